This is an optimization exercise on Yosys and OpenROAD, whose aim is small area, not a production implementation. Where RTL was checked, it was by simulation tests only, not by an equivalence proof against the original. Runs are listed by start time; runs that overlapped did not see each other's results, and the first one shown may already differ from the original design. Not every run is shown, and edits may drop behaviour that the tests do not exercise. Function not checked in runs 1 and 4 to 6: the RTL went through the layout flow alone. Power figures rest on the tool's default switching activity, not on a simulated workload.

$ cat flow/design.v
package mem_responder_pkg;
  typedef enum logic [1:0] {
    ST_CLEAR = 2'd0,
    ST_LOAD  = 2'd1,
    ST_RUN   = 2'd2
  } state_e;
  localparam logic [7:0] DEF_INIT_VAL = 8'h00;
  localparam logic [7:0] DEF_NOP_VAL  = 8'h00;
endpackage
module mem_array_2r1w #(
  parameter int ADDR_W = 8,
  parameter int DATA_W = 8,
  parameter int DEPTH  = 256
) (
  input  logic              clk,
  input  logic              we_i,
  input  logic [ADDR_W-1:0] waddr_i,
  input  logic [DATA_W-1:0] wdata_i,
  input  logic [ADDR_W-1:0] raddr_a_i,
  output logic [DATA_W-1:0] rdata_a_o,
  input  logic [ADDR_W-1:0] raddr_b_i,
  output logic [DATA_W-1:0] rdata_b_o
);
  logic [DATA_W-1:0] mem_q [DEPTH];
  always_ff @(posedge clk) begin
    if (we_i) begin
      mem_q[waddr_i] <= wdata_i;
    end
  end
  assign rdata_a_o = mem_q[raddr_a_i];
  assign rdata_b_o = mem_q[raddr_b_i];
endmodule
module mem_responder #(
  parameter int                ADDR_W   = 8,
  parameter int                DATA_W   = 8,
  parameter int                DEPTH    = 256,
  parameter logic [DATA_W-1:0] INIT_VAL = DATA_W'(mem_responder_pkg::DEF_INIT_VAL),
  parameter logic [DATA_W-1:0] NOP_VAL  = DATA_W'(mem_responder_pkg::DEF_NOP_VAL)
) (
  input  logic              clk,
  input  logic              rst,
  input  logic [ADDR_W-1:0] addr_a,
  output logic [DATA_W-1:0] instr_out,
  input  logic [ADDR_W-1:0] addr_b,
  input  logic              we_b,
  input  logic [DATA_W-1:0] write_data_b,
  output logic [DATA_W-1:0] data_out_b,
  input  logic              load_en,
  input  logic              load_valid,
  input  logic [DATA_W-1:0] load_data,
  input  logic              load_last,
  output logic              load_ready,
  output logic              mem_ready,
  output logic [ADDR_W:0]   load_count
);
  localparam logic [ADDR_W-1:0] LAST_ADDR = ADDR_W'(DEPTH - 1);
  mem_responder_pkg::state_e            state_q, state_d;
  logic [ADDR_W-1:0] ptr_q, ptr_d;
  logic [ADDR_W:0]   cnt_q, cnt_d;
  logic              wr_en;
  logic [ADDR_W-1:0] wr_addr;
  logic [DATA_W-1:0] wr_data;
  logic [DATA_W-1:0] rd_a, rd_b;
  always_comb begin
    state_d = state_q;
    ptr_d   = ptr_q;
    cnt_d   = cnt_q;
    wr_en   = 1'b0;
    wr_addr = ptr_q;
    wr_data = INIT_VAL;
    case (state_q)
      mem_responder_pkg::ST_CLEAR: begin
        wr_en = 1'b1;
        ptr_d = ptr_q + 1'b1;
        if (ptr_q == LAST_ADDR) begin
          state_d = load_en ? mem_responder_pkg::ST_LOAD : mem_responder_pkg::ST_RUN;
        end
      end
      mem_responder_pkg::ST_LOAD: begin
        if (load_valid) begin
          wr_en   = 1'b1;
          wr_data = load_data;
          ptr_d   = ptr_q + 1'b1;
          cnt_d   = cnt_q + 1'b1;
          if (load_last || ptr_q == LAST_ADDR) begin
            state_d = mem_responder_pkg::ST_RUN;
          end
        end
      end
      mem_responder_pkg::ST_RUN: begin
        wr_en   = we_b;
        wr_addr = addr_b;
        wr_data = write_data_b;
      end
      default: begin
        state_d = mem_responder_pkg::ST_CLEAR;
        ptr_d   = '0;
      end
    endcase
  end
  always_ff @(posedge clk) begin
    if (!rst) begin
      state_q <= mem_responder_pkg::ST_CLEAR;
      ptr_q   <= '0;
      cnt_q   <= '0;
    end else begin
      state_q <= state_d;
      ptr_q   <= ptr_d;
      cnt_q   <= cnt_d;
    end
  end
  mem_array_2r1w #(
    .ADDR_W (ADDR_W),
    .DATA_W (DATA_W),
    .DEPTH  (DEPTH)
  ) u_mem (
    .clk       (clk),
    .we_i      (wr_en),
    .waddr_i   (wr_addr),
    .wdata_i   (wr_data),
    .raddr_a_i (addr_a),
    .rdata_a_o (rd_a),
    .raddr_b_i (addr_b),
    .rdata_b_o (rd_b)
  );
  assign mem_ready  = (state_q == mem_responder_pkg::ST_RUN);
  assign load_ready = (state_q == mem_responder_pkg::ST_LOAD);
  assign load_count = cnt_q;
  assign instr_out  = mem_ready ? rd_a : NOP_VAL;
  assign data_out_b = mem_ready ? rd_b : '0;
endmodule
$ cat flow/run.sh
#!/bin/bash
# synth_recipe.tcl (not shown) runs the flow's synth.tcl, then flattens the netlist and writes it again
# the make line also repeats each setting of config.mk as NAME=value (left out here)
make -C /OpenROAD-flow-scripts/flow DESIGN_CONFIG=/design/flow/config.mk WORK_HOME=/design/flow/orfs CLKGATE_MAP_FILE= SYNTH_SCRIPT=/design/flow/synth_recipe.tcl finish
$ cat flow/config.mk
export PLATFORM = sky130hd
export DESIGN_NAME = mem_responder
export DESIGN_NICKNAME = mem_responder
export VERILOG_FILES = /design/flow/design.v
export SDC_FILE = /design/flow/constraint.sdc
export NUM_CORES = 4
export LEC_CHECK = 0
export CAP_MARGIN = 40
export CORE_MARGIN = 2
export CORE_UTILIZATION = 45
export SLEW_MARGIN = 40
export SYNTH_HIERARCHICAL = 1
export SYNTH_MINIMUM_KEEP_SIZE = 0
$ cat flow/constraint.sdc
create_clock -name core_clock -period 11.0 [get_ports {clk}]
set_input_delay 2.2000 -clock core_clock [delete_from_list [all_inputs] [get_ports {clk}]]
set_output_delay 2.2000 -clock core_clock [all_outputs]
set_load 0.01 [all_outputs]
==> flow_summary.yaml, run 1 <==
placed_design:
  dpl_worst_slack_ps: 2000
  placed_cells: 7688
  gp_congestion: 0.935
  hpwl_um: 202000
  portBuffers: 64
timing:
  rsz0062_at_grt: "false"
  tightest_slew_ps: 936
  post-route-period-util_pct: 82.2
  maxSlewHeadroom_pct: 37.2
  setup_ws_ps: 1960
  clock_skew_ps: 24.5
  hold_viol: 0
  finalSetupViolCount: 0
  min_period_ps: 9040
  max_freq_ghz: 0.111
  whs_ps: 502
  final_max_slew_viol_count: 0
  tns_ps: 0
global_route:
  antenna_found_initial: 10
  grt_first_pass_wirelength_um: 440000
  grt_max_degree: 168
  grt_use_total_pct: 28.3
  gr-total-overflow: 0
  grt_pass1_vias: 56000
finish:
  nNetsFinal: 5101
  drive_gt1_share_pct: 36.2
  layout.cells.most_common_list: "edfxtp_1 (2,048), mux4_2 (1,051), mux2i_1 (238), clkbuf_16 (220), nor2_2 (217)"
  fillers: 17300
  fin_cells: 8097
  area_growth_pct: 12.0
  layout_commonest_cell: "edfxtp_1"
worst_setup_path:
  cp_slowest_cell: "nor4_1"
  cp_top_family: "buffers and inverters"
  worst-path-buf-inv: 5
  worstSetupEndpointType: "output pin"
  slowest_delay_ps: 720
  path_common_cell: "buf_4"
  crit_path_start_kind: "input port"
  worstPathRequired_ps: 8800
  worstPathMaxFanout: 31
  cp.arrival_ps: 6840
  critPathKind: "in -> out"
  crit_chain: "buf_6 > buf_4 > inv_2 > nor2_1 > buf_4 > a22oi_1 > a21oi_1 > nor3_1 > nor4_1 > and2_1 > clkdlybuf4s50_1"
synth:
  ys_seq_area_share_pct: 63.2
  ys_types: 76
  synth-seq-cells: 2067
  yosys_warnings: 8
  synth_edf_count: 2048
  synth-async-reset-ratio_pct: 0
  synth_cells: 4987
  synthFlopType: "edfxtp_1"
  syn_avg_cell_area_sq_um: 19.6
  synth_area_sq_um: 98000
clock_network:
  cts_setup_buffers: 0
  cts_sinks: 2067
  cts_resized: 0
  numCtsBuffers: 217
  ctsRootBufferMaster: "clkbuf_16"
  clkTransAtPathRegs_ps: 60
  cts_hold_buf: 0
  htree_levels: 4
  cts_tree: "done"
  clock_latency_ps: 890
  clockBufferDepth: 3
pwr:
  power.leakage_uw: 0.0294
  clkPwrFrac_pct: 44.6
  combPwrFrac_pct: 5.5
  p_per_area_nw_per_um2: 156
  power.internal_uw: 13300
  switchingPower_uw: 3810
  swShare_pct: 22.2
  p_seq_share_pct: 49.9
  vdd_drop_max_mv: 0.139
floorplan:
  rows: 171
  start_util_pct: 45.2
  core_sq_um: 217000
  die_y_um: 471
  die_w_um: 471
  die_area_sq_um: 221000
  io_pins: 65
drt:
  drc: 0
  drt-total-wl_um: 315000
  wire_per_inst_um: 38.9
  drt_iter0_drc: 8146
  vias: 56100
  routed_via_density: 6.92
  first_pass_iters: 6
  ant_nets: 0
hold_path:
  hold_path_class: "reg -> reg"
run_status:
  outcome: "no timing/DRC/antenna violations"
job:
  maxCapViolCount: 0
==> path summary, 6_finish.rpt <==
check                                      endpoint       start  cells past startpoint  slack (ps)
worst min-delay path                       cnt_q[1]    cnt_q[1]                      2         500
worst max-delay path                   instr_out[7]   addr_a[2]                     11        1960
worst min register to register             cnt_q[1]    cnt_q[1]                      2         500
worst max register to register  u_mem.mem_q[134][3]  state_q[1]                      8        6320
==> sequential cells by signal (all words and copies together), names as in the netlist <==
| signal | cells |
|---|---|
| cnt_q | 9 |
| ptr_q | 8 |
| state_q | 2 |
| u_mem.mem_q | 2048 |
==> per-stage QoR <==
step	utilization (%)	cell area [sq um]	total power (uW)
2_1_floorplan	-	98000	9290
3_3_place_gp	46.7	101000	9620
3_5_place_dp	47.2	102000	9640
4_1_cts	50.5	110000	17200
5_1_grt	50.6	110000	17500
6_report	50.6	110000	17100
==> logic make-up after synthesis <==
logic type                 share of synthesized area (%)
adders and majority gates                         0.0766
DFF                                                 63.2
xor gates and xnor gates                           0.107
buffers and inverters                               2.76
and+or+nand+nor                                     3.13
AOI/OAI and AO/OA                                   3.69
muxes                                               27.1
==> routing by layer <==
layer / track usage (%) / vias up / share of wire, %
li1: - / 21700 / -
met3: 5.90 / 659 / 9.8
met4: 12.3 / 4 / 5.0
met5: 0 / - / 0.0044
met1: 39.3 / 30300 / 39
met2: 43.4 / 3374 / 46
==> power by group through the flow <==
stage          Sequential (uW)  Combinational, uW  Clock [uW]
2_1_floorplan             8700                585           0
3_3_place_gp              8710                916           0
3_5_place_dp              8710                930           0
4_1_cts                   8540                931        7700
5_1_grt                   8530                964        8000
6_report                  8540                943        7640
==> Yosys cell counts (9+ instances only) <==
cell / n / area (sq um)
buf_1: 27 / 101
o211ai_1: 13 / 97.6
buf_2: 105 / 526
nor3_1: 22 / 110
nor2_1: 304 / 1140
and2_1: 37 / 231
o22ai_1: 48 / 300
a211oi_1: 31 / 233
dfxtp_1: 19 / 380
o21ai_0: 38 / 190
clkbuf_1: 141 / 529
nand2b_1: 12 / 75.1
nand2_1: 128 / 480
nand3_1: 56 / 280
mux2i_1: 238 / 2380
o31ai_1: 11 / 82.6
edfxtp_1: 2048 / 61500
a22oi_1: 70 / 526
buf_8: 35 / 526
a221o_1: 10 / 100
a21oi_1: 81 / 405
a221oi_1: 32 / 280
a2bb2oi_1: 9 / 78.8
mux4_2: 1051 / 23700
mux2_2: 43 / 484
o221ai_1: 65 / 569
buf_4: 42 / 315
nand4_1: 14 / 87.6
nor2b_1: 38 / 238
a22o_1: 22 / 193
xnor2_1: 10 / 87.6
buf_6: 45 / 507
==> worst register-to-register path, delay by kind of cell, from the launching register on <==
| family | cells | cell delay [ps] |
|---|---|---|
| fa+ha+maj | 1 | 230 |
| buf+inv | 2 | 1070 |
| simple gates | 5 | 2590 |
| flops | 1 | 410 |
==> layout make-up <==
| cell class | count | area, sq um | area share, % |
|---|---|---|---|
| flip-flops and latches | 2067 | 61900 | 56.4 |
| inverters | 10 | 41.3 | 0.0376 |
| clock inverters | 142 | 1670 | 1.52 |
| multi-input cells | 2507 | 34200 | 31.2 |
| clock buffers | 259 | 5630 | 5.13 |
| diodes | 4 | 10.0 | 0.00912 |
| repair buffers | 254 | 2700 | 2.46 |
| well taps | 2854 | 3570 | 3.25 |
==> run 2: changes to the inputs <==
--- a/flow/design.v
+++ b/flow/design.v
@@ -9,2 +9,113 @@
 endpackage
+module mem_bit_next (
+  input  logic q,
+  input  logic we,
+  input  logic we_n,
+  input  logic wd,
+  output logic d
+);
+  assign d = ~((q | we) & (wd | we_n));
+endmodule
+module mem_sel_dec (
+  input  logic hi,
+  input  logic lo,
+  output logic sel_n
+);
+  assign sel_n = ~(hi & lo);
+endmodule
+module mem_rd_pair (
+  input  logic q0,
+  input  logic sel0_n,
+  input  logic q1,
+  input  logic sel1_n,
+  output logic y
+);
+  assign y = ~((q0 | sel0_n) & (q1 | sel1_n));
+endmodule
+module mem_inv (
+  input  logic a,
+  output logic y
+);
+  assign y = ~a;
+endmodule
+module mem_nor2 (
+  input  logic [1:0] a,
+  output logic       y
+);
+  assign y = ~|a;
+endmodule
+module mem_nand4 (
+  input  logic [3:0] a,
+  output logic       y
+);
+  assign y = ~&a;
+endmodule
+module mem_predec #(
+  parameter int W = 4
+) (
+  input  logic           en,
+  input  logic [W-1:0]   a,
+  output logic [2**W-1:0] y
+);
+  always_comb begin
+    for (int i = 0; i < 2**W; i++) begin
+      y[i] = en && (a == W'(i));
+    end
+  end
+endmodule
+module mem_rd_port #(
+  parameter int ADDR_W = 8,
+  parameter int DATA_W = 8,
+  parameter int DEPTH  = 256
+) (
+  input  logic                     en_i,
+  input  logic [ADDR_W-1:0]        addr_i,
+  input  logic [DEPTH*DATA_W-1:0]  q_i,       
+  output logic [DATA_W-1:0]        t_o
+);
+  localparam int LW = ADDR_W / 2;
+  localparam int HW = ADDR_W - LW;
+  localparam int NP = DEPTH / 2;    
+  localparam int N1 = NP / 2;       
+  localparam int N2 = N1 / 4;       
+  localparam int N3 = N2 / 2;       
+  localparam int N4 = N3 / 4;       
+  logic [2**HW-1:0] hi;
+  logic [2**LW-1:0] lo;
+  logic [DEPTH-1:0] sel_n;
+  mem_predec #(.W(HW)) u_hi (.en(en_i), .a(addr_i[ADDR_W-1:LW]), .y(hi));
+  mem_predec #(.W(LW)) u_lo (.en(1'b1), .a(addr_i[LW-1:0]),      .y(lo));
+  for (genvar w = 0; w < DEPTH; w++) begin : g_sel
+    mem_sel_dec u_dec (.hi(hi[w >> LW]), .lo(lo[w % (2**LW)]), .sel_n(sel_n[w]));
+  end
+  for (genvar b = 0; b < DATA_W; b++) begin : g_bit
+    logic [NP-1:0] l0;
+    logic [N1-1:0] l1;
+    logic [N2-1:0] l2;
+    logic [N3-1:0] l3;
+    logic [N4-1:0] l4;
+    for (genvar p = 0; p < NP; p++) begin : g_leaf
+      mem_rd_pair u_leaf (
+        .q0     (q_i[(2*p)*DATA_W+b]),
+        .sel0_n (sel_n[2*p]),
+        .q1     (q_i[(2*p+1)*DATA_W+b]),
+        .sel1_n (sel_n[2*p+1]),
+        .y      (l0[p])
+      );
+    end
+    for (genvar i = 0; i < N1; i++) begin : g_l1
+      mem_nor2 u_g (.a(l0[2*i+1:2*i]), .y(l1[i]));
+    end
+    for (genvar i = 0; i < N2; i++) begin : g_l2
+      mem_nand4 u_g (.a(l1[4*i+3:4*i]), .y(l2[i]));
+    end
+    for (genvar i = 0; i < N3; i++) begin : g_l3
+      mem_nor2 u_g (.a(l2[2*i+1:2*i]), .y(l3[i]));
+    end
+    for (genvar i = 0; i < N4; i++) begin : g_l4
+      mem_nand4 u_g (.a(l3[4*i+3:4*i]), .y(l4[i]));
+    end
+    mem_nor2 u_out (.a(l4), .y(t_o[b]));
+  end
+endmodule
 module mem_array_2r1w #(
@@ -15,2 +126,3 @@
   input  logic              clk,
+  input  logic              rst,
   input  logic              we_i,
@@ -18,2 +130,3 @@
   input  logic [DATA_W-1:0] wdata_i,
+  input  logic              ren_i,
   input  logic [ADDR_W-1:0] raddr_a_i,
@@ -23,10 +136,44 @@
 );
-  logic [DATA_W-1:0] mem_q [DEPTH];
+  localparam int LW = ADDR_W / 2;
+  localparam int HW = ADDR_W - LW;
+  logic                    phase_q;
+  logic [DEPTH*DATA_W-1:0] mem_q, mem_d;
+  logic [2**HW-1:0]        whi;
+  logic [2**LW-1:0]        wlo;
+  logic [DEPTH-1:0]        we, we_n;
+  logic [DATA_W-1:0]       wd;
+  logic [DATA_W-1:0]       t_a, t_b;
+  logic                    rflip;
   always_ff @(posedge clk) begin
-    if (we_i) begin
-      mem_q[waddr_i] <= wdata_i;
-    end
-  end
-  assign rdata_a_o = mem_q[raddr_a_i];
-  assign rdata_b_o = mem_q[raddr_b_i];
+    if (!rst) phase_q <= 1'b0;
+    else      phase_q <= ~phase_q;
+  end
+  assign wd = wdata_i ^ {DATA_W{phase_q}};
+  mem_predec #(.W(HW)) u_whi (.en(we_i), .a(waddr_i[ADDR_W-1:LW]), .y(whi));
+  mem_predec #(.W(LW)) u_wlo (.en(1'b1), .a(waddr_i[LW-1:0]),      .y(wlo));
+  for (genvar w = 0; w < DEPTH; w++) begin : g_word
+    mem_sel_dec u_dec (.hi(whi[w >> LW]), .lo(wlo[w % (2**LW)]), .sel_n(we_n[w]));
+    mem_inv     u_inv (.a(we_n[w]), .y(we[w]));
+    for (genvar b = 0; b < DATA_W; b++) begin : g_bit
+      mem_bit_next u_next (
+        .q    (mem_q[w*DATA_W+b]),
+        .we   (we[w]),
+        .we_n (we_n[w]),
+        .wd   (wd[b]),
+        .d    (mem_d[w*DATA_W+b])
+      );
+    end
+  end
+  always_ff @(posedge clk) begin
+    mem_q <= mem_d;
+  end
+  mem_rd_port #(.ADDR_W(ADDR_W), .DATA_W(DATA_W), .DEPTH(DEPTH)) u_rd_a (
+    .en_i (ren_i), .addr_i (raddr_a_i), .q_i (mem_q), .t_o (t_a)
+  );
+  mem_rd_port #(.ADDR_W(ADDR_W), .DATA_W(DATA_W), .DEPTH(DEPTH)) u_rd_b (
+    .en_i (ren_i), .addr_i (raddr_b_i), .q_i (mem_q), .t_o (t_b)
+  );
+  assign rflip     = phase_q | ~ren_i;
+  assign rdata_a_o = t_a ^ {DATA_W{rflip}};
+  assign rdata_b_o = t_b ^ {DATA_W{rflip}};
 endmodule
@@ -58,3 +205,3 @@
   logic [ADDR_W-1:0] ptr_q, ptr_d;
-  logic [ADDR_W:0]   cnt_q, cnt_d;
+  logic              full_q, full_d;
   logic              wr_en;
@@ -66,3 +213,3 @@
     ptr_d   = ptr_q;
-    cnt_d   = cnt_q;
+    full_d  = full_q;
     wr_en   = 1'b0;
@@ -83,3 +230,5 @@
           ptr_d   = ptr_q + 1'b1;
-          cnt_d   = cnt_q + 1'b1;
+          if (ptr_q == LAST_ADDR) begin
+            full_d = 1'b1;
+          end
           if (load_last || ptr_q == LAST_ADDR) begin
@@ -104,3 +253,3 @@
       ptr_q   <= '0;
-      cnt_q   <= '0;
+      full_q  <= 1'b0;
     end else begin
@@ -108,5 +257,8 @@
       ptr_q   <= ptr_d;
-      cnt_q   <= cnt_d;
-    end
-  end
+      full_q  <= full_d;
+    end
+  end
+  assign mem_ready  = (state_q == mem_responder_pkg::ST_RUN);
+  assign load_ready = (state_q == mem_responder_pkg::ST_LOAD);
+  assign load_count = {full_q, (state_q == mem_responder_pkg::ST_CLEAR) ? {ADDR_W{1'b0}} : ptr_q};
   mem_array_2r1w #(
@@ -117,2 +269,3 @@
     .clk       (clk),
+    .rst       (rst),
     .we_i      (wr_en),
@@ -120,2 +273,3 @@
     .wdata_i   (wr_data),
+    .ren_i     (mem_ready),
     .raddr_a_i (addr_a),
@@ -125,7 +279,4 @@
   );
-  assign mem_ready  = (state_q == mem_responder_pkg::ST_RUN);
-  assign load_ready = (state_q == mem_responder_pkg::ST_LOAD);
-  assign load_count = cnt_q;
-  assign instr_out  = mem_ready ? rd_a : NOP_VAL;
-  assign data_out_b = mem_ready ? rd_b : '0;
-endmodule
+  assign instr_out  = rd_a | (mem_ready ? {DATA_W{1'b0}} : NOP_VAL);
+  assign data_out_b = rd_b;
+endmodule
==> flow_summary.yaml, run 2 <==
pwr:
  vdd_drop_max_mv: 0.159
  switchingPower_uw: 3640
  power.internal_uw: 12200
  swShare_pct: 23.0
  p_seq_share_pct: 48.2
  power.leakage_uw: 0.0371
  combPwrFrac_pct: 3.4
  p_per_area_nw_per_um2: 172
  clkPwrFrac_pct: 48.4
hold_path:
  hold_path_class: "reg -> reg"
  hold_depth: 1
timing:
  clock_skew_ps: 30.5
  hold_viol: 0
  max_freq_ghz: 0.103
  min_period_ps: 9740
  tightest_slew_ps: 1010
  finalSetupViolCount: 0
  maxSlewHeadroom_pct: 32.3
  rsz0062_at_grt: "false"
  setup_ws_ps: 1260
  final_max_slew_viol_count: 0
  post-route-period-util_pct: 88.6
clock_network:
  htree_levels: 4
  cts_hold_buf: 0
  ctsRootBufferMaster: "clkbuf_16"
  cts_sinks: 2060
  cts_setup_buffers: 0
  clock_latency_ps: 890
  clkTransAtPathRegs_ps: 60
  clockBufferDepth: 3
  cts_tree: "done"
  cts_resized: 0
  numCtsBuffers: 207
synth:
  ys_seq_area_share_pct: 52.5
  synth-compound-area-share_pct: 32.8
  synth_xor_area_share_pct: 0.334
  synth_cells: 8907
  synth_most_common_cell: "o22ai_1"
  synth_area_sq_um: 78600
  synth_fa_ha_area_share_pct: 0.0796
  muxShareOfSynthArea_pct: 0.115
  synth-seq-cells: 2060
  synth_edf_count: 0
  syn_avg_cell_area_sq_um: 8.82
  synth_comb_area_leader: "compound AO/OA/AOI/OAI gates"
  synth-async-reset-ratio_pct: 0
  synth-simple-area-share_pct: 12.9
  synthFlopType: "dfxtp_1"
  synth_area_leader_cell: "dfxtp_1"
  yosys-top-cells-count: "o22ai_1 (4,096), dfxtp_1 (2,060), nor2_1 (1,249)"
  ys_types: 39
  netlist.area_leader.share_pct: 52.5
  synth_area_leaders: "dfxtp_1 (52%), o22ai_1 (33%), nor2_1 (6.0%), nand2_1 (3.7%), nand4_1 (2.3%)"
  yosys_warnings: 9
finish:
  top_regs: "u_mem.mem_q x2048, ptr_q x8, state_q x2"
  multiInputGateArea_sq_um: 36900
  drive_gt1_share_pct: 6.33
  largest_reg_flops: 2048
  fin_util_pct: 52.9
  register_area_sq_um: 41200
  largest-register: "u_mem.mem_q"
  nNetsFinal: 9379
  fillers: 16300
  layout.cells.most_common_list: "o22ai_1 (4,096), dfxtp_1 (2,059), nor2_1 (1,204), nand2_1 (780), nand4_1 (289)"
  area_growth_pct: 16.8
  fin_cells: 11900
  layout_commonest_cell: "o22ai_1"
  stdcell_area_sq_um: 91800
floorplan:
  die_area_sq_um: 178000
  die_y_um: 422
  rows: 153
  core_sq_um: 174000
  die_w_um: 422
  start_util_pct: 45.3
  io_pins: 65
worst_setup_path:
  critPathKind: "in -> out"
  ff2ff_path_depth: 9
  cp.arrival_ps: 7540
  worstPathMaxFanout: 10
  crit_path_start_kind: "input port"
  worstSetupEndpointType: "output pin"
  worstPathRequired_ps: 8800
placed_design:
  gp_congestion: 1.08
  postPlaceCellArea_sq_um: 84300
  portBuffers: 64
  hpwl_um: 270000
  dpl_worst_slack_ps: 1580
  placed_cells: 11400
global_route:
  grt_pass1_vias: 78200
  grt_max_degree: 124
  grt_use_total_pct: 42.3
  grt_first_pass_wirelength_um: 555000
  antenna_found_initial: 35
  gr-total-overflow: 0
drt:
  routed_via_density: 7.24
  vias: 85900
  first_pass_iters: 7
  ant_nets: 0
  wire_per_inst_um: 33.5
  drc: 0
  drt-total-wl_um: 397000
  drt_iter0_drc: 12400
job:
  maxCapViolCount: 0
run_status:
  outcome: "no timing/DRC/antenna violations"
-- run 2: path summary, 6_finish.rpt --
check,from,endpoint,slack [ps]
worst min-delay path,full_q,full_q,470
worst max register to register,state_q[1],u_mem.mem_q[1907],6320
worst min register to register,full_q,full_q,470
worst max-delay path,addr_b[0],data_out_b[0],1260
-- run 2: cell families (layout without fill, tap and decap cells) --
kind of cell	count (synthesis)	count (layout)
flops	2060	2060
simple gates	2416	2416
compound gates	4115	4115
mux	8	8
xor+xnor	30	30
buf+inv	270	870
fa+ha+maj	5	5
other cells	3	36
-- run 2: per-layer routing --
metal / track usage, % / vias up / share of wire, %
met4: 28.9 / 26 / 7.6
met2: 62.2 / 5982 / 42
met1: 54.5 / 41500 / 39
met5: 0 / - / 0.046
met3: 10.9 / 1363 / 11
li1: - / 37000 / -
-- run 2: power groups by stage --
stage	clock [uW]	sequential [uW]	combinational, uW
5_1_grt	7990	7640	536
3_5_place_dp	0	7790	511
4_1_cts	7670	7630	511
3_3_place_gp	0	7790	494
2_1_floorplan	0	7770	250
6_report	7660	7630	534
-- run 2: critical path: stages --
cell	delay, ps
clkdlybuf4s50_1	620
nand2b_1	440
nor2_4	880
buf_4	450
nand2_1	260
o22ai_1	290
nor2_1	110
nand4_1	310
nor2_1	230
nand4_1	270
nor2_1	100
xnor2_1	650
clkdlybuf4s50_1	690
-- run 2: area by class of cell --
cell class | count | area share [%]
timing repair buffer | 221 | 2.51
clock inverter | 96 | 1.49
clock buffer | 293 | 6.55
inverter | 260 | 1.06
antenna | 24 | 0.0654
multi-input combinational | 6586 | 40.2
sequential | 2060 | 44.9
tap | 2325 | 3.17
-- run 2: metrics by stage --
stage / total power (uW) / hold slack, ps / setup TNS (ps)
2_1_floorplan: 8020 / 442 / -458450
3_3_place_gp: 8280 / 451 / 0
3_5_place_dp: 8300 / 455 / 0
4_1_cts: 15800 / 470 / 0
5_1_grt: 16200 / 481 / 0
6_report: 15800 / 467 / 0
-- run 2: per-module statistics from Yosys, one instance, submodules excluded, a selection --
module	times used	area [sq um]	flops+latches
mem_rd_pair	2048	6.26	0
mem_inv	256	3.75	0
mem_sel_dec	768	3.75	0
mem_nand4	288	6.26	0
mem_responder	1	907	11
mem_bit_next	2048	6.26	0
mem_nor2	1168	3.75	0
==> run 3: changes to the inputs <==
--- a/flow/config.mk
+++ b/flow/config.mk
@@ -7,6 +7,7 @@
 export LEC_CHECK = 0
-export CAP_MARGIN = 40
+export CAP_MARGIN = 20
 export CORE_MARGIN = 2
 export CORE_UTILIZATION = 45
-export SLEW_MARGIN = 40
+export CTS_BUF_LIST = sky130_fd_sc_hd__clkbuf_4
+export SLEW_MARGIN = 20
 export SYNTH_HIERARCHICAL = 1
==> flow_summary.yaml, run 3 <==
synth:
  synth_area_leader_cell: "dfxtp_1"
  synth_comb_area_leader: "compound AO/OA/AOI/OAI gates"
  synth_fa_ha_area_share_pct: 0.0796
  synth_xor_area_share_pct: 0.334
  synth-seq-cells: 2060
  synth_cells: 8907
  ys_seq_area_share_pct: 52.5
  synth-async-reset-ratio_pct: 0
  synth_area_leaders: "dfxtp_1 (52%), o22ai_1 (33%), nor2_1 (6.0%), nand2_1 (3.7%), nand4_1 (2.3%)"
  netlist.area_leader.share_pct: 52.5
  synth_edf_count: 0
  syn_avg_cell_area_sq_um: 8.82
  synth-simple-area-share_pct: 12.9
  yosys_warnings: 9
  ys_types: 39
  muxShareOfSynthArea_pct: 0.115
  synth_area_sq_um: 78600
  yosys-top-cells-count: "o22ai_1 (4,096), dfxtp_1 (2,060), nor2_1 (1,249)"
  synth-compound-area-share_pct: 32.8
  synthFlopType: "dfxtp_1"
  synth_most_common_cell: "o22ai_1"
timing:
  clock_skew_ps: 65.4
  tightest_slew_ps: 1280
  final_max_slew_viol_count: 0
  post-route-period-util_pct: 88.6
  tns_ps: 0
  setup_ws_ps: 1250
  min_period_ps: 9750
  maxSlewHeadroom_pct: 14.4
  finalSetupViolCount: 0
  hold_viol: 0
  whs_ps: 465
  rsz0062_at_grt: "false"
  max_freq_ghz: 0.103
finish:
  register_area_sq_um: 41200
  area_growth_pct: 15.2
  layout_commonest_cell: "o22ai_1"
  layout.cells.most_common_list: "o22ai_1 (4,096), dfxtp_1 (2,059), nor2_1 (1,204), nand2_1 (780), clkbuf_4 (772)"
  drive_gt1_share_pct: 10.5
  largest_reg_flops: 2048
  top_regs: "u_mem.mem_q x2048, ptr_q x8, state_q x2"
  largest-register: "u_mem.mem_q"
  fillers: 16800
  multiInputGateArea_sq_um: 36900
  nNetsFinal: 9706
floorplan:
  die_y_um: 422
  io_pins: 65
  die_w_um: 422
  start_util_pct: 45.3
  core_sq_um: 174000
  rows: 153
  die_area_sq_um: 178000
clock_network:
  clock_latency_ps: 1460
  cts_hold_buf: 0
  numCtsBuffers: 554
  cts_tree: "done"
  cts_sinks: 2060
  htree_levels: 6
  clockBufferDepth: 4
  ctsRootBufferMaster: "clkbuf_4"
  cts_resized: 0
  cts_setup_buffers: 0
  clkTransAtPathRegs_ps: 60
pwr:
  switchingPower_uw: 3710
  combPwrFrac_pct: 3.5
  p_seq_share_pct: 51.7
  totalPowerFinal_uw: 14800
  power.internal_uw: 11100
  vdd_drop_max_mv: 0.112
  clkPwrFrac_pct: 44.8
  power.leakage_uw: 0.0372
  p_per_area_nw_per_um2: 163
  swShare_pct: 25.1
global_route:
  grt_pass1_vias: 80900
  grt_max_degree: 129
  grt_first_pass_wirelength_um: 561000
  grt_use_total_pct: 42.8
  antenna_found_initial: 26
  gr-total-overflow: 0
drt:
  drt-total-wl_um: 401000
  wl_met1_um: 156000
  routed_via_density: 7.12
  topRoutingLayerUsed: "met5"
  first_pass_iters: 10
  vias: 88100
  wire_per_inst_um: 32.4
  drt_iter0_drc: 12400
  drc: 0
  dr_wl_met2_um: 169000
  wl_met3_um: 43900
  ant_nets: 0
placed_design:
  gp_congestion: 1.08
  portBuffers: 64
  hpwl_um: 267000
  dpl_worst_slack_ps: 1450
worst_setup_path:
  cp.arrival_ps: 7550
  worstPathRequired_ps: 8800
  critPathKind: "in -> out"
  reg2reg_slack_ps: 6260
  startpoint: "addr_b[0]"
  r2r_start: "state_q[1]"
  worstSetupEndpointType: "output pin"
  crit_path_start_kind: "input port"
  worstPathMaxFanout: 11
hold_path:
  hp-start: "full_q"
  hold_path_class: "reg -> reg"
run_status:
  outcome: "no timing/DRC/antenna violations"
job:
  maxCapViolCount: 0
[run 3: cell counts after synthesis]
Identical to the previous run, type by type.
[run 3: layout make-up]
class,count,share of cell area [%]
clock buffer,772,6.40
inverter,260,1.08
sequential,2060,45.6
multi-input combinational,6586,40.8
clock inverter,129,0.780
timing repair buffer,201,2.08
tap,2325,3.21
antenna,43,0.119
[run 3: metrics by stage]
stage,utilization (%),cell area (sq um),instances
2_1_floorplan,-,78700,8916
3_3_place_gp,48.3,83800,11400
3_5_place_dp,48.3,83900,11400
4_1_cts,52.0,90400,12300
5_1_grt,52.1,90400,12300
6_report,52.1,90500,12400
[run 3: cells by family (layout without fill, tap and decap cells)]
family	count (synthesis)	in the layout
AO/OA/AOI/OAI	4115	4115
XOR/XNOR	30	30
adder cells (fa/ha/maj)	5	5
buffers and inverters	270	1362
flip-flops	2060	2060
multiplexers	8	8
other	3	55
AND/OR/NAND/NOR	2416	2416
[run 3: modules after synthesis (local to each module, per instance), excerpt]
module | cell area [sq um] | cells inside | flip-flops and latches
mem_bit_next | 6.26 | 1 | 0
mem_inv | 3.75 | 1 | 0
mem_nor2 | 3.75 | 1 | 0
mem_responder | 907 | 112 | 11
mem_sel_dec | 3.75 | 1 | 0
mem_rd_pair | 6.26 | 1 | 0
mem_nand4 | 6.26 | 1 | 0
[run 3: per-layer routing]
layer  vias to the layer above  global-route usage, %
met4                        16                   32.0
met1                     42200                   54.0
li1                      38000                      -
met5                         -                      0
met2                      6377                   62.2
met3                      1452                   11.7
[run 3: path summary, 6_finish.rpt]
check,to,cells past startpoint
setup / recovery,data_out_b[2],13
hold / removal,full_q,1
setup reg to reg,u_mem.mem_q[750],9
hold reg to reg,full_q,1
[run 3: worst max-delay path, cell delays in order]
cell and delay, ps:
clkdlybuf4s50_1 740, nand2_1 350, nor2_4 1030, buf_4 470, nand2_1 270, o22ai_1 220, nor2_1 100, nand4_1 240
nor2_1 260, nand4_1 180, nor2_1 60, xnor2_1 700, clkdlybuf4s50_1 680
[run 3: power groups by stage]
| stage | clock, uW | combinational (uW) | sequential (uW) |
|---|---|---|---|
| after global routing | 7080 | 524 | 7640 |
| after global placement | 0 | 494 | 7790 |
| after floorplan | 0 | 250 | 7770 |
| after detailed placement | 0 | 505 | 7790 |
| final | 6620 | 523 | 7630 |
| after CTS | 6690 | 505 | 7630 |
==> run 4: changes to the inputs <==
--- a/flow/design.v
+++ b/flow/design.v
@@ -40,13 +40,13 @@
 endmodule
-module mem_nor2 (
-  input  logic [1:0] a,
+module mem_or16 (
+  input  logic [15:0] a,
+  output logic        y
+);
+  assign y = |a;
+endmodule
+module mem_or8 (
+  input  logic [7:0] a,
   output logic       y
 );
-  assign y = ~|a;
-endmodule
-module mem_nand4 (
-  input  logic [3:0] a,
-  output logic       y
-);
-  assign y = ~&a;
+  assign y = |a;
 endmodule
@@ -73,3 +73,3 @@
   input  logic [DEPTH*DATA_W-1:0]  q_i,       
-  output logic [DATA_W-1:0]        t_o
+  output logic [DATA_W-1:0]        hit_o
 );
@@ -78,6 +78,3 @@
   localparam int NP = DEPTH / 2;    
-  localparam int N1 = NP / 2;       
-  localparam int N2 = N1 / 4;       
-  localparam int N3 = N2 / 2;       
-  localparam int N4 = N3 / 4;       
+  localparam int N1 = NP / 16;      
   logic [2**HW-1:0] hi;
@@ -93,5 +90,2 @@
     logic [N1-1:0] l1;
-    logic [N2-1:0] l2;
-    logic [N3-1:0] l3;
-    logic [N4-1:0] l4;
     for (genvar p = 0; p < NP; p++) begin : g_leaf
@@ -106,14 +100,5 @@
     for (genvar i = 0; i < N1; i++) begin : g_l1
-      mem_nor2 u_g (.a(l0[2*i+1:2*i]), .y(l1[i]));
-    end
-    for (genvar i = 0; i < N2; i++) begin : g_l2
-      mem_nand4 u_g (.a(l1[4*i+3:4*i]), .y(l2[i]));
-    end
-    for (genvar i = 0; i < N3; i++) begin : g_l3
-      mem_nor2 u_g (.a(l2[2*i+1:2*i]), .y(l3[i]));
-    end
-    for (genvar i = 0; i < N4; i++) begin : g_l4
-      mem_nand4 u_g (.a(l3[4*i+3:4*i]), .y(l4[i]));
-    end
-    mem_nor2 u_out (.a(l4), .y(t_o[b]));
+      mem_or16 u_g (.a(l0[16*i+15:16*i]), .y(l1[i]));
+    end
+    mem_or8 u_out (.a(l1), .y(hit_o[b]));
   end
@@ -144,3 +129,3 @@
   logic [DATA_W-1:0]       wd;
-  logic [DATA_W-1:0]       t_a, t_b;
+  logic [DATA_W-1:0]       hit_a, hit_b;
   logic                    rflip;
@@ -170,10 +155,10 @@
   mem_rd_port #(.ADDR_W(ADDR_W), .DATA_W(DATA_W), .DEPTH(DEPTH)) u_rd_a (
-    .en_i (ren_i), .addr_i (raddr_a_i), .q_i (mem_q), .t_o (t_a)
+    .en_i (ren_i), .addr_i (raddr_a_i), .q_i (mem_q), .hit_o (hit_a)
   );
   mem_rd_port #(.ADDR_W(ADDR_W), .DATA_W(DATA_W), .DEPTH(DEPTH)) u_rd_b (
-    .en_i (ren_i), .addr_i (raddr_b_i), .q_i (mem_q), .t_o (t_b)
+    .en_i (ren_i), .addr_i (raddr_b_i), .q_i (mem_q), .hit_o (hit_b)
   );
   assign rflip     = phase_q | ~ren_i;
-  assign rdata_a_o = t_a ^ {DATA_W{rflip}};
-  assign rdata_b_o = t_b ^ {DATA_W{rflip}};
+  assign rdata_a_o = ~(hit_a ^ {DATA_W{rflip}});
+  assign rdata_b_o = ~(hit_b ^ {DATA_W{rflip}});
 endmodule
==> flow/flow/run.sh (new file) <==
#!/bin/bash
# Own layout flow: the standard flow (standard.sh: the standard synthesis,
# floorplan, placement, CTS, routing) with two knobs changed:
#  - clock tree synthesis without dummy load cells, with small clock buffers
#    and larger sink clusters;
#  - the port buffers use the smallest buffer cell.
# Each tool's full output stays in orfs/logs; make's own output goes to
# standard.log in this folder.
set -euo pipefail
export CTS_ARGS="-sink_clustering_enable -repair_clock_nets -dont_use_dummy_load -buf_list sky130_fd_sc_hd__clkbuf_8 -sink_clustering_size 20 -sink_clustering_max_diameter 50"
export BUFFER_PORTS_ARGS="-buffer_cell sky130_fd_sc_hd__buf_1"
bash standard.sh > standard.log 2>&1
==> flow/standard.sh (new file) <==
#!/bin/bash
# synth_recipe.tcl (not shown) runs the flow's synth.tcl, then flattens the netlist and writes it again
# the make line also repeats each setting of config.mk as NAME=value (left out here)
make -C /OpenROAD-flow-scripts/flow DESIGN_CONFIG=/design/flow/config.mk WORK_HOME=/design/flow/orfs CLKGATE_MAP_FILE= SYNTH_SCRIPT=/design/flow/synth_recipe.tcl "${@:-finish}"
--- a/flow/config.mk
+++ b/flow/config.mk
@@ -10,3 +10,2 @@
 export CORE_UTILIZATION = 45
-export CTS_BUF_LIST = sky130_fd_sc_hd__clkbuf_4
 export SLEW_MARGIN = 20
removed: flow/run.sh
==> flow_summary.yaml, run 4 <==
timing:
  rsz0062_at_grt: "false"
  final_max_slew_viol_count: 0
  maxSlewHeadroom_pct: 10.3
  max_freq_ghz: 0.0974
  min_period_ps: 10270
  tightest_slew_ps: 1330
  clock_skew_ps: 84.5
  tns_ps: 0
  finalSetupViolCount: 0
  hold_viol: 0
  post-route-period-util_pct: 93.4
  setup_ws_ps: 730
floorplan:
  io_pins: 65
  die_w_um: 417
  die_y_um: 417
  rows: 151
  die_area_sq_um: 174000
  start_util_pct: 45.3
  core_sq_um: 169000
finish:
  nNetsFinal: 8567
  largest_reg_flops: 2048
  largest-register: "u_mem.mem_q"
  top_regs: "u_mem.mem_q x2048, ptr_q x8, state_q x2"
  layout_commonest_cell: "o22ai_1"
  area_growth_pct: 9.51
  layout.cells.most_common_list: "o22ai_1 (4,096), dfxtp_1 (2,060), nand2_1 (796), nor4_1 (540), inv_1 (260)"
  fin_cells: 10800
  drive_gt1_share_pct: 4.92
  fillers: 16100
run_status:
  outcome: "no timing/DRC/antenna violations"
global_route:
  grt_use_total_pct: 42.0
  gr-total-overflow: 0
  grt_max_degree: 131
  antenna_found_initial: 24
  grt_first_pass_wirelength_um: 536000
  grt_pass1_vias: 74300
placed_design:
  placed_cells: 10600
  hpwl_um: 261000
  gp_congestion: 1.08
  portBuffers: 64
  dpl_worst_slack_ps: 1510
worst_setup_path:
  regToRegEndpoint: "u_mem.mem_q[808]"
  cp.arrival_ps: 8070
  reg2reg_slack_ps: 6520
  worstPathMaxFanout: 10
  worstSetupEndpointType: "output pin"
  r2r_start: "state_q[1]"
  critPathKind: "in -> out"
  ff2ff_path_depth: 9
  worstPathRequired_ps: 8800
  crit_path_start_kind: "input port"
pwr:
  vdd_drop_max_mv: 0.130
  power.leakage_uw: 0.0337
  totalPowerFinal_uw: 12000
  p_per_area_nw_per_um2: 143
drt:
  drc: 0
  routed_via_density: 7.68
  wire_per_inst_um: 35.6
  ant_nets: 0
  first_pass_iters: 7
  drt_iter0_drc: 13400
  vias: 82700
  drt-total-wl_um: 383000
synth:
  yosys-top-cells-count: "o22ai_1 (4,096), dfxtp_1 (2,060), nand2_1 (796)"
  synth_cells: 8139
  synth-async-reset-ratio_pct: 0
  synth_area_leader_cell: "dfxtp_1"
  synth_most_common_cell: "o22ai_1"
  synth-seq-cells: 2060
  synth_area_sq_um: 76700
  synth_area_leaders: "dfxtp_1 (54%), o22ai_1 (33%), nor4_1 (4.5%), nand2_1 (3.9%), inv_1 (1.3%)"
  ys_seq_area_share_pct: 53.8
  synthFlopType: "dfxtp_1"
  netlist.area_leader.share_pct: 53.8
  synth_edf_count: 0
  ys_types: 40
  syn_avg_cell_area_sq_um: 9.42
  yosys_warnings: 9
clock_network:
  clock_latency_ps: 1050
  htree_levels: 4
  numCtsBuffers: 176
  clkTransAtPathRegs_ps: 40
  cts_setup_buffers: 0
  clockBufferDepth: 3
  cts_sinks: 2060
  ctsRootBufferMaster: "clkbuf_8"
  cts_hold_buf: 0
  cts_resized: 0
  cts_tree: "done"
hold_path:
  hold_path_class: "reg -> reg"
  hold-path-endpoint: "u_mem.mem_q[1872]"
  hp-start: "u_mem.mem_q[1872]"
  hold_depth: 1
job:
  maxCapViolCount: 0
## run 4: cell count changes in the layout (fill, tap and decap cells not counted), moves of 18 or more
cell and delta:
buf_1 +64, clkdlybuf4s50_1 -64, nand4_1 -160, clkinv_1 -88, clkbuf_8 +176, nor4_1 +537, clkbuf_4 -771, nor2_1 -1165
clkinv_2 -18, diode_2 -18
## run 4: stage by stage
step	area (sq um)	hold WS (ps)	util (%)
3_5_place_dp	81400	458	48.1
5_1_grt	83900	481	49.6
4_1_cts	83800	471	49.5
6_report	83900	471	49.6
2_1_floorplan	76700	442	-
3_3_place_gp	81300	450	48.0
## run 4: cell type report
class | instances | area (sq um) | share of cell area, %
clock buffers | 176 | 2420 | 2.89
diodes | 25 | 62.6 | 0.0745
repair buffers | 208 | 1460 | 1.74
multi-input cells | 5818 | 35000 | 41.7
inverters | 260 | 976 | 1.16
well taps | 2218 | 2780 | 3.31
flip-flops and latches | 2060 | 41200 | 49.1
## run 4: power breakdown
group	switching [uW]	total (uW)	internal, uW
Clock	2460	3880	1420
Combinational	378	501	122
Sequential	84.4	7630	7540
Total	2920	12000	9090
## run 4: critical path, stage by stage
cell,delay [ps]
buf_1,380
nand2b_1,460
nor2_4,100
buf_4,210
buf_4,320
nand2_1,310
o22ai_1,190
nor4_1,1040
nand4_1,700
nor4_1,1160
nand2_1,500
xnor2_1,290
buf_1,170
## run 4: how the worst max path moves through the flow
stage,startpoint,depth (start not counted),slack (ps),to
after floorplan,load_valid,6,-900,u_mem.mem_q[1004]
after global placement,addr_a[0],12,1030,instr_out[6]
after detailed placement,addr_a[1],12,1510,instr_out[2]
after CTS,addr_b[0],13,1500,data_out_b[1]
after global routing,addr_a[0],12,1070,instr_out[2]
final,addr_b[0],13,730,data_out_b[5]
## run 4: cell families (layout without fill, tap and decap cells)
logic type      count (synthesis)  count (layout)  share of synthesized area (%)
other cells                     3              37                         0.0147
mux                             8               8                          0.118
flops                        2060            2060                           53.8
fa+ha+maj                       5               5                         0.0816
simple gates                 1648            1648                           10.7
compound gates               4115            4115                           33.6
buf+inv                       270             644                           1.38
xor+xnor                       30              30                          0.343
## run 4: layer usage
metal | routed length (um) | vias up | track usage (%)
li1 | - | 35100 | -
met1 | 150000 | 39700 | 55.2
met2 | 155000 | 6292 | 59.1
met3 | 46300 | 1463 | 11.8
met4 | 31600 | 32 | 29.5
met5 | 241 | - | 0.0834
## run 4: Yosys stat by module (local to each module, per instance), excerpt
module | times used | cell area [sq um] | cells
mem_rd_pair | 2048 | 6.26 | 1
mem_inv | 256 | 3.75 | 1
mem_or16 | 128 | 31.3 | 5
mem_bit_next | 2048 | 6.26 | 1
mem_responder | 1 | 907 | 112
mem_or8 | 16 | 16.3 | 3
mem_sel_dec | 768 | 3.75 | 1
==> run 5: changes to the inputs <==
==> flow/run.sh (new file) <==
#!/bin/bash
# synth_recipe.tcl (not shown) runs the flow's synth.tcl, then flattens the netlist and writes it again
# the make line also repeats each setting of config.mk as NAME=value (left out here)
make -C /OpenROAD-flow-scripts/flow DESIGN_CONFIG=/design/flow/config.mk WORK_HOME=/design/flow/orfs CLKGATE_MAP_FILE= SYNTH_SCRIPT=/design/flow/synth_recipe.tcl finish
--- a/flow/config.mk
+++ b/flow/config.mk
@@ -10,2 +10,5 @@
 export CORE_UTILIZATION = 45
+export CTS_BUF_LIST = sky130_fd_sc_hd__clkbuf_8
+export CTS_CLUSTER_DIAMETER = 50
+export CTS_CLUSTER_SIZE = 20
 export SLEW_MARGIN = 20
removed: flow/flow/run.sh
removed: flow/standard.sh
==> flow_summary.yaml, run 5 <==
synth:
  yosys-top-cells-count: "o22ai_1 (4,096), dfxtp_1 (2,060), nand2_1 (796)"
  ys_types: 40
  synth_area_sq_um: 76700
  synth_area_leader_cell: "dfxtp_1"
  synth-simple-area-share_pct: 10.7
  synth_comb_area_leader: "compound AO/OA/AOI/OAI gates"
  synth_fa_ha_area_share_pct: 0.0816
  synth_area_leaders: "dfxtp_1 (54%), o22ai_1 (33%), nor4_1 (4.5%), nand2_1 (3.9%), inv_1 (1.3%)"
  netlist.area_leader.share_pct: 53.8
  synth_cells: 8139
  synth-async-reset-ratio_pct: 0
  muxShareOfSynthArea_pct: 0.118
  synth_xor_area_share_pct: 0.343
  synthFlopType: "dfxtp_1"
  synth-seq-cells: 2060
  syn_avg_cell_area_sq_um: 9.42
  yosys_warnings: 9
  synth_edf_count: 0
  synth_most_common_cell: "o22ai_1"
  ys_seq_area_share_pct: 53.8
  synth-compound-area-share_pct: 33.6
finish:
  drive_gt1_share_pct: 6.76
  stdcell_area_sq_um: 86500
  layout_commonest_cell: "o22ai_1"
  largest-register: "u_mem.mem_q"
  fillers: 15900
  layout.cells.most_common_list: "o22ai_1 (4,096), dfxtp_1 (2,060), nand2_1 (796), nor4_1 (543), inv_1 (263)"
  nNetsFinal: 8586
  top_regs: "u_mem.mem_q x2048, ptr_q x8, state_q x2"
  area_growth_pct: 12.9
  largest_reg_flops: 2048
pwr:
  totalPowerFinal_uw: 13500
  p_per_area_nw_per_um2: 155
  power.leakage_uw: 0.0349
  vdd_drop_max_mv: 0.161
drt:
  ant_nets: 0
  routed_via_density: 7.59
  drt-total-wl_um: 391000
  drc: 0
  first_pass_iters: 10
  vias: 83000
  drt_iter0_drc: 12700
  wire_per_inst_um: 35.7
clock_network:
  cts_hold_buf: 0
  cts_resized: 0
  ctsRootBufferMaster: "clkbuf_8"
  htree_levels: 4
  cts_sinks: 2060
  cts_tree: "done"
  numCtsBuffers: 178
  cts_setup_buffers: 0
  clock_latency_ps: 1020
  clkTransAtPathRegs_ps: 90
  clockBufferDepth: 3
worst_setup_path:
  cp.arrival_ps: 8140
  crit_path_start_kind: "input port"
  crit_chain: "clkdlybuf4s50_1 > nand2b_1 > nor2_4 > buf_4 > nand2_1 > o22ai_1 > nor4_1 > nand4_1 > nor4_1 > buf_4 > nand2_1 > xnor2_1 > clkdlybuf4s50_1"
  worst-path-buf-inv: 4
  worstSetupEndpointType: "output pin"
  cp_slowest_cell: "nor4_1"
  cp_top_family: "simple AND/OR/NAND/NOR gates"
  critPathKind: "in -> out"
  slowest_delay_ps: 930
  reg2reg_slack_ps: 6460
  worstPathRequired_ps: 8800
  worstPathMaxFanout: 9
placed_design:
  hpwl_um: 269000
  postPlaceCellArea_sq_um: 82000
  gp_congestion: 1.06
  portBuffers: 64
  dpl_worst_slack_ps: 922
global_route:
  antenna_found_initial: 22
  grt_first_pass_wirelength_um: 543000
  grt_use_total_pct: 42.7
  grt_max_degree: 139
  grt_pass1_vias: 74600
  gr-total-overflow: 0
timing:
  whs_ps: 477
  finalSetupViolCount: 0
  max_freq_ghz: 0.0967
  hold_viol: 0
  min_period_ps: 10340
  setup_ws_ps: 660
  maxSlewHeadroom_pct: 10.4
  clock_skew_ps: 39.0
  post-route-period-util_pct: 94.0
  final_max_slew_viol_count: 0
  tightest_slew_ps: 1330
  rsz0062_at_grt: "false"
run_status:
  outcome: "no timing/DRC/antenna violations"
floorplan:
  die_y_um: 417
  io_pins: 65
  start_util_pct: 45.3
  core_sq_um: 169000
  die_area_sq_um: 174000
  die_w_um: 417
  rows: 151
hold_path:
  hold_path_class: "reg -> reg"
job:
  maxCapViolCount: 0
-- run 5: per-layer routing --
metal,up-vias,share of wire (%),global-route usage (%)
li1,35300,-,-
met1,40000,39,54.8
met2,6210,42,62.4
met3,1426,11,11.5
met4,28,8.1,29.0
met5,-,0.056,0
-- run 5: Yosys stat by module (local to each module, per instance), a selection --
module | cells | cell area (sq um) | flops+latches
mem_bit_next | 1 | 6.26 | 0
mem_inv | 1 | 3.75 | 0
mem_or16 | 5 | 31.3 | 0
mem_or8 | 3 | 16.3 | 0
mem_rd_pair | 1 | 6.26 | 0
mem_responder | 112 | 907 | 11
mem_sel_dec | 1 | 3.75 | 0
-- run 5: worst reg2reg max path: stages, from the launching register on --
cell and delay, ps:
dfxtp_1 430, ha_1 450, buf_4 420, a21oi_1 120, a21oi_1 520, or3b_4 510, nor2_2 970, nand2_1 460
inv_1 330, o22ai_1 160
-- run 5: final cells by class --
class | count | area, sq um | share of cell area [%]
antenna | 25 | 62.6 | 0.0723
sequential | 2060 | 41200 | 47.7
tap | 2218 | 2780 | 3.21
clock inverter | 144 | 1850 | 2.13
clock buffer | 189 | 2600 | 3.01
inverter | 260 | 976 | 1.13
multi-input combinational | 5818 | 35000 | 40.4
timing repair buffer | 225 | 2030 | 2.35
-- run 5: final timing paths --
check	startpoint	endpoint	depth (start not counted)
max	addr_b[0]	data_out_b[5]	13
min reg2reg	u_mem.mem_q[399]	u_mem.mem_q[399]	1
min	u_mem.mem_q[399]	u_mem.mem_q[399]	1
max reg2reg	state_q[1]	u_mem.mem_q[360]	9
-- run 5: where the power goes --
group,total (uW),switching (uW),internal (uW)
Combinational,508,378,130
Clock,5320,3120,2200
Sequential,7630,87.8,7540
Total,13500,3590,9870
-- run 5: through the flow --
step / cells / util (%) / TNS [ps]
final: 10900 / 51.1 / 0
after CTS: 10900 / 51.1 / 0
after floorplan: 8148 / - / -458450
after global placement: 10600 / 48.4 / 0
after global routing: 10900 / 51.1 / 0
after detailed placement: 10600 / 48.4 / 0
-- run 5: cell families (layout without fill, tap and decap cells) --
logic type	Yosys count	in the layout
adder cells (fa/ha/maj)	5	5
AND/OR/NAND/NOR	1648	1648
AO/OA/AOI/OAI	4115	4115
buffers and inverters	270	818
multiplexers	8	8
XOR/XNOR	30	30
other	3	37
flip-flops	2060	2060
==> run 6: changes to the inputs <==
==> flow/flow/run.sh (new file) <==
#!/bin/bash
# Own layout flow: the standard flow (standard.sh: the standard synthesis,
# floorplan, placement, CTS, routing) with two knobs changed:
#  - clock tree synthesis without dummy load cells, with small clock buffers
#    and larger sink clusters;
#  - the port buffers use the smallest buffer cell.
# Each tool's full output stays in orfs/logs; make's own output goes to
# standard.log in this folder.
set -euo pipefail
export CTS_ARGS="-sink_clustering_enable -repair_clock_nets -dont_use_dummy_load -buf_list sky130_fd_sc_hd__clkbuf_16 -root_buf sky130_fd_sc_hd__clkbuf_16 -sink_clustering_buffer sky130_fd_sc_hd__clkbuf_8 -sink_clustering_size 20 -sink_clustering_max_diameter 50"
export BUFFER_PORTS_ARGS="-buffer_cell sky130_fd_sc_hd__buf_1"
bash standard.sh > standard.log 2>&1
==> flow/standard.sh (new file) <==
#!/bin/bash
# synth_recipe.tcl (not shown) runs the flow's synth.tcl, then flattens the netlist and writes it again
# the make line also repeats each setting of config.mk as NAME=value (left out here)
make -C /OpenROAD-flow-scripts/flow DESIGN_CONFIG=/design/flow/config.mk WORK_HOME=/design/flow/orfs CLKGATE_MAP_FILE= SYNTH_SCRIPT=/design/flow/synth_recipe.tcl "${@:-finish}"
==> flow/config.mk (replaced) <==
export PLATFORM = sky130hd
export DESIGN_NAME = mem_responder
export DESIGN_NICKNAME = mem_responder
export VERILOG_FILES = /design/flow/design.v
export SDC_FILE = /design/flow/constraint.sdc
export NUM_CORES = 4
export LEC_CHECK = 0
export CAP_MARGIN = 10
export CORE_MARGIN = 2
export CORE_UTILIZATION = 50
export SLEW_MARGIN = 10
export SYNTH_HIERARCHICAL = 1
export SYNTH_MINIMUM_KEEP_SIZE = 0
removed: flow/run.sh
==> flow_summary.yaml, run 6 <==
run_status:
  outcome: "no timing/DRC/antenna violations"
job:
  maxCapViolCount: 0
synth:
  yosys-top-cells-count: "o22ai_1 (4,096), dfxtp_1 (2,060), nand2_1 (796)"
  synth-seq-cells: 2060
  netlist.area_leader.share_pct: 53.8
  yosys_warnings: 9
  ys_seq_area_share_pct: 53.8
  syn_avg_cell_area_sq_um: 9.42
  synth-async-reset-ratio_pct: 0
  ys_types: 40
  synthFlopType: "dfxtp_1"
  synth_cells: 8139
  synth_area_leader_cell: "dfxtp_1"
  synth_area_sq_um: 76700
  synth_edf_count: 0
  synth_most_common_cell: "o22ai_1"
  synth_area_leaders: "dfxtp_1 (54%), o22ai_1 (33%), nor4_1 (4.5%), nand2_1 (3.9%), inv_1 (1.3%)"
timing:
  final_max_slew_viol_count: 0
  maxSlewHeadroom_pct: 13.6
  tightest_slew_ps: 1280
  finalSetupViolCount: 0
  max_freq_ghz: 0.104
  clock_skew_ps: 65.1
  min_period_ps: 9610
  post-route-period-util_pct: 87.4
  hold_viol: 0
  whs_ps: 471
  rsz0062_at_grt: "false"
floorplan:
  rows: 143
  die_area_sq_um: 156000
  io_pins: 65
  die_y_um: 396
  core_sq_um: 152000
  start_util_pct: 50.4
  die_w_um: 396
global_route:
  grt_first_pass_wirelength_um: 531000
  grt_pass1_vias: 74800
  gr-total-overflow: 0
  antenna_found_initial: 26
  grt_max_degree: 142
  grt_use_total_pct: 45.8
worst_setup_path:
  slowest_delay_ps: 1170
  worstSetupEndpointType: "output pin"
  worstPathMaxFanout: 16
  worstPathRequired_ps: 8800
  crit_path_start_kind: "input port"
  crit_chain: "buf_1 > nand2b_1 > nor2_4 > buf_4 > nand2_1 > o22ai_1 > nor4_1 > nand4_1 > nor4_2 > nand2_1 > xnor2_1 > buf_1"
  cp_slowest_cell: "nor4_2"
  critPathKind: "in -> out"
  cp.arrival_ps: 7410
finish:
  top_regs: "u_mem.mem_q x2048, ptr_q x8, state_q x2"
  stdcell_area_sq_um: 83800
  area_growth_pct: 9.31
  drive_gt1_share_pct: 4.77
  layout_commonest_cell: "o22ai_1"
  largest-register: "u_mem.mem_q"
  nNetsFinal: 8557
  layout.cells.most_common_list: "o22ai_1 (4,096), dfxtp_1 (2,059), nand2_1 (796), nor4_1 (541), inv_1 (260)"
  fin_util_pct: 55.1
  largest_reg_flops: 2048
placed_design:
  hpwl_um: 258000
  portBuffers: 64
  gp_congestion: 1.09
  postPlaceCellArea_sq_um: 81200
hold_path:
  hold_path_class: "reg -> reg"
clock_network:
  clkTransAtPathRegs_ps: 80
  clockBufferDepth: 3
  cts_sinks: 2060
  ctsRootBufferMaster: "clkbuf_16"
  cts_resized: 0
  numCtsBuffers: 174
  cts_setup_buffers: 0
  htree_levels: 4
  clock_latency_ps: 810
  cts_tree: "done"
  cts_hold_buf: 0
pwr:
  totalPowerFinal_uw: 12100
  power.leakage_uw: 0.0337
  vdd_drop_max_mv: 0.177
  p_per_area_nw_per_um2: 145
drt:
  routed_via_density: 7.94
  vias: 83800
  drt_iter0_drc: 13500
  drt-total-wl_um: 379000
  ant_nets: 0
  wire_per_inst_um: 35.9
  drc: 0
  first_pass_iters: 10
## run 6: cell types whose count changed in the layout (fill, tap and decap cells not counted), moves of 18 or more
cell,change
inv_8,-21
clkdlybuf4s50_1,-64
clkinv_8,-18
inv_6,-23
buf_1,+64
clkbuf_8,-32
clkinvlp_4,-23
buf_4,-20
## run 6: routing by layer
metal	vias to the layer above	GRT usage [%]	part of all wire, %
met1	40300	59.7	38
met5	-	0	0.036
met3	1630	14.5	14
met4	20	30.8	8.2
li1	35100	-	-
met2	6817	64.7	40
## run 6: final timing paths
| check | cells past startpoint | startpoint | slack, ps | endpoint |
|---|---|---|---|---|
| worst max-delay path | 12 | addr_b[0] | 1390 | data_out_b[5] |
| worst min-delay path | 1 | full_q | 470 | full_q |
| worst max register to register | 9 | state_q[1] | 6110 | u_mem.mem_q[751] |
| worst min register to register | 1 | full_q | 470 | full_q |
## run 6: metrics by stage
stage	std cells	setup TNS [ps]	setup WS, ps
after floorplan	8148	-458450	-895
after global placement	10400	0	1870
after detailed placement	10400	0	1950
after CTS	10500	0	1920
after global routing	10500	0	1520
final	10600	0	1390
## run 6: per-module statistics from Yosys (local to each module, per instance), excerpt
module | cells inside | times used | flip-flops and latches | cell area (sq um)
mem_bit_next | 1 | 2048 | 0 | 6.26
mem_or8 | 3 | 16 | 0 | 16.3
mem_inv | 1 | 256 | 0 | 3.75
mem_sel_dec | 1 | 768 | 0 | 3.75
mem_responder | 112 | 1 | 11 | 907
mem_or16 | 5 | 128 | 0 | 31.3
mem_rd_pair | 1 | 2048 | 0 | 6.26
## run 6: layout make-up
class / instances / area (sq um)
fillers: 13800 / 68300
flip-flops and latches: 2060 / 41200
multi-input cells: 5818 / 35000
clock buffers: 174 / 2590
well taps: 2030 / 2540
repair buffers: 200 / 1410
inverters: 260 / 976
diodes: 21 / 52.6
## run 6: cells by family (layout without fill, tap and decap cells)
| family | after synthesis | count (layout) | share of synthesized area, % |
|---|---|---|---|
| other | 3 | 33 | 0.0147 |
| buffers and inverters | 270 | 634 | 1.38 |
| xor gates and xnor gates | 30 | 30 | 0.343 |
| and+or+nand+nor | 1648 | 1648 | 10.7 |
| adders and majority gates | 5 | 5 | 0.0816 |
| muxes | 8 | 8 | 0.118 |
| AOI/OAI and AO/OA | 4115 | 4115 | 33.6 |
| DFF | 2060 | 2060 | 53.8 |
## run 6: critical path: cells and delay by family
| kind | cells | cell delay (ps) |
|---|---|---|
| AO/OA/AOI/OAI | 1 | 140 |
| buffers and inverters | 3 | 970 |
| XOR/XNOR | 1 | 470 |
| AND/OR/NAND/NOR | 7 | 3560 |
## run 6: report_power, final
part,switching [uW],internal [uW],leakage (uW),total [uW]
sequential,86.0,7540,0.0189,7630
clock,2450,1560,0.00134,4000
combinational,369,119,0.0135,489
total,2900,9220,0.0337,12100
==> run 7: changes to the inputs <==
--- a/flow/design.v
+++ b/flow/design.v
@@ -34,7 +34,7 @@
 endmodule
-module mem_inv (
-  input  logic a,
-  output logic y
-);
-  assign y = ~a;
+module mem_nor2 (
+  input  logic [1:0] a,
+  output logic       y
+);
+  assign y = ~|a;
 endmodule
@@ -65,11 +65,9 @@
 endmodule
-module mem_rd_port #(
+module mem_dec #(
   parameter int ADDR_W = 8,
-  parameter int DATA_W = 8,
   parameter int DEPTH  = 256
 ) (
-  input  logic                     en_i,
-  input  logic [ADDR_W-1:0]        addr_i,
-  input  logic [DEPTH*DATA_W-1:0]  q_i,       
-  output logic [DATA_W-1:0]        hit_o
+  input  logic              en_i,
+  input  logic [ADDR_W-1:0] addr_i,
+  output logic [DEPTH-1:0]  sel_n_o
 );
@@ -77,7 +75,4 @@
   localparam int HW = ADDR_W - LW;
-  localparam int NP = DEPTH / 2;    
-  localparam int N1 = NP / 16;      
   logic [2**HW-1:0] hi;
   logic [2**LW-1:0] lo;
-  logic [DEPTH-1:0] sel_n;
   mem_predec #(.W(HW)) u_hi (.en(en_i), .a(addr_i[ADDR_W-1:LW]), .y(hi));
@@ -85,4 +80,15 @@
   for (genvar w = 0; w < DEPTH; w++) begin : g_sel
-    mem_sel_dec u_dec (.hi(hi[w >> LW]), .lo(lo[w % (2**LW)]), .sel_n(sel_n[w]));
-  end
+    mem_sel_dec u_dec (.hi(hi[w >> LW]), .lo(lo[w % (2**LW)]), .sel_n(sel_n_o[w]));
+  end
+endmodule
+module mem_rd_tree #(
+  parameter int DATA_W = 8,
+  parameter int DEPTH  = 256
+) (
+  input  logic [DEPTH-1:0]         sel_n_i,
+  input  logic [DEPTH*DATA_W-1:0]  q_i,       
+  output logic [DATA_W-1:0]        hit_o
+);
+  localparam int NP = DEPTH / 2;    
+  localparam int N1 = NP / 16;      
   for (genvar b = 0; b < DATA_W; b++) begin : g_bit
@@ -93,5 +99,5 @@
         .q0     (q_i[(2*p)*DATA_W+b]),
-        .sel0_n (sel_n[2*p]),
+        .sel0_n (sel_n_i[2*p]),
         .q1     (q_i[(2*p+1)*DATA_W+b]),
-        .sel1_n (sel_n[2*p+1]),
+        .sel1_n (sel_n_i[2*p+1]),
         .y      (l0[p])
@@ -118,12 +124,9 @@
   output logic [DATA_W-1:0] rdata_a_o,
-  input  logic [ADDR_W-1:0] raddr_b_i,
-  output logic [DATA_W-1:0] rdata_b_o
-);
-  localparam int LW = ADDR_W / 2;
-  localparam int HW = ADDR_W - LW;
+  output logic [DATA_W-1:0] rdata_b_o    
+);
   logic                    phase_q;
   logic [DEPTH*DATA_W-1:0] mem_q, mem_d;
-  logic [2**HW-1:0]        whi;
-  logic [2**LW-1:0]        wlo;
-  logic [DEPTH-1:0]        we, we_n;
+  logic [DEPTH-1:0]        wsel_n, rsel_a_n;
+  logic [DEPTH-1:0]        we;
+  logic                    we_i_n;
   logic [DATA_W-1:0]       wd;
@@ -135,8 +138,9 @@
   end
-  assign wd = wdata_i ^ {DATA_W{phase_q}};
-  mem_predec #(.W(HW)) u_whi (.en(we_i), .a(waddr_i[ADDR_W-1:LW]), .y(whi));
-  mem_predec #(.W(LW)) u_wlo (.en(1'b1), .a(waddr_i[LW-1:0]),      .y(wlo));
+  assign wd     = we_i ? (wdata_i ^ {DATA_W{phase_q}}) : {DATA_W{1'b1}};
+  assign we_i_n = ~we_i;
+  mem_dec #(.ADDR_W(ADDR_W), .DEPTH(DEPTH)) u_wdec (
+    .en_i (1'b1), .addr_i (waddr_i), .sel_n_o (wsel_n)
+  );
   for (genvar w = 0; w < DEPTH; w++) begin : g_word
-    mem_sel_dec u_dec (.hi(whi[w >> LW]), .lo(wlo[w % (2**LW)]), .sel_n(we_n[w]));
-    mem_inv     u_inv (.a(we_n[w]), .y(we[w]));
+    mem_nor2 u_we (.a({wsel_n[w], we_i_n}), .y(we[w]));
     for (genvar b = 0; b < DATA_W; b++) begin : g_bit
@@ -145,3 +149,3 @@
         .we   (we[w]),
-        .we_n (we_n[w]),
+        .we_n (wsel_n[w]),
         .wd   (wd[b]),
@@ -154,7 +158,10 @@
   end
-  mem_rd_port #(.ADDR_W(ADDR_W), .DATA_W(DATA_W), .DEPTH(DEPTH)) u_rd_a (
-    .en_i (ren_i), .addr_i (raddr_a_i), .q_i (mem_q), .hit_o (hit_a)
-  );
-  mem_rd_port #(.ADDR_W(ADDR_W), .DATA_W(DATA_W), .DEPTH(DEPTH)) u_rd_b (
-    .en_i (ren_i), .addr_i (raddr_b_i), .q_i (mem_q), .hit_o (hit_b)
+  mem_dec #(.ADDR_W(ADDR_W), .DEPTH(DEPTH)) u_rdec_a (
+    .en_i (ren_i), .addr_i (raddr_a_i), .sel_n_o (rsel_a_n)
+  );
+  mem_rd_tree #(.DATA_W(DATA_W), .DEPTH(DEPTH)) u_rd_a (
+    .sel_n_i (rsel_a_n), .q_i (mem_q), .hit_o (hit_a)
+  );
+  mem_rd_tree #(.DATA_W(DATA_W), .DEPTH(DEPTH)) u_rd_b (
+    .sel_n_i (wsel_n), .q_i (mem_q), .hit_o (hit_b)
   );
@@ -162,3 +169,3 @@
   assign rdata_a_o = ~(hit_a ^ {DATA_W{rflip}});
-  assign rdata_b_o = ~(hit_b ^ {DATA_W{rflip}});
+  assign rdata_b_o = ~(hit_b ^ {DATA_W{phase_q}}) & {DATA_W{ren_i}};
 endmodule
@@ -261,3 +268,2 @@
     .rdata_a_o (rd_a),
-    .raddr_b_i (addr_b),
     .rdata_b_o (rd_b)
--- a/flow/flow/run.sh
+++ b/flow/flow/run.sh
@@ -9,3 +9,3 @@
 set -euo pipefail
-export CTS_ARGS="-sink_clustering_enable -repair_clock_nets -dont_use_dummy_load -buf_list sky130_fd_sc_hd__clkbuf_16 -root_buf sky130_fd_sc_hd__clkbuf_16 -sink_clustering_buffer sky130_fd_sc_hd__clkbuf_8 -sink_clustering_size 20 -sink_clustering_max_diameter 50"
+export CTS_ARGS="-sink_clustering_enable -repair_clock_nets -dont_use_dummy_load -buf_list sky130_fd_sc_hd__clkbuf_16 -root_buf sky130_fd_sc_hd__clkbuf_16 -sink_clustering_buffer sky130_fd_sc_hd__clkbuf_8 -sink_clustering_size 16 -sink_clustering_max_diameter 45"
 export BUFFER_PORTS_ARGS="-buffer_cell sky130_fd_sc_hd__buf_1"
==> flow_summary.yaml, run 7 <==
placed_design:
  hpwl_um: 224000
  dpl_worst_slack_ps: 1690
  portBuffers: 64
  gp_congestion: 1.05
clock_network:
  clockBufferDepth: 3
  cts_resized: 0
  cts_hold_buf: 0
  cts_sinks: 2060
  numCtsBuffers: 209
  ctsRootBufferMaster: "clkbuf_16"
  cts_tree: "done"
  htree_levels: 4
  clock_latency_ps: 820
  clkTransAtPathRegs_ps: 60
  cts_setup_buffers: 0
timing:
  setup_ws_ps: 1260
  final_max_slew_viol_count: 1
  finalSetupViolCount: 0
  maxSlewHeadroom_pct: -0.655
  hold_viol: 0
  max_freq_ghz: 0.103
  tns_ps: 0
  post-route-period-util_pct: 88.6
  rsz0062_at_grt: "false"
  clock_skew_ps: 84.5
  min_period_ps: 9740
  tightest_slew_ps: 1500
  whs_ps: 470
floorplan:
  die_area_sq_um: 154000
  start_util_pct: 50.4
  die_y_um: 393
  rows: 142
  die_w_um: 393
  io_pins: 65
  core_sq_um: 150000
synth:
  synth_area_leader_cell: "dfxtp_1"
  synthFlopType: "dfxtp_1"
  syn_avg_cell_area_sq_um: 9.62
  synth_most_common_cell: "o22ai_1"
  synth-async-reset-ratio_pct: 0
  synth_area_sq_um: 75500
  ys_seq_area_share_pct: 54.6
  synth_edf_count: 0
  yosys_warnings: 9
  yosys-top-cells-count: "o22ai_1 (4,096), dfxtp_1 (2,060), nor4_1 (547)"
  synth_cells: 7855
  synth_area_leaders: "dfxtp_1 (55%), o22ai_1 (34%), nor4_1 (4.5%), nand2_1 (2.7%), nor2_1 (1.6%)"
  synth-seq-cells: 2060
  ys_types: 39
  netlist.area_leader.share_pct: 54.6
worst_setup_path:
  worstPathMaxFanout: 17
  worstPathRequired_ps: 8800
  critPathKind: "in -> out"
  worstSetupEndpointType: "output pin"
  cp.arrival_ps: 7540
  crit_path_start_kind: "input port"
run_status:
  outcome: "failed layout checks"
  failed_checks: "max-capacitance violations, max-slew violations"
finish:
  largest_reg_flops: 2048
  drive_gt1_share_pct: 4.76
  layout.cells.most_common_list: "o22ai_1 (4,096), dfxtp_1 (2,060), nor4_1 (543), nand2_1 (538), nor2_1 (286)"
  largest-register: "u_mem.mem_q"
  nNetsFinal: 8280
  area_growth_pct: 9.35
  fillers: 13800
  layout_commonest_cell: "o22ai_1"
  top_regs: "u_mem.mem_q x2048, ptr_q x8, state_q x2"
drt:
  ant_nets: 0
  wire_per_inst_um: 32.8
  routed_via_density: 7.77
  vias: 79700
  drc: 0
  drt-total-wl_um: 336000
  drt_iter0_drc: 11700
  first_pass_iters: 7
pwr:
  power.internal_uw: 9480
  p_seq_share_pct: 61.0
  clkPwrFrac_pct: 35.0
  p_per_area_nw_per_um2: 151
  vdd_drop_max_mv: 0.154
  power.leakage_uw: 0.0318
  switchingPower_uw: 2960
  swShare_pct: 23.8
  combPwrFrac_pct: 4.0
global_route:
  gr-total-overflow: 0
  grt_max_degree: 153
  grt_use_total_pct: 41.4
  grt_first_pass_wirelength_um: 479000
  antenna_found_initial: 23
  grt_pass1_vias: 70500
job:
  maxCapViolCount: 2
hold_path:
  hold_path_class: "reg -> reg"
## run 7: cell count changes after synthesis
cell and delta:
nand2_1 -250, inv_1 -255, and2_1 +8, xnor2_1 +8, clkbuf_1 +1, nand3b_1 -4
nor3_2 -2, nor2_1 +232, nor3_1 -6, nand3_1 -2, nand2b_1 -4, or3b_4 -2
xor2_1 -8
## run 7: per-module statistics from Yosys (local to each module, per instance), a selection
module / flops+latches / cell area [sq um]
mem_sel_dec: 0 / 3.75
mem_or16: 0 / 31.3
mem_or8: 0 / 16.3
mem_nor2: 0 / 3.75
mem_responder: 11 / 907
mem_rd_pair: 0 / 6.26
mem_bit_next: 0 / 6.26
## run 7: cell families after synthesis
group                      synth area share, %
adders and majority gates               0.0828
DFF                                       54.6
xor gates and xnor gates                 0.348
other                                   0.0149
AOI/OAI and AO/OA                         34.1
muxes                                    0.119
buffers and inverters                    0.137
and+or+nand+nor                           10.6
## run 7: final timing paths
path                   start           endpoint  slack, ps  depth (start not counted)
max                addr_b[0]      data_out_b[5]       1260                         14
min reg2reg  u_mem.mem_q[58]    u_mem.mem_q[58]        470                          1
min          u_mem.mem_q[58]    u_mem.mem_q[58]        470                          1
max reg2reg       state_q[1]  u_mem.mem_q[1485]       6270                          8
## run 7: power by group through the flow
stage / Combinational [uW] / Sequential, uW / Clock, uW
2_1_floorplan: 248 / 7740 / 0
3_3_place_gp: 470 / 7760 / 0
3_5_place_dp: 476 / 7760 / 0
4_1_cts: 475 / 7590 / 4390
5_1_grt: 497 / 7600 / 4670
6_report: 493 / 7590 / 4350
## run 7: layer usage
| metal | wire, um | up-vias | track usage, % |
|---|---|---|---|
| met5 | 175 | - | 0 |
| met2 | 138000 | 5576 | 59.1 |
| met4 | 24000 | 26 | 24.8 |
| met1 | 134000 | 38300 | 55.6 |
| li1 | - | 34500 | - |
| met3 | 40000 | 1230 | 11.3 |
## run 7: worst max-delay path, stage by stage
cell      delay [ps]
buf_1            140
mux2_2           320
nand2b_1         420
nor2_4           220
buf_4            330
nand2_1          470
o22ai_1          210
nor4_1           730
nand4_1          470
nor4_2           930
nand2_1          200
xnor2_1          510
and2_1           200
buf_1            150
## run 7: area by class of cell
cell class | count | area [sq um] | area share [%]
flip-flops and latches | 2060 | 41200 | 49.9
multi-input cells | 5788 | 34600 | 41.9
clock buffers | 209 | 3070 | 3.71
well taps | 2016 | 2520 | 3.05
repair buffers | 173 | 1150 | 1.39
inverters | 5 | 26.3 | 0.0318
diodes | 8 | 20.0 | 0.0242
## run 7: metrics by stage
step	cell area (sq um)	std cells	util (%)	total power, uW
floorplan	75600	7864	-	7990
global placement	79500	10000	53.0	8230
detailed placement	79500	10000	53.0	8240
CTS	82600	10300	55.1	12500
global route	82600	10300	55.1	12800
finish	82600	10300	55.1	12400
==> run 8: changes to the inputs <==
==> flow/run.sh (new file) <==
#!/bin/bash
# synth_recipe.tcl (not shown) runs the flow's synth.tcl, then flattens the netlist and writes it again
# the make line also repeats each setting of config.mk as NAME=value (left out here)
make -C /OpenROAD-flow-scripts/flow DESIGN_CONFIG=/design/flow/config.mk WORK_HOME=/design/flow/orfs CLKGATE_MAP_FILE= SYNTH_SCRIPT=/design/flow/synth_recipe.tcl finish
--- a/flow/config.mk
+++ b/flow/config.mk
@@ -10,2 +10,5 @@
 export CORE_UTILIZATION = 50
+export CTS_BUF_LIST = sky130_fd_sc_hd__clkbuf_8
+export CTS_CLUSTER_DIAMETER = 45
+export CTS_CLUSTER_SIZE = 16
 export SLEW_MARGIN = 10
removed: flow/flow/run.sh
removed: flow/standard.sh
==> flow_summary.yaml, run 8 <==
run_status:
  outcome: "no timing/DRC/antenna violations"
clock_network:
  cts_resized: 0
  ctsRootBufferMaster: "clkbuf_8"
  clock_latency_ps: 1010
  numCtsBuffers: 204
  clkTransAtPathRegs_ps: 90
  cts_tree: "done"
  cts_hold_buf: 0
  cts_setup_buffers: 0
  cts_sinks: 2060
  clockBufferDepth: 3
  htree_levels: 4
global_route:
  grt_first_pass_wirelength_um: 487000
  antenna_found_initial: 13
  gr-total-overflow: 0
  grt_use_total_pct: 42.2
  grt_max_degree: 147
  grt_pass1_vias: 71900
floorplan:
  die_area_sq_um: 154000
  io_pins: 65
  core_sq_um: 150000
  rows: 142
  die_y_um: 393
  die_w_um: 393
  start_util_pct: 50.4
synth:
  synth_area_leader_cell: "dfxtp_1"
  ys_types: 39
  synth-seq-cells: 2060
  yosys_warnings: 9
  synthFlopType: "dfxtp_1"
  synth_most_common_cell: "o22ai_1"
  syn_avg_cell_area_sq_um: 9.62
  netlist.area_leader.share_pct: 54.6
  synth_cells: 7855
  synth-async-reset-ratio_pct: 0
  synth_area_leaders: "dfxtp_1 (55%), o22ai_1 (34%), nor4_1 (4.5%), nand2_1 (2.7%), nor2_1 (1.6%)"
  synth_area_sq_um: 75500
  synth_edf_count: 0
  yosys-top-cells-count: "o22ai_1 (4,096), dfxtp_1 (2,060), nor4_1 (547)"
  ys_seq_area_share_pct: 54.6
drt:
  wire_per_inst_um: 32.7
  drc: 0
  drt_iter0_drc: 12900
  routed_via_density: 7.71
  vias: 80700
  first_pass_iters: 9
  ant_nets: 0
  drt-total-wl_um: 342000
finish:
  layout.cells.most_common_list: "o22ai_1 (4,096), dfxtp_1 (2,060), nor4_1 (540), nand2_1 (538), nor2_1 (285)"
  top_regs: "u_mem.mem_q x2048, ptr_q x8, state_q x2"
  largest_reg_flops: 2048
  stdcell_area_sq_um: 84900
  layout_commonest_cell: "o22ai_1"
  drive_gt1_share_pct: 7.03
  fillers: 13700
  area_growth_pct: 12.3
  multiInputGateArea_sq_um: 34600
  register_area_sq_um: 41200
  largest-register: "u_mem.mem_q"
  nNetsFinal: 8313
worst_setup_path:
  worstPathMaxFanout: 17
  cp.arrival_ps: 8590
  critPathKind: "in -> out"
  worstSetupEndpointType: "output pin"
  ff2ff_path_depth: 8
  worstPathRequired_ps: 8800
  r2r_start: "state_q[1]"
  regToRegEndpoint: "u_mem.mem_q[1877]"
  reg2reg_slack_ps: 6280
  crit_path_start_kind: "input port"
hold_path:
  hold-path-endpoint: "full_q"
  hold_path_class: "reg -> reg"
  hold_depth: 1
  hp-start: "full_q"
timing:
  final_max_slew_viol_count: 0
  finalSetupViolCount: 0
  rsz0062_at_grt: "false"
  hold_viol: 0
  whs_ps: 473
  min_period_ps: 10790
  maxSlewHeadroom_pct: 4.01
  post-route-period-util_pct: 98.1
  clock_skew_ps: 41.9
  tns_ps: 0
  tightest_slew_ps: 1430
  max_freq_ghz: 0.0927
pwr:
  power.leakage_uw: 0.0328
  totalPowerFinal_uw: 13500
  p_per_area_nw_per_um2: 159
  vdd_drop_max_mv: 0.124
placed_design:
  hpwl_um: 229000
  postPlaceCellArea_sq_um: 80200
  portBuffers: 64
  gp_congestion: 1.04
job:
  maxCapViolCount: 0
==> run 8: cell counts after synthesis <==
No cell type changed its count.
==> run 8: kinds of logic (layout without fill, tap and decap cells) <==
kind of cell / Yosys count / count (layout) / share of synthesized area, %
buf+inv: 16 / 591 / 0.137
xor+xnor: 30 / 30 / 0.348
mux: 8 / 8 / 0.119
other cells: 3 / 22 / 0.0149
fa+ha+maj: 5 / 5 / 0.0828
flops: 2060 / 2060 / 54.6
simple gates: 1618 / 1618 / 10.6
compound gates: 4115 / 4115 / 34.1
==> run 8: where the power goes <==
part / leakage [uW] / internal [uW] / switching, uW
registers: 0.0189 / 7520 / 70.4
clock network: 0.00233 / 2280 / 3100
logic: 0.0116 / 135 / 368
==> run 8: how the worst max path moves through the flow <==
| stage | from | endpoint | slack, ps | cells past startpoint |
|---|---|---|---|---|
| global placement | addr_b[1] | data_out_b[5] | 360 | 16 |
| detailed placement | addr_b[0] | data_out_b[1] | 460 | 15 |
| finish | addr_b[0] | data_out_b[1] | 210 | 14 |
| floorplan | we_b | u_mem.mem_q[0] | 3620 | 6 |
| global route | addr_b[0] | data_out_b[1] | 300 | 14 |
| CTS | addr_b[0] | data_out_b[1] | 450 | 15 |
==> run 8: cell type report <==
type / count / share of cell area, %
tap: 2016 / 2.97
timing repair buffer: 211 / 2.13
clock inverter: 151 / 1.80
sequential: 2060 / 48.6
clock buffer: 224 / 3.63
multi-input combinational: 5788 / 40.8
inverter: 5 / 0.0310
antenna: 10 / 0.0295
==> run 8: routing by layer <==
metal	wire [um]	GRT usage (%)	up-vias
li1	-	-	34800
met1	133000	55.6	38700
met2	143000	61.4	5758
met3	41500	11.3	1365
met4	25300	25.7	11
met5	101	0	-
==> run 8: per-stage QoR <==
| stage | util (%) | std cells | setup slack (ps) |
|---|---|---|---|
| floorplan | - | 7864 | 3620 |
| global placement | 53.5 | 10100 | 365 |
| detailed placement | 53.5 | 10100 | 462 |
| CTS | 56.6 | 10500 | 454 |
| global route | 56.6 | 10500 | 299 |
| finish | 56.6 | 10500 | 214 |
==> run 8: critical path, stage by stage <==
cell             delay, ps
clkdlybuf4s50_1        510
mux2_2                 290
nand2b_1               390
nor2_4                 190
nand2_1                680
o22ai_1                220
nor4_1                1110
nand4_1                440
nor4_1                1180
buf_4                  270
nand2_1                 90
xnor2_1                260
and2_1                 170
clkdlybuf4s50_1        540
==> run 8: modules after synthesis (local to each module, per instance), a selection <==
| module | copies in the design | cell area (sq um) |
|---|---|---|
| mem_responder | 1 | 907 |
| mem_rd_pair | 2048 | 6.26 |
| mem_nor2 | 256 | 3.75 |
| mem_or16 | 128 | 31.3 |
| mem_sel_dec | 512 | 3.75 |
| mem_bit_next | 2048 | 6.26 |
| mem_or8 | 16 | 16.3 |
==> run 9: changes to the inputs <==
==> flow/flow/run.sh (new file) <==
#!/bin/bash
# Own layout flow: the standard flow (standard.sh: the standard synthesis,
# floorplan, placement, CTS, routing) with two knobs changed:
#  - clock tree synthesis without dummy load cells, with small clock buffers
#    and larger sink clusters;
#  - the port buffers use the smallest buffer cell.
# Each tool's full output stays in orfs/logs; make's own output goes to
# standard.log in this folder.
set -euo pipefail
export CTS_ARGS="-sink_clustering_enable -repair_clock_nets -dont_use_dummy_load -buf_list sky130_fd_sc_hd__clkbuf_16 -root_buf sky130_fd_sc_hd__clkbuf_16 -sink_clustering_buffer sky130_fd_sc_hd__clkbuf_8 -sink_clustering_size 16 -sink_clustering_max_diameter 45"
export BUFFER_PORTS_ARGS="-buffer_cell sky130_fd_sc_hd__buf_1"
bash standard.sh > standard.log 2>&1
==> flow/standard.sh (new file) <==
#!/bin/bash
# synth_recipe.tcl (not shown) runs the flow's synth.tcl, then flattens the netlist and writes it again
# the make line also repeats each setting of config.mk as NAME=value (left out here)
make -C /OpenROAD-flow-scripts/flow DESIGN_CONFIG=/design/flow/config.mk WORK_HOME=/design/flow/orfs CLKGATE_MAP_FILE= SYNTH_SCRIPT=/design/flow/synth_recipe.tcl "${@:-finish}"
==> flow/config.mk (replaced) <==
export PLATFORM = sky130hd
export DESIGN_NAME = mem_responder
export DESIGN_NICKNAME = mem_responder
export VERILOG_FILES = /design/flow/design.v
export SDC_FILE = /design/flow/constraint.sdc
export NUM_CORES = 4
export LEC_CHECK = 0
export CAP_MARGIN = 30
export CORE_MARGIN = 2
export CORE_UTILIZATION = 45
export SLEW_MARGIN = 30
export SYNTH_HIERARCHICAL = 1
export SYNTH_MINIMUM_KEEP_SIZE = 0
removed: flow/run.sh
==> flow_summary.yaml, run 9 <==
finish:
  area_growth_pct: 10.2
  nNetsFinal: 8297
  fin_cells: 10500
  largest_reg_flops: 2048
  layout.cells.most_common_list: "o22ai_1 (4,096), dfxtp_1 (2,060), nand2_1 (538), nor4_1 (534), nor2_1 (284)"
  stdcell_area_sq_um: 83200
  drive_gt1_share_pct: 5.09
  multiInputGateArea_sq_um: 34700
  fin_util_pct: 49.8
  fillers: 15800
  layout_commonest_cell: "o22ai_1"
  register_area_sq_um: 41200
  top_regs: "u_mem.mem_q x2048, ptr_q x8, state_q x2"
  largest-register: "u_mem.mem_q"
drt:
  wire_per_inst_um: 32.4
  ant_nets: 0
  routed_via_density: 7.60
  drc: 0
  vias: 79600
  drt-total-wl_um: 339000
  drt_iter0_drc: 11800
  first_pass_iters: 7
timing:
  tightest_slew_ps: 1220
  rsz0062_at_grt: "false"
  hold_viol: 0
  finalSetupViolCount: 0
  max_freq_ghz: 0.101
  clock_skew_ps: 60.8
  tns_ps: 0
  maxSlewHeadroom_pct: 18.9
  min_period_ps: 9920
  setup_ws_ps: 1080
  final_max_slew_viol_count: 0
  post-route-period-util_pct: 90.2
synth:
  muxShareOfSynthArea_pct: 0.119
  synth_xor_area_share_pct: 0.348
  syn_avg_cell_area_sq_um: 9.62
  synth_comb_area_leader: "compound AO/OA/AOI/OAI gates"
  ys_seq_area_share_pct: 54.6
  ys_types: 39
  synth_area_sq_um: 75500
  yosys_warnings: 9
  synth-async-reset-ratio_pct: 0
  netlist.area_leader.share_pct: 54.6
  synth-simple-area-share_pct: 10.6
  synth_area_leader_cell: "dfxtp_1"
  synth_area_leaders: "dfxtp_1 (55%), o22ai_1 (34%), nor4_1 (4.5%), nand2_1 (2.7%), nor2_1 (1.6%)"
  synth-compound-area-share_pct: 34.1
  yosys-top-cells-count: "o22ai_1 (4,096), dfxtp_1 (2,060), nor4_1 (547)"
  synth_edf_count: 0
  synth_cells: 7855
  synth-seq-cells: 2060
  synthFlopType: "dfxtp_1"
  synth_most_common_cell: "o22ai_1"
  synth_fa_ha_area_share_pct: 0.0828
global_route:
  met1_usage_pct: 49.9
  grt_use_total_pct: 37.6
  grt.met3_usage_pct: 8.42
  grt_pass1_vias: 71400
  antenna_found_initial: 15
  grt_max_degree: 143
  gr-total-overflow: 0
  grt_first_pass_wirelength_um: 484000
  grt.busiest_layer: "met2"
  grtUsageMet2_pct: 54.6
floorplan:
  die_w_um: 414
  die_y_um: 414
  core_sq_um: 167000
  start_util_pct: 45.2
  die_area_sq_um: 171000
  io_pins: 65
  rows: 150
pwr:
  vdd_drop_max_mv: 0.172
  power.internal_uw: 9600
  power.leakage_uw: 0.0319
  switchingPower_uw: 3020
  combPwrFrac_pct: 3.9
  clkPwrFrac_pct: 35.9
  swShare_pct: 24.0
  p_seq_share_pct: 60.2
  p_per_area_nw_per_um2: 152
clock_network:
  clockBufferDepth: 3
  cts_tree: "done"
  clock_latency_ps: 820
  cts_hold_buf: 0
  ctsRootBufferMaster: "clkbuf_16"
  numCtsBuffers: 224
  cts_sinks: 2060
  clkTransAtPathRegs_ps: 60
  cts_resized: 0
  htree_levels: 4
  cts_setup_buffers: 0
hold_path:
  hold-path-endpoint: "u_mem.mem_q[1582]"
  hp-start: "u_mem.mem_q[1582]"
  hold_path_class: "reg -> reg"
  hold_depth: 1
placed_design:
  placed_cells: 10200
  postPlaceCellArea_sq_um: 79900
  dpl_worst_slack_ps: 1520
  hpwl_um: 224000
  portBuffers: 64
  gp_congestion: 1.03
worst_setup_path:
  worstPathRequired_ps: 8800
  reg2reg_slack_ps: 5890
  critPathKind: "in -> out"
  cp.arrival_ps: 7720
  r2r_start: "state_q[1]"
  crit_path_start_kind: "input port"
  ff2ff_path_depth: 8
  regToRegEndpoint: "u_mem.mem_q[3]"
  worstPathMaxFanout: 17
  worstSetupEndpointType: "output pin"
run_status:
  outcome: "no timing/DRC/antenna violations"
job:
  maxCapViolCount: 0
run 9: cell counts after synthesis:
No cell type changed its count.
run 9: Yosys stat by module, one instance, submodules excluded, a selection:
module | area (sq um) | times used | flip-flops and latches | cells
mem_responder | 907 | 1 | 11 | 112
mem_rd_pair | 6.26 | 2048 | 0 | 1
mem_or16 | 31.3 | 128 | 0 | 5
mem_sel_dec | 3.75 | 512 | 0 | 1
mem_nor2 | 3.75 | 256 | 0 | 1
mem_or8 | 16.3 | 16 | 0 | 3
run 9: worst max-delay path by stage:
stage | startpoint | endpoint | cells past startpoint
2_1_floorplan | we_b | u_mem.mem_q[0] | 6
3_3_place_gp | addr_b[1] | data_out_b[2] | 14
3_5_place_dp | addr_b[0] | data_out_b[6] | 14
4_1_cts | addr_b[0] | data_out_b[6] | 14
5_1_grt | state_q[1] | data_out_b[7] | 15
6_report | addr_b[1] | data_out_b[7] | 15
run 9: metrics by stage:
stage,hold slack (ps),total power (uW)
after CTS,468,12600
final,468,12600
after global routing,477,13000
after floorplan,442,7990
after global placement,453,8230
after detailed placement,461,8240
run 9: metal layers:
| metal | vias to the layer above | wire (um) |
|---|---|---|
| met4 | 10 | 25800 |
| met5 | - | 61 |
| met3 | 1119 | 35500 |
| met1 | 38700 | 135000 |
| li1 | 34600 | - |
| met2 | 5180 | 142000 |
run 9: cells by family (layout without fill, tap and decap cells):
kind of cell | after synthesis | count (layout)
AND/OR/NAND/NOR | 1618 | 1618
buffers and inverters | 16 | 404
XOR/XNOR | 30 | 30
other | 3 | 24
AO/OA/AOI/OAI | 4115 | 4115
multiplexers | 8 | 8
adder cells (fa/ha/maj) | 5 | 5
flip-flops | 2060 | 2060
run 9: critical path: stages:
cell	delay (ps)
buf_1	110
mux2_2	290
nand2b_1	390
nor2_4	280
buf_4	310
nand2_1	460
o22ai_1	220
nor4_1	650
nand4_1	560
nor4_1	830
buf_4	220
nand2_1	120
xnor2_1	680
and2_1	220
buf_1	150
run 9: final cells by class:
cell class	count	share of cell area, %
clock buffers	224	3.93
multi-input cells	5788	41.7
diodes	12	0.0361
flip-flops and latches	2060	49.6
inverters	5	0.0316
well taps	2204	3.31
repair buffers	175	1.47
run 9: power by group through the flow:
stage	logic [uW]	clock network [uW]	registers [uW]
final	494	4530	7600
after global routing	499	4850	7600
after CTS	477	4570	7590
after detailed placement	477	0	7760
after global placement	472	0	7760
after floorplan	248	0	7740
==> run 10: changes to the inputs <==
--- a/flow/flow/run.sh
+++ b/flow/flow/run.sh
@@ -9,3 +9,3 @@
 set -euo pipefail
-export CTS_ARGS="-sink_clustering_enable -repair_clock_nets -dont_use_dummy_load -buf_list sky130_fd_sc_hd__clkbuf_16 -root_buf sky130_fd_sc_hd__clkbuf_16 -sink_clustering_buffer sky130_fd_sc_hd__clkbuf_8 -sink_clustering_size 16 -sink_clustering_max_diameter 45"
+export CTS_ARGS="-sink_clustering_enable -repair_clock_nets -dont_use_dummy_load -buf_list sky130_fd_sc_hd__clkbuf_16 -root_buf sky130_fd_sc_hd__clkbuf_16 -sink_clustering_buffer sky130_fd_sc_hd__clkbuf_16 -sink_clustering_size 30 -sink_clustering_max_diameter 55"
 export BUFFER_PORTS_ARGS="-buffer_cell sky130_fd_sc_hd__buf_1"
==> flow_summary.yaml, run 10 <==
synth:
  synth_area_leaders: "dfxtp_1 (55%), o22ai_1 (34%), nor4_1 (4.5%), nand2_1 (2.7%), nor2_1 (1.6%)"
  synth_area_leader_cell: "dfxtp_1"
  synth_edf_count: 0
  synth_area_sq_um: 75500
  synth-seq-cells: 2060
  netlist.area_leader.share_pct: 54.6
  synth-async-reset-ratio_pct: 0
  syn_avg_cell_area_sq_um: 9.62
  ys_types: 39
  synthFlopType: "dfxtp_1"
  ys_seq_area_share_pct: 54.6
  yosys_warnings: 9
  yosys-top-cells-count: "o22ai_1 (4,096), dfxtp_1 (2,060), nor4_1 (547)"
  synth_cells: 7855
  synth_most_common_cell: "o22ai_1"
drt:
  drt-total-wl_um: 338000
  drt_iter0_drc: 11900
  drc: 0
  first_pass_iters: 8
  vias: 79200
  ant_nets: 0
  routed_via_density: 7.61
  wire_per_inst_um: 32.5
floorplan:
  start_util_pct: 45.2
  rows: 150
  die_area_sq_um: 171000
  io_pins: 65
  die_w_um: 414
  core_sq_um: 167000
  die_y_um: 414
clock_network:
  cts_setup_buffers: 0
  clockBufferDepth: 3
  clock_latency_ps: 840
  cts_resized: 0
  htree_levels: 4
  cts_hold_buf: 0
  cts_sinks: 2060
  ctsRootBufferMaster: "clkbuf_16"
  clkTransAtPathRegs_ps: 40
  cts_tree: "done"
  numCtsBuffers: 162
global_route:
  antenna_found_initial: 18
  grt_max_degree: 143
  grt_use_total_pct: 37.5
  grt_first_pass_wirelength_um: 483000
  gr-total-overflow: 0
  grt_pass1_vias: 70800
placed_design:
  gp_congestion: 1.03
  postPlaceCellArea_sq_um: 79900
  portBuffers: 64
  dpl_worst_slack_ps: 1520
  hpwl_um: 224000
worst_setup_path:
  worst-path-buf-inv: 4
  critPathKind: "in -> out"
  slowest_delay_ps: 770
  crit_chain: "buf_1 > mux2_2 > nand2b_1 > nor2_4 > buf_4 > nand2_1 > o22ai_1 > nor4_1 > nand4_1 > nor4_1 > buf_4 > nand2_1 > xnor2_1 > and2_1 > buf_1"
  cp_slowest_cell: "nor4_1"
  cp.arrival_ps: 7710
  r2r_start: "state_q[1]"
  ff2ff_path_depth: 8
  worstPathMaxFanout: 17
  regToRegEndpoint: "u_mem.mem_q[5]"
  crit_path_start_kind: "input port"
  reg2reg_slack_ps: 5870
  worstPathRequired_ps: 8800
  cp_top_family: "simple AND/OR/NAND/NOR gates"
  worstSetupEndpointType: "output pin"
timing:
  post-route-period-util_pct: 90.1
  clock_skew_ps: 62.5
  hold_viol: 0
  max_freq_ghz: 0.101
  rsz0062_at_grt: "false"
  setup_ws_ps: 1090
  tightest_slew_ps: 1090
  finalSetupViolCount: 0
  min_period_ps: 9910
  final_max_slew_viol_count: 0
  maxSlewHeadroom_pct: 26.6
  tns_ps: 0
finish:
  largest-register: "u_mem.mem_q"
  layout_commonest_cell: "o22ai_1"
  layout.cells.most_common_list: "o22ai_1 (4,096), dfxtp_1 (2,060), nand2_1 (538), nor4_1 (532), nor2_1 (284)"
  fillers: 15700
  drive_gt1_share_pct: 4.42
  register_area_sq_um: 41200
  top_regs: "u_mem.mem_q x2048, ptr_q x8, state_q x2"
  nNetsFinal: 8237
  stdcell_area_sq_um: 84100
  multiInputGateArea_sq_um: 34700
  area_growth_pct: 11.3
  largest_reg_flops: 2048
hold_path:
  hold_path_class: "reg -> reg"
  hold-path-endpoint: "u_mem.mem_q[203]"
  hold_depth: 1
  hp-start: "u_mem.mem_q[203]"
pwr:
  p_per_area_nw_per_um2: 158
  power.leakage_uw: 0.0322
  vdd_drop_max_mv: 0.172
run_status:
  outcome: "no timing/DRC/antenna violations"
job:
  maxCapViolCount: 0
run 10: per-layer routing:
layer  global-route usage [%]  routed length [um]  vias up
met3                     8.46               36000     1106
met4                     24.5               26000       20
met1                     49.6              134000    38300
met2                     54.8              142000     5226
li1                         -                   -    34500
met5                        0                 157        -
run 10: kinds of logic (layout without fill, tap and decap cells):
group	count (synthesis)	count (layout)	synth area share, %
AOI/OAI and AO/OA	4115	4115	34.1
xor gates and xnor gates	30	30	0.348
adders and majority gates	5	5	0.0828
buffers and inverters	16	344	0.137
DFF	2060	2060	54.6
muxes	8	8	0.119
other	3	20	0.0149
and+or+nand+nor	1618	1618	10.6
run 10: modules after synthesis, one instance, submodules excluded, excerpt:
module,copies in the design,flops+latches
mem_or16,128,0
mem_responder,1,11
mem_sel_dec,512,0
mem_or8,16,0
mem_bit_next,2048,0
mem_rd_pair,2048,0
mem_nor2,256,0
run 10: power by group:
group          internal (uW)  switching [uW]
sequential              7530            68.3
combinational            125             372
clock                   2590            2600
run 10: cell type report:
type                            instances  area share (%)
Multi-Input combinational cell       5788            41.3
Antenna cell                            8          0.0238
Inverter                                5          0.0313
Tap cell                             2204            3.28
Sequential cell                      2060            49.1
Timing Repair Buffer                  177            1.51
Clock buffer                          162            4.82
run 10: worst max path at each step:
stage,startpoint,endpoint,slack (ps),depth (start not counted)
after CTS,addr_b[0],data_out_b[6],1520,14
final,addr_b[0],data_out_b[7],1090,15
after global placement,addr_b[1],data_out_b[2],1280,14
after floorplan,we_b,u_mem.mem_q[0],3620,6
after detailed placement,addr_b[0],data_out_b[6],1520,14
after global routing,state_q[1],data_out_b[7],1020,15
run 10: metrics by stage:
stage | hold slack, ps | total power [uW] | instances | util, %
after floorplan | 442 | 7990 | 7864 | -
after global placement | 453 | 8230 | 10200 | 47.8
after detailed placement | 461 | 8240 | 10200 | 47.8
after CTS | 468 | 13300 | 10400 | 50.3
after global routing | 480 | 13600 | 10400 | 50.3
final | 469 | 13300 | 10400 | 50.3
run 10: worst register-to-register path, stage by stage, from the launching register on:
cell and delay [ps]:
dfxtp_1 430, ha_2 870, mux2_2 480, or3b_4 480, nor3_4 650, buf_4 600
nand2_1 560, nor2_1 730, o22ai_1 180
==> run 11: changes to the inputs <==
--- a/flow/flow/run.sh
+++ b/flow/flow/run.sh
@@ -9,3 +9,3 @@
 set -euo pipefail
-export CTS_ARGS="-sink_clustering_enable -repair_clock_nets -dont_use_dummy_load -buf_list sky130_fd_sc_hd__clkbuf_16 -root_buf sky130_fd_sc_hd__clkbuf_16 -sink_clustering_buffer sky130_fd_sc_hd__clkbuf_16 -sink_clustering_size 30 -sink_clustering_max_diameter 55"
+export CTS_ARGS="-sink_clustering_enable -repair_clock_nets -dont_use_dummy_load -buf_list sky130_fd_sc_hd__clkbuf_16 -root_buf sky130_fd_sc_hd__clkbuf_16 -sink_clustering_buffer sky130_fd_sc_hd__clkbuf_4 -sink_clustering_size 10 -sink_clustering_max_diameter 35"
 export BUFFER_PORTS_ARGS="-buffer_cell sky130_fd_sc_hd__buf_1"
==> flow_summary.yaml, run 11 <==
global_route:
  antenna_found_initial: 15
  grt_first_pass_wirelength_um: 488000
  grt_max_degree: 143
  grt_use_total_pct: 37.8
  gr-total-overflow: 0
  grt_pass1_vias: 72600
timing:
  tns_ps: 0
  min_period_ps: 9860
  post-route-period-util_pct: 89.7
  clock_skew_ps: 63.8
  final_max_slew_viol_count: 0
  tightest_slew_ps: 1120
  max_freq_ghz: 0.101
  rsz0062_at_grt: "false"
  maxSlewHeadroom_pct: 24.3
  hold_viol: 0
  finalSetupViolCount: 0
placed_design:
  portBuffers: 64
  hpwl_um: 224000
  gp_congestion: 1.03
synth:
  syn_avg_cell_area_sq_um: 9.62
  synth_cells: 7855
  synth_area_leader_cell: "dfxtp_1"
  synth-seq-cells: 2060
  yosys-top-cells-count: "o22ai_1 (4,096), dfxtp_1 (2,060), nor4_1 (547)"
  synth_area_leaders: "dfxtp_1 (55%), o22ai_1 (34%), nor4_1 (4.5%), nand2_1 (2.7%), nor2_1 (1.6%)"
  synth-async-reset-ratio_pct: 0
  netlist.area_leader.share_pct: 54.6
  ys_types: 39
  synth_area_sq_um: 75500
  synth_edf_count: 0
  yosys_warnings: 9
  synthFlopType: "dfxtp_1"
  synth_most_common_cell: "o22ai_1"
  ys_seq_area_share_pct: 54.6
clock_network:
  cts_setup_buffers: 0
  numCtsBuffers: 370
  htree_levels: 5
  cts_resized: 0
  clockBufferDepth: 4
  clock_latency_ps: 930
  ctsRootBufferMaster: "clkbuf_16"
  cts_sinks: 2060
  cts_hold_buf: 0
  clkTransAtPathRegs_ps: 80
  cts_tree: "done"
floorplan:
  io_pins: 65
  core_sq_um: 167000
  die_w_um: 414
  die_y_um: 414
  die_area_sq_um: 171000
  start_util_pct: 45.2
  rows: 150
finish:
  largest-register: "u_mem.mem_q"
  layout.cells.most_common_list: "o22ai_1 (4,096), dfxtp_1 (2,060), nand2_1 (538), nor4_1 (536), clkbuf_4 (321)"
  drive_gt1_share_pct: 6.73
  largest_reg_flops: 2048
  layout_commonest_cell: "o22ai_1"
  nNetsFinal: 8444
  fin_util_pct: 50.0
  top_regs: "u_mem.mem_q x2048, ptr_q x8, state_q x2"
  area_growth_pct: 10.7
drt:
  drt_iter0_drc: 11700
  ant_nets: 0
  routed_via_density: 7.60
  vias: 80600
  drt-total-wl_um: 341000
  wire_per_inst_um: 32.1
  drc: 0
  first_pass_iters: 7
pwr:
  p_per_area_nw_per_um2: 155
  power.leakage_uw: 0.0323
  vdd_drop_max_mv: 0.156
hold_path:
  hp-start: "u_mem.mem_q[1034]"
  hold_path_class: "reg -> reg"
  hold_depth: 1
worst_setup_path:
  startpoint: "state_q[1]"
  critPathKind: "reg -> out"
  worstPathRequired_ps: 8800
  worstPathMaxFanout: 43
  ff2ff_path_depth: 8
  cp.arrival_ps: 7660
  worstSetupEndpointType: "output pin"
  crit_path_start_kind: "flip-flop"
  r2r_start: "state_q[1]"
job:
  maxCapViolCount: 0
run_status:
  outcome: "no timing/DRC/antenna violations"
==> run 11: cell count changes in the layout (fill, tap and decap cells not counted) <==
| cell | change |
|---|---|
| clkbuf_4 | +321 |
| clkbuf_16 | -113 |
| nor4_1 | +4 |
| nor4_2 | -4 |
| buf_16 | -1 |
| buf_4 | -1 |
| buf_6 | +1 |
| diode_2 | +1 |
==> run 11: stage by stage <==
stage	setup WS [ps]	power, uW	cells	instance area (sq um)	hold WS, ps
final	1140	12900	10600	83600	469
after global routing	960	13300	10600	83600	478
after CTS	1460	13000	10600	83500	468
after detailed placement	1520	8240	10200	79900	461
after global placement	1280	8230	10200	79800	453
after floorplan	3620	7990	7864	75600	442
==> run 11: per-layer routing <==
layer	part of all wire (%)	vias up	global-route usage, %
met5	0.029	-	0
li1	-	35100	-
met2	42	5447	55.0
met1	39	38900	49.5
met3	11	1184	9.11
met4	7.8	14	25.8
==> run 11: final timing paths <==
| check | slack, ps | to |
|---|---|---|
| setup reg to reg | 5920 | u_mem.mem_q[4] |
| hold / removal | 470 | u_mem.mem_q[1034] |
| setup / recovery | 1140 | data_out_b[6] |
| hold reg to reg | 470 | u_mem.mem_q[1034] |
==> run 11: layout make-up <==
type | instances | area, sq um
Inverter | 5 | 26.3
Fill cell | 15900 | 83400
Clock buffer | 370 | 3640
Timing Repair Buffer | 176 | 1250
Multi-Input combinational cell | 5788 | 34700
Tap cell | 2204 | 2760
Antenna cell | 9 | 22.5
Sequential cell | 2060 | 41200
==> run 11: per-module statistics from Yosys (local to each module, per instance), excerpt <==
| module | cell area, sq um | copies in the design | flops+latches | cells |
|---|---|---|---|---|
| mem_rd_pair | 6.26 | 2048 | 0 | 1 |
| mem_sel_dec | 3.75 | 512 | 0 | 1 |
| mem_or16 | 31.3 | 128 | 0 | 5 |
| mem_responder | 907 | 1 | 11 | 112 |
| mem_nor2 | 3.75 | 256 | 0 | 1 |
| mem_bit_next | 6.26 | 2048 | 0 | 1 |
| mem_or8 | 16.3 | 16 | 0 | 3 |
==> run 11: critical path, cell delays in order (launching register included) <==
cell and delay [ps]:
dfxtp_1 440, ha_2 870, mux2_2 510, nand2b_1 350, nor2_4 280, buf_4 310
nand2_1 460, o22ai_1 210, nor4_1 700, nand4_1 380, nor4_1 1030, nand2_1 440
xnor2_1 420, and2_1 180, buf_1 160
==> run 11: report_power, final <==
part	switching [uW]	internal (uW)	total, uW
clock network	2700	2140	4840
registers	68.4	7530	7600
logic	371	124	495
==> run 11: cells by family after synthesis <==
kind of cell | count (synthesis) | synth area share (%)
AO/OA/AOI/OAI | 4115 | 34.1
flip-flops | 2060 | 54.6
AND/OR/NAND/NOR | 1618 | 10.6
XOR/XNOR | 30 | 0.348
buffers and inverters | 16 | 0.137
multiplexers | 8 | 0.119
adder cells (fa/ha/maj) | 5 | 0.0828
other | 3 | 0.0149
==> run 12: changes to the inputs <==
--- a/flow/flow/run.sh
+++ b/flow/flow/run.sh
@@ -9,3 +9,3 @@
 set -euo pipefail
-export CTS_ARGS="-sink_clustering_enable -repair_clock_nets -dont_use_dummy_load -buf_list sky130_fd_sc_hd__clkbuf_16 -root_buf sky130_fd_sc_hd__clkbuf_16 -sink_clustering_buffer sky130_fd_sc_hd__clkbuf_4 -sink_clustering_size 10 -sink_clustering_max_diameter 35"
+export CTS_ARGS="-sink_clustering_enable -repair_clock_nets -dont_use_dummy_load -buf_list sky130_fd_sc_hd__clkbuf_16 -root_buf sky130_fd_sc_hd__clkbuf_16 -sink_clustering_buffer sky130_fd_sc_hd__clkbuf_8 -sink_clustering_size 16 -sink_clustering_max_diameter 70"
 export BUFFER_PORTS_ARGS="-buffer_cell sky130_fd_sc_hd__buf_1"
--- a/flow/config.mk
+++ b/flow/config.mk
@@ -10,2 +10,3 @@
 export CORE_UTILIZATION = 45
+export GPL_TIMING_DRIVEN = 0
 export SLEW_MARGIN = 30
==> flow_summary.yaml, run 12 <==
finish:
  layout.cells.most_common_list: "o22ai_1 (4,096), dfxtp_1 (2,060), nand2_1 (538), nor4_1 (520), nor2_1 (265)"
  nNetsFinal: 8286
  largest-register: "u_mem.mem_q"
  drive_gt1_share_pct: 5.29
  top_regs: "u_mem.mem_q x2048, ptr_q x8, state_q x2"
  fin_util_pct: 50.6
  stdcell_area_sq_um: 84500
  area_growth_pct: 11.9
  layout_commonest_cell: "o22ai_1"
  fillers: 15500
  largest_reg_flops: 2048
hold_path:
  hold_path_class: "reg -> reg"
  hold_depth: 1
  hp-start: "u_mem.mem_q[2029]"
timing:
  min_period_ps: 10470
  setup_ws_ps: 530
  max_freq_ghz: 0.0955
  finalSetupViolCount: 0
  whs_ps: 475
  clock_skew_ps: 72.8
  post-route-period-util_pct: 95.2
  rsz0062_at_grt: "false"
  maxSlewHeadroom_pct: 22.8
  final_max_slew_viol_count: 0
  tns_ps: 0
  tightest_slew_ps: 1150
  hold_viol: 0
synth:
  synth_area_leader_cell: "dfxtp_1"
  synth_xor_area_share_pct: 0.348
  muxShareOfSynthArea_pct: 0.119
  synth-seq-cells: 2060
  synth-async-reset-ratio_pct: 0
  ys_types: 39
  yosys-top-cells-count: "o22ai_1 (4,096), dfxtp_1 (2,060), nor4_1 (547)"
  synth_area_leaders: "dfxtp_1 (55%), o22ai_1 (34%), nor4_1 (4.5%), nand2_1 (2.7%), nor2_1 (1.6%)"
  netlist.area_leader.share_pct: 54.6
  synth_cells: 7855
  synth-simple-area-share_pct: 10.6
  synth_fa_ha_area_share_pct: 0.0828
  ys_seq_area_share_pct: 54.6
  synth_most_common_cell: "o22ai_1"
  synth_comb_area_leader: "compound AO/OA/AOI/OAI gates"
  synth-compound-area-share_pct: 34.1
  synth_area_sq_um: 75500
  synthFlopType: "dfxtp_1"
  yosys_warnings: 9
  syn_avg_cell_area_sq_um: 9.62
  synth_edf_count: 0
floorplan:
  core_sq_um: 167000
  die_w_um: 414
  rows: 150
  die_area_sq_um: 171000
  start_util_pct: 45.2
  die_y_um: 414
  io_pins: 65
global_route:
  gr-total-overflow: 0
  grt_pass1_vias: 70100
  grt_first_pass_wirelength_um: 466000
  grt_use_total_pct: 36.1
  antenna_found_initial: 16
  grt_max_degree: 72
drt:
  vias: 79000
  drc: 0
  drt_iter0_drc: 11800
  first_pass_iters: 8
  routed_via_density: 7.56
  wire_per_inst_um: 31.3
  ant_nets: 0
  drt-total-wl_um: 327000
clock_network:
  clock_latency_ps: 810
  clockBufferDepth: 3
  ctsRootBufferMaster: "clkbuf_16"
  cts_sinks: 2060
  numCtsBuffers: 151
  cts_resized: 0
  htree_levels: 4
  cts_hold_buf: 0
  cts_tree: "done"
  clkTransAtPathRegs_ps: 100
  cts_setup_buffers: 0
worst_setup_path:
  critPathKind: "reg -> out"
  r2r_start: "state_q[1]"
  ff2ff_path_depth: 12
  worstPathMaxFanout: 17
  crit_path_start_kind: "flip-flop"
  regToRegEndpoint: "u_mem.mem_q[195]"
  worstSetupEndpointType: "output pin"
  reg2reg_slack_ps: 5440
  cp-endpoint: "data_out_b[1]"
  startpoint: "state_q[1]"
  worstPathRequired_ps: 8800
  cp.arrival_ps: 8270
placed_design:
  postPlaceCellArea_sq_um: 82200
  gp_congestion: 0.985
  dpl_worst_slack_ps: 1690
  portBuffers: 64
  hpwl_um: 230000
pwr:
  power.leakage_uw: 0.0322
  vdd_drop_max_mv: 0.148
  p_per_area_nw_per_um2: 142
run_status:
  outcome: "no timing/DRC/antenna violations"
job:
  maxCapViolCount: 0
==> run 12: cell counts after synthesis <==
Identical to the previous run, type by type.
==> run 12: worst min-delay path by stage <==
stage                                   end  slack (ps)
after floorplan                      full_q         440
after detailed placement   u_mem.mem_q[794]         460
final                     u_mem.mem_q[2029]         480
after global placement    u_mem.mem_q[1531]         450
after CTS                  u_mem.mem_q[294]         470
after global routing       u_mem.mem_q[221]         490
==> run 12: where the power goes <==
group / internal, uW / total (uW) / switching [uW]
Combinational: 182 / 557 / 375
Clock: 1380 / 3810 / 2440
Sequential: 7530 / 7590 / 62.4
Total: 9090 / 12000 / 2870
==> run 12: stage by stage <==
step / power (uW) / instances
3_3_place_gp: 8230 / 10100
5_1_grt: 12300 / 10400
4_1_cts: 12000 / 10400
3_5_place_dp: 8300 / 10300
2_1_floorplan: 7990 / 7864
6_report: 12000 / 10500
==> run 12: per-module statistics from Yosys (local to each module, per instance), excerpt <==
module,cells inside,area (sq um),flops+latches,times used
mem_responder,112,907,11,1
mem_or8,3,16.3,0,16
mem_nor2,1,3.75,0,256
mem_sel_dec,1,3.75,0,512
mem_rd_pair,1,6.26,0,2048
mem_or16,5,31.3,0,128
mem_bit_next,1,6.26,0,2048
==> run 12: area by class of cell <==
class	instances	area [sq um]	share of cell area, %
flip-flops and latches	2060	41200	48.8
multi-input cells	5788	34900	41.3
repair buffers	226	3230	3.82
well taps	2204	2760	3.26
clock buffers	151	2270	2.69
plain buffers	11	86.3	0.102
inverters	5	26.3	0.0311
diodes	10	25.0	0.0296
==> run 12: layer usage <==
metal	share of wire, %	vias to the layer above	global-route usage [%]
met2	42	5184	52.9
met5	0.026	-	0
met1	40	38100	48.2
met4	7.6	10	23.3
li1	-	34600	-
met3	10	1048	7.68
==> run 12: critical path, cell delays in order, from the launching register on <==
cell,delay (ps)
dfxtp_1,460
ha_1,920
clkbuf_1,390
buf_2,330
mux2_2,410
nand3b_1,340
nor3_2,170
buf_4,230
buf_4,200
buf_4,200
nand2_1,470
o22ai_1,170
nor4_1,660
nand4_1,610
nor4_2,900
nand2_1,380
xnor2_1,260
and2_1,150
buf_1,160
==> run 12: kinds of logic (layout without fill, tap and decap cells) <==
kind of cell | after synthesis | count (layout)
other | 3 | 22
adders and majority gates | 5 | 5
xor gates and xnor gates | 30 | 30
AOI/OAI and AO/OA | 4115 | 4115
DFF | 2060 | 2060
muxes | 8 | 8
and+or+nand+nor | 1618 | 1618
buffers and inverters | 16 | 393
==> run 13: changes to the inputs <==
--- a/flow/config.mk
+++ b/flow/config.mk
@@ -9,3 +9,3 @@
 export CORE_MARGIN = 2
-export CORE_UTILIZATION = 45
+export CORE_UTILIZATION = 52
 export GPL_TIMING_DRIVEN = 0
==> flow_summary.yaml, run 13 <==
run_status:
  outcome: "no timing/DRC/antenna violations"
global_route:
  grtUsageMet2_pct: 60.6
  grt_first_pass_wirelength_um: 464000
  antenna_found_initial: 17
  grt.busiest_layer: "met2"
  grt_use_total_pct: 41.4
  grt.met3_usage_pct: 11.0
  met1_usage_pct: 55.5
  grt_pass1_vias: 70000
  gr-total-overflow: 0
  grt_max_degree: 60
worst_setup_path:
  cp_num_cells: 20
  crit_chain: "ha_1 > clkbuf_1 > buf_2 > mux2_2 > nand3_1 > nor3_2 > buf_4 > buf_4 > buf_4 > buf_4 > buf_4 > nand2_1 > o22ai_1 > nor4_1 > nand4_1 > nor4_2 > nand2_1 > xnor2_1 > and2_1 > buf_1"
  cp_slowest_cell: "nor4_1"
  cp-endpoint: "data_out_b[0]"
  ff2ff_path_depth: 14
  slowest_delay_ps: 910
  reg2reg_slack_ps: 6010
  worstPathRequired_ps: 8800
  worst-path-buf-inv: 8
  cp.arrival_ps: 7910
  worstPathMaxFanout: 17
  cp_top_family: "simple AND/OR/NAND/NOR gates"
  worstSetupEndpointType: "output pin"
  regToRegEndpoint: "u_mem.mem_q[1383]"
  crit_path_start_kind: "flip-flop"
  critPathKind: "reg -> out"
  r2r_start: "state_q[1]"
  path_common_cell: "buf_4"
  startpoint: "state_q[1]"
timing:
  finalSetupViolCount: 0
  final_max_slew_viol_count: 0
  maxSlewHeadroom_pct: 15.4
  clock_skew_ps: 42.9
  post-route-period-util_pct: 91.9
  hold_viol: 0
  setup_ws_ps: 890
  min_period_ps: 10110
  max_freq_ghz: 0.0989
  rsz0062_at_grt: "false"
  tightest_slew_ps: 1260
clock_network:
  cts_tree: "done"
  clock_latency_ps: 790
  numCtsBuffers: 150
  clkTransAtPathRegs_ps: 100
  cts_setup_buffers: 0
  cts_sinks: 2060
  cts_resized: 0
  htree_levels: 4
  cts_hold_buf: 0
  ctsRootBufferMaster: "clkbuf_16"
  clockBufferDepth: 3
synth:
  synth_edf_count: 0
  synth_area_leaders: "dfxtp_1 (55%), o22ai_1 (34%), nor4_1 (4.5%), nand2_1 (2.7%), nor2_1 (1.6%)"
  synth_cells: 7855
  yosys_warnings: 9
  ys_types: 39
  netlist.area_leader.share_pct: 54.6
  synth_area_sq_um: 75500
  synth-async-reset-ratio_pct: 0
  yosys-top-cells-count: "o22ai_1 (4,096), dfxtp_1 (2,060), nor4_1 (547)"
  synthFlopType: "dfxtp_1"
  syn_avg_cell_area_sq_um: 9.62
  ys_seq_area_share_pct: 54.6
  synth_area_leader_cell: "dfxtp_1"
  synth-seq-cells: 2060
  synth_most_common_cell: "o22ai_1"
job:
  maxCapViolCount: 0
floorplan:
  start_util_pct: 52.5
  die_area_sq_um: 148000
  die_w_um: 385
  die_y_um: 385
  core_sq_um: 144000
  io_pins: 65
  rows: 139
finish:
  fin_util_pct: 58.6
  largest-register: "u_mem.mem_q"
  stdcell_area_sq_um: 84200
  largest_reg_flops: 2048
  drive_gt1_share_pct: 5.31
  top_regs: "u_mem.mem_q x2048, ptr_q x8, state_q x2"
  fin_cells: 10200
  layout_commonest_cell: "o22ai_1"
  nNetsFinal: 8293
  layout.cells.most_common_list: "o22ai_1 (4,096), dfxtp_1 (2,060), nand2_1 (538), nor4_1 (525), nor2_1 (265)"
  area_growth_pct: 11.5
drt:
  routed_via_density: 7.78
  drt_iter0_drc: 11100
  vias: 79100
  drc: 0
  wire_per_inst_um: 31.8
  ant_nets: 0
  first_pass_iters: 7
  drt-total-wl_um: 323000
pwr:
  vdd_drop_max_mv: 0.149
  power.leakage_uw: 0.0323
  p_per_area_nw_per_um2: 141
placed_design:
  portBuffers: 64
  placed_cells: 10000
  gp_congestion: 0.995
  postPlaceCellArea_sq_um: 81900
  dpl_worst_slack_ps: 1300
  hpwl_um: 230000
hold_path:
  hold_path_class: "reg -> reg"
  hp-start: "u_mem.mem_q[1098]"
[run 13: cell counts after synthesis]
Identical to the previous run, type by type.
[run 13: metal layers]
metal | up-vias | wire (um)
met1 | 38100 | 128000
li1 | 34600 | -
met4 | 12 | 20900
met3 | 1086 | 38600
met2 | 5234 | 136000
met5 | - | 77
[run 13: cells by family (layout without fill, tap and decap cells)]
group	count (synthesis)	after routing	synth area share, %
xor+xnor	30	30	0.348
buf+inv	16	400	0.137
fa+ha+maj	5	5	0.0828
compound gates	4115	4115	34.1
other cells	3	22	0.0149
simple gates	1618	1618	10.6
mux	8	8	0.119
flops	2060	2060	54.6
[run 13: cell type report]
| cell class | count | area, sq um |
|---|---|---|
| Fill cell | 12500 | 59600 |
| Sequential cell | 2060 | 41200 |
| Multi-Input combinational cell | 5788 | 34800 |
| Timing Repair Buffer | 234 | 3380 |
| Tap cell | 1903 | 2380 |
| Clock buffer | 150 | 2260 |
| Buffer | 11 | 86.3 |
| Inverter | 5 | 26.3 |
| Antenna cell | 10 | 25.0 |
[run 13: per-module statistics from Yosys (local to each module, per instance), excerpt]
module	cells	area, sq um	copies in the design	flip-flops and latches
mem_responder	112	907	1	11
mem_or16	5	31.3	128	0
mem_or8	3	16.3	16	0
mem_bit_next	1	6.26	2048	0
mem_rd_pair	1	6.26	2048	0
mem_nor2	1	3.75	256	0
mem_sel_dec	1	3.75	512	0
[run 13: worst min-delay path by stage]
stage,end,slack [ps],cells after the start
after floorplan,full_q,440,1
after global placement,full_q,450,1
after detailed placement,u_mem.mem_q[257],460,1
after CTS,u_mem.mem_q[1764],470,1
after global routing,u_mem.mem_q[1498],480,1
final,u_mem.mem_q[1098],480,1
[run 13: power by group]
part,switching [uW],internal [uW]
sequential,59.9,7530
combinational,374,185
clock,2390,1370
total,2830,9080
[run 13: worst reg2reg max path, cell delays in order (launching register included)]
cell      delay, ps
dfxtp_1         450
ha_1            380
clkbuf_1        380
buf_2           340
mux2_2          250
nand3_1         310
nor3_2          410
buf_4           270
buf_4           210
buf_4           210
buf_4           220
buf_4           230
nand2_1         390
nor2_1          630
o22ai_1         180
[run 13: metrics by stage]
step                      total power [uW]  hold slack [ps]  setup TNS (ps)
after floorplan                       7990              442               0
after global placement                8220              451        -5743160
after detailed placement              8300              461               0
after CTS                            11900              474               0
after global routing                 12200              482               0
final                                11900              475               0
==> run 14: changes to the inputs <==
--- a/flow/config.mk
+++ b/flow/config.mk
@@ -9,4 +9,3 @@
 export CORE_MARGIN = 2
-export CORE_UTILIZATION = 52
-export GPL_TIMING_DRIVEN = 0
+export CORE_UTILIZATION = 45
 export SLEW_MARGIN = 30
==> flow_summary.yaml, run 14 <==
drt:
  wl_met1_um: 135000
  drc: 0
  vias: 79400
  drt_iter0_drc: 11600
  ant_nets: 0
  topRoutingLayerUsed: "met5"
  drt-total-wl_um: 338000
  routed_via_density: 7.64
  wire_per_inst_um: 32.5
  dr_wl_met2_um: 143000
  first_pass_iters: 7
  wl_met3_um: 35100
finish:
  stdcell_area_sq_um: 82300
  top_regs: "u_mem.mem_q x2048, ptr_q x8, state_q x2"
  layout_commonest_cell: "o22ai_1"
  drive_gt1_share_pct: 4.27
  largest-register: "u_mem.mem_q"
  layout.cells.most_common_list: "o22ai_1 (4,096), dfxtp_1 (2,060), nand2_1 (538), nor4_1 (535), nor2_1 (284)"
  largest_reg_flops: 2048
  fillers: 15900
  nNetsFinal: 8227
  area_growth_pct: 8.91
synth:
  synth_most_common_cell: "o22ai_1"
  syn_avg_cell_area_sq_um: 9.62
  synth-async-reset-ratio_pct: 0
  synthFlopType: "dfxtp_1"
  synth-seq-cells: 2060
  ys_seq_area_share_pct: 54.6
  synth_cells: 7855
  synth_area_leaders: "dfxtp_1 (55%), o22ai_1 (34%), nor4_1 (4.5%), nand2_1 (2.7%), nor2_1 (1.6%)"
  synth_area_leader_cell: "dfxtp_1"
  yosys_warnings: 9
  synth_area_sq_um: 75500
  synth_edf_count: 0
  netlist.area_leader.share_pct: 54.6
  ys_types: 39
  yosys-top-cells-count: "o22ai_1 (4,096), dfxtp_1 (2,060), nor4_1 (547)"
timing:
  clock_skew_ps: 60.8
  final_max_slew_viol_count: 0
  finalSetupViolCount: 0
  post-route-period-util_pct: 89.9
  tightest_slew_ps: 1170
  min_period_ps: 9890
  tns_ps: 0
  rsz0062_at_grt: "false"
  max_freq_ghz: 0.101
  hold_viol: 0
  maxSlewHeadroom_pct: 21.4
floorplan:
  die_area_sq_um: 171000
  die_y_um: 414
  rows: 150
  core_sq_um: 167000
  start_util_pct: 45.2
  io_pins: 65
  die_w_um: 414
clock_network:
  clockBufferDepth: 3
  ctsRootBufferMaster: "clkbuf_16"
  clkTransAtPathRegs_ps: 80
  cts_setup_buffers: 0
  htree_levels: 4
  numCtsBuffers: 153
  cts_tree: "done"
  cts_resized: 0
  cts_sinks: 2060
  clock_latency_ps: 830
  cts_hold_buf: 0
worst_setup_path:
  worstPathMaxFanout: 17
  crit_path_start_kind: "input port"
  cp.arrival_ps: 7690
  critPathKind: "in -> out"
  worstPathRequired_ps: 8800
  worstSetupEndpointType: "output pin"
hold_path:
  hold_path_class: "reg -> reg"
placed_design:
  portBuffers: 64
  postPlaceCellArea_sq_um: 79900
  gp_congestion: 1.03
  hpwl_um: 224000
global_route:
  antenna_found_initial: 16
  gr-total-overflow: 0
  grt_use_total_pct: 37.5
  grt_first_pass_wirelength_um: 483000
  grt_pass1_vias: 70700
  grt_max_degree: 143
job:
  maxCapViolCount: 0
pwr:
  power.leakage_uw: 0.0314
  p_per_area_nw_per_um2: 145
  vdd_drop_max_mv: 0.169
  totalPowerFinal_uw: 11900
run_status:
  outcome: "no timing/DRC/antenna violations"
==> run 14: worst max-delay path: stages <==
cell and delay, ps:
buf_1 100, mux2_2 300, nand2b_1 400, nor2_4 280, buf_4 310, nand2_1 450
o22ai_1 210, nor4_1 680, nand4_1 560, nor4_1 800, buf_4 220, nand2_1 120
xnor2_1 650, and2_1 220, buf_1 150
==> run 14: path summary, 6_finish.rpt <==
| check | cells past startpoint | endpoint | from | slack [ps] |
|---|---|---|---|---|
| worst min register to register | 1 | u_mem.mem_q[1993] | u_mem.mem_q[1993] | 470 |
| worst max-delay path | 15 | data_out_b[7] | addr_b[1] | 1110 |
| worst max register to register | 8 | u_mem.mem_q[4] | state_q[1] | 5930 |
| worst min-delay path | 1 | u_mem.mem_q[1993] | u_mem.mem_q[1993] | 470 |
==> run 14: cell families after synthesis <==
logic type / count (synthesis) / share of synthesized area (%)
xor gates and xnor gates: 30 / 0.348
muxes: 8 / 0.119
buffers and inverters: 16 / 0.137
DFF: 2060 / 54.6
AOI/OAI and AO/OA: 4115 / 34.1
and+or+nand+nor: 1618 / 10.6
adders and majority gates: 5 / 0.0828
other: 3 / 0.0149
==> run 14: area by class of cell <==
| type | count | area (sq um) | area share, % |
|---|---|---|---|
| diodes | 14 | 35.0 | 0.0426 |
| clock buffers | 153 | 2300 | 2.79 |
| inverters | 5 | 26.3 | 0.0319 |
| multi-input cells | 5788 | 34700 | 42.1 |
| flip-flops and latches | 2060 | 41200 | 50.1 |
| well taps | 2204 | 2760 | 3.35 |
| repair buffers | 176 | 1250 | 1.52 |
==> run 14: per-stage QoR <==
stage / utilization, % / std cells / setup WS, ps / hold slack, ps
6_report: 49.3 / 10400 / 1110 / 473
3_5_place_dp: 47.8 / 10200 / 1520 / 461
2_1_floorplan: - / 7864 / 3620 / 442
5_1_grt: 49.2 / 10400 / 1010 / 484
3_3_place_gp: 47.8 / 10200 / 1280 / 453
4_1_cts: 49.2 / 10400 / 1520 / 471
==> run 14: report_power, final <==
group | leakage (uW) | total [uW] | internal, uW | switching, uW
combinational | 0.0113 | 496 | 124 | 372
clock | 0.00119 | 3840 | 1390 | 2450
sequential | 0.0189 | 7590 | 7530 | 68.0
total | 0.0314 | 11900 | 9040 | 2890
==> run 14: routing by layer <==
metal | up-vias | track usage (%)
li1 | 34400 | -
met1 | 38500 | 50.3
met2 | 5377 | 54.7
met3 | 1083 | 7.91
met4 | 8 | 24.0
met5 | - | 0
==> run 14: per-module statistics from Yosys (local to each module, per instance), a selection <==
module,times used,flip-flops and latches,cells inside
mem_sel_dec,512,0,1
mem_responder,1,11,112
mem_nor2,256,0,1
mem_or8,16,0,3
mem_or16,128,0,5
mem_bit_next,2048,0,1
mem_rd_pair,2048,0,1
==> run 15: changes to the inputs <==
--- a/flow/config.mk
+++ b/flow/config.mk
@@ -10,2 +10,3 @@
 export CORE_UTILIZATION = 45
+export PLACE_DENSITY = 0.75
 export SLEW_MARGIN = 30
==> flow_summary.yaml, run 15 <==
run_status:
  outcome: "no timing/DRC/antenna violations"
drt:
  vias: 79700
  ant_nets: 0
  drt-total-wl_um: 330000
  drc: 0
  drt_iter0_drc: 13500
  routed_via_density: 7.68
  wire_per_inst_um: 31.8
  first_pass_iters: 14
pwr:
  power.internal_uw: 9040
  p_per_area_nw_per_um2: 145
  combPwrFrac_pct: 4.1
  totalPowerFinal_uw: 11900
  swShare_pct: 24.0
  vdd_drop_max_mv: 0.176
  power.leakage_uw: 0.0314
  clkPwrFrac_pct: 32.1
  p_seq_share_pct: 63.7
  switchingPower_uw: 2860
synth:
  ys_seq_area_share_pct: 54.6
  yosys_warnings: 9
  netlist.area_leader.share_pct: 54.6
  synth_area_sq_um: 75500
  ys_types: 39
  muxShareOfSynthArea_pct: 0.119
  synth_area_leaders: "dfxtp_1 (55%), o22ai_1 (34%), nor4_1 (4.5%), nand2_1 (2.7%), nor2_1 (1.6%)"
  syn_avg_cell_area_sq_um: 9.62
  synth_area_leader_cell: "dfxtp_1"
  synth_xor_area_share_pct: 0.348
  synth_fa_ha_area_share_pct: 0.0828
  synth_edf_count: 0
  synth-simple-area-share_pct: 10.6
  synth_cells: 7855
  synth-seq-cells: 2060
  yosys-top-cells-count: "o22ai_1 (4,096), dfxtp_1 (2,060), nor4_1 (547)"
  synthFlopType: "dfxtp_1"
  synth_comb_area_leader: "compound AO/OA/AOI/OAI gates"
  synth-async-reset-ratio_pct: 0
  synth_most_common_cell: "o22ai_1"
  synth-compound-area-share_pct: 34.1
finish:
  area_growth_pct: 8.87
  nNetsFinal: 8218
  multiInputGateArea_sq_um: 34700
  largest-register: "u_mem.mem_q"
  drive_gt1_share_pct: 4.18
  fillers: 15600
  layout_commonest_cell: "o22ai_1"
  largest_reg_flops: 2048
  register_area_sq_um: 41200
  fin_util_pct: 49.2
  layout.cells.most_common_list: "o22ai_1 (4,096), dfxtp_1 (2,060), nand2_1 (538), nor4_1 (535), nor2_1 (282)"
  top_regs: "u_mem.mem_q x2048, ptr_q x8, state_q x2"
worst_setup_path:
  critPathKind: "reg -> out"
  worstPathMaxFanout: 31
  reg2reg_slack_ps: 5890
  ff2ff_path_depth: 9
  worstSetupEndpointType: "output pin"
  crit_path_start_kind: "flip-flop"
  regToRegEndpoint: "u_mem.mem_q[780]"
  startpoint: "state_q[1]"
  r2r_start: "state_q[1]"
  worstPathRequired_ps: 8800
  cp.arrival_ps: 7650
clock_network:
  ctsRootBufferMaster: "clkbuf_16"
  cts_sinks: 2060
  clkTransAtPathRegs_ps: 100
  cts_tree: "done"
  clockBufferDepth: 3
  htree_levels: 4
  cts_setup_buffers: 0
  numCtsBuffers: 153
  clock_latency_ps: 790
  cts_resized: 0
  cts_hold_buf: 0
timing:
  maxSlewHeadroom_pct: 15.6
  max_freq_ghz: 0.102
  tightest_slew_ps: 1250
  min_period_ps: 9850
  finalSetupViolCount: 0
  rsz0062_at_grt: "false"
  final_max_slew_viol_count: 0
  whs_ps: 473
  post-route-period-util_pct: 89.5
  hold_viol: 0
  clock_skew_ps: 90.6
  setup_ws_ps: 1150
  tns_ps: 0
job:
  maxCapViolCount: 0
floorplan:
  io_pins: 65
  core_sq_um: 167000
  die_y_um: 414
  die_area_sq_um: 171000
  rows: 150
  die_w_um: 414
  start_util_pct: 45.2
hold_path:
  hold-path-endpoint: "u_mem.mem_q[1596]"
  hp-start: "u_mem.mem_q[1596]"
  hold_depth: 1
  hold_path_class: "reg -> reg"
global_route:
  antenna_found_initial: 18
  gr-total-overflow: 0
  grt_max_degree: 155
  grt_pass1_vias: 70500
  grt_first_pass_wirelength_um: 472000
  grt_use_total_pct: 36.5
placed_design:
  hpwl_um: 219000
  gp_congestion: 1.05
  dpl_worst_slack_ps: 1590
  portBuffers: 64
## run 15: cell count changes in the layout (fill, tap and decap cells not counted), sizes merged
cell and change:
buf -9, diode -6
## run 15: modules after synthesis, one instance, submodules excluded, a selection
module,flops+latches,area (sq um),cells inside
mem_or8,0,16.3,3
mem_bit_next,0,6.26,1
mem_or16,0,31.3,5
mem_rd_pair,0,6.26,1
mem_responder,11,907,112
mem_sel_dec,0,3.75,1
mem_nor2,0,3.75,1
## run 15: how the worst max path moves through the flow
stage	slack [ps]	to
after floorplan	3620	u_mem.mem_q[0]
after CTS	1520	data_out_b[6]
after global placement	1450	data_out_b[3]
after global routing	1250	data_out_b[6]
after detailed placement	1590	data_out_b[6]
final	1150	data_out_b[6]
## run 15: area by class of cell
type	instances	area share, %
inverters	5	0.0319
multi-input cells	5788	42.2
clock buffers	153	2.79
well taps	2204	3.35
diodes	8	0.0243
repair buffers	167	1.48
flip-flops and latches	2060	50.1
## run 15: critical path, cell delays in order, from the launching register on
cell     delay (ps)
dfxtp_1         440
ha_2            570
buf_4           410
mux2_2          500
nand2_1         340
nor2_4          210
buf_16          210
buf_16          170
nand2_1         440
o22ai_1         220
nor4_1          750
nand4_1         580
nor4_1          740
nand2_1         240
xnor2_1         620
and2_1          220
buf_1           150
## run 15: stage by stage
stage,instance area (sq um),std cells
5_1_grt,82200,10400
4_1_cts,82100,10400
6_report,82200,10400
2_1_floorplan,75600,7864
3_3_place_gp,79600,10200
3_5_place_dp,79800,10200
## run 15: logic make-up after synthesis
kind of cell	count (synthesis)
adders and majority gates	5
AOI/OAI and AO/OA	4115
buffers and inverters	16
other	3
and+or+nand+nor	1618
DFF	2060
xor gates and xnor gates	30
muxes	8
## run 15: metal layers
metal / track usage [%] / routed length, um / share of wire, % / up-vias
met4: 23.6 / 25800 / 7.8 / 18
met3: 9.35 / 40800 / 12 / 1235
met5: 0 / 112 / 0.034 / -
li1: - / - / - / 34400
met1: 48.7 / 128000 / 39 / 38200
met2: 52.0 / 135000 / 41 / 5856
## run 15: power groups by stage
stage / Combinational, uW / Sequential, uW / Clock, uW
floorplan: 248 / 7740 / 0
global placement: 462 / 7760 / 0
detailed placement: 468 / 7760 / 0
CTS: 467 / 7590 / 3840
global route: 491 / 7600 / 4100
finish: 489 / 7590 / 3830
==> run 16: changes to the inputs <==
--- a/flow/config.mk
+++ b/flow/config.mk
@@ -7,7 +7,6 @@
 export LEC_CHECK = 0
-export CAP_MARGIN = 30
+export CAP_MARGIN = 20
 export CORE_MARGIN = 2
 export CORE_UTILIZATION = 45
-export PLACE_DENSITY = 0.75
-export SLEW_MARGIN = 30
+export SLEW_MARGIN = 20
 export SYNTH_HIERARCHICAL = 1
==> flow_summary.yaml, run 16 <==
finish:
  largest-register: "u_mem.mem_q"
  fin_util_pct: 49.2
  layout.cells.most_common_list: "o22ai_1 (4,096), dfxtp_1 (2,060), nor4_1 (539), nand2_1 (538), nor2_1 (284)"
  nNetsFinal: 8223
  layout_commonest_cell: "o22ai_1"
  fillers: 15900
  top_regs: "u_mem.mem_q x2048, ptr_q x8, state_q x2"
  drive_gt1_share_pct: 4.17
  largest_reg_flops: 2048
  register_area_sq_um: 41200
  area_growth_pct: 8.74
  multiInputGateArea_sq_um: 34600
floorplan:
  die_y_um: 414
  start_util_pct: 45.2
  die_w_um: 414
  core_sq_um: 167000
  rows: 150
  die_area_sq_um: 171000
  io_pins: 65
global_route:
  grt_first_pass_wirelength_um: 482000
  grt_pass1_vias: 70700
  gr-total-overflow: 0
  antenna_found_initial: 13
  grt_use_total_pct: 37.5
  grt_max_degree: 143
clock_network:
  numCtsBuffers: 152
  cts_resized: 0
  ctsRootBufferMaster: "clkbuf_16"
  htree_levels: 4
  cts_setup_buffers: 0
  clock_latency_ps: 820
  cts_hold_buf: 0
  cts_tree: "done"
  clockBufferDepth: 3
  cts_sinks: 2060
  clkTransAtPathRegs_ps: 40
drt:
  drc: 0
  vias: 79200
  drt-total-wl_um: 337000
  routed_via_density: 7.62
  ant_nets: 0
  wire_per_inst_um: 32.5
  first_pass_iters: 7
  drt_iter0_drc: 11400
worst_setup_path:
  slowest_delay_ps: 810
  worstPathRequired_ps: 8800
  worst-path-buf-inv: 4
  cp_slowest_cell: "nor4_1"
  worstSetupEndpointType: "output pin"
  critPathKind: "in -> out"
  cp.arrival_ps: 7630
  cp_top_family: "simple AND/OR/NAND/NOR gates"
  worstPathMaxFanout: 17
  crit_path_start_kind: "input port"
  crit_chain: "buf_1 > mux2_2 > nand2b_1 > nor2_4 > buf_4 > nand2_1 > o22ai_1 > nor4_1 > nand4_1 > nor4_1 > buf_4 > nand2_1 > xnor2_1 > and2_1 > buf_1"
synth:
  yosys-top-cells-count: "o22ai_1 (4,096), dfxtp_1 (2,060), nor4_1 (547)"
  ys_seq_area_share_pct: 54.6
  yosys_warnings: 9
  synth-async-reset-ratio_pct: 0
  synth_area_leaders: "dfxtp_1 (55%), o22ai_1 (34%), nor4_1 (4.5%), nand2_1 (2.7%), nor2_1 (1.6%)"
  synth_edf_count: 0
  synth_area_sq_um: 75500
  synth_most_common_cell: "o22ai_1"
  synth_cells: 7855
  synth_area_leader_cell: "dfxtp_1"
  synth-seq-cells: 2060
  syn_avg_cell_area_sq_um: 9.62
  ys_types: 39
  netlist.area_leader.share_pct: 54.6
  synthFlopType: "dfxtp_1"
timing:
  clock_skew_ps: 46.7
  post-route-period-util_pct: 89.4
  hold_viol: 0
  final_max_slew_viol_count: 0
  tightest_slew_ps: 1330
  maxSlewHeadroom_pct: 10.8
  max_freq_ghz: 0.102
  finalSetupViolCount: 0
  rsz0062_at_grt: "false"
  tns_ps: 0
  min_period_ps: 9830
  setup_ws_ps: 1170
run_status:
  outcome: "no timing/DRC/antenna violations"
placed_design:
  portBuffers: 64
  dpl_worst_slack_ps: 1540
  hpwl_um: 223000
  gp_congestion: 1.03
hold_path:
  hold_path_class: "reg -> reg"
pwr:
  p_per_area_nw_per_um2: 145
  vdd_drop_max_mv: 0.167
  power.leakage_uw: 0.0314
job:
  maxCapViolCount: 0
## run 16: worst paths after layout
check	slack, ps	cells past startpoint	endpoint	startpoint
worst max-delay path	1170	15	data_out_b[7]	addr_b[0]
worst min-delay path	470	1	u_mem.mem_q[204]	u_mem.mem_q[204]
worst max register to register	5890	8	u_mem.mem_q[716]	state_q[1]
worst min register to register	470	1	u_mem.mem_q[204]	u_mem.mem_q[204]
## run 16: logic make-up after synthesis
kind of cell               after synthesis  share of synthesized area [%]
and+or+nand+nor                       1618                           10.6
muxes                                    8                          0.119
AOI/OAI and AO/OA                     4115                           34.1
adders and majority gates                5                         0.0828
other                                    3                         0.0149
xor gates and xnor gates                30                          0.348
DFF                                   2060                           54.6
buffers and inverters                   16                          0.137
## run 16: area by class of cell
class | instances | share of cell area [%]
diodes | 11 | 0.0335
well taps | 2204 | 3.36
flip-flops and latches | 2060 | 50.2
clock buffers | 152 | 2.78
repair buffers | 173 | 1.43
multi-input cells | 5788 | 42.2
inverters | 5 | 0.0320
## run 16: power breakdown
group / switching (uW) / total [uW] / leakage (uW) / internal, uW
clock network: 2440 / 3830 / 0.00118 / 1390
registers: 67.5 / 7590 / 0.0189 / 7530
logic: 368 / 490 / 0.0113 / 122
total: 2880 / 11900 / 0.0314 / 9030
## run 16: per-module statistics from Yosys, one instance, submodules excluded, a selection
module	cell area (sq um)	cells inside	flops+latches
mem_responder	907	112	11
mem_or16	31.3	5	0
mem_or8	16.3	3	0
mem_bit_next	6.26	1	0
mem_rd_pair	6.26	1	0
mem_nor2	3.75	1	0
mem_sel_dec	3.75	1	0
## run 16: per-layer routing
layer / GRT usage, % / part of all wire (%)
met2: 54.3 / 42
met1: 49.7 / 40
met5: 0 / 0.030
met3: 8.39 / 10
met4: 25.4 / 8.1
## run 16: metrics by stage
step,cells,hold WS [ps],instance area (sq um),power [uW]
4_1_cts,10400,474,82100,11900
3_3_place_gp,10200,453,79800,8230
2_1_floorplan,7864,442,75600,7990
3_5_place_dp,10200,461,79800,8240
5_1_grt,10400,485,82100,12200
6_report,10400,473,82100,11900
==> run 17: changes to the inputs <==
--- a/flow/flow/run.sh
+++ b/flow/flow/run.sh
@@ -9,3 +9,3 @@
 set -euo pipefail
-export CTS_ARGS="-sink_clustering_enable -repair_clock_nets -dont_use_dummy_load -buf_list sky130_fd_sc_hd__clkbuf_16 -root_buf sky130_fd_sc_hd__clkbuf_16 -sink_clustering_buffer sky130_fd_sc_hd__clkbuf_8 -sink_clustering_size 16 -sink_clustering_max_diameter 70"
+export CTS_ARGS="-sink_clustering_enable -repair_clock_nets -dont_use_dummy_load -buf_list sky130_fd_sc_hd__clkbuf_8 -root_buf sky130_fd_sc_hd__clkbuf_16 -sink_clustering_buffer sky130_fd_sc_hd__clkbuf_8 -sink_clustering_size 16 -sink_clustering_max_diameter 70"
 export BUFFER_PORTS_ARGS="-buffer_cell sky130_fd_sc_hd__buf_1"
--- a/flow/config.mk
+++ b/flow/config.mk
@@ -7,6 +7,6 @@
 export LEC_CHECK = 0
-export CAP_MARGIN = 20
+export CAP_MARGIN = 30
 export CORE_MARGIN = 2
 export CORE_UTILIZATION = 45
-export SLEW_MARGIN = 20
+export SLEW_MARGIN = 30
 export SYNTH_HIERARCHICAL = 1
==> flow_summary.yaml, run 17 <==
synth:
  synth-simple-area-share_pct: 10.6
  ys_seq_area_share_pct: 54.6
  synth_edf_count: 0
  synth-compound-area-share_pct: 34.1
  synthFlopType: "dfxtp_1"
  synth_area_leader_cell: "dfxtp_1"
  synth_area_sq_um: 75500
  synth-seq-cells: 2060
  synth_most_common_cell: "o22ai_1"
  yosys_warnings: 9
  netlist.area_leader.share_pct: 54.6
  syn_avg_cell_area_sq_um: 9.62
  synth_xor_area_share_pct: 0.348
  ys_types: 39
  synth_comb_area_leader: "compound AO/OA/AOI/OAI gates"
  synth-async-reset-ratio_pct: 0
  yosys-top-cells-count: "o22ai_1 (4,096), dfxtp_1 (2,060), nor4_1 (547)"
  synth_cells: 7855
  synth_area_leaders: "dfxtp_1 (55%), o22ai_1 (34%), nor4_1 (4.5%), nand2_1 (2.7%), nor2_1 (1.6%)"
  muxShareOfSynthArea_pct: 0.119
  synth_fa_ha_area_share_pct: 0.0828
global_route:
  grt_max_degree: 143
  grt_pass1_vias: 70800
  antenna_found_initial: 21
  grt_first_pass_wirelength_um: 483000
  grt_use_total_pct: 37.5
  gr-total-overflow: 0
timing:
  tns_ps: 0
  min_period_ps: 10020
  final_max_slew_viol_count: 0
  whs_ps: 474
  hold_viol: 0
  setup_ws_ps: 981
  tightest_slew_ps: 1140
  maxSlewHeadroom_pct: 23.1
  post-route-period-util_pct: 91.1
  max_freq_ghz: 0.0998
  clock_skew_ps: 75.6
  rsz0062_at_grt: "false"
  finalSetupViolCount: 0
finish:
  drive_gt1_share_pct: 4.27
  largest-register: "u_mem.mem_q"
  top_regs: "u_mem.mem_q x2048, ptr_q x8, state_q x2"
  area_growth_pct: 8.67
  nNetsFinal: 8227
  layout.cells.most_common_list: "o22ai_1 (4,096), dfxtp_1 (2,060), nand2_1 (538), nor4_1 (535), nor2_1 (284)"
  largest_reg_flops: 2048
  fin_cells: 10400
  layout_commonest_cell: "o22ai_1"
pwr:
  power.leakage_uw: 0.0313
  totalPowerFinal_uw: 11800
  vdd_drop_max_mv: 0.143
  p_per_area_nw_per_um2: 144
clock_network:
  ctsRootBufferMaster: "clkbuf_16"
  cts_resized: 0
  cts_setup_buffers: 0
  cts_tree: "done"
  htree_levels: 4
  clkTransAtPathRegs_ps: 60
  cts_hold_buf: 0
  cts_sinks: 2060
  clock_latency_ps: 830
  numCtsBuffers: 153
  clockBufferDepth: 3
placed_design:
  portBuffers: 64
  placed_cells: 10200
  gp_congestion: 1.03
  dpl_worst_slack_ps: 1520
  hpwl_um: 224000
worst_setup_path:
  worst-path-buf-inv: 4
  critPathKind: "in -> out"
  worstPathMaxFanout: 17
  slowest_delay_ps: 910
  crit_path_start_kind: "input port"
  cp_top_family: "simple AND/OR/NAND/NOR gates"
  crit_chain: "buf_1 > mux2_2 > nand2b_1 > nor2_4 > buf_4 > nand2_1 > o22ai_1 > nor4_1 > nand4_1 > nor4_1 > buf_4 > nand2_1 > xnor2_1 > and2_1 > buf_1"
  cp_slowest_cell: "nor4_1"
  worstSetupEndpointType: "output pin"
  cp.arrival_ps: 7820
  worstPathRequired_ps: 8800
floorplan:
  die_w_um: 414
  start_util_pct: 45.2
  die_area_sq_um: 171000
  io_pins: 65
  core_sq_um: 167000
  rows: 150
  die_y_um: 414
hold_path:
  hold_path_class: "reg -> reg"
job:
  maxCapViolCount: 0
drt:
  drc: 0
  drt_iter0_drc: 11500
  routed_via_density: 7.63
  first_pass_iters: 7
  wire_per_inst_um: 32.5
  drt-total-wl_um: 338000
  vias: 79300
  ant_nets: 0
run_status:
  outcome: "no timing/DRC/antenna violations"
## run 17: cells by family after synthesis
group,Yosys count
DFF,2060
xor gates and xnor gates,30
muxes,8
and+or+nand+nor,1618
adders and majority gates,5
buffers and inverters,16
other,3
AOI/OAI and AO/OA,4115
## run 17: modules after synthesis, one instance, submodules excluded, a selection
module / cells inside / times used
mem_or16: 5 / 128
mem_rd_pair: 1 / 2048
mem_responder: 112 / 1
mem_or8: 3 / 16
mem_bit_next: 1 / 2048
mem_sel_dec: 1 / 512
mem_nor2: 1 / 256
## run 17: cell type report
class                      instances  area [sq um]
timing repair buffer             176          1250
clock buffer                     153          2120
fill                           15900         84900
sequential                      2060         41200
inverter                           5          26.3
tap                             2204          2760
antenna                           14          35.0
multi-input combinational       5788         34700
## run 17: report_power, final
part           internal, uW  total (uW)  switching, uW
clock network          1260        3690           2440
logic                   124         495            371
registers              7530        7590           67.8
total                  8910       11800           2880
## run 17: final timing paths
path | slack [ps] | cells past startpoint | to | startpoint
max | 980 | 15 | data_out_b[7] | addr_b[1]
min | 470 | 1 | u_mem.mem_q[203] | u_mem.mem_q[203]
min reg2reg | 470 | 1 | u_mem.mem_q[203] | u_mem.mem_q[203]
max reg2reg | 5960 | 8 | u_mem.mem_q[716] | state_q[1]
## run 17: worst register-to-register path, stage by stage, from the launching register on
cell      delay [ps]
dfxtp_1          440
ha_2             880
mux2_2           480
nand3b_1         400
nor2_4           830
buf_4            420
nand2_1          510
nor2_1           750
o22ai_1          190
## run 17: stage by stage
step | utilization [%] | area [sq um]
after floorplan | - | 75600
after detailed placement | 47.8 | 79900
final | 49.1 | 82100
after global routing | 49.1 | 82100
after global placement | 47.8 | 79800
after CTS | 49.1 | 82000
## run 17: metal layers
layer	GRT usage, %	up-vias	wire length [um]
met1	50.0	38500	135000
met5	0	-	99
met3	8.42	1125	35300
met2	54.4	5197	142000
li1	-	34500	-
met4	24.6	14	26100
==> run 18: changes to the inputs <==
--- a/flow/config.mk
+++ b/flow/config.mk
@@ -7,6 +7,6 @@
 export LEC_CHECK = 0
-export CAP_MARGIN = 30
+export CAP_MARGIN = 20
 export CORE_MARGIN = 2
 export CORE_UTILIZATION = 45
-export SLEW_MARGIN = 30
+export SLEW_MARGIN = 20
 export SYNTH_HIERARCHICAL = 1
==> flow_summary.yaml, run 18 <==
drt:
  drt-total-wl_um: 338000
  drc: 0
  wire_per_inst_um: 32.5
  vias: 79000
  dr_wl_met2_um: 140000
  wl_met1_um: 135000
  routed_via_density: 7.60
  first_pass_iters: 14
  topRoutingLayerUsed: "met5"
  wl_met3_um: 35200
  drt_iter0_drc: 11600
  ant_nets: 0
placed_design:
  portBuffers: 64
  gp_congestion: 1.03
  hpwl_um: 223000
  placed_cells: 10200
clock_network:
  ctsRootBufferMaster: "clkbuf_16"
  htree_levels: 4
  numCtsBuffers: 152
  clockBufferDepth: 3
  cts_hold_buf: 0
  clock_latency_ps: 830
  cts_setup_buffers: 0
  clkTransAtPathRegs_ps: 100
  cts_resized: 0
  cts_sinks: 2060
  cts_tree: "done"
synth:
  synth_area_leaders: "dfxtp_1 (55%), o22ai_1 (34%), nor4_1 (4.5%), nand2_1 (2.7%), nor2_1 (1.6%)"
  synth_area_leader_cell: "dfxtp_1"
  synth_most_common_cell: "o22ai_1"
  yosys_warnings: 9
  synth_area_sq_um: 75500
  synth-async-reset-ratio_pct: 0
  synth_edf_count: 0
  yosys-top-cells-count: "o22ai_1 (4,096), dfxtp_1 (2,060), nor4_1 (547)"
  netlist.area_leader.share_pct: 54.6
  ys_types: 39
  ys_seq_area_share_pct: 54.6
  synth_cells: 7855
  synthFlopType: "dfxtp_1"
  syn_avg_cell_area_sq_um: 9.62
  synth-seq-cells: 2060
timing:
  final_max_slew_viol_count: 0
  rsz0062_at_grt: "false"
  max_freq_ghz: 0.101
  min_period_ps: 9910
  maxSlewHeadroom_pct: 16.7
  tightest_slew_ps: 1240
  whs_ps: 475
  clock_skew_ps: 62.1
  finalSetupViolCount: 0
  post-route-period-util_pct: 90.1
  tns_ps: 0
  hold_viol: 0
global_route:
  antenna_found_initial: 14
  grt_pass1_vias: 70700
  grt_first_pass_wirelength_um: 482000
  grt_use_total_pct: 37.5
  gr-total-overflow: 0
  grt_max_degree: 143
finish:
  fillers: 16000
  layout_commonest_cell: "o22ai_1"
  nNetsFinal: 8223
  drive_gt1_share_pct: 4.17
  fin_cells: 10400
  largest_reg_flops: 2048
  area_growth_pct: 8.50
  layout.cells.most_common_list: "o22ai_1 (4,096), dfxtp_1 (2,060), nor4_1 (539), nand2_1 (538), nor2_1 (284)"
  largest-register: "u_mem.mem_q"
  top_regs: "u_mem.mem_q x2048, ptr_q x8, state_q x2"
pwr:
  p_per_area_nw_per_um2: 144
  vdd_drop_max_mv: 0.142
  power.leakage_uw: 0.0313
worst_setup_path:
  worst-path-buf-inv: 4
  cp_top_family: "simple AND/OR/NAND/NOR gates"
  slowest_delay_ps: 810
  worstPathMaxFanout: 17
  worstPathRequired_ps: 8800
  cp_slowest_cell: "nor4_1"
  crit_chain: "buf_1 > mux2_2 > nand2b_1 > nor2_4 > buf_4 > nand2_1 > o22ai_1 > nor4_1 > nand4_1 > nor4_1 > buf_4 > nand2_1 > xnor2_1 > and2_1 > buf_1"
  crit_path_start_kind: "input port"
  critPathKind: "in -> out"
  cp.arrival_ps: 7710
  worstSetupEndpointType: "output pin"
job:
  maxCapViolCount: 0
floorplan:
  die_w_um: 414
  core_sq_um: 167000
  die_y_um: 414
  io_pins: 65
  die_area_sq_um: 171000
  start_util_pct: 45.2
  rows: 150
hold_path:
  hold_path_class: "reg -> reg"
run_status:
  outcome: "no timing/DRC/antenna violations"
[run 18: kinds of logic (layout without fill, tap and decap cells)]
logic type               count (synthesis)  count (layout)  synth area share (%)
adder cells (fa/ha/maj)                  5               5                0.0828
AND/OR/NAND/NOR                       1618            1618                  10.6
multiplexers                             8               8                 0.119
buffers and inverters                   16             330                 0.137
other                                    3              24                0.0149
AO/OA/AOI/OAI                         4115            4115                  34.1
flip-flops                            2060            2060                  54.6
XOR/XNOR                                30              30                 0.348
[run 18: layer usage]
layer / up-vias / global-route usage, %
met2: 5222 / 54.3
met4: 12 / 25.6
li1: 34400 / -
met1: 38200 / 49.7
met5: - / 0
met3: 1140 / 8.24
[run 18: worst register-to-register path, cell delays in order, from the launching register on]
cell and delay [ps]:
dfxtp_1 450, ha_2 880, mux2_2 480, or3b_4 480, nor3_4 620, buf_4 590
nand2_1 580, nor2_1 660, o22ai_1 180
[run 18: worst paths after layout]
kind	startpoint	cells past startpoint	slack [ps]	endpoint
setup reg to reg	state_q[1]	8	5940	u_mem.mem_q[0]
hold reg to reg	u_mem.mem_q[1035]	1	480	u_mem.mem_q[1035]
setup / recovery	addr_b[0]	15	1090	data_out_b[7]
hold / removal	u_mem.mem_q[1035]	1	480	u_mem.mem_q[1035]
[run 18: final cells by class]
type,instances,area [sq um],area share [%]
sequential,2060,41200,50.3
multi-input combinational,5788,34600,42.3
tap,2204,2760,3.36
clock buffer,152,2100,2.57
timing repair buffer,173,1170,1.43
antenna,12,30.0,0.0366
inverter,5,26.3,0.0321
[run 18: per-stage QoR]
step	instance area, sq um	power, uW	util, %	setup WS (ps)
finish	82000	11800	49.1	1090
global route	82000	12100	49.1	1020
CTS	81900	11800	49.0	1540
detailed placement	79800	8240	47.8	1540
global placement	79800	8230	47.8	1280
floorplan	75600	7990	-	3620
[run 18: Yosys stat by module, one instance, submodules excluded, a selection]
module / cells / area (sq um) / copies in the design
mem_or8: 3 / 16.3 / 16
mem_rd_pair: 1 / 6.26 / 2048
mem_responder: 112 / 907 / 1
mem_or16: 5 / 31.3 / 128
mem_sel_dec: 1 / 3.75 / 512
mem_nor2: 1 / 3.75 / 256
mem_bit_next: 1 / 6.26 / 2048
[run 18: where the power goes]
group          internal (uW)  switching (uW)  leakage (uW)
Clock                   1250            2430       0.00110
Sequential              7530            67.4        0.0189
Combinational            122             370        0.0113

[what the ideal ports hide]
How much do the figures lean on ideal ports? The routed layouts below were timed once more, with nothing changed but the port constraints. Step 1, drivers: a clkbuf_16 drives clk and a buf_2 each remaining input, both assumed. Step 2, shift: input delay + t, output delay - t, t = (earliest + latest rising clock arrival at the registers) / 2. This alone moves slack from input paths to output paths. a / b / c = no drivers / after step 1 / after step 2; a / b = the first two.
run | shift t [ns] | setup WS [ns] | hold WS [ns] | latest minus earliest clock arrival (ns) | worst data-port slew with drivers (ns)
run 1 | 0.968 | 1.959 / 1.919 / 1.919 | 0.502 / 0.502 / 0.502 | 0.034 / 0.034 | 0.07
run 2 | 0.974 | 1.257 / 1.233 / 1.233 | 0.467 / 0.467 / 0.467 | 0.035 / 0.035 | 0.14
run 3 | 1.512 | 1.250 / 1.225 / 1.225 | 0.465 / 0.465 / 0.465 | 0.086 / 0.086 | 0.13
run 4 | 1.075 | 0.730 / 0.683 / 0.683 | 0.471 / 0.471 / 0.471 | 0.110 / 0.110 | 0.15
run 5 | 1.090 | 0.660 / 0.613 / 0.613 | 0.477 / 0.477 / 0.477 | 0.053 / 0.053 | 0.11
run 6 | 0.861 | 1.387 / 1.363 / 1.363 | 0.471 / 0.471 / 0.471 | 0.090 / 0.090 | 0.20
run 7 | 0.871 | 1.258 / 1.230 / 1.230 | 0.470 / 0.470 / 0.470 | 0.087 / 0.087 | 0.15
run 8 | 1.063 | 0.214 / 0.184 / 0.184 | 0.473 / 0.473 / 0.473 | 0.056 / 0.055 | 0.15
run 9 | 0.887 | 1.082 / 1.006 / 1.058 | 0.468 / 0.468 / 0.468 | 0.077 / 0.077 | 0.14
run 10 | 0.889 | 1.086 / 1.033 / 1.062 | 0.469 / 0.469 / 0.469 | 0.077 / 0.077 | 0.14
run 11 | 0.972 | 1.137 / 1.053 / 1.172 | 0.469 / 0.469 / 0.469 | 0.089 / 0.088 | 0.14
run 12 | 0.869 | 0.530 / 0.438 / 1.259 | 0.475 / 0.475 / 0.475 | 0.089 / 0.090 | 0.15
run 13 | 0.843 | 0.890 / 0.809 / 0.975 | 0.475 / 0.475 / 0.475 | 0.059 / 0.059 | 0.16
run 14 | 0.872 | 1.109 / 1.073 / 1.086 | 0.473 / 0.473 / 0.473 | 0.083 / 0.082 | 0.13
run 15 | 0.833 | 1.154 / 1.071 / 1.177 | 0.473 / 0.473 / 0.473 | 0.102 / 0.102 | 0.17
run 16 | 0.876 | 1.171 / 1.091 / 1.142 | 0.473 / 0.473 / 0.473 | 0.074 / 0.074 | 0.15
run 17 | 0.869 | 0.981 / 0.951 / 0.959 | 0.474 / 0.474 / 0.474 | 0.105 / 0.105 | 0.14
run 18 | 0.879 | 1.087 / 1.016 / 1.058 | 0.475 / 0.475 / 0.475 | 0.084 / 0.084 | 0.14
